Context: an optimization exercise on an open-source flow, tuned for small area. The choices shown serve that exercise and are no tape-out recipe.
At most, simulation tests tie the RTL to the original design; equivalence was not proved.
Order is by start time. A run may have started before the one above it ended, and the first run may already hold edits.
Some runs may be left out. An edit can pass the tests and still lose a function that they never use.
For runs 3 to 9, only the layout was checked, not whether the RTL still works.
Power figures rest on the tool's default switching activity, not on a simulated workload. The flow treats the clock pin as an ideal source, which a real chip does not have.

## design/flow/design.v

```verilog
package rv_pkg;
    localparam int XLEN = 32;
    typedef logic [XLEN-1:0] xlen_t;
    typedef logic [4:0]      reg_addr_t;
    typedef logic [6:0]      opcode_t;
    typedef logic [2:0]      funct3_t;
    typedef logic [6:0]      funct7_t;
    localparam opcode_t OPC_OP     = 7'b0110011;
    localparam opcode_t OPC_OP_IMM = 7'b0010011;
    localparam opcode_t OPC_LUI    = 7'b0110111;
    localparam funct7_t F7_BASE = 7'b0000000;
    localparam funct7_t F7_ALT  = 7'b0100000;
    typedef enum logic [3:0] {
        ALU_ADD,
        ALU_SUB,
        ALU_AND,
        ALU_OR,
        ALU_XOR,
        ALU_SLT,
        ALU_SLTU,
        ALU_SLL,
        ALU_SRL,
        ALU_SRA,
        ALU_PASS_B
    } alu_op_e;
    typedef struct packed {
        alu_op_e   alu_op;
        xlen_t     a;
        xlen_t     b;
        reg_addr_t rd;
        logic      wen;
        logic      illegal;
    } id_ex_t;
    typedef struct packed {
        reg_addr_t rd;
        logic      wen;
        logic      illegal;
        xlen_t     data;
    } ex_wb_t;
endpackage
module rv_regfile (
    input  logic              clk,
    input  logic              rst_n,
    input  rv_pkg::reg_addr_t raddr1_i,
    input  rv_pkg::reg_addr_t raddr2_i,
    output rv_pkg::xlen_t     rdata1_o,
    output rv_pkg::xlen_t     rdata2_o,
    input  logic              wen_i,
    input  rv_pkg::reg_addr_t waddr_i,
    input  rv_pkg::xlen_t     wdata_i
);
    rv_pkg::xlen_t regs [1:31];
    always_ff @(posedge clk or negedge rst_n) begin
        if (!rst_n) begin
            for (int i = 1; i < 32; i++) begin
                regs[i] <= '0;
            end
        end else if (wen_i) begin
            regs[waddr_i] <= wdata_i;
        end
    end
    assign rdata1_o = (raddr1_i == '0) ? '0 : regs[raddr1_i];
    assign rdata2_o = (raddr2_i == '0) ? '0 : regs[raddr2_i];
endmodule
module rv_decode (
    input  logic              clk,
    input  logic              rst_n,
    input  logic              inst_valid_i,
    input  rv_pkg::xlen_t     inst_i,
    output logic              inst_allowin_o,
    input  logic              ex_allowin_i,
    output logic              dec_valid_o,
    output rv_pkg::id_ex_t    dec_o,
    output rv_pkg::reg_addr_t rf_raddr1_o,
    output rv_pkg::reg_addr_t rf_raddr2_o,
    input  rv_pkg::xlen_t     rf_rdata1_i,
    input  rv_pkg::xlen_t     rf_rdata2_i,
    input  logic              ex_fwd_valid_i,
    input  rv_pkg::ex_wb_t    ex_fwd_i,
    input  logic              wb_fwd_valid_i,
    input  rv_pkg::ex_wb_t    wb_fwd_i
);
    rv_pkg::xlen_t     inst_q;
    rv_pkg::opcode_t   opcode;
    rv_pkg::funct3_t   funct3;
    rv_pkg::funct7_t   funct7;
    rv_pkg::reg_addr_t rs1;
    rv_pkg::reg_addr_t rs2;
    rv_pkg::reg_addr_t rd;
    rv_pkg::xlen_t     imm_i;
    rv_pkg::xlen_t     imm_u;
    rv_pkg::xlen_t     rs1_val;
    rv_pkg::xlen_t     rs2_val;
    rv_pkg::alu_op_e   alu_op;
    logic              is_op;
    logic              is_op_imm;
    logic              is_lui;
    logic              alt;
    logic              f7_ok;
    logic              legal;
    function automatic rv_pkg::xlen_t fwd_sel(
        input rv_pkg::reg_addr_t src,
        input rv_pkg::xlen_t     rf_data,
        input logic              ex_v,
        input rv_pkg::ex_wb_t    ex_r,
        input logic              wb_v,
        input rv_pkg::ex_wb_t    wb_r
    );
        rv_pkg::xlen_t val;
        val = rf_data;
        if (wb_v && wb_r.wen && wb_r.rd == src)
            val = wb_r.data;
        if (ex_v && ex_r.wen && ex_r.rd == src)
            val = ex_r.data;
        fwd_sel = val;
    endfunction
    assign inst_allowin_o = !dec_valid_o || ex_allowin_i;
    always_ff @(posedge clk or negedge rst_n) begin
        if (!rst_n) begin
            dec_valid_o <= 1'b0;
        end else if (inst_allowin_o) begin
            dec_valid_o <= inst_valid_i;
        end
    end
    always_ff @(posedge clk) begin
        if (inst_valid_i && inst_allowin_o)
            inst_q <= inst_i;
    end
    assign opcode    = inst_q[6:0];
    assign rd        = inst_q[11:7];
    assign funct3    = inst_q[14:12];
    assign rs1       = inst_q[19:15];
    assign rs2       = inst_q[24:20];
    assign funct7    = inst_q[31:25];
    assign imm_i     = {{20{inst_q[31]}}, inst_q[31:20]};
    assign imm_u     = {inst_q[31:12], 12'b0};
    assign is_op     = opcode == rv_pkg::OPC_OP;
    assign is_op_imm = opcode == rv_pkg::OPC_OP_IMM;
    assign is_lui    = opcode == rv_pkg::OPC_LUI;
    assign alt       = funct7 == rv_pkg::F7_ALT;
    always_comb begin
        case (funct3)
            3'b000:  alu_op = (is_op && alt) ? rv_pkg::ALU_SUB : rv_pkg::ALU_ADD;
            3'b001:  alu_op = rv_pkg::ALU_SLL;
            3'b010:  alu_op = rv_pkg::ALU_SLT;
            3'b011:  alu_op = rv_pkg::ALU_SLTU;
            3'b100:  alu_op = rv_pkg::ALU_XOR;
            3'b101:  alu_op = alt ? rv_pkg::ALU_SRA : rv_pkg::ALU_SRL;
            3'b110:  alu_op = rv_pkg::ALU_OR;
            default: alu_op = rv_pkg::ALU_AND;
        endcase
        if (is_lui)
            alu_op = rv_pkg::ALU_PASS_B;
        if (is_op)
            f7_ok = funct7 == rv_pkg::F7_BASE || (alt && (funct3 == 3'b000 || funct3 == 3'b101));
        else if (funct3 == 3'b001)
            f7_ok = funct7 == rv_pkg::F7_BASE;
        else if (funct3 == 3'b101)
            f7_ok = funct7 == rv_pkg::F7_BASE || alt;
        else
            f7_ok = 1'b1;
        legal = is_lui || ((is_op || is_op_imm) && f7_ok);
    end
    assign rf_raddr1_o = rs1;
    assign rf_raddr2_o = rs2;
    assign rs1_val = fwd_sel(rs1, rf_rdata1_i, ex_fwd_valid_i, ex_fwd_i, wb_fwd_valid_i, wb_fwd_i);
    assign rs2_val = fwd_sel(rs2, rf_rdata2_i, ex_fwd_valid_i, ex_fwd_i, wb_fwd_valid_i, wb_fwd_i);
    always_comb begin
        dec_o.alu_op  = alu_op;
        dec_o.a       = rs1_val;
        dec_o.b       = is_op ? rs2_val : (is_lui ? imm_u : imm_i);
        dec_o.rd      = rd;
        dec_o.wen     = legal && rd != '0;
        dec_o.illegal = !legal;
    end
endmodule
module rv_execute (
    input  logic           clk,
    input  logic           rst_n,
    input  logic           dec_valid_i,
    input  rv_pkg::id_ex_t dec_i,
    output logic           ex_allowin_o,
    input  logic           wb_allowin_i,
    output logic           ex_valid_o,
    output rv_pkg::ex_wb_t ex_o
);
    rv_pkg::xlen_t alu_res;
    logic [4:0]    shamt;
    assign shamt = dec_i.b[4:0];
    always_comb begin
        case (dec_i.alu_op)
            rv_pkg::ALU_ADD:    alu_res = dec_i.a + dec_i.b;
            rv_pkg::ALU_SUB:    alu_res = dec_i.a - dec_i.b;
            rv_pkg::ALU_AND:    alu_res = dec_i.a & dec_i.b;
            rv_pkg::ALU_OR:     alu_res = dec_i.a | dec_i.b;
            rv_pkg::ALU_XOR:    alu_res = dec_i.a ^ dec_i.b;
            rv_pkg::ALU_SLT:    alu_res = {31'b0, $signed(dec_i.a) < $signed(dec_i.b)};
            rv_pkg::ALU_SLTU:   alu_res = {31'b0, dec_i.a < dec_i.b};
            rv_pkg::ALU_SLL:    alu_res = dec_i.a << shamt;
            rv_pkg::ALU_SRL:    alu_res = dec_i.a >> shamt;
            rv_pkg::ALU_SRA:    alu_res = rv_pkg::xlen_t'($signed(dec_i.a) >>> shamt);
            rv_pkg::ALU_PASS_B: alu_res = dec_i.b;
            default:            alu_res = '0;
        endcase
    end
    assign ex_allowin_o = !ex_valid_o || wb_allowin_i;
    always_ff @(posedge clk or negedge rst_n) begin
        if (!rst_n) begin
            ex_valid_o <= 1'b0;
        end else if (ex_allowin_o) begin
            ex_valid_o <= dec_valid_i;
        end
    end
    always_ff @(posedge clk) begin
        if (dec_valid_i && ex_allowin_o) begin
            ex_o.rd      <= dec_i.rd;
            ex_o.wen     <= dec_i.wen;
            ex_o.illegal <= dec_i.illegal;
            ex_o.data    <= alu_res;
        end
    end
endmodule
module rv_retire (
    input  logic              clk,
    input  logic              rst_n,
    input  logic              ex_valid_i,
    input  rv_pkg::ex_wb_t    ex_i,
    output logic              wb_allowin_o,
    output logic              retire_valid_o,
    output rv_pkg::ex_wb_t    retire_o,
    input  logic              retire_ready_i,
    output logic              rf_wen_o,
    output rv_pkg::reg_addr_t rf_waddr_o,
    output rv_pkg::xlen_t     rf_wdata_o
);
    logic leaving;
    assign leaving      = retire_valid_o && retire_ready_i;
    assign wb_allowin_o = !retire_valid_o || retire_ready_i;
    always_ff @(posedge clk or negedge rst_n) begin
        if (!rst_n) begin
            retire_valid_o <= 1'b0;
        end else if (wb_allowin_o) begin
            retire_valid_o <= ex_valid_i;
        end
    end
    always_ff @(posedge clk) begin
        if (ex_valid_i && wb_allowin_o)
            retire_o <= ex_i;
    end
    assign rf_wen_o   = leaving && retire_o.wen;
    assign rf_waddr_o = retire_o.rd;
    assign rf_wdata_o = retire_o.data;
endmodule
module rv_core_top (
    input  logic           clk,
    input  logic           rst_n,
    input  logic           inst_valid_i,
    input  logic [31:0]    inst_i,
    output logic           inst_allowin_o,
    output logic           retire_valid_o,
    output logic [38:0]    retire_o,
    input  logic           retire_ready_i
);
    logic              dec_valid;
    rv_pkg::id_ex_t    dec_out;
    logic              ex_allowin;
    logic              ex_valid;
    rv_pkg::ex_wb_t    ex_out;
    logic              wb_allowin;
    rv_pkg::reg_addr_t rf_raddr1;
    rv_pkg::reg_addr_t rf_raddr2;
    rv_pkg::xlen_t     rf_rdata1;
    rv_pkg::xlen_t     rf_rdata2;
    logic              rf_wen;
    rv_pkg::reg_addr_t rf_waddr;
    rv_pkg::xlen_t     rf_wdata;
    rv_pkg::ex_wb_t    retire_s;
    assign retire_o = retire_s;
    rv_decode decode_i (
        .clk            (clk),
        .rst_n          (rst_n),
        .inst_valid_i   (inst_valid_i),
        .inst_i         (inst_i),
        .inst_allowin_o (inst_allowin_o),
        .ex_allowin_i   (ex_allowin),
        .dec_valid_o    (dec_valid),
        .dec_o          (dec_out),
        .rf_raddr1_o    (rf_raddr1),
        .rf_raddr2_o    (rf_raddr2),
        .rf_rdata1_i    (rf_rdata1),
        .rf_rdata2_i    (rf_rdata2),
        .ex_fwd_valid_i (ex_valid),
        .ex_fwd_i       (ex_out),
        .wb_fwd_valid_i (retire_valid_o),
        .wb_fwd_i       (retire_s)
    );
    rv_regfile regfile_i (
        .clk      (clk),
        .rst_n    (rst_n),
        .raddr1_i (rf_raddr1),
        .raddr2_i (rf_raddr2),
        .rdata1_o (rf_rdata1),
        .rdata2_o (rf_rdata2),
        .wen_i    (rf_wen),
        .waddr_i  (rf_waddr),
        .wdata_i  (rf_wdata)
    );
    rv_execute execute_i (
        .clk          (clk),
        .rst_n        (rst_n),
        .dec_valid_i  (dec_valid),
        .dec_i        (dec_out),
        .ex_allowin_o (ex_allowin),
        .wb_allowin_i (wb_allowin),
        .ex_valid_o   (ex_valid),
        .ex_o         (ex_out)
    );
    rv_retire retire_i (
        .clk            (clk),
        .rst_n          (rst_n),
        .ex_valid_i     (ex_valid),
        .ex_i           (ex_out),
        .wb_allowin_o   (wb_allowin),
        .retire_valid_o (retire_valid_o),
        .retire_o       (retire_s),
        .retire_ready_i (retire_ready_i),
        .rf_wen_o       (rf_wen),
        .rf_waddr_o     (rf_waddr),
        .rf_wdata_o     (rf_wdata)
    );
endmodule
```

## design/flow/run.sh

```bash
#!/bin/bash
# synth_recipe.tcl (not shown) runs the flow's synth.tcl, then flattens the netlist and writes it again
# the make line also repeats each setting of config.mk as NAME=value (left out here)
make -C /OpenROAD-flow-scripts/flow DESIGN_CONFIG=/design/flow/config.mk WORK_HOME=/design/flow/orfs CLKGATE_MAP_FILE= SYNTH_SCRIPT=/design/flow/synth_recipe.tcl finish
```

## design/flow/config.mk

```make
export PLATFORM = sky130hd
export DESIGN_NAME = rv_core_top
export DESIGN_NICKNAME = rv_core_top
export VERILOG_FILES = /design/flow/design.v
export SDC_FILE = /design/flow/constraint.sdc
export NUM_CORES = 8
export LEC_CHECK = 0
export CAP_MARGIN = 20
export CORE_MARGIN = 2
export CORE_UTILIZATION = 40
export SLEW_MARGIN = 20
```

## design/flow/constraint.sdc

```tcl
create_clock -name core_clock -period 10.0 [get_ports {clk}]
set_input_delay 2.0000 -clock core_clock [delete_from_list [all_inputs] [get_ports {clk}]]
set_output_delay 2.0000 -clock core_clock [all_outputs]
set_load 0.01 [all_outputs]
```

==> flow_summary.json, run 1 <==
{
  "clk_latency_ns": 0.84,
  "syn-cell-area_sq_um": 65100,
  "yosys_warnings": 5,
  "r2r_slack_ns": 1.29,
  "wl_per_cell_um": 44.1,
  "start_util_pct": 40.1,
  "endpoint_kind": "register",
  "leakagePower_nw": 33.2,
  "antenna_found_initial": 27,
  "drt_iter0_drc": 10500,
  "met3_usage_pct": 15.8,
  "status": "finished clean",
  "postCtsResizedCells": 0,
  "grt_overflow": 0,
  "endpoint": "execute_i.ex_o[0]",
  "cts_tree": "built",
  "slew_viol_final": 0,
  "num_vias": 61700,
  "drive_above_1_share_pct": 27.8,
  "h-tree-depth": 4,
  "die_area_sq_um": 166000,
  "rows": 148,
  "clockBufferDepth": 3,
  "syn_avg_cell_area_sq_um": 10.6,
  "critPathArrivalTime_ns": 9.37,
  "ys_ff_latch": 1105,
  "root_buffer": "clkbuf_16",
  "grt_max_degree": 169,
  "hold_buffers": 0,
  "finalSetupTns_ns": 0,
  "power_density_nw_per_um2": 198,
  "critical_path_class": "register to register",
  "fin_ws_ns": 1.29,
  "final_nets": 6198,
  "placed_cell_area_sq_um": 69000,
  "synth_edf_count": 110,
  "grt_pass1_wl_um": 500000,
  "post_cts_buffers": 0,
  "die_w_um": 407,
  "vdd_drop_max_mv": 0.207,
  "track_usage_pct": 43.2,
  "grtUsageMet2_pct": 62.6,
  "r2r-start": "decode_i.inst_q[20]",
  "fmax_mhz": 115,
  "worst_ep_required_time_ns": 10.65,
  "syn_inst": 6161,
  "io_buffers": 76,
  "finalCriticalPeriod_ns": 8.71,
  "post-route-util_pct": 45.5,
  "place_congestion": 1.05,
  "use_met1_pct": 52.2,
  "core_area_sq_um": 162000,
  "rsz0062_at_grt": "false",
  "cap_violations": 0,
  "hold_path.class": "register to register",
  "crit_path_start": "decode_i.inst_q[20]",
  "dp_cells": 8099,
  "routed_wl_um": 369000,
  "maxSlewHeadroom_pct": 11.0,
  "grt_busiest_layer": "met2",
  "synthesis.nets": 6298,
  "dr.pass1.iters": 9,
  "drc_errors": 0,
  "ys.flop_type": "dfrtp_1",
  "fin_crit_sh_pct": 87.1,
  "rr_endpoint": "execute_i.ex_o[0]",
  "worstRegToRegCells": 24,
  "crit_path_start_kind": "register",
  "finalSetupViolCount": 0,
  "ys_types": 97,
  "syn_to_final_growth_pct": 13.4,
  "grt_pass1_vias": 58200,
  "ant_nets": 0,
  "clock-sinks": 1105,
  "die_y_um": 407,
  "ys_seq_area_share_pct": 43.4,
  "async_reset_ff_share_pct": 90.0,
  "pre_cts_ws_ns": 1.84,
  "hpwl_um": 237000,
  "final_area_sq_um": 73800,
  "worstMarginPinSlew_ns": 1.32,
  "worst-path-max-fanout": 41,
  "hold_viol": 0,
  "clk_pin_slew_worst_paths_ns": 0.08,
  "viasPerCell": 7.36,
  "skew_ns": 0.0693,
  "final_cells": 8376,
  "num_io_pins": 77,
  "numCtsBuffers": 131
}
-- cells in the mapped netlist (all sizes together) (46+ instances only) --
master	n	share of area [%]
mux2	1029	18
dfrtp	995	38
a22oi	524	6.1
clkbuf	430	2.5
and3	331	3.2
nand2	306	1.8
nor2	247	1.4
a21oi	225	1.8
o21ai	190	1.5
mux2i	174	2.7
buf	146	1.1
nand4	118	1.1
nand3	113	0.87
edfxtp	110	5.1
inv	100	0.58
ha	99	1.9
a2111oi	97	1.3
nor3	90	0.70
a221oi	83	1.2
a22o	62	0.83
o21a	47	0.54
nor4	46	0.46
-- cells by family (layout without fill, tap and decap cells) --
kind of cell | Yosys count | after routing | synth area share (%)
AOI/OAI and AO/OA | 1566 | 1566 | 17.5
xor gates and xnor gates | 32 | 32 | 0.431
adders and majority gates | 101 | 101 | 1.97
buffers and inverters | 678 | 684 | 4.19
DFF | 1105 | 1105 | 43.4
muxes | 1204 | 1204 | 20.5
other | 0 | 34 | 0
and+or+nand+nor | 1475 | 1475 | 12.0
-- worst min-delay path by stage --
stage	startpoint	end	slack, ns	cells after the start
3_5_place_dp	execute_i.ex_o[32]	retire_i.retire_o[32]	0.42	0
6_report	execute_i.ex_o[32]	retire_i.retire_o[32]	0.43	0
3_3_place_gp	execute_i.ex_o[32]	retire_i.retire_o[32]	0.41	0
2_1_floorplan	execute_i.ex_o[32]	retire_i.retire_o[32]	0.40	0
4_1_cts	execute_i.ex_o[32]	retire_i.retire_o[32]	0.44	0
5_1_grt	execute_i.ex_o[32]	retire_i.retire_o[32]	0.44	0
-- cell type report --
| cell class | instances | area [sq um] |
|---|---|---|
| tap | 2175 | 2720 |
| inverter | 102 | 383 |
| clock inverter | 54 | 815 |
| sequential | 1105 | 28200 |
| timing repair buffer | 343 | 2880 |
| antenna | 34 | 85.1 |
| clock buffer | 185 | 3760 |
| multi-input combinational | 4378 | 35000 |
| fill | 15400 | 88400 |
-- cells in the final DEF (no fill, tap or decap), drive strengths merged, types with 28 or more instances in the layout --
cell / n
a2111oi: 97
a211oi: 39
a21oi: 225
a221oi: 83
a222oi: 30
a22o: 62
a22oi: 524
and3: 331
buf: 268
clkbuf: 185
clkdlybuf4s50: 75
clkinv: 30
dfrtp: 995
diode: 34
edfxtp: 110
ha: 99
inv: 110
mux2: 1029
mux2i: 174
nand2: 306
nand2b: 39
nand3: 113
nand3b: 30
nand4: 118
nor2: 247
nor2b: 28
nor3: 90
nor4: 46
o211ai: 38
o21a: 47
o21ai: 190
o22ai: 29
-- report_power, final --
part | switching, mW | internal [mW]
clock network | 2.23 | 2.90
registers | 0.867 | 5.31
logic | 2.08 | 1.20
total | 5.17 | 9.41
-- sequential cells by signal, indices dropped and copies added (netlist names) --
register,cells
decode_i.dec_valid_o,1
execute_i.ex_valid_o,1
execute_i.ex_o,39
decode_i.inst_q,32
retire_i.retire_valid_o,1
retire_i.retire_o,39
regfile_i.regs,992
-- worst max-delay path, stage by stage, from the launching register on --
cell	delay [ns]
edfxtp_1	0.47
buf_4	0.57
nand3b_1	0.54
nor2_4	1.09
buf_4	0.43
a22oi_1	0.13
o2111ai_1	0.12
nor3_1	0.21
o31ai_4	0.40
buf_4	0.40
ha_1	0.28
inv_1	0.08
fa_1	0.47
nor2b_1	0.16
o21ai_0	0.23
a21oi_1	0.32
o211ai_1	0.38
nand3_1	0.18
a41o_1	0.34
a221o_1	0.37
nand2b_1	0.14
a211oi_1	0.13
o31ai_1	0.69
a2111oi_0	0.18
nor2_1	0.14
-- metrics by stage --
stage | total power, mW | hold slack, ns
CTS | 14.4 | 0.436
floorplan | 7.66 | 0.400
global route | 14.9 | 0.439
global placement | 9.29 | 0.412
detailed placement | 9.31 | 0.422
finish | 14.6 | 0.433
-- routing by layer --
layer	routed length, um	vias up
li1	-	23400
met1	132000	31100
met2	154000	5408
met3	47300	1793
met4	35500	20
met5	123	-
==> run 2: changes to the inputs <==
==> design/flow/design.v (replaced) <==
package rv_pkg;
    localparam logic [6:0] OPC_OP     = 7'b0110011;
    localparam logic [6:0] OPC_OP_IMM = 7'b0010011;
    localparam logic [6:0] OPC_LUI    = 7'b0110111;
    localparam logic [6:0] F7_BASE = 7'b0000000;
    localparam logic [6:0] F7_ALT  = 7'b0100000;
    localparam logic [1:0] CLS_ILL    = 2'd0;
    localparam logic [1:0] CLS_OP     = 2'd1;
    localparam logic [1:0] CLS_OP_IMM = 2'd2;
    localparam logic [1:0] CLS_LUI    = 2'd3;
endpackage
module rv_regfile (
    input  logic       clk,
    input  logic       clr_i,      
    input  logic       wen_i,
    input  logic [4:0] waddr_i,
    input  logic [1:0] wdig_i,     
    input  logic [4:0] raddr1_i,
    input  logic [4:0] raddr2_i,
    output logic [1:0] rdig1_o,
    output logic [1:0] rdig2_o
);
    logic [31:0][1:0] head;
    assign head[0] = 2'b00;
    for (genvar r = 1; r < 32; r++) begin : g_x
        logic [31:0] ring;
        logic        we;
        assign we      = clr_i || (wen_i && waddr_i == 5'(r));
        assign head[r] = we ? wdig_i : ring[1:0];
        always_ff @(posedge clk)
            ring <= {head[r], ring[31:2]};
    end
    assign rdig1_o = head[raddr1_i];
    assign rdig2_o = head[raddr2_i];
endmodule
module rv_decode (
    input  logic [31:0] inst_i,
    output logic [1:0]  cls_o
);
    logic [6:0] opcode;
    logic [2:0] funct3;
    logic [6:0] funct7;
    logic       is_op;
    logic       is_op_imm;
    logic       is_lui;
    logic       alt;
    logic       f7_ok;
    assign opcode    = inst_i[6:0];
    assign funct3    = inst_i[14:12];
    assign funct7    = inst_i[31:25];
    assign is_op     = opcode == rv_pkg::OPC_OP;
    assign is_op_imm = opcode == rv_pkg::OPC_OP_IMM;
    assign is_lui    = opcode == rv_pkg::OPC_LUI;
    assign alt       = funct7 == rv_pkg::F7_ALT;
    always_comb begin
        if (is_op)
            f7_ok = funct7 == rv_pkg::F7_BASE || (alt && (funct3 == 3'b000 || funct3 == 3'b101));
        else if (funct3 == 3'b001)
            f7_ok = funct7 == rv_pkg::F7_BASE;
        else if (funct3 == 3'b101)
            f7_ok = funct7 == rv_pkg::F7_BASE || alt;
        else
            f7_ok = 1'b1;
        if (is_lui)
            cls_o = rv_pkg::CLS_LUI;
        else if (is_op && f7_ok)
            cls_o = rv_pkg::CLS_OP;
        else if (is_op_imm && f7_ok)
            cls_o = rv_pkg::CLS_OP_IMM;
        else
            cls_o = rv_pkg::CLS_ILL;
    end
endmodule
module rv_execute (
    input  logic        clk,
    input  logic [3:0]  ph_i,
    input  logic        act_i,       
    input  logic        regsh_i,     
    input  logic        lui_i,
    input  logic        sub_i,       
    input  logic [2:0]  f3_i,
    input  logic        alt_i,
    input  logic [4:0]  shamt_i,     
    input  logic [1:0]  a_i,         
    input  logic [1:0]  b_i,         
    input  logic [1:0]  rs2_i,       
    output logic [4:0]  shamt_o,     
    output logic [31:0] r_o
);
    logic        carry_q;
    logic [1:0]  d1_q;
    logic [1:0]  d2_q;
    logic        prev_q;
    logic        last;
    logic        sll;
    logic        srl;
    logic        sra;
    logic        slt;
    logic [4:0]  s;
    logic [3:0]  q;
    logic        cin;
    logic [1:0]  bx;
    logic        c1;
    logic        c2;
    logic [1:0]  sum;
    logic        lt;
    logic        prev;
    logic [1:0]  sll_d;
    logic        spec;
    logic        late;
    logic [4:0]  cq;
    logic [4:0]  p_hi;
    logic [4:0]  p_lo;
    logic        kept_hi;
    logic        kept_lo;
    logic [1:0]  top;
    logic [31:0] nxt;
    assign last = ph_i == 4'd15;
    assign sll  = !lui_i && f3_i == 3'b001;
    assign srl  = !lui_i && f3_i == 3'b101;
    assign sra  = srl && alt_i;
    assign slt  = !lui_i && (f3_i == 3'b010 || f3_i == 3'b011);
    assign shamt_o = {rs2_i[0], d1_q, d2_q};
    always_comb begin
        if (!regsh_i || ph_i > 4'd2)
            s = shamt_i;
        else if (ph_i == 4'd0)
            s = {3'b000, rs2_i};
        else if (ph_i == 4'd1)
            s = {1'b0, rs2_i, d1_q};
        else
            s = shamt_o;
    end
    assign q = s[4:1];
    assign cin = ph_i == 4'd0 ? sub_i : carry_q;
    assign bx  = b_i ^ {2{sub_i}};
    assign sum[0] = a_i[0] ^ bx[0] ^ cin;
    assign c1     = (a_i[0] & bx[0]) | (cin & (a_i[0] ^ bx[0]));
    assign sum[1] = a_i[1] ^ bx[1] ^ c1;
    assign c2     = (a_i[1] & bx[1]) | (c1 & (a_i[1] ^ bx[1]));
    assign lt     = f3_i[0] ? !c2 : ((a_i[1] ^ b_i[1]) ? a_i[1] : sum[1]);
    assign prev  = ph_i == 4'd0 ? 1'b0 : prev_q;
    assign sll_d = s[0] ? {a_i[0], prev} : a_i;
    assign cq    = {1'b0, ph_i} + {1'b0, q};
    assign spec  = sll && ph_i == 4'd2 && q == 4'd15;
    assign late  = sll && ph_i >= 4'd2 && cq[4] && !spec;
    assign p_hi    = ~s;
    assign p_lo    = p_hi - 5'd1;
    assign kept_hi = {1'b0, ph_i, 1'b1} >= {1'b0, s};
    assign kept_lo = {1'b0, ph_i, 1'b0} >= {1'b0, s};
    always_comb begin
        if (lui_i)
            top = b_i;
        else begin
            case (f3_i)
                3'b000:  top = sum;
                3'b001:  top = spec ? r_o[29:28] : sll_d;
                3'b100:  top = a_i ^ b_i;
                3'b110:  top = a_i | b_i;
                3'b111:  top = a_i & b_i;
                default: top = 2'b00;
            endcase
        end
    end
    always_comb begin
        for (int j = 0; j < 32; j++) begin
            logic up;
            logic ins;
            logic insv;
            logic gz;
            logic hold;
            logic fill;
            up   = j < 30 ? r_o[(j + 2) % 32] : top[j - 30];
            ins  = srl && ((kept_hi && 5'(j) == p_hi) || (kept_lo && 5'(j) == p_lo));
            insv = 5'(j) == p_hi ? a_i[1] : a_i[0];
            gz   = (late && 4'(j / 2) == q - 4'd1) || (spec && (j / 2 == 13 || j / 2 == 14));
            hold = late && 4'(j / 2) >= q;
            fill = last && sra && a_i[1] && 5'(j) > p_hi;
            if (hold)
                nxt[j] = r_o[j];
            else
                nxt[j] = (ins ? insv : (gz ? 1'b0 : up)) | fill;
        end
        if (last && slt && lt)
            nxt[0] = 1'b1;
    end
    always_ff @(posedge clk) begin
        carry_q <= c2;
        d1_q    <= rs2_i;
        d2_q    <= d1_q;
        prev_q  <= a_i[1];
        if (act_i)
            r_o <= nxt;
    end
endmodule
module rv_core_top (
    input  logic           clk,
    input  logic           rst_n,
    input  logic           inst_valid_i,
    input  logic [31:0]    inst_i,
    output logic           inst_allowin_o,
    output logic           retire_valid_o,
    output logic [38:0]    retire_o,
    input  logic           retire_ready_i
);
    logic [3:0]  ph;
    logic        clr_q;      
    logic        iv_q;       
    logic        act_q;      
    logic        rv_q;       
    logic        wbp_q;      
    logic [31:7] ir_q;       
    logic [1:0]  cls_q;
    logic [1:0]  cls_in;
    logic [4:0]  ret_rd_q;
    logic        ret_wen_q;
    logic        ret_ill_q;
    logic [31:0] res;
    logic        ph0;
    logic        ph15;
    logic        go0;
    logic        act;
    logic        last;
    logic        acc;
    logic        is_op;
    logic        is_lui;
    logic        regsh;
    logic        sub;
    logic [1:0]  a_d;
    logic [1:0]  rs2_d;
    logic [1:0]  imm_d;
    logic [1:0]  b_d;
    logic [4:0]  shamt_full;
    logic [1:0]  wdig;
    rv_decode decode_i (
        .inst_i (inst_i),
        .cls_o  (cls_in)
    );
    assign ph0  = ph == 4'd0;
    assign ph15 = ph == 4'd15;
    assign go0  = (iv_q || wbp_q) && (!rv_q || retire_ready_i);
    assign act  = ph0 ? go0 : act_q;
    assign last = act && ph15;
    assign inst_allowin_o = ph15 && (!iv_q || act_q);
    assign acc            = inst_valid_i && inst_allowin_o;
    always_ff @(posedge clk or negedge rst_n) begin
        if (!rst_n) begin
            ph    <= 4'd0;
            clr_q <= 1'b1;
            iv_q  <= 1'b0;
            act_q <= 1'b0;
            rv_q  <= 1'b0;
            wbp_q <= 1'b0;
        end else begin
            ph <= ph + 4'd1;
            if (ph15)
                clr_q <= 1'b0;
            if (ph0)
                act_q <= go0;
            else if (ph15)
                act_q <= 1'b0;
            if (acc)
                iv_q <= 1'b1;
            else if (last)
                iv_q <= 1'b0;
            if (last)
                wbp_q <= iv_q;
            if (last && iv_q)
                rv_q <= 1'b1;
            else if (retire_ready_i)
                rv_q <= 1'b0;
        end
    end
    assign is_op  = cls_q == rv_pkg::CLS_OP;
    assign is_lui = cls_q == rv_pkg::CLS_LUI;
    assign regsh  = is_op && ir_q[13:12] == 2'b01;    
    assign sub    = !is_lui && ((ir_q[14:12] == 3'b000 && is_op && ir_q[30])
                                || ir_q[14:12] == 3'b010 || ir_q[14:12] == 3'b011);
    always_ff @(posedge clk) begin
        if (acc) begin
            ir_q  <= inst_i[31:7];
            cls_q <= cls_in;
        end else if (act && iv_q && regsh && ph == 4'd2) begin
            ir_q[24:20] <= shamt_full;
        end
        if (last && iv_q) begin
            ret_rd_q  <= ir_q[11:7];
            ret_wen_q <= cls_q != rv_pkg::CLS_ILL && ir_q[11:7] != 5'd0;
            ret_ill_q <= cls_q == rv_pkg::CLS_ILL;
        end
    end
    always_comb begin
        if (is_lui) begin
            case (ph)
                4'd6:    imm_d = ir_q[13:12];
                4'd7:    imm_d = ir_q[15:14];
                4'd8:    imm_d = ir_q[17:16];
                4'd9:    imm_d = ir_q[19:18];
                4'd10:   imm_d = ir_q[21:20];
                4'd11:   imm_d = ir_q[23:22];
                4'd12:   imm_d = ir_q[25:24];
                4'd13:   imm_d = ir_q[27:26];
                4'd14:   imm_d = ir_q[29:28];
                4'd15:   imm_d = ir_q[31:30];
                default: imm_d = 2'b00;
            endcase
        end else begin
            case (ph)
                4'd0:    imm_d = ir_q[21:20];
                4'd1:    imm_d = ir_q[23:22];
                4'd2:    imm_d = ir_q[25:24];
                4'd3:    imm_d = ir_q[27:26];
                4'd4:    imm_d = ir_q[29:28];
                4'd5:    imm_d = ir_q[31:30];
                default: imm_d = {2{ir_q[31]}};
            endcase
        end
    end
    assign b_d = cls_q[1] ? imm_d : rs2_d;
    assign wdig = clr_q ? 2'b00 : res[1:0];
    rv_regfile regfile_i (
        .clk      (clk),
        .clr_i    (clr_q),
        .wen_i    (act && wbp_q && ret_wen_q),
        .waddr_i  (ret_rd_q),
        .wdig_i   (wdig),
        .raddr1_i (ir_q[19:15]),
        .raddr2_i (ir_q[24:20]),
        .rdig1_o  (a_d),
        .rdig2_o  (rs2_d)
    );
    rv_execute execute_i (
        .clk      (clk),
        .ph_i     (ph),
        .act_i    (act),
        .regsh_i  (regsh),
        .lui_i    (is_lui),
        .sub_i    (sub),
        .f3_i     (ir_q[14:12]),
        .alt_i    (ir_q[30]),
        .shamt_i  (ir_q[24:20]),
        .a_i      (a_d),
        .b_i      (b_d),
        .rs2_i    (rs2_d),
        .shamt_o  (shamt_full),
        .r_o      (res)
    );
    assign retire_valid_o = rv_q;
    assign retire_o       = {ret_rd_q, ret_wen_q, ret_ill_q, res};
endmodule
==> run 2 against run 1 <==
  * Clock-buffer cell count is 55 lower
  * Register-to-register slack improved by 0.87 ns
  * Synthesized cell count is 65% lower
  * Critical path depth decreased by 6
  * Critical endpoint is now execute_i.r_o[5]
==> flow_summary.json, run 2 <==
{
  "ant_nets": 0,
  "final_nets": 2313,
  "synthesis.nets": 2215,
  "rsz0062_at_grt": "false",
  "die_w_um": 273,
  "dr.pass1.iters": 6,
  "numCtsBuffers": 96,
  "critical_path_class": "input port to register",
  "regArea_sq_um": 22200,
  "synth_top_area_share_pct": 68.8,
  "fmax_mhz": 125,
  "fillCellCount": 6297,
  "slew_viol_final": 0,
  "yosys-top-cells-count": "dfxtp_1 (998), nor2_1 (134), nand2_1 (113)",
  "hpwl_um": 46900,
  "hold_viol": 0,
  "vdd_drop_max_mv": 0.204,
  "finalCriticalPeriod_ns": 8.01,
  "syn_to_final_growth_pct": 17.5,
  "syn-cell-area_sq_um": 29000,
  "routed_wl_um": 69400,
  "leakagePower_nw": 13.2,
  "endpoint_kind": "register",
  "grt_overflow": 0,
  "top_regs": "regfile_i.g_x.ring: 992 flops, execute_i.r_o: 32 flops, ir_q: 25 flops",
  "ys_types": 94,
  "postCtsResizedCells": 0,
  "post_cts_buffers": 0,
  "worst_ep_required_time_ns": 10.40,
  "fin_crit_sh_pct": 80.1,
  "num_io_pins": 77,
  "grt_pass1_vias": 16400,
  "synth_largest_area_cell": "dfxtp_1",
  "die_y_um": 273,
  "hold_buffers": 0,
  "crit_path_start_kind": "input port",
  "worst-path-max-fanout": 30,
  "maxSlewHeadroom_pct": 31.2,
  "drt_iter0_drc": 1084,
  "power_density_nw_per_um2": 244,
  "worstMarginPinSlew_ns": 1.02,
  "drive_above_1_share_pct": 10.3,
  "viasPerCell": 5.01,
  "io_buffers": 76,
  "synth_edf_count": 66,
  "combPwrFrac_pct": 2.0,
  "ys_ff_latch": 1073,
  "skew_ns": 0.0307,
  "cap_violations": 0,
  "clock-sinks": 1073,
  "p_sw_mw": 1.63,
  "cts_tree": "built",
  "multi_input_area_sq_um": 6310,
  "async_reset_ff_share_pct": 0.839,
  "place_congestion": 0.914,
  "largest_reg_flops": 992,
  "finalSetupViolCount": 0,
  "antenna_found_initial": 4,
  "h-tree-depth": 3,
  "power.share.clock_pct": 45.5,
  "ys_seq_area_share_pct": 76.4,
  "track_usage_pct": 18.7,
  "wl_per_cell_um": 21.2,
  "critPathArrivalTime_ns": 8.41,
  "ys.flop_type": "dfxtp_1",
  "p_seq_share_pct": 52.5,
  "clk_latency_ns": 0.65,
  "yosys_warnings": 4,
  "grt_max_degree": 57,
  "hold_path.class": "register to register",
  "start_util_pct": 40.5,
  "final_common_cell": "dfxtp_1",
  "swShare_pct": 19.6,
  "top_register": "regfile_i.g_x.ring",
  "grt_pass1_wl_um": 105000,
  "syn_avg_cell_area_sq_um": 13.4,
  "root_buffer": "clkbuf_16",
  "core_area_sq_um": 71700,
  "clk_pin_slew_worst_paths_ns": 0.06,
  "hold_ws_ns": 0.311,
  "synth_most_common_cell": "dfxtp_1",
  "rows": 98,
  "internal-power_mw": 6.71,
  "drc_errors": 0,
  "die_area_sq_um": 74800,
  "status": "finished clean",
  "syn_inst": 2159,
  "layout_common_cells": "dfxtp_1 (998), nor2_1 (134), nand2_1 (113)",
  "num_vias": 16400,
  "finalSetupTns_ns": 0,
  "ys_top_cells_by_area": "dfxtp_1 (69%), edfxtp_1 (6.8%), mux2i_1 (3.2%)",
  "clockBufferDepth": 3
}
## run 2: final timing paths
kind                                           start                        end  slack (ns)  depth (start not counted)
max in group asynchronous                      rst_n                      clr_q        7.91                          1
setup reg to reg                               ph[0]           execute_i.r_o[5]        2.16                         19
setup / recovery                      retire_ready_i           execute_i.r_o[5]        1.99                         18
min in group asynchronous                      rst_n                      ph[0]        1.70                          1
hold reg to reg            regfile_i.g_x[3].ring[21]  regfile_i.g_x[3].ring[19]        0.31                          0
hold / removal             regfile_i.g_x[3].ring[21]  regfile_i.g_x[3].ring[19]        0.31                          0
## run 2: logic make-up (layout without fill, tap and decap cells)
| family | after synthesis | after routing | synth area share, % |
|---|---|---|---|
| flip-flops | 1073 | 1073 | 76.4 |
| AND/OR/NAND/NOR | 492 | 492 | 8.71 |
| AO/OA/AOI/OAI | 335 | 335 | 8.24 |
| buffers and inverters | 129 | 300 | 1.90 |
| multiplexers | 103 | 103 | 3.59 |
| adder cells (fa/ha/maj) | 20 | 20 | 0.914 |
| XOR/XNOR | 7 | 7 | 0.211 |
| other | 0 | 1 | 0 |
## run 2: power groups by stage
stage	Combinational [mW]	Sequential [mW]	Clock (mW)
6_report	0.170	4.38	3.79
4_1_cts	0.170	4.38	3.90
3_3_place_gp	0.169	4.47	0
2_1_floorplan	0.0672	4.47	0
3_5_place_dp	0.170	4.47	0
5_1_grt	0.182	4.38	4.08
## run 2: metrics by stage
step                cell area (sq um)  total power [mW]  utilization, %  setup slack [ns]  std cells
finish                          34100              8.34            47.6              1.99       3281
global placement                30700              4.64            42.9              1.49       3109
detailed placement              30700              4.64            42.9              1.38       3109
floorplan                       29000              4.54               -              3.29       2159
CTS                             34100              8.45            47.6              2.05       3280
global route                    34100              8.64            47.6              1.64       3280
## run 2: routing by layer
| metal | vias to the layer above | GRT usage (%) | wire (um) |
|---|---|---|---|
| li1 | 7715 | - | - |
| met1 | 8003 | 25.5 | 31700 |
| met2 | 554 | 29.3 | 31400 |
| met3 | 150 | 3.68 | 4060 |
| met4 | 2 | 7.15 | 2280 |
| met5 | - | 0 | 11 |
## run 2: critical path, cell delays in order
cell	delay (ns)
clkdlybuf4s50_1	0.46
nor2b_1	0.09
or3_4	0.59
a21oi_1	0.44
mux2_2	0.41
and3_1	0.15
nor4_1	0.55
a311oi_2	0.37
and3b_1	0.37
a31oi_4	0.65
ha_1	0.28
nor2b_1	0.19
o21ai_0	0.14
a21oi_1	0.40
mux2i_1	0.36
or3_1	0.42
o221ai_1	0.15
or3b_1	0.36
## run 2: final cells by class
cell class | count | share of cell area (%)
flip-flops and latches | 1073 | 65.0
diodes | 1 | 0.00733
repair buffers | 101 | 2.78
clock inverters | 41 | 1.79
clock buffers | 130 | 8.10
inverters | 28 | 0.315
multi-input cells | 957 | 18.5
well taps | 950 | 3.48
==> run 3: changes to the inputs <==
--- a/design/flow/design.v
+++ b/design/flow/design.v
@@ -116,4 +116,12 @@
     logic [1:0]  top;
     logic [31:0] nxt;
+    logic [31:0] en;
+    logic [31:0] tb;
+    logic        tb_en;
+    logic [4:0]  thr;
+    logic        fillv;
+    logic        lo_v;
+    logic        v_odd;
+    logic        v_even;
     assign last = ph_i == 4'd15;
     assign sll  = !lui_i && f3_i == 3'b001;
@@ -149,4 +157,17 @@
     assign kept_hi = {1'b0, ph_i, 1'b1} >= {1'b0, s};
     assign kept_lo = {1'b0, ph_i, 1'b0} >= {1'b0, s};
+    assign fillv   = sra && a_i[1];
+    assign lo_v    = kept_lo ? a_i[0] : fillv;
+    assign v_odd   = s[0] ? lo_v : a_i[1];
+    assign v_even  = s[0] ? a_i[1] : lo_v;
+    always_comb begin
+        if (srl) begin
+            tb_en = kept_hi;
+            thr   = kept_lo ? p_lo : p_hi;
+        end else begin
+            tb_en = late;
+            thr   = {q, 1'b0} - 5'd2;
+        end
+    end
     always_comb begin
         if (lui_i)
@@ -164,22 +185,21 @@
     end
     always_comb begin
+        for (int j = 0; j < 32; j++)
+            tb[j] = tb_en && 5'(j) >= thr;
         for (int j = 0; j < 32; j++) begin
             logic up;
-            logic ins;
-            logic insv;
-            logic gz;
-            logic hold;
-            logic fill;
-            up   = j < 30 ? r_o[(j + 2) % 32] : top[j - 30];
-            ins  = srl && ((kept_hi && 5'(j) == p_hi) || (kept_lo && 5'(j) == p_lo));
-            insv = 5'(j) == p_hi ? a_i[1] : a_i[0];
-            gz   = (late && 4'(j / 2) == q - 4'd1) || (spec && (j / 2 == 13 || j / 2 == 14));
-            hold = late && 4'(j / 2) >= q;
-            fill = last && sra && a_i[1] && 5'(j) > p_hi;
-            if (hold)
-                nxt[j] = r_o[j];
+            logic tbm2;
+            tbm2 = j >= 2 ? tb[(j + 30) % 32] : 1'b0;
+            up   = j < 30 ? r_o[(j + 2) % 32] : top[j % 2];
+            en[j] = act_i && !(late && tbm2);
+            if (last && srl && tbm2)
+                nxt[j] = fillv;
+            else if (tb[j])
+                nxt[j] = srl && (j % 2 == 1 ? v_odd : v_even);
             else
-                nxt[j] = (ins ? insv : (gz ? 1'b0 : up)) | fill;
+                nxt[j] = up;
         end
+        if (spec)
+            nxt[29:26] = 4'b0000;
         if (last && slt && lt)
             nxt[0] = 1'b1;
@@ -190,6 +210,9 @@
         d2_q    <= d1_q;
         prev_q  <= a_i[1];
-        if (act_i)
-            r_o <= nxt;
+    end
+    for (genvar j = 0; j < 32; j++) begin : g_r
+        always_ff @(posedge clk)
+            if (en[j])
+                r_o[j] <= nxt[j];
     end
 endmodule
--- a/design/flow/config.mk
+++ b/design/flow/config.mk
@@ -6,6 +6,9 @@
 export NUM_CORES = 8
 export LEC_CHECK = 0
+export ABC_AREA = 1
 export CAP_MARGIN = 20
 export CORE_MARGIN = 2
-export CORE_UTILIZATION = 40
+export CORE_UTILIZATION = 60
+export CTS_CLUSTER_DIAMETER = 100
+export CTS_CLUSTER_SIZE = 32
 export SLEW_MARGIN = 20
==> run 3 against run 2 <==
  * Sequential power hardly changed
  * Combinational power down 3%
  * Wire length is 18% lower
  * Clock-buffer cell count down 84
  * Die area is 35% lower
  * Synthesized cell count rose by 6.4%
  * Cell count shrank 8.9%
  * Hold slack improved by 0.013 ns
  * Synthesized area down 2.8%
  * Sequential cell count unchanged
  * Power shrank 22%
  * Via count decreased by 5.7%
  * Critical path type unchanged
  * Largest power group unchanged
  * Highest routed layer unchanged
==> flow_summary.json, run 3 <==
{
  "status": "finished clean",
  "io_buffers": 76,
  "finalSetupViolCount": 0,
  "core_area_sq_um": 46500,
  "final_cells": 2990,
  "finalCriticalPeriod_ns": 7.18,
  "hold_buffers": 0,
  "syn-cell-area_sq_um": 28200,
  "fmax_mhz": 139,
  "clockBufferDepth": 3,
  "endpoint_kind": "register",
  "combPwrFrac_pct": 2.5,
  "layout_common_cells": "dfxtp_1 (998), nand2_1 (375), nand3_1 (254)",
  "wl_per_cell_um": 19.2,
  "internal-power_mw": 5.20,
  "fin_crit_sh_pct": 71.8,
  "antenna_found_initial": 2,
  "rsz0062_at_grt": "false",
  "slowest_stage": "a21oi_4",
  "slew_viol_final": 0,
  "power.share.clock_pct": 30.2,
  "syn_to_final_growth_pct": 8.68,
  "final_common_cell": "dfxtp_1",
  "synth_top_area_share_pct": 70.8,
  "die_area_sq_um": 48800,
  "h-tree-depth": 2,
  "die_w_um": 221,
  "worst-path-max-fanout": 41,
  "place_congestion": 0.937,
  "syn_inst": 2298,
  "met3_usage_pct": 3.07,
  "hpwl_um": 39400,
  "p_seq_share_pct": 67.2,
  "grt_max_degree": 75,
  "routed_wl_um": 57300,
  "finalSetupTns_ns": 0,
  "grt_pass1_wl_um": 87500,
  "rows": 79,
  "synth_most_common_cell": "dfxtp_1",
  "num_vias": 15500,
  "cap_violations": 0,
  "track_usage_pct": 23.3,
  "fin_ws_ns": 2.82,
  "drt_iter0_drc": 1571,
  "cts_tree": "built",
  "final_nets": 2431,
  "drive_above_1_share_pct": 5.75,
  "root_buffer": "clkbuf_16",
  "num_io_pins": 77,
  "maxSlewHeadroom_pct": 35.8,
  "ys_ff_latch": 1073,
  "grt_pass1_vias": 14900,
  "synth_edf_count": 66,
  "ys_types": 55,
  "skew_ns": 0.0286,
  "totalPowerFinal_mw": 6.51,
  "grt_busiest_layer": "met2",
  "syn_avg_cell_area_sq_um": 12.3,
  "crit_path_start_kind": "input port",
  "synth_largest_area_cell": "dfxtp_1",
  "clk_latency_ns": 0.60,
  "hold_viol": 0,
  "critPathArrivalTime_ns": 7.55,
  "yosys_warnings": 4,
  "yosys-top-cells-count": "dfxtp_1 (998), nand2_1 (375), nand3_1 (254)",
  "top_register": "regfile_i.g_x.ring",
  "hold_path.class": "register to register",
  "use_met1_pct": 33.8,
  "grtUsageMet2_pct": 36.7,
  "final_area_sq_um": 30700,
  "slowest_delay_ns": 0.55,
  "leakagePower_nw": 12.7,
  "drc_errors": 0,
  "postCtsResizedCells": 0,
  "power_density_nw_per_um2": 212,
  "top_regs": "regfile_i.g_x.ring: 992 flops, execute_i.r_o: 32 flops, ir_q: 25 flops",
  "grt_overflow": 0,
  "placed_cell_area_sq_um": 29500,
  "start_util_pct": 60.8,
  "ant_nets": 0,
  "ys_top_cells_by_area": "dfxtp_1 (71%), edfxtp_1 (7.0%), nand2_1 (5.0%)",
  "largest_reg_flops": 992,
  "die_y_um": 221,
  "swShare_pct": 20.2,
  "post_cts_buffers": 0,
  "clk_pin_slew_worst_paths_ns": 0.11,
  "cpMostUsedCell": "nand2_1",
  "worstMarginPinSlew_ns": 0.960,
  "p_sw_mw": 1.31,
  "dr.pass1.iters": 6,
  "vdd_drop_max_mv": 0.241,
  "pre_cts_ws_ns": 2.23,
  "viasPerCell": 5.18,
  "async_reset_ff_share_pct": 0.839,
  "ys.flop_type": "dfxtp_1",
  "critical_path_class": "input port to register",
  "worst_ep_required_time_ns": 10.37,
  "ys_seq_area_share_pct": 78.6,
  "numCtsBuffers": 40,
  "synthesis.nets": 2357,
  "dp_cells": 2937,
  "clock-sinks": 1073
}
[run 3: cell count changes after synthesis, sizes merged, moves of 22 or more]
| cell | delta |
|---|---|
| o21ai | +25 |
| nand2 | +287 |
| clkbuf | -51 |
| mux2i | -94 |
| nand3 | +210 |
| inv | +89 |
| a21oi | -22 |
[run 3: area by class of cell]
| cell class | instances | area [sq um] |
|---|---|---|
| flip-flops and latches | 1073 | 22200 |
| fillers | 3380 | 15800 |
| multi-input cells | 1048 | 5290 |
| clock buffers | 46 | 1040 |
| repair buffers | 87 | 843 |
| well taps | 607 | 759 |
| inverters | 122 | 458 |
| clock inverters | 5 | 82.6 |
| diodes | 2 | 5.00 |
[run 3: worst max-delay path, delay by kind of cell]
kind                     cells  cell delay (ns)
adder cells (fa/ha/maj)      1             0.23
buffers and inverters        3             1.22
AO/OA/AOI/OAI                4             1.49
AND/OR/NAND/NOR             22             2.55
[run 3: per-layer routing]
metal	routed length, um	vias to the layer above
met3	3390	104
li1	-	7614
met1	26500	7292
met2	25500	479
met4	1800	2
met5	12	-
[run 3: stage by stage]
step,hold slack [ns],util [%]
6_report,0.324,66.0
5_1_grt,0.319,66.0
4_1_cts,0.325,66.0
3_5_place_dp,0.312,63.6
3_3_place_gp,0.310,63.6
2_1_floorplan,0.310,-
[run 3: cells by family (layout without fill, tap and decap cells)]
group / count (synthesis) / in the layout / share of synthesized area (%)
simple gates: 836 / 836 / 13.6
compound gates: 185 / 185 / 3.99
buf+inv: 177 / 260 / 2.64
flops: 1073 / 1073 / 78.6
fa+ha+maj: 23 / 23 / 1.07
xor+xnor: 4 / 4 / 0.124
other cells: 0 / 2 / 0
[run 3: power groups by stage]
stage | registers, mW | logic [mW] | clock network (mW)
after floorplan | 4.47 | 0.0748 | 0
after global placement | 4.48 | 0.163 | 0
after detailed placement | 4.48 | 0.165 | 0
after CTS | 4.38 | 0.166 | 2.02
after global routing | 4.38 | 0.179 | 2.14
final | 4.38 | 0.165 | 1.97
[run 3: path summary, 6_finish.rpt]
kind	startpoint	endpoint	slack, ns	depth (start not counted)
setup / recovery	retire_ready_i	execute_i.r_o[2]	2.82	30
hold / removal	regfile_i.g_x[29].ring[8]	regfile_i.g_x[29].ring[6]	0.32	0
setup reg to reg	ir_q[20]	execute_i.r_o[2]	3.04	23
hold reg to reg	regfile_i.g_x[29].ring[8]	regfile_i.g_x[29].ring[6]	0.32	0
max in group asynchronous	rst_n	clr_q	7.91	1
min in group asynchronous	rst_n	rv_q	1.73	1
==> run 4: changes to the inputs <==
--- a/design/flow/config.mk
+++ b/design/flow/config.mk
@@ -9,6 +9,7 @@
 export CAP_MARGIN = 20
 export CORE_MARGIN = 2
-export CORE_UTILIZATION = 60
-export CTS_CLUSTER_DIAMETER = 100
-export CTS_CLUSTER_SIZE = 32
+export CORE_UTILIZATION = 70
+export CTS_CLUSTER_DIAMETER = 150
+export CTS_CLUSTER_SIZE = 24
+export PLACE_DENSITY = 0.75
 export SLEW_MARGIN = 20
==> run 4 against run 3 <==
  * Still clean
  * Via count is 12% higher
  * Cell area increased by 0.49%
  * Power increased by 4.3%
  * Largest cell class unchanged
  * Highest routed layer is now met4
==> flow_summary.json, run 4 <==
{
  "antenna_found_initial": 1,
  "hpwl_um": 45300,
  "h-tree-depth": 2,
  "yosys-top-cells-count": "dfxtp_1 (998), nand2_1 (375), nand3_1 (254)",
  "postCtsResizedCells": 0,
  "num_vias": 17400,
  "synthXorXnorAreaFrac_pct": 0.124,
  "viasPerCell": 5.96,
  "routed_wl_um": 73000,
  "finalSetupTns_ns": 0,
  "synthAdderAreaFrac_pct": 1.07,
  "fmax_mhz": 131,
  "drive_above_1_share_pct": 6.14,
  "status": "finished clean",
  "power_density_nw_per_um2": 220,
  "wl_per_cell_um": 25.0,
  "ys_types": 55,
  "rr_endpoint": "execute_i.r_o[26]",
  "drc_errors": 0,
  "grt_max_degree": 75,
  "skew_ns": 0.0282,
  "hold_buffers": 0,
  "worst_ep_required_time_ns": 10.39,
  "io_buffers": 76,
  "synth-compound-area-share_pct": 3.99,
  "synthSimpleGateAreaFrac_pct": 13.6,
  "rsz0062_at_grt": "false",
  "worstRegToRegCells": 33,
  "track_usage_pct": 35.4,
  "die_y_um": 205,
  "final_common_cell": "dfxtp_1",
  "grt_overflow": 0,
  "clockBufferDepth": 3,
  "leakagePower_nw": 12.8,
  "start_util_pct": 71.0,
  "cap_violations": 0,
  "yosys_warnings": 4,
  "crit_path_start_kind": "input port",
  "min_to": "regfile_i.g_x[4].ring[10]",
  "slowest_stage": "inv_2",
  "hold_path.class": "register to register",
  "async_reset_ff_share_pct": 0.839,
  "root_buffer": "clkbuf_16",
  "synth_most_common_cell": "dfxtp_1",
  "hold_depth": 0,
  "fillCellCount": 2165,
  "ys_top_cells_by_area": "dfxtp_1 (71%), edfxtp_1 (7.0%), nand2_1 (5.0%)",
  "synthesis.nets": 2357,
  "die_area_sq_um": 41900,
  "syn-cell-area_sq_um": 28200,
  "grt_pass1_vias": 17600,
  "hold_start": "regfile_i.g_x[4].ring[12]",
  "clk_latency_ns": 0.64,
  "drt_iter0_drc": 2339,
  "synth_largest_area_cell": "dfxtp_1",
  "synth_mux_area_share_pct": 0,
  "dr.pass1.iters": 13,
  "core_area_sq_um": 39700,
  "numCtsBuffers": 50,
  "cpMostUsedCell": "nand2_1",
  "cts_tree": "built",
  "slew_viol_final": 0,
  "vdd_drop_max_mv": 0.187,
  "finalSetupViolCount": 0,
  "final_nets": 2442,
  "syn_to_final_growth_pct": 9.21,
  "die_w_um": 205,
  "synth_edf_count": 66,
  "maxSlewHeadroom_pct": 23.1,
  "r2r-start": "ph[0]",
  "hold_viol": 0,
  "clk_pin_slew_worst_paths_ns": 0.10,
  "ys.flop_type": "dfxtp_1",
  "slowest_delay_ns": 0.53,
  "critical_path_class": "input port to register",
  "hold_ws_ns": 0.316,
  "finalCriticalPeriod_ns": 7.65,
  "rows": 73,
  "critPathArrivalTime_ns": 8.05,
  "ys_ff_latch": 1073,
  "post-route-util_pct": 77.6,
  "ant_nets": 0,
  "endpoint_kind": "register",
  "worstMarginPinSlew_ns": 1.15,
  "worst-path-max-fanout": 41,
  "place_congestion": 0.973,
  "ys_seq_area_share_pct": 78.6,
  "grt_pass1_wl_um": 108000,
  "clock-sinks": 1073,
  "synth_comb_area_leader": "simple AND/OR/NAND/NOR gates",
  "totalPowerFinal_mw": 6.79,
  "top_regs": "regfile_i.g_x.ring: 992 flops, execute_i.r_o: 32 flops, ir_q: 25 flops",
  "synth_top_area_share_pct": 70.8,
  "fin_crit_sh_pct": 76.5,
  "syn_inst": 2298,
  "largest_reg_flops": 992,
  "syn_avg_cell_area_sq_um": 12.3,
  "post_cts_buffers": 0,
  "r2r_slack_ns": 2.93,
  "top_register": "regfile_i.g_x.ring",
  "layout_common_cells": "dfxtp_1 (998), nand2_1 (375), nand3_1 (254)",
  "num_io_pins": 77
}
run 4: area by class of cell:
class	instances	area (sq um)	share of cell area, %
diodes	2	5.00	0.0162
clock buffers	61	1310	4.26
clock inverters	3	58.8	0.191
inverters	122	458	1.49
multi-input cells	1048	5290	17.2
flip-flops and latches	1073	22200	72.0
well taps	525	657	2.13
repair buffers	88	851	2.76
run 4: kinds of logic after synthesis:
family	after synthesis
compound gates	185
xor+xnor	4
fa+ha+maj	23
buf+inv	177
flops	1073
simple gates	836
run 4: worst max path at each step:
stage,to,startpoint
after floorplan,execute_i.r_o[11],retire_ready_i
after global placement,execute_i.r_o[4],retire_ready_i
after detailed placement,execute_i.r_o[14],retire_ready_i
after CTS,execute_i.r_o[4],retire_ready_i
after global routing,execute_i.r_o[26],retire_ready_i
final,execute_i.r_o[26],retire_ready_i
run 4: worst max-delay path: cells and delay by family:
family	cells	cell delay, ns
simple gates	26	4.15
fa+ha+maj	1	0.29
compound gates	1	0.11
buf+inv	4	1.43
run 4: power by group:
| part | total (mW) | internal [mW] | switching, mW |
|---|---|---|---|
| combinational | 0.171 | 0.0733 | 0.0981 |
| sequential | 4.38 | 4.35 | 0.0249 |
| clock | 2.25 | 0.940 | 1.31 |
run 4: metrics by stage:
step | instances | setup WS (ns) | area (sq um)
2_1_floorplan | 2298 | 4.60 | 28200
6_report | 2922 | 2.35 | 30800
4_1_cts | 2919 | 2.74 | 30800
3_5_place_dp | 2855 | 2.16 | 29400
5_1_grt | 2920 | 2.07 | 30800
3_3_place_gp | 2855 | 2.41 | 29400
run 4: per-layer routing:
layer	vias up	routed length, um	global-route usage [%]
met5	-	0	0
met4	0	4640	19.7
met3	372	7050	8.38
met2	1234	34000	57.2
met1	8168	27200	44.1
li1	7635	-	-
==> run 5: changes to the inputs <==
--- a/design/flow/design.v
+++ b/design/flow/design.v
@@ -110,6 +110,4 @@
     logic        late;
     logic [4:0]  cq;
-    logic [4:0]  p_hi;
-    logic [4:0]  p_lo;
     logic        kept_hi;
     logic        kept_lo;
@@ -153,16 +151,14 @@
     assign spec  = sll && ph_i == 4'd2 && q == 4'd15;
     assign late  = sll && ph_i >= 4'd2 && cq[4] && !spec;
-    assign p_hi    = ~s;
-    assign p_lo    = p_hi - 5'd1;
-    assign kept_hi = {1'b0, ph_i, 1'b1} >= {1'b0, s};
-    assign kept_lo = {1'b0, ph_i, 1'b0} >= {1'b0, s};
+    assign kept_hi = ph_i >= q;
+    assign kept_lo = kept_hi && !(s[0] && ph_i == q);
     assign fillv   = sra && a_i[1];
     assign lo_v    = kept_lo ? a_i[0] : fillv;
-    assign v_odd   = s[0] ? lo_v : a_i[1];
-    assign v_even  = s[0] ? a_i[1] : lo_v;
+    assign v_odd   = srl && (s[0] ? lo_v : a_i[1]);
+    assign v_even  = srl && (s[0] ? a_i[1] : lo_v);
     always_comb begin
         if (srl) begin
             tb_en = kept_hi;
-            thr   = kept_lo ? p_lo : p_hi;
+            thr   = ~s - {4'b0000, kept_lo};
         end else begin
             tb_en = late;
@@ -193,8 +189,6 @@
             up   = j < 30 ? r_o[(j + 2) % 32] : top[j % 2];
             en[j] = act_i && !(late && tbm2);
-            if (last && srl && tbm2)
-                nxt[j] = fillv;
-            else if (tb[j])
-                nxt[j] = srl && (j % 2 == 1 ? v_odd : v_even);
+            if (tb[j])
+                nxt[j] = tbm2 ? fillv : (j % 2 == 1 ? v_odd : v_even);
             else
                 nxt[j] = up;
==> design/flow/flow/run.sh (new file) <==
#!/bin/bash
# The standard ORFS layout (standard.sh) with three changes:
#  - synthesis maps with an area-oriented ABC script (flow/abc.script);
#    everything else in synthesis is the standard script, so the
#    registers and their names are the standard ones
#  - ports are buffered with sky130_fd_sc_hd__buf_1
#  - clock tree synthesis inserts no dummy loads and uses larger sink clusters
# Each tool's output stays in orfs/logs/; make's output goes to flow.log.
set -euo pipefail
W=$PWD
export BUFFER_PORTS_ARGS="-buffer_cell sky130_fd_sc_hd__buf_1"
export CTS_ARGS="-sink_clustering_enable -repair_clock_nets -dont_use_dummy_load -sink_clustering_size 32 -sink_clustering_max_diameter 100"
sed "s#SYNTH_SCRIPT=[^ ]*#SYNTH_SCRIPT=$W/flow/synth.tcl#" standard.sh > own_standard.sh
bash own_standard.sh > flow.log 2>&1
==> design/flow/flow/abc.script (new file) <==
&get -n
&st
&dch -f
&nf -R 1000
&put
==> design/flow/flow/synth.tcl (new file) <==
# synth_recipe.tcl with one change: ABC maps with flow/abc.script
set own_abc_script [file join [file dirname [file normalize [info script]]] abc.script]
proc synth {args} { yosys synth -nofsm -noshare {*}$args }
proc abc {args} {
  set i [lsearch -exact $args -script]
  if { $i >= 0 } {
    set args [lreplace $args $i [expr {$i + 1}] -script $::own_abc_script]
  }
  yosys abc {*}$args
}
source $::env(SCRIPTS_DIR)/synth.tcl
# left out here: clear keep_hierarchy, flatten, clean up, hide names made inside functions, write 1_2_yosys.v
==> design/flow/standard.sh (new file) <==
#!/bin/bash
# synth_recipe.tcl (not shown) runs the flow's synth.tcl, then flattens the netlist and writes it again
# the make line also repeats each setting of config.mk as NAME=value (left out here)
make -C /OpenROAD-flow-scripts/flow DESIGN_CONFIG=/design/flow/config.mk WORK_HOME=/design/flow/orfs CLKGATE_MAP_FILE= SYNTH_SCRIPT=/design/flow/synth_recipe.tcl "${@:-finish}"
--- a/design/flow/config.mk
+++ b/design/flow/config.mk
@@ -9,7 +9,4 @@
 export CAP_MARGIN = 20
 export CORE_MARGIN = 2
-export CORE_UTILIZATION = 70
-export CTS_CLUSTER_DIAMETER = 150
-export CTS_CLUSTER_SIZE = 24
-export PLACE_DENSITY = 0.75
+export CORE_UTILIZATION = 60
 export SLEW_MARGIN = 20
removed: design/flow/run.sh
==> run 5 against run 4 <==
  * Combinational power fell by 42%
  * Critical endpoint is now execute_i.r_o[19]
  * Maximum frequency is 17% lower
  * Wire length down 37%
  * Cell area fell by 6.5%
  * Critical path depth unchanged
  * Via count down 24%
  * Still clean on timing, DRC and antenna
  * Power shrank 7.1%
  * Synthesized cell count fell by 19%
  * Utilization down 12 points
  * Hold slack got worse by 0.032 ns
==> flow_summary.json, run 5 <==
{
  "status": "finished clean",
  "syn_avg_cell_area_sq_um": 14.3,
  "top_regs": "regfile_i.g_x.ring: 992 flops, execute_i.r_o: 32 flops, ir_q: 25 flops",
  "root_buffer": "clkbuf_16",
  "hold_buffers": 0,
  "clock-sinks": 1073,
  "syn_inst": 1856,
  "largest_reg_flops": 992,
  "worst-path-max-fanout": 14,
  "power_density_nw_per_um2": 219,
  "grt_max_degree": 48,
  "top_register": "regfile_i.g_x.ring",
  "worstMarginPinSlew_ns": 1.05,
  "cap_violations": 0,
  "rsz0062_at_grt": "false",
  "synth_largest_area_cell": "dfxtp_1",
  "grt_pass1_wl_um": 71200,
  "placed_cell_area_sq_um": 27800,
  "multi_input_area_sq_um": 4270,
  "grt_pass1_vias": 12500,
  "synth_top_area_share_pct": 75.1,
  "drc_errors": 0,
  "drive_above_1_share_pct": 4.11,
  "ys_types": 48,
  "finalSetupTns_ns": 0,
  "place_congestion": 0.926,
  "h-tree-depth": 2,
  "worst_ep_required_time_ns": 10.30,
  "synthesis.nets": 1915,
  "synth_most_common_cell": "dfxtp_1",
  "cpMostUsedCell": "clkinv_1",
  "leakagePower_nw": 11.1,
  "totalPowerFinal_mw": 6.31,
  "antenna_found_initial": 1,
  "grt_overflow": 0,
  "layout_common_cells": "dfxtp_1 (998), a21oi_1 (145), nand2_1 (130)",
  "start_util_pct": 60.5,
  "postCtsResizedCells": 0,
  "final_nets": 2057,
  "cts_tree": "built",
  "slowest_stage": "xnor2_1",
  "clk_latency_ns": 0.60,
  "final_area_sq_um": 28800,
  "fillCellCount": 3273,
  "final_cells": 2589,
  "critPathArrivalTime_ns": 9.56,
  "final_common_cell": "dfxtp_1",
  "io_buffers": 76,
  "clockBufferDepth": 3,
  "rows": 77,
  "fin_crit_sh_pct": 92.6,
  "ant_nets": 0,
  "slowest_delay_ns": 0.54,
  "ys_ff_latch": 1073,
  "drt_iter0_drc": 1132,
  "p_seq_share_pct": 69.3,
  "syn-cell-area_sq_um": 26600,
  "ys.flop_type": "dfxtp_1",
  "viasPerCell": 5.09,
  "syn_to_final_growth_pct": 8.33,
  "swShare_pct": 19.3,
  "numCtsBuffers": 39,
  "clk_pin_slew_worst_paths_ns": 0.11,
  "dr.pass1.iters": 6,
  "hpwl_um": 31200,
  "power.share.clock_pct": 29.2,
  "num_io_pins": 77,
  "fmax_mhz": 108,
  "ys_seq_area_share_pct": 83.4,
  "die_y_um": 215,
  "r2r_slack_ns": 0.83,
  "wl_per_cell_um": 17.8,
  "endpoint_kind": "register",
  "skew_ns": 0.0705,
  "dp_cells": 2549,
  "track_usage_pct": 20.2,
  "hold_path.class": "register to register",
  "routed_wl_um": 46200,
  "yosys-top-cells-count": "dfxtp_1 (998), a21oi_1 (146), nand2_1 (130)",
  "ys_top_cells_by_area": "dfxtp_1 (75%), edfxtp_1 (7.4%), a21oi_1 (2.7%)",
  "vdd_drop_max_mv": 0.191,
  "hold_ws_ns": 0.284,
  "finalSetupViolCount": 0,
  "async_reset_ff_share_pct": 0.839,
  "hold_viol": 0,
  "p_sw_mw": 1.22,
  "die_w_um": 215,
  "synth_edf_count": 66,
  "num_vias": 13200,
  "slew_viol_final": 0,
  "regArea_sq_um": 22200,
  "combPwrFrac_pct": 1.6,
  "yosys_warnings": 4,
  "internal-power_mw": 5.09,
  "post_cts_buffers": 0,
  "crit_path_start_kind": "input port",
  "maxSlewHeadroom_pct": 29.8,
  "finalCriticalPeriod_ns": 9.26,
  "core_area_sq_um": 44000,
  "die_area_sq_um": 46100,
  "critical_path_class": "input port to register"
}
[run 5: metal layers]
| layer | global-route usage, % | up-vias | wire length [um] |
|---|---|---|---|
| met4 | 6.78 | 0 | 1250 |
| met5 | 0 | - | 0 |
| met2 | 31.3 | 325 | 20600 |
| li1 | - | 6542 | - |
| met3 | 2.87 | 77 | 1950 |
| met1 | 29.5 | 6224 | 22500 |
[run 5: layout make-up]
cell class,instances,area share [%]
diodes,1,0.00868
clock buffers,39,3.38
inverters,44,0.573
multi-input cells,737,14.8
flip-flops and latches,1073,77.0
well taps,592,2.57
repair buffers,103,1.69
[run 5: path summary, 6_finish.rpt]
check                                                 from                          to  cells past startpoint
worst min register to register  regfile_i.g_x[20].ring[27]  regfile_i.g_x[20].ring[25]                      0
worst min-delay path            regfile_i.g_x[20].ring[27]  regfile_i.g_x[20].ring[25]                      0
max in group asynchronous                            rst_n                       ph[0]                      1
worst max-delay path                        retire_ready_i           execute_i.r_o[19]                     32
worst max register to register                       ph[3]           execute_i.r_o[19]                     32
min in group asynchronous                            rst_n                        rv_q                      1
[run 5: logic make-up (layout without fill, tap and decap cells)]
logic type	count (synthesis)	after routing	share of synthesized area [%]
AOI/OAI and AO/OA	363	363	7.77
xor gates and xnor gates	9	9	0.296
adders and majority gates	23	23	1.14
buffers and inverters	46	186	0.677
DFF	1073	1073	83.4
muxes	27	27	1.60
other	0	1	0
and+or+nand+nor	315	315	5.16
[run 5: metrics by stage]
stage	setup slack (ns)	utilization [%]
3_3_place_gp	0.262	63.2
3_5_place_dp	0.0918	63.2
6_report	0.738	65.5
5_1_grt	0.101	65.5
2_1_floorplan	0.479	-
4_1_cts	0.689	65.5
[run 5: power groups by stage]
| stage | clock network [mW] | logic, mW | registers [mW] |
|---|---|---|---|
| detailed placement | 0 | 0.0984 | 4.47 |
| floorplan | 0 | 0.0447 | 4.47 |
| global placement | 0 | 0.0969 | 4.47 |
| CTS | 1.90 | 0.0991 | 4.37 |
| finish | 1.84 | 0.0987 | 4.37 |
| global route | 2.04 | 0.109 | 4.38 |
[run 5: worst max-delay path: cells and delay by family]
kind	cells	cell delay (ns)
compound gates	12	2.75
simple gates	8	1.69
fa+ha+maj	3	0.72
buf+inv	6	0.98
xor+xnor	1	0.54
mux	2	0.84
==> run 6: changes to the inputs <==
--- a/design/flow/config.mk
+++ b/design/flow/config.mk
@@ -10,3 +10,4 @@
 export CORE_MARGIN = 2
 export CORE_UTILIZATION = 60
+export GPL_TIMING_DRIVEN = 0
 export SLEW_MARGIN = 20
==> run 6 against run 5 <==
  * Still clean on timing, DRC and antenna
  * Clock-buffer cell count stayed put
  * Wire length is 3.2% lower
  * Hold slack worse by 0.0018 ns
  * Register-to-register slack worse by 0.09 ns
  * Critical endpoint is now execute_i.r_o[24]
  * Highest routed layer unchanged
==> flow_summary.json, run 6 <==
{
  "ys.flop_type": "dfxtp_1",
  "post-route-util_pct": 65.8,
  "clk_latency_ns": 0.60,
  "grt_overflow": 0,
  "ys_seq_area_share_pct": 83.4,
  "ys_ff_latch": 1073,
  "vdd_drop_max_mv": 0.181,
  "hold_ws_ns": 0.282,
  "synth_largest_area_cell": "dfxtp_1",
  "top_regs": "regfile_i.g_x.ring: 992 flops, execute_i.r_o: 32 flops, ir_q: 25 flops",
  "status": "finished clean",
  "hold_path.class": "register to register",
  "start_util_pct": 60.5,
  "crit_buf_inv": 4,
  "drt_iter0_drc": 1039,
  "power_density_nw_per_um2": 218,
  "clockBufferDepth": 3,
  "slowest_delay_ns": 0.77,
  "grt_pass1_wl_um": 69600,
  "dr.pass1.iters": 5,
  "final_cells": 2576,
  "hold_buffers": 0,
  "endpoint_kind": "register",
  "placed_cell_area_sq_um": 27900,
  "rows": 77,
  "num_io_pins": 77,
  "finalCriticalPeriod_ns": 9.36,
  "numCtsBuffers": 39,
  "grt_max_degree": 35,
  "pre_cts_ws_ns": -1.98,
  "syn-cell-area_sq_um": 26600,
  "finalSetupTns_ns": 0,
  "cap_violations": 0,
  "layout_common_cells": "dfxtp_1 (998), a21oi_1 (138), nand2_1 (129)",
  "final_area_sq_um": 29000,
  "crit_path_start_kind": "input port",
  "cts_tree": "built",
  "critPathArrivalTime_ns": 9.64,
  "wl_per_cell_um": 17.4,
  "core_area_sq_um": 44000,
  "viasPerCell": 5.06,
  "r2r_slack_ns": 0.74,
  "yosys_warnings": 4,
  "hold_viol": 0,
  "syn_inst": 1856,
  "clock-sinks": 1073,
  "die_area_sq_um": 46100,
  "rsz0062_at_grt": "false",
  "num_vias": 13000,
  "place_congestion": 0.849,
  "h-tree-depth": 2,
  "finalSetupViolCount": 0,
  "async_reset_ff_share_pct": 0.839,
  "synth_edf_count": 66,
  "fin_crit_sh_pct": 93.6,
  "cp_top_family": "compound AO/OA/AOI/OAI gates",
  "multi_input_area_sq_um": 4380,
  "synthesis.nets": 1915,
  "slowest_stage": "nor2_1",
  "skew_ns": 0.0684,
  "ys_types": 48,
  "maxSlewHeadroom_pct": 25.3,
  "drc_errors": 0,
  "largest_reg_flops": 992,
  "grt_pass1_vias": 12600,
  "totalPowerFinal_mw": 6.32,
  "worstMarginPinSlew_ns": 1.11,
  "worst-path-max-fanout": 32,
  "fillCellCount": 3246,
  "yosys-top-cells-count": "dfxtp_1 (998), a21oi_1 (146), nand2_1 (130)",
  "die_w_um": 215,
  "dp_cells": 2535,
  "regArea_sq_um": 22200,
  "final_nets": 2044,
  "worst_ep_required_time_ns": 10.28,
  "track_usage_pct": 19.6,
  "synth_top_area_share_pct": 75.1,
  "ys_top_cells_by_area": "dfxtp_1 (75%), edfxtp_1 (7.4%), a21oi_1 (2.7%)",
  "hpwl_um": 30200,
  "top_register": "regfile_i.g_x.ring",
  "io_buffers": 76,
  "die_y_um": 215,
  "syn_avg_cell_area_sq_um": 14.3,
  "final_common_cell": "dfxtp_1",
  "routed_wl_um": 44700,
  "fmax_mhz": 107,
  "root_buffer": "clkbuf_16",
  "drive_above_1_share_pct": 4.64,
  "clk_pin_slew_worst_paths_ns": 0.11,
  "slew_viol_final": 0,
  "synth_most_common_cell": "dfxtp_1",
  "fin_ws_ns": 0.637,
  "leakagePower_nw": 11.1,
  "antenna_found_initial": 0,
  "ant_nets": 0,
  "post_cts_buffers": 0,
  "syn_to_final_growth_pct": 8.93,
  "critical_path_class": "input port to register"
}
run 6: layer usage:
metal / global-route usage (%) / wire, um / vias to the layer above
met1: 28.3 / 21900 / 6167
met3: 2.85 / 1820 / 85
met5: 0 / 0 / -
li1: - / - / 6513
met4: 7.55 / 1550 / 0
met2: 30.3 / 19500 / 282
run 6: timing repair:
action	4_1_cts	5_1_grt
hold endpoints to repair	0	0
endpoints found under the setup margin	62	62
gates resized for setup	14	15
run 6: kinds of logic (layout without fill, tap and decap cells):
family          count (synthesis)  count (layout)  share of synthesized area [%]
simple gates                  315             315                           5.16
compound gates                363             363                           7.77
xor+xnor                        9               9                          0.296
buf+inv                        46             173                          0.677
mux                            27              27                           1.60
flops                        1073            1073                           83.4
other cells                     0               1                              0
fa+ha+maj                      23              23                           1.14
run 6: layout make-up:
class                      count  area share, %
buffer                         2         0.0518
inverter                      44          0.570
tap                          592           2.55
multi-input combinational    737           15.1
sequential                  1073           76.5
antenna                        1        0.00863
clock buffer                  39           3.37
timing repair buffer          88           1.80
run 6: report_power, final:
group | internal (mW) | leakage, nW | switching (mW)
Sequential | 4.35 | 8.77 | 0.0185
Combinational | 0.0363 | 1.85 | 0.0700
Clock | 0.709 | 0.481 | 1.13
run 6: final timing paths:
path | cells after the start | start | to
worst max-delay path | 31 | retire_ready_i | execute_i.r_o[24]
worst min-delay path | 0 | regfile_i.g_x[6].ring[5] | regfile_i.g_x[6].ring[3]
worst max register to register | 31 | ph[3] | execute_i.r_o[24]
worst min register to register | 0 | regfile_i.g_x[6].ring[5] | regfile_i.g_x[6].ring[3]
max in group asynchronous | 1 | rst_n | clr_q
min in group asynchronous | 1 | rst_n | wbp_q
==> run 7: changes to the inputs <==
--- a/design/flow/config.mk
+++ b/design/flow/config.mk
@@ -7,7 +7,6 @@
 export LEC_CHECK = 0
 export ABC_AREA = 1
-export CAP_MARGIN = 20
+export CAP_MARGIN = 0
 export CORE_MARGIN = 2
 export CORE_UTILIZATION = 60
-export GPL_TIMING_DRIVEN = 0
-export SLEW_MARGIN = 20
+export SLEW_MARGIN = 0
==> run 7 against run 6 <==
  * Synthesized cell count stayed put
  * Sequential power about the same
  * Utilization is 0.36 points lower
  * Power is 0.15% lower
  * Synthesized area unchanged
  * Clock power barely moved
  * Die area unchanged
  * Sequential cell count unchanged
  * Cell count rose by 0.50%
  * Clock-buffer cell count is the same
  * Critical path depth is 1 higher
  * Critical path type unchanged
  * Critical endpoint is now execute_i.r_o[19]
==> flow_summary.json, run 7 <==
{
  "worst-path-max-fanout": 14,
  "clockBufferDepth": 3,
  "drt_iter0_drc": 1132,
  "h-tree-depth": 2,
  "worstMarginPinSlew_ns": 1.05,
  "drive_above_1_share_pct": 4.11,
  "die_area_sq_um": 46100,
  "top_regs": "regfile_i.g_x.ring: 992 flops, execute_i.r_o: 32 flops, ir_q: 25 flops",
  "worstRegToRegCells": 32,
  "viasPerCell": 5.09,
  "clock-sinks": 1073,
  "fin_crit_sh_pct": 92.6,
  "finalSetupViolCount": 0,
  "slowest_delay_ns": 0.54,
  "largest_reg_flops": 992,
  "ys_types": 48,
  "grt_max_degree": 48,
  "routed_wl_um": 46200,
  "cp_top_family": "compound AO/OA/AOI/OAI gates",
  "min_to": "regfile_i.g_x[20].ring[25]",
  "cap_violations": 0,
  "grt_overflow": 0,
  "rsz0062_at_grt": "false",
  "ys_seq_area_share_pct": 83.4,
  "top_register": "regfile_i.g_x.ring",
  "syn-cell-area_sq_um": 26600,
  "fmax_mhz": 108,
  "critPathArrivalTime_ns": 9.56,
  "synth_top_area_share_pct": 75.1,
  "drc_errors": 0,
  "final_common_cell": "dfxtp_1",
  "postCtsResizedCells": 0,
  "start_util_pct": 60.5,
  "crit_path_start": "retire_ready_i",
  "critical_path_class": "input port to register",
  "power_density_nw_per_um2": 219,
  "status": "finished clean",
  "worst_ep_required_time_ns": 10.30,
  "maxSlewHeadroom_pct": 29.8,
  "dr.pass1.iters": 6,
  "cts_tree": "built",
  "rr_endpoint": "execute_i.r_o[19]",
  "swShare_pct": 19.3,
  "ant_nets": 0,
  "hold_depth": 0,
  "p_sw_mw": 1.22,
  "grt_pass1_vias": 12500,
  "async_reset_ff_share_pct": 0.839,
  "p_seq_share_pct": 69.3,
  "hold_start": "regfile_i.g_x[20].ring[27]",
  "post_cts_buffers": 0,
  "post-route-util_pct": 65.5,
  "num_vias": 13200,
  "slowest_stage": "xnor2_1",
  "cpMostUsedCell": "clkinv_1",
  "yosys-top-cells-count": "dfxtp_1 (998), a21oi_1 (146), nand2_1 (130)",
  "slew_viol_final": 0,
  "wl_per_cell_um": 17.8,
  "synth_edf_count": 66,
  "leakagePower_nw": 11.1,
  "place_congestion": 0.926,
  "grt_pass1_wl_um": 71200,
  "antenna_found_initial": 1,
  "syn_avg_cell_area_sq_um": 14.3,
  "crit_path_start_kind": "input port",
  "hold_viol": 0,
  "die_w_um": 215,
  "finalSetupTns_ns": 0,
  "rows": 77,
  "hpwl_um": 31200,
  "num_io_pins": 77,
  "hold_buffers": 0,
  "hold_path.class": "register to register",
  "die_y_um": 215,
  "skew_ns": 0.0705,
  "ys.flop_type": "dfxtp_1",
  "synthesis.nets": 1915,
  "combPwrFrac_pct": 1.6,
  "track_usage_pct": 20.2,
  "io_buffers": 76,
  "power.share.clock_pct": 29.2,
  "numCtsBuffers": 39,
  "clk_pin_slew_worst_paths_ns": 0.11,
  "layout_common_cells": "dfxtp_1 (998), a21oi_1 (145), nand2_1 (130)",
  "ys_top_cells_by_area": "dfxtp_1 (75%), edfxtp_1 (7.4%), a21oi_1 (2.7%)",
  "core_area_sq_um": 44000,
  "crit_buf_inv": 6,
  "root_buffer": "clkbuf_16",
  "r2r-start": "ph[3]",
  "internal-power_mw": 5.09,
  "vdd_drop_max_mv": 0.191,
  "endpoint_kind": "register",
  "ys_ff_latch": 1073,
  "synth_largest_area_cell": "dfxtp_1",
  "finalCriticalPeriod_ns": 9.26,
  "synth_most_common_cell": "dfxtp_1",
  "clk_latency_ns": 0.60,
  "final_nets": 2057,
  "yosys_warnings": 4,
  "r2r_slack_ns": 0.83,
  "syn_inst": 1856,
  "fillCellCount": 3273,
  "syn_to_final_growth_pct": 8.33
}
## run 7: power groups by stage
stage	sequential, mW	combinational (mW)	clock (mW)
final	4.37	0.0987	1.84
after global routing	4.38	0.109	2.04
after CTS	4.37	0.0991	1.90
after detailed placement	4.47	0.0984	0
after global placement	4.47	0.0969	0
after floorplan	4.47	0.0447	0
## run 7: layout make-up
class                      instances  area, sq um  area share, %
sequential                      1073        22200           77.0
multi-input combinational        737         4270           14.8
clock buffer                      39          976           3.38
tap                              592          741           2.57
timing repair buffer             103          488           1.69
inverter                          44          165          0.573
antenna                            1         2.50        0.00868
## run 7: cell families (layout without fill, tap and decap cells)
logic type	Yosys count	after routing	synth area share (%)
compound gates	363	363	7.77
xor+xnor	9	9	0.296
fa+ha+maj	23	23	1.14
buf+inv	46	186	0.677
flops	1073	1073	83.4
mux	27	27	1.60
other cells	0	1	0
simple gates	315	315	5.16
## run 7: per-layer routing
metal,routed length [um],vias up,GRT usage (%)
li1,-,6542,-
met1,22500,6224,29.5
met2,20600,325,31.3
met3,1950,77,2.87
met4,1250,0,6.78
met5,0,-,0
## run 7: how the worst max path moves through the flow
stage | cells past startpoint | endpoint
finish | 32 | execute_i.r_o[19]
global placement | 33 | execute_i.r_o[2]
floorplan | 27 | execute_i.r_o[2]
global route | 33 | execute_i.r_o[20]
detailed placement | 33 | execute_i.r_o[2]
CTS | 33 | execute_i.r_o[2]
## run 7: per-stage QoR
step                      instance area [sq um]  setup WS (ns)  cells  hold WS, ns  total power [mW]
after global placement                    27800          0.262   2549        0.310              4.56
after CTS                                 28800          0.689   2588        0.278              6.37
after detailed placement                  27800         0.0918   2549        0.312              4.57
after floorplan                           26600          0.479   1856        0.310              4.52
after global routing                      28800          0.101   2588        0.280              6.52
final                                     28800          0.738   2589        0.284              6.31
==> run 8: changes to the inputs <==
--- a/design/flow/design.v
+++ b/design/flow/design.v
@@ -76,5 +76,4 @@
     input  logic [3:0]  ph_i,
     input  logic        act_i,       
-    input  logic        regsh_i,     
     input  logic        lui_i,
     input  logic        sub_i,       
@@ -84,5 +83,4 @@
     input  logic [1:0]  a_i,         
     input  logic [1:0]  b_i,         
-    input  logic [1:0]  rs2_i,       
     output logic [4:0]  shamt_o,     
     output logic [31:0] r_o
@@ -127,12 +125,12 @@
     assign sra  = srl && alt_i;
     assign slt  = !lui_i && (f3_i == 3'b010 || f3_i == 3'b011);
-    assign shamt_o = {rs2_i[0], d1_q, d2_q};
+    assign shamt_o = {b_i[0], d1_q, d2_q};
     always_comb begin
-        if (!regsh_i || ph_i > 4'd2)
+        if (ph_i > 4'd2)
             s = shamt_i;
         else if (ph_i == 4'd0)
-            s = {3'b000, rs2_i};
+            s = {3'b000, b_i};
         else if (ph_i == 4'd1)
-            s = {1'b0, rs2_i, d1_q};
+            s = {1'b0, b_i, d1_q};
         else
             s = shamt_o;
@@ -201,5 +199,5 @@
     always_ff @(posedge clk) begin
         carry_q <= c2;
-        d1_q    <= rs2_i;
+        d1_q    <= b_i;
         d2_q    <= d1_q;
         prev_q  <= a_i[1];
@@ -242,5 +240,5 @@
     logic        is_op;
     logic        is_lui;
-    logic        regsh;
+    logic        shift;
     logic        sub;
     logic [1:0]  a_d;
@@ -291,5 +289,5 @@
     assign is_op  = cls_q == rv_pkg::CLS_OP;
     assign is_lui = cls_q == rv_pkg::CLS_LUI;
-    assign regsh  = is_op && ir_q[13:12] == 2'b01;    
+    assign shift  = !is_lui && ir_q[13:12] == 2'b01;   
     assign sub    = !is_lui && ((ir_q[14:12] == 3'b000 && is_op && ir_q[30])
                                 || ir_q[14:12] == 3'b010 || ir_q[14:12] == 3'b011);
@@ -298,5 +296,5 @@
             ir_q  <= inst_i[31:7];
             cls_q <= cls_in;
-        end else if (act && iv_q && regsh && ph == 4'd2) begin
+        end else if (act && iv_q && shift && ph == 4'd2) begin
             ir_q[24:20] <= shamt_full;
         end
@@ -339,5 +337,5 @@
         .clk      (clk),
         .clr_i    (clr_q),
-        .wen_i    (act && wbp_q && ret_wen_q),
+        .wen_i    ((ph0 || act_q) && wbp_q && ret_wen_q),
         .waddr_i  (ret_rd_q),
         .wdig_i   (wdig),
@@ -351,5 +349,4 @@
         .ph_i     (ph),
         .act_i    (act),
-        .regsh_i  (regsh),
         .lui_i    (is_lui),
         .sub_i    (sub),
@@ -359,5 +356,4 @@
         .a_i      (a_d),
         .b_i      (b_d),
-        .rs2_i    (rs2_d),
         .shamt_o  (shamt_full),
         .r_o      (res)
--- a/design/flow/config.mk
+++ b/design/flow/config.mk
@@ -7,6 +7,6 @@
 export LEC_CHECK = 0
 export ABC_AREA = 1
-export CAP_MARGIN = 0
+export CAP_MARGIN = 20
 export CORE_MARGIN = 2
 export CORE_UTILIZATION = 60
-export SLEW_MARGIN = 0
+export SLEW_MARGIN = 20
==> run 8 against run 7 <==
  * Still clean
  * Wire length is 3.8% lower
  * Clock skew down 0.042 ns
  * Cell count decreased by 3.1%
  * Largest power group unchanged
==> flow_summary.json, run 8 <==
{
  "top_register": "regfile_i.g_x.ring",
  "maxSlewHeadroom_pct": 27.3,
  "slew_viol_final": 0,
  "top_regs": "regfile_i.g_x.ring: 992 flops, execute_i.r_o: 32 flops, ir_q: 25 flops",
  "final_area_sq_um": 28800,
  "root_buffer": "clkbuf_16",
  "final_common_cell": "dfxtp_1",
  "grt_overflow": 0,
  "worstRegToRegCells": 33,
  "cap_violations": 0,
  "hold_buffers": 0,
  "ys_types": 50,
  "viasPerCell": 5.05,
  "slowest_delay_ns": 0.89,
  "wl_per_cell_um": 17.7,
  "synth_largest_area_cell": "dfxtp_1",
  "vdd_drop_max_mv": 0.211,
  "ant_nets": 0,
  "cpMostUsedCell": "a21oi_1",
  "synth_top_area_share_pct": 75.0,
  "hold_path.class": "register to register",
  "place_congestion": 0.853,
  "power_density_nw_per_um2": 220,
  "ys_seq_area_share_pct": 83.3,
  "synth_most_common_cell": "dfxtp_1",
  "finalCriticalPeriod_ns": 8.93,
  "clockBufferDepth": 3,
  "syn_inst": 1788,
  "num_vias": 12700,
  "async_reset_ff_share_pct": 0.839,
  "hpwl_um": 29900,
  "yosys_warnings": 4,
  "drc_errors": 0,
  "largest_reg_flops": 992,
  "rsz0062_at_grt": "false",
  "cts_tree": "built",
  "fin_ws_ns": 1.07,
  "clk_pin_slew_worst_paths_ns": 0.11,
  "cp_num_cells": 33,
  "ys_ff_latch": 1073,
  "drt_iter0_drc": 834,
  "start_util_pct": 60.5,
  "grt_max_degree": 36,
  "diodes": 0,
  "grt_pass1_wl_um": 68600,
  "worst_ep_required_time_ns": 10.33,
  "syn_avg_cell_area_sq_um": 14.9,
  "pre_cts_ws_ns": 1.18,
  "worst-path-max-fanout": 22,
  "slowest_stage": "or2_0",
  "worstMarginPinSlew_ns": 1.09,
  "die_y_um": 215,
  "num_io_pins": 77,
  "crit_buf_inv": 4,
  "critPathArrivalTime_ns": 9.26,
  "antenna_found_initial": 1,
  "syn_to_final_growth_pct": 7.97,
  "core_area_sq_um": 44000,
  "hold_viol": 0,
  "io_buffers": 76,
  "leakagePower_nw": 11.0,
  "critical_path_class": "register to register",
  "die_area_sq_um": 46100,
  "h-tree-depth": 2,
  "post_cts_buffers": 0,
  "grt_pass1_vias": 12300,
  "skew_ns": 0.0284,
  "drive_above_1_share_pct": 4.33,
  "endpoint_kind": "register",
  "syn-cell-area_sq_um": 26700,
  "yosys-top-cells-count": "dfxtp_1 (998), a21oi_1 (132), nand2_1 (102)",
  "track_usage_pct": 19.4,
  "die_w_um": 215,
  "fin_crit_sh_pct": 89.3,
  "cp_top_family": "compound AO/OA/AOI/OAI gates",
  "hold_depth": 0,
  "ys.flop_type": "dfxtp_1",
  "routed_wl_um": 44500,
  "dr.pass1.iters": 5,
  "placed_cell_area_sq_um": 27800,
  "numCtsBuffers": 39,
  "clk_latency_ns": 0.59,
  "finalSetupTns_ns": 0,
  "status": "finished clean",
  "finalSetupViolCount": 0,
  "layout_common_cells": "dfxtp_1 (998), a21oi_1 (131), nand2_1 (102)",
  "final_nets": 1978,
  "fmax_mhz": 112,
  "synthesis.nets": 1847,
  "synth_edf_count": 66,
  "crit_path_start_kind": "register",
  "clock-sinks": 1073,
  "postCtsResizedCells": 0,
  "rows": 77,
  "ys_top_cells_by_area": "dfxtp_1 (75%), edfxtp_1 (7.4%), a21oi_1 (2.5%)"
}
==> run 8: changes by cell type after synthesis, moves of 8 or more <==
cell	previous run	this run
a31oi_1	36	23
o21ai_0	113	92
a21oi_1	146	132
o211ai_1	14	6
mux2_1	4	28
nand2_1	130	102
mux4_2	12	23
==> run 8: path summary, 6_finish.rpt <==
| kind | to | from | slack (ns) |
|---|---|---|---|
| worst max-delay path | execute_i.r_o[26] | ph[1] | 1.07 |
| worst min-delay path | regfile_i.g_x[29].ring[6] | regfile_i.g_x[29].ring[8] | 0.32 |
| worst max register to register | execute_i.r_o[26] | ph[1] | 1.07 |
| worst min register to register | regfile_i.g_x[29].ring[6] | regfile_i.g_x[29].ring[8] | 0.32 |
| max in group asynchronous | ph[3] | rst_n | 8.21 |
| min in group asynchronous | iv_q | rst_n | 1.38 |
==> run 8: power breakdown <==
| group | total (mW) | internal, mW | switching, mW |
|---|---|---|---|
| combinational | 0.126 | 0.0392 | 0.0865 |
| sequential | 4.37 | 4.35 | 0.0199 |
| clock | 1.85 | 0.709 | 1.14 |
==> run 8: area by class of cell <==
cell class	instances	area [sq um]
flip-flops and latches	1073	22200
fillers	3290	15300
multi-input cells	675	4320
clock buffers	39	976
well taps	592	741
repair buffers	92	405
inverters	38	143
==> run 8: kinds of logic after synthesis <==
family / after synthesis / synth area share, %
AO/OA/AOI/OAI: 303 / 6.48
XOR/XNOR: 8 / 0.263
adder cells (fa/ha/maj): 23 / 1.14
buffers and inverters: 40 / 0.592
flip-flops: 1073 / 83.3
multiplexers: 69 / 3.80
AND/OR/NAND/NOR: 272 / 4.47
==> run 8: layer usage <==
metal	global-route usage [%]	vias to the layer above	part of all wire (%)
li1	-	6300	-
met5	0	-	0
met1	27.5	6086	48
met2	30.6	226	45
met3	3.26	61	4.0
met4	6.57	0	2.9
==> run 8: stage by stage <==
step                      cells  hold WS, ns  power [mW]  util, %
final                      2509        0.317        6.34     65.4
after global routing       2509        0.325        6.56     65.4
after CTS                  2509        0.318        6.40     65.4
after detailed placement   2470        0.312        4.59     63.1
after global placement     2470        0.310        4.59     63.1
after floorplan            1788        0.310        4.54        -
==> run 9: changes to the inputs <==
--- a/design/flow/flow/run.sh
+++ b/design/flow/flow/run.sh
@@ -10,5 +10,5 @@
 W=$PWD
 export BUFFER_PORTS_ARGS="-buffer_cell sky130_fd_sc_hd__buf_1"
-export CTS_ARGS="-sink_clustering_enable -repair_clock_nets -dont_use_dummy_load -sink_clustering_size 32 -sink_clustering_max_diameter 100"
+export CTS_ARGS="-sink_clustering_enable -repair_clock_nets -dont_use_dummy_load -sink_clustering_size 36 -sink_clustering_max_diameter 80"
 sed "s#SYNTH_SCRIPT=[^ ]*#SYNTH_SCRIPT=$W/flow/synth.tcl#" standard.sh > own_standard.sh
 bash own_standard.sh > flow.log 2>&1
--- a/design/flow/config.mk
+++ b/design/flow/config.mk
@@ -9,4 +9,4 @@
 export CAP_MARGIN = 20
 export CORE_MARGIN = 2
-export CORE_UTILIZATION = 60
+export CORE_UTILIZATION = 50
 export SLEW_MARGIN = 20
==> run 9 against run 8 <==
  * Non-clock buffer count fell by 1
  * Critical endpoint is now execute_i.r_o[20]
  * Sequential power barely moved
  * Cell count rose by 3.8%
  * Sequential share of layout area fell by 0.23 points
  * Sequential cell count did not move
  * Worst setup slack got worse by 0.083 ns
  * Largest cell class unchanged
  * Hold slack got worse by 0.028 ns
==> flow_summary.json, run 9 <==
{
  "status": "finished clean",
  "core_area_sq_um": 52700,
  "finalCriticalPeriod_ns": 9.01,
  "hpwl_um": 30200,
  "die_w_um": 235,
  "internal-power_mw": 5.08,
  "hold_viol": 0,
  "hold_path.class": "register to register",
  "synth_edf_count": 66,
  "start_util_pct": 50.6,
  "crit_path_start_kind": "register",
  "grtUsageMet2_pct": 24.2,
  "swShare_pct": 19.6,
  "leakagePower_nw": 10.9,
  "fmax_mhz": 111,
  "slowest_stage": "a21oi_1",
  "endpoint_kind": "register",
  "fin_crit_sh_pct": 90.1,
  "yosys-top-cells-count": "dfxtp_1 (998), a21oi_1 (132), nand2_1 (102)",
  "num_io_pins": 77,
  "fillCellCount": 4327,
  "totalPowerFinal_mw": 6.32,
  "root_buffer": "clkbuf_16",
  "final_nets": 1976,
  "syn_to_final_growth_pct": 8.30,
  "top_regs": "regfile_i.g_x.ring: 992 flops, execute_i.r_o: 32 flops, ir_q: 25 flops",
  "drc_errors": 0,
  "critPathArrivalTime_ns": 9.42,
  "hold_buffers": 0,
  "drive_above_1_share_pct": 4.18,
  "rsz0062_at_grt": "false",
  "numCtsBuffers": 38,
  "ys_types": 50,
  "syn_avg_cell_area_sq_um": 14.9,
  "yosys_warnings": 4,
  "p_seq_share_pct": 69.2,
  "rows": 84,
  "ys_ff_latch": 1073,
  "skew_ns": 0.0717,
  "clk_latency_ns": 0.61,
  "num_vias": 12700,
  "finalSetupTns_ns": 0,
  "worst_ep_required_time_ns": 10.41,
  "synth_most_common_cell": "dfxtp_1",
  "h-tree-depth": 2,
  "grt_overflow": 0,
  "die_y_um": 235,
  "cpMostUsedCell": "a21oi_1",
  "place_congestion": 0.816,
  "finalSetupViolCount": 0,
  "antenna_found_initial": 2,
  "synthesis.nets": 1847,
  "worst-path-max-fanout": 22,
  "cts_tree": "built",
  "clk_pin_slew_worst_paths_ns": 0.11,
  "vdd_drop_max_mv": 0.158,
  "ys_top_cells_by_area": "dfxtp_1 (75%), edfxtp_1 (7.4%), a21oi_1 (2.5%)",
  "grt_max_degree": 37,
  "ys_seq_area_share_pct": 83.3,
  "grt_pass1_wl_um": 68600,
  "cap_violations": 0,
  "track_usage_pct": 16.0,
  "syn_inst": 1788,
  "wl_per_cell_um": 17.0,
  "slowest_delay_ns": 0.79,
  "critical_path_class": "register to register",
  "io_buffers": 76,
  "synth_largest_area_cell": "dfxtp_1",
  "ys.flop_type": "dfxtp_1",
  "routed_wl_um": 44300,
  "slew_viol_final": 0,
  "use_met1_pct": 23.3,
  "power_density_nw_per_um2": 219,
  "p_sw_mw": 1.24,
  "synth_top_area_share_pct": 75.0,
  "viasPerCell": 4.87,
  "maxSlewHeadroom_pct": 38.1,
  "layout_common_cells": "dfxtp_1 (998), a21oi_1 (131), nand2_1 (102)",
  "clock-sinks": 1073,
  "grt_busiest_layer": "met2",
  "async_reset_ff_share_pct": 0.839,
  "drt_iter0_drc": 758,
  "combPwrFrac_pct": 2.0,
  "worstMarginPinSlew_ns": 0.929,
  "power.share.clock_pct": 28.8,
  "post-route-util_pct": 54.8,
  "syn-cell-area_sq_um": 26700,
  "hold_ws_ns": 0.290,
  "dr.pass1.iters": 5,
  "largest_reg_flops": 992,
  "ant_nets": 0,
  "final_common_cell": "dfxtp_1",
  "grt_pass1_vias": 12100,
  "top_register": "regfile_i.g_x.ring",
  "clockBufferDepth": 3,
  "die_area_sq_um": 55200,
  "met3_usage_pct": 2.91
}
-- run 9: cell counts after synthesis --
Identical to the previous run, type by type.
-- run 9: layer usage --
metal / vias to the layer above / wire length [um] / share of wire (%)
met5: - / 0 / 0
met2: 257 / 19100 / 43
met4: 0 / 1370 / 3.1
met1: 6054 / 22000 / 50
li1: 6302 / - / -
met3: 78 / 1830 / 4.1
-- run 9: critical path: cells and delay by family, from the launching register on --
family                   cells  cell delay [ns]
AO/OA/AOI/OAI               14             3.59
AND/OR/NAND/NOR              7             1.86
adder cells (fa/ha/maj)      4             1.09
multiplexers                 2             0.85
XOR/XNOR                     1             0.51
flip-flops                   1             0.50
buffers and inverters        3             0.45
-- run 9: final timing paths --
kind | startpoint | to | slack [ns] | depth (start not counted)
setup / recovery | ph[1] | execute_i.r_o[20] | 0.99 | 31
max in group asynchronous | rst_n | ph[2] | 8.20 | 1
min in group asynchronous | rst_n | rv_q | 1.38 | 1
hold reg to reg | regfile_i.g_x[15].ring[23] | regfile_i.g_x[15].ring[21] | 0.29 | 0
setup reg to reg | ph[1] | execute_i.r_o[20] | 0.99 | 31
hold / removal | regfile_i.g_x[15].ring[23] | regfile_i.g_x[15].ring[21] | 0.29 | 0
-- run 9: metrics by stage --
stage                     cell area, sq um  worst slack (ns)  std cells
after detailed placement             27900             0.657       2565
after global routing                 28900            0.0862       2603
final                                28900             0.987       2604
after floorplan                      26700              1.02       1788
after global placement               27900             0.907       2565
after CTS                            28900             0.568       2603
-- run 9: what timing repair did --
action / CTS / global route
setup endpoints to repair: 0 / 25
resized for setup: 0 / 1
endpoints found under the hold margin: 0 / 0
setup buffers: 0 / 0
-- run 9: cells by family (layout without fill, tap and decap cells) --
| kind of cell | count (synthesis) | after routing | share of synthesized area (%) |
|---|---|---|---|
| xor gates and xnor gates | 8 | 8 | 0.263 |
| AOI/OAI and AO/OA | 303 | 303 | 6.48 |
| and+or+nand+nor | 272 | 272 | 4.47 |
| buffers and inverters | 40 | 167 | 0.592 |
| muxes | 69 | 69 | 3.80 |
| adders and majority gates | 23 | 23 | 1.14 |
| DFF | 1073 | 1073 | 83.3 |
| other | 0 | 1 | 0 |
-- run 9: cell type report --
| type | count | area, sq um | share of cell area (%) |
|---|---|---|---|
| timing repair buffer | 91 | 398 | 1.38 |
| tap | 688 | 861 | 2.98 |
| clock buffer | 38 | 951 | 3.29 |
| multi-input combinational | 675 | 4320 | 15.0 |
| antenna | 1 | 2.50 | 0.00867 |
| sequential | 1073 | 22200 | 76.9 |
| inverter | 38 | 143 | 0.494 |
-- run 9: power by group through the flow --
stage	registers [mW]	logic (mW)	clock network [mW]
6_report	4.37	0.125	1.82
5_1_grt	4.38	0.140	2.04
4_1_cts	4.37	0.127	1.90
3_5_place_dp	4.47	0.126	0
3_3_place_gp	4.47	0.126	0
2_1_floorplan	4.47	0.0642	0
==> run 10: changes to the inputs <==
--- a/design/flow/design.v
+++ b/design/flow/design.v
@@ -22,9 +22,17 @@
 );
     logic [31:0][1:0] head;
+    logic [3:0]       we_hi;
+    logic [7:0]       we_lo;
     assign head[0] = 2'b00;
+    for (genvar i = 0; i < 4; i++) begin : g_hi
+        assign we_hi[i] = clr_i || (wen_i && waddr_i[4:3] == 2'(i));
+    end
+    for (genvar i = 0; i < 8; i++) begin : g_lo
+        assign we_lo[i] = clr_i || waddr_i[2:0] == 3'(i);
+    end
     for (genvar r = 1; r < 32; r++) begin : g_x
         logic [31:0] ring;
         logic        we;
-        assign we      = clr_i || (wen_i && waddr_i == 5'(r));
+        assign we      = we_hi[r / 8] && we_lo[r % 8];
         assign head[r] = we ? wdig_i : ring[1:0];
         always_ff @(posedge clk)
@@ -229,5 +237,5 @@
     logic [1:0]  cls_in;
     logic [4:0]  ret_rd_q;
-    logic        ret_wen_q;
+    logic        ret_wen;
     logic        ret_ill_q;
     logic [31:0] res;
@@ -301,5 +309,4 @@
         if (last && iv_q) begin
             ret_rd_q  <= ir_q[11:7];
-            ret_wen_q <= cls_q != rv_pkg::CLS_ILL && ir_q[11:7] != 5'd0;
             ret_ill_q <= cls_q == rv_pkg::CLS_ILL;
         end
@@ -337,5 +344,5 @@
         .clk      (clk),
         .clr_i    (clr_q),
-        .wen_i    ((ph0 || act_q) && wbp_q && ret_wen_q),
+        .wen_i    ((ph0 || act_q) && wbp_q && ret_wen),
         .waddr_i  (ret_rd_q),
         .wdig_i   (wdig),
@@ -359,5 +366,6 @@
         .r_o      (res)
     );
+    assign ret_wen = !ret_ill_q && ret_rd_q != 5'd0;
     assign retire_valid_o = rv_q;
-    assign retire_o       = {ret_rd_q, ret_wen_q, ret_ill_q, res};
+    assign retire_o       = {ret_rd_q, ret_wen, ret_ill_q, res};
 endmodule
==> run 10 against run 9 <==
  * Maximum frequency grew 1.4%
  * Worst setup slack better by 0.13 ns
  * Synthesized area shrank 0.19%
  * Hold slack got worse by 0.0061 ns
  * Cell count is 0.84% higher
  * Critical endpoint is now execute_i.r_o[26]
  * Clock-buffer cell count rose by 1
  * Global-route usage increased by 0.26 points
  * Clock power barely moved
  * Utilization rose by 0.050 points
  * Largest power group unchanged
  * Critical path depth rose by 1
==> flow_summary.json, run 10 <==
{
  "ys_top_cells_by_area": "dfxtp_1 (75%), edfxtp_1 (7.3%), a21oi_1 (2.4%)",
  "grt_max_degree": 42,
  "hold_path.class": "register to register",
  "synth_most_common_cell": "dfxtp_1",
  "antenna_found_initial": 5,
  "worstMarginPinSlew_ns": 1.05,
  "synthesis.nets": 1869,
  "hold_buffers": 0,
  "clk_pin_slew_worst_paths_ns": 0.12,
  "grt_busiest_layer": "met2",
  "power_density_nw_per_um2": 220,
  "hold_ws_ns": 0.283,
  "final_nets": 1998,
  "r2r-start": "ph[1]",
  "grt_overflow": 0,
  "slowest_delay_ns": 0.72,
  "drive_above_1_share_pct": 3.87,
  "clk_latency_ns": 0.60,
  "syn_to_final_growth_pct": 8.39,
  "track_usage_pct": 16.3,
  "place_congestion": 0.877,
  "synth_top_area_share_pct": 75.1,
  "dr.pass1.iters": 5,
  "core_area_sq_um": 52600,
  "numCtsBuffers": 39,
  "finalCriticalPeriod_ns": 8.89,
  "grt_pass1_wl_um": 69300,
  "status": "finished clean",
  "top_regs": "regfile_i.g_x.ring: 992 flops, execute_i.r_o: 32 flops, ir_q: 25 flops",
  "drt_iter0_drc": 823,
  "yosys_warnings": 4,
  "root_buffer": "clkbuf_16",
  "rows": 84,
  "totalPowerFinal_mw": 6.35,
  "num_io_pins": 77,
  "routed_wl_um": 45500,
  "postCtsResizedCells": 0,
  "crit_path_start_kind": "register",
  "grtUsageMet2_pct": 24.6,
  "clock-sinks": 1072,
  "cpMostUsedCell": "a21oi_1",
  "layout_common_cells": "dfxtp_1 (998), a21oi_1 (127), nor2_1 (122)",
  "async_reset_ff_share_pct": 0.840,
  "num_vias": 12800,
  "cts_tree": "built",
  "use_met1_pct": 23.7,
  "synth_edf_count": 65,
  "top_register": "regfile_i.g_x.ring",
  "r2r_slack_ns": 1.11,
  "maxSlewHeadroom_pct": 30.0,
  "skew_ns": 0.0572,
  "io_buffers": 76,
  "rsz0062_at_grt": "false",
  "critical_path_class": "register to register",
  "worst-path-max-fanout": 12,
  "ys_ff_latch": 1072,
  "slew_viol_final": 0,
  "final_cells": 2626,
  "syn-cell-area_sq_um": 26600,
  "dp_cells": 2585,
  "slowest_stage": "o21ai_0",
  "finalSetupViolCount": 0,
  "vdd_drop_max_mv": 0.206,
  "cap_violations": 0,
  "finalSetupTns_ns": 0,
  "h-tree-depth": 2,
  "met3_usage_pct": 2.43,
  "crit_path_start": "ph[1]",
  "fmax_mhz": 113,
  "drc_errors": 0,
  "clockBufferDepth": 3,
  "die_w_um": 235,
  "yosys-top-cells-count": "dfxtp_1 (998), a21oi_1 (128), nor2_1 (122)",
  "ant_nets": 0,
  "grt_pass1_vias": 12100,
  "endpoint_kind": "register",
  "critPathArrivalTime_ns": 9.19,
  "wl_per_cell_um": 17.3,
  "leakagePower_nw": 11.0,
  "ys_seq_area_share_pct": 83.3,
  "post_cts_buffers": 0,
  "fin_crit_sh_pct": 88.9,
  "largest_reg_flops": 992,
  "synth_largest_area_cell": "dfxtp_1",
  "ys.flop_type": "dfxtp_1",
  "syn_avg_cell_area_sq_um": 14.7,
  "hold_viol": 0,
  "die_area_sq_um": 55100,
  "worst_ep_required_time_ns": 10.30,
  "hpwl_um": 31500,
  "hold_start": "regfile_i.g_x[2].ring[30]",
  "final_common_cell": "dfxtp_1",
  "ys_types": 53,
  "syn_inst": 1810,
  "die_y_um": 235,
  "start_util_pct": 50.6,
  "fillCellCount": 4317,
  "viasPerCell": 4.87
}
-- run 10: path summary, 6_finish.rpt --
| path | endpoint | depth (start not counted) |
|---|---|---|
| min reg2reg | regfile_i.g_x[2].ring[28] | 0 |
| max reg2reg | execute_i.r_o[26] | 32 |
| min in group asynchronous | ph[2] | 1 |
| max in group asynchronous | clr_q | 1 |
| max | execute_i.r_o[26] | 32 |
| min | regfile_i.g_x[2].ring[28] | 0 |
-- run 10: cell families after synthesis --
kind of cell	share of synthesized area [%]
flops	83.3
mux	3.27
fa+ha+maj	1.14
xor+xnor	0.263
simple gates	4.76
buf+inv	0.734
compound gates	6.54
-- run 10: area by class of cell --
cell class | count | area, sq um | share of cell area, %
clock buffers | 39 | 976 | 3.38
flip-flops and latches | 1072 | 22200 | 76.9
multi-input cells | 688 | 4260 | 14.8
inverters | 48 | 180 | 0.625
well taps | 688 | 861 | 2.99
repair buffers | 90 | 398 | 1.38
diodes | 1 | 2.50 | 0.00868
-- run 10: per-layer routing --
metal,up-vias,wire (um)
met4,2,1650
met2,285,19800
li1,6323,-
met5,-,13
met3,95,1750
met1,6089,22300
-- run 10: report_power, final --
group          switching (mW)  leakage (nW)  internal [mW]
Sequential             0.0234          8.76           4.35
Combinational          0.0964          1.75         0.0423
Clock                    1.13         0.481          0.709
-- run 10: per-stage QoR --
| step | worst slack (ns) | utilization, % | cell area [sq um] |
|---|---|---|---|
| final | 1.11 | 54.9 | 28800 |
| after global routing | 0.126 | 54.9 | 28800 |
| after CTS | 1.15 | 54.8 | 28800 |
| after detailed placement | 1.24 | 53.0 | 27800 |
| after global placement | 1.54 | 53.0 | 27800 |
| after floorplan | 2.80 | - | 26600 |
-- run 10: critical path, delay by kind of cell (launching register included) --
kind | cells | cell delay [ns]
buf+inv | 3 | 0.37
mux | 4 | 1.32
flops | 1 | 0.53
xor+xnor | 1 | 0.63
fa+ha+maj | 4 | 1.18
compound gates | 11 | 2.95
simple gates | 9 | 1.60
==> run 11: changes to the inputs <==
--- a/design/flow/config.mk
+++ b/design/flow/config.mk
@@ -10,3 +10,4 @@
 export CORE_MARGIN = 2
 export CORE_UTILIZATION = 50
+export PLACE_DENSITY = 0.75
 export SLEW_MARGIN = 20
==> run 11 against run 10 <==
  * Still clean on timing, DRC and antenna
  * Cell count down 0.23%
  * Critical path depth up 1
  * Register-to-register slack worse by 0.24 ns
  * Clock-buffer cell count down 2
  * Power down 0.31%
  * Global-route usage up 0.63 points
  * Maximum frequency down 2.7%
  * Wire length up 3.5%
  * Combinational power up 3%
  * Critical endpoint unchanged
==> flow_summary.json, run 11 <==
{
  "status": "finished clean",
  "die_area_sq_um": 55100,
  "die_w_um": 235,
  "clockBufferDepth": 3,
  "track_usage_pct": 16.9,
  "final_cells": 2620,
  "top_regs": "regfile_i.g_x.ring: 992 flops, execute_i.r_o: 32 flops, ir_q: 25 flops",
  "ys_types": 53,
  "regArea_sq_um": 22200,
  "final_nets": 1993,
  "clock-sinks": 1072,
  "finalCriticalPeriod_ns": 9.13,
  "maxSlewHeadroom_pct": 33.1,
  "final_common_cell": "dfxtp_1",
  "grt_max_degree": 42,
  "cpMostUsedCell": "a21oi_1",
  "vdd_drop_max_mv": 0.130,
  "slew_viol_final": 0,
  "drt_iter0_drc": 1024,
  "post_cts_buffers": 0,
  "ys_top_cells_by_area": "dfxtp_1 (75%), edfxtp_1 (7.3%), a21oi_1 (2.4%)",
  "grt_overflow": 0,
  "fin_crit_sh_pct": 91.3,
  "fillCellCount": 4239,
  "largest_reg_flops": 992,
  "routed_wl_um": 47100,
  "yosys_warnings": 4,
  "async_reset_ff_share_pct": 0.840,
  "root_buffer": "clkbuf_16",
  "endpoint_kind": "register",
  "synth_edf_count": 65,
  "ys.flop_type": "dfxtp_1",
  "critPathArrivalTime_ns": 9.43,
  "worst_ep_required_time_ns": 10.30,
  "slowest_delay_ns": 0.77,
  "drive_above_1_share_pct": 3.57,
  "syn_avg_cell_area_sq_um": 14.7,
  "synth_top_area_share_pct": 75.1,
  "hold_path.class": "register to register",
  "drc_errors": 0,
  "ant_nets": 0,
  "place_congestion": 0.882,
  "diodes": 0,
  "numCtsBuffers": 37,
  "worstMarginPinSlew_ns": 0.993,
  "core_area_sq_um": 52600,
  "synth_most_common_cell": "dfxtp_1",
  "num_io_pins": 77,
  "h-tree-depth": 2,
  "viasPerCell": 4.94,
  "clk_latency_ns": 0.60,
  "syn-cell-area_sq_um": 26600,
  "hold_viol": 0,
  "top_register": "regfile_i.g_x.ring",
  "synthesis.nets": 1869,
  "cts_tree": "built",
  "grt_pass1_wl_um": 71700,
  "die_y_um": 235,
  "antenna_found_initial": 1,
  "critical_path_class": "register to register",
  "yosys-top-cells-count": "dfxtp_1 (998), a21oi_1 (128), nor2_1 (122)",
  "dp_cells": 2583,
  "multi_input_area_sq_um": 4250,
  "syn_to_final_growth_pct": 8.06,
  "io_buffers": 76,
  "fmax_mhz": 110,
  "syn_inst": 1810,
  "dr.pass1.iters": 6,
  "rsz0062_at_grt": "false",
  "power_density_nw_per_um2": 220,
  "finalSetupViolCount": 0,
  "synth_largest_area_cell": "dfxtp_1",
  "rows": 84,
  "ys_seq_area_share_pct": 83.3,
  "postCtsResizedCells": 0,
  "start_util_pct": 50.6,
  "wl_per_cell_um": 18.0,
  "skew_ns": 0.0602,
  "hold_buffers": 0,
  "worst-path-max-fanout": 12,
  "ys_ff_latch": 1072,
  "cap_violations": 0,
  "grt_pass1_vias": 12400,
  "hpwl_um": 32000,
  "num_vias": 12900,
  "layout_common_cells": "dfxtp_1 (998), a21oi_1 (127), nor2_1 (122)",
  "slowest_stage": "o21ai_0",
  "leakagePower_nw": 11.0,
  "finalSetupTns_ns": 0,
  "crit_path_start_kind": "register",
  "clk_pin_slew_worst_paths_ns": 0.11
}
run 11: final timing paths:
path / start / to / slack [ns] / cells after the start
worst min-delay path: regfile_i.g_x[18].ring[25] / regfile_i.g_x[18].ring[23] / 0.29 / 0
worst max register to register: ph[1] / execute_i.r_o[26] / 0.87 / 33
worst max-delay path: ph[1] / execute_i.r_o[26] / 0.87 / 33
worst min register to register: regfile_i.g_x[18].ring[25] / regfile_i.g_x[18].ring[23] / 0.29 / 0
max in group asynchronous: rst_n / act_q / 8.10 / 1
min in group asynchronous: rst_n / rv_q / 1.42 / 1
run 11: where the power goes:
group	internal, mW	leakage (nW)	switching, mW
clock network	0.676	0.456	1.14
registers	4.35	8.76	0.0262
logic	0.0428	1.73	0.100
total	5.07	11.0	1.26
run 11: area by class of cell:
class / count / share of cell area [%]
Multi-Input combinational cell: 688 / 14.8
Timing Repair Buffer: 87 / 1.28
Sequential cell: 1072 / 77.1
Inverter: 48 / 0.627
Tap cell: 688 / 2.99
Clock buffer: 37 / 3.22
run 11: per-stage QoR:
stage / utilization, % / total power [mW] / cell area [sq um] / setup WS (ns) / hold slack [ns]
detailed placement: 52.9 / 4.61 / 27800 / 1.14 / 0.312
floorplan: - / 4.54 / 26600 / 2.80 / 0.310
global placement: 52.9 / 4.61 / 27800 / 1.32 / 0.310
global route: 54.7 / 6.54 / 28700 / 0.225 / 0.291
finish: 54.7 / 6.33 / 28700 / 0.871 / 0.290
CTS: 54.7 / 6.38 / 28700 / 1.05 / 0.292
run 11: kinds of logic (layout without fill, tap and decap cells):
| group | count (synthesis) | count (layout) | synth area share (%) |
|---|---|---|---|
| buf+inv | 50 | 172 | 0.734 |
| flops | 1072 | 1072 | 83.3 |
| mux | 60 | 60 | 3.27 |
| xor+xnor | 8 | 8 | 0.263 |
| compound gates | 303 | 303 | 6.54 |
| simple gates | 294 | 294 | 4.76 |
| fa+ha+maj | 23 | 23 | 1.14 |
run 11: metal layers:
| metal | vias to the layer above | track usage, % | wire (um) |
|---|---|---|---|
| met5 | - | 0 | 0 |
| met4 | 0 | 6.98 | 1780 |
| met3 | 91 | 2.13 | 2320 |
| met2 | 409 | 25.7 | 20600 |
| met1 | 6125 | 24.7 | 22400 |
| li1 | 6311 | - | - |
run 11: critical path, delay by kind of cell, from the launching register on:
kind / cells / cell delay, ns
AO/OA/AOI/OAI: 13 / 3.75
AND/OR/NAND/NOR: 8 / 1.40
adder cells (fa/ha/maj): 4 / 1.17
multiplexers: 4 / 0.95
XOR/XNOR: 1 / 0.69
flip-flops: 1 / 0.52
buffers and inverters: 3 / 0.37
==> run 12: changes to the inputs <==
--- a/design/flow/flow/run.sh
+++ b/design/flow/flow/run.sh
@@ -10,5 +10,5 @@
 W=$PWD
 export BUFFER_PORTS_ARGS="-buffer_cell sky130_fd_sc_hd__buf_1"
-export CTS_ARGS="-sink_clustering_enable -repair_clock_nets -dont_use_dummy_load -sink_clustering_size 36 -sink_clustering_max_diameter 80"
+export CTS_ARGS="-sink_clustering_enable -repair_clock_nets -dont_use_dummy_load -sink_clustering_size 32 -sink_clustering_max_diameter 80"
 sed "s#SYNTH_SCRIPT=[^ ]*#SYNTH_SCRIPT=$W/flow/synth.tcl#" standard.sh > own_standard.sh
 bash own_standard.sh > flow.log 2>&1
--- a/design/flow/config.mk
+++ b/design/flow/config.mk
@@ -9,5 +9,5 @@
 export CAP_MARGIN = 20
 export CORE_MARGIN = 2
-export CORE_UTILIZATION = 50
-export PLACE_DENSITY = 0.75
+export CORE_UTILIZATION = 55
+export PLACE_DENSITY = 0.65
 export SLEW_MARGIN = 20
==> run 12 against run 11 <==
  * Sequential power is essentially flat
  * Register-to-register slack gained 0.16 ns
  * Critical endpoint is now execute_i.r_o[2]
  * Cell area is essentially flat
  * Largest power group unchanged
  * Synthesized cell count is the same
  * Clock skew shrank 0.019 ns
  * Wire length shrank 3.3%
  * Highest routed layer unchanged
  * Non-clock buffer count grew 1
  * Combinational power shrank 3%
  * Cell count shrank 2.6%
  * Sequential cell count is the same
  * Maximum frequency grew 1.7%
==> flow_summary.json, run 12 <==
{
  "status": "finished clean",
  "crit_path_start_kind": "register",
  "hold_viol": 0,
  "grt_pass1_vias": 12300,
  "leakagePower_nw": 11.0,
  "ys_ff_latch": 1072,
  "diodes": 0,
  "grt_overflow": 0,
  "maxSlewHeadroom_pct": 28.5,
  "die_area_sq_um": 50100,
  "power_density_nw_per_um2": 222,
  "worst-path-max-fanout": 12,
  "antenna_found_initial": 0,
  "final_common_cell": "dfxtp_1",
  "root_buffer": "clkbuf_16",
  "drc_errors": 0,
  "endpoint_kind": "register",
  "post-route-util_pct": 60.2,
  "skew_ns": 0.0413,
  "ant_nets": 0,
  "drt_iter0_drc": 969,
  "die_y_um": 224,
  "clk_latency_ns": 0.59,
  "ys.flop_type": "dfxtp_1",
  "critical_path_class": "register to register",
  "num_vias": 12800,
  "synth_edf_count": 65,
  "clockBufferDepth": 3,
  "syn-cell-area_sq_um": 26600,
  "routed_wl_um": 45600,
  "track_usage_pct": 18.3,
  "synth_largest_area_cell": "dfxtp_1",
  "finalCriticalPeriod_ns": 8.97,
  "syn_to_final_growth_pct": 8.04,
  "viasPerCell": 5.03,
  "final_nets": 1997,
  "worstMarginPinSlew_ns": 1.07,
  "clock-sinks": 1072,
  "grt_pass1_wl_um": 69200,
  "vdd_drop_max_mv": 0.176,
  "top_register": "regfile_i.g_x.ring",
  "finalSetupTns_ns": 0,
  "grt_max_degree": 42,
  "place_congestion": 0.877,
  "rsz0062_at_grt": "false",
  "regArea_sq_um": 22200,
  "fmax_mhz": 111,
  "synth_most_common_cell": "dfxtp_1",
  "fin_crit_sh_pct": 89.7,
  "rows": 80,
  "yosys-top-cells-count": "dfxtp_1 (998), a21oi_1 (128), nor2_1 (122)",
  "yosys_warnings": 4,
  "synthesis.nets": 1869,
  "num_io_pins": 77,
  "hpwl_um": 31300,
  "async_reset_ff_share_pct": 0.840,
  "worst_ep_required_time_ns": 10.43,
  "cap_violations": 0,
  "clk_pin_slew_worst_paths_ns": 0.11,
  "placed_cell_area_sq_um": 27700,
  "synth_top_area_share_pct": 75.1,
  "ys_types": 53,
  "final_area_sq_um": 28700,
  "ys_seq_area_share_pct": 83.3,
  "syn_avg_cell_area_sq_um": 14.7,
  "critPathArrivalTime_ns": 9.40,
  "core_area_sq_um": 47700,
  "die_w_um": 224,
  "cts_tree": "built",
  "finalSetupViolCount": 0,
  "dr.pass1.iters": 5,
  "hold_buffers": 0,
  "io_buffers": 76,
  "hold_path.class": "register to register",
  "syn_inst": 1810,
  "largest_reg_flops": 992,
  "fillCellCount": 3710,
  "layout_common_cells": "dfxtp_1 (998), a21oi_1 (127), nor2_1 (122)",
  "drive_above_1_share_pct": 3.82,
  "wl_per_cell_um": 17.9,
  "top_regs": "regfile_i.g_x.ring: 992 flops, execute_i.r_o: 32 flops, ir_q: 25 flops",
  "slew_viol_final": 0,
  "numCtsBuffers": 40,
  "ys_top_cells_by_area": "dfxtp_1 (75%), edfxtp_1 (7.3%), a21oi_1 (2.4%)",
  "h-tree-depth": 2,
  "multi_input_area_sq_um": 4260,
  "start_util_pct": 55.7
}
## run 12: cell counts after synthesis
Identical to the previous run, type by type.
## run 12: cell families (layout without fill, tap and decap cells)
group / after synthesis / in the layout / share of synthesized area, %
buf+inv: 50 / 176 / 0.734
simple gates: 294 / 294 / 4.76
fa+ha+maj: 23 / 23 / 1.14
mux: 60 / 60 / 3.27
compound gates: 303 / 303 / 6.54
flops: 1072 / 1072 / 83.3
xor+xnor: 8 / 8 / 0.263
## run 12: power by group
| part | internal (mW) | switching [mW] | leakage, nW |
|---|---|---|---|
| logic | 0.0425 | 0.0968 | 1.74 |
| clock network | 0.726 | 1.14 | 0.493 |
| registers | 4.35 | 0.0235 | 8.76 |
| total | 5.12 | 1.26 | 11.0 |
## run 12: area by class of cell
cell class                      count  share of cell area (%)
Sequential cell                  1072                    77.1
Clock buffer                       40                    3.48
Tap cell                          615                    2.68
Multi-Input combinational cell    688                    14.8
Timing Repair Buffer               88                    1.31
Inverter                           48                   0.627
## run 12: routing by layer
metal / up-vias / part of all wire (%) / GRT usage, %
li1: 6321 / - / -
met1: 6084 / 48 / 26.4
met2: 336 / 43 / 27.5
met3: 90 / 5.2 / 3.48
met4: 0 / 3.6 / 7.33
met5: - / 0 / 0
## run 12: stage by stage
step | total power [mW] | std cells | hold slack (ns) | setup WS (ns)
2_1_floorplan | 4.54 | 1810 | 0.310 | 2.80
3_3_place_gp | 4.61 | 2511 | 0.310 | 1.20
5_1_grt | 6.59 | 2551 | 0.300 | 0.181
4_1_cts | 6.43 | 2551 | 0.297 | 0.862
6_report | 6.37 | 2551 | 0.294 | 1.03
3_5_place_dp | 4.61 | 2511 | 0.312 | 0.948
## run 12: worst max-delay path, cell delays in order, from the launching register on
cell      delay (ns)
dfrtp_1         0.53
clkinv_1        0.16
ha_1            0.36
and2_0          0.38
o211a_1         0.39
a31oi_1         0.63
nor2_1          0.19
o21ai_0         0.37
mux2i_1         0.14
mux4_2          0.51
a21oi_1         0.16
a21oi_1         0.09
o21ai_1         0.59
clkinv_1        0.34
a221oi_1        0.32
nor2_1          0.08
a21oi_1         0.55
clkinv_1        0.24
ha_1            0.27
ha_1            0.19
a21oi_1         0.16
a21oi_1         0.07
xnor2_1         0.74
nand2b_1        0.45
or3_1           0.29
nor2_1          0.08
mux2_1          0.34
o21ai_0         0.16
## run 12: worst paths after layout
| path | start | to | slack [ns] | cells after the start |
|---|---|---|---|---|
| max | ph[1] | execute_i.r_o[2] | 1.03 | 27 |
| min | regfile_i.g_x[18].ring[13] | regfile_i.g_x[18].ring[11] | 0.29 | 0 |
| max reg2reg | ph[1] | execute_i.r_o[2] | 1.03 | 27 |
| max in group asynchronous | rst_n | clr_q | 8.30 | 1 |
| min reg2reg | regfile_i.g_x[18].ring[13] | regfile_i.g_x[18].ring[11] | 0.29 | 0 |
| min in group asynchronous | rst_n | ph[2] | 1.34 | 1 |
## run 12: timing repair
action | in CTS | in global routing
endpoints found under the setup margin | 0 | 3
setup buffers | 0 | 0
gates resized for setup | 0 | 1
==> run 13: changes to the inputs <==
--- a/design/flow/flow/run.sh
+++ b/design/flow/flow/run.sh
@@ -10,5 +10,5 @@
 W=$PWD
 export BUFFER_PORTS_ARGS="-buffer_cell sky130_fd_sc_hd__buf_1"
-export CTS_ARGS="-sink_clustering_enable -repair_clock_nets -dont_use_dummy_load -sink_clustering_size 32 -sink_clustering_max_diameter 80"
+export CTS_ARGS="-sink_clustering_enable -repair_clock_nets -dont_use_dummy_load -sink_clustering_size 36 -sink_clustering_max_diameter 80"
 sed "s#SYNTH_SCRIPT=[^ ]*#SYNTH_SCRIPT=$W/flow/synth.tcl#" standard.sh > own_standard.sh
 bash own_standard.sh > flow.log 2>&1
--- a/design/flow/config.mk
+++ b/design/flow/config.mk
@@ -9,5 +9,5 @@
 export CAP_MARGIN = 20
 export CORE_MARGIN = 2
-export CORE_UTILIZATION = 55
-export PLACE_DENSITY = 0.65
+export CORE_UTILIZATION = 45
+export PLACE_DENSITY = 0.7
 export SLEW_MARGIN = 20
==> run 13 against run 12 <==
  * Cell area rose by 0.63%
  * Synthesized area is the same
  * Sequential share of layout area decreased by 0.48 points
  * Sequential cell count is the same
  * Wire length rose by 1.6%
  * Worst setup slack better by 0.11 ns
  * Global-route usage fell by 3.1 points
  * Cell count is 6.3% higher
  * Clock skew increased by 0.018 ns
  * Clock-buffer cell count shrank 1
  * Hold slack gained 0.0022 ns
  * First-iteration DRC count increased by 30%
  * Largest cell class unchanged
==> flow_summary.json, run 13 <==
{
  "status": "finished clean",
  "cp_top_family": "compound AO/OA/AOI/OAI gates",
  "clk_latency_ns": 0.59,
  "synth_most_common_cell": "dfxtp_1",
  "critPathArrivalTime_ns": 9.29,
  "synthesis.nets": 1869,
  "hpwl_um": 31700,
  "rr_endpoint": "execute_i.r_o[2]",
  "ys_seq_area_share_pct": 83.3,
  "viasPerCell": 4.78,
  "syn_avg_cell_area_sq_um": 14.7,
  "yosys-top-cells-count": "dfxtp_1 (998), a21oi_1 (128), nor2_1 (122)",
  "final_cells": 2711,
  "largest_reg_flops": 992,
  "totalPowerFinal_mw": 6.35,
  "finalCriticalPeriod_ns": 8.86,
  "die_area_sq_um": 61100,
  "ys_ff_latch": 1072,
  "root_buffer": "clkbuf_16",
  "syn_inst": 1810,
  "critical_path_class": "register to register",
  "final_area_sq_um": 28900,
  "clockBufferDepth": 3,
  "place_congestion": 0.867,
  "routed_wl_um": 46300,
  "start_util_pct": 45.3,
  "ant_nets": 0,
  "final_nets": 1997,
  "hold_ws_ns": 0.296,
  "power_density_nw_per_um2": 220,
  "cpMostUsedCell": "a21oi_1",
  "leakagePower_nw": 11.0,
  "top_register": "regfile_i.g_x.ring",
  "ys_types": 53,
  "cap_violations": 0,
  "ys_top_cells_by_area": "dfxtp_1 (75%), edfxtp_1 (7.3%), a21oi_1 (2.4%)",
  "track_usage_pct": 15.2,
  "io_buffers": 76,
  "wl_per_cell_um": 17.1,
  "drt_iter0_drc": 1259,
  "dp_cells": 2670,
  "hold_buffers": 0,
  "skew_ns": 0.0594,
  "worstRegToRegCells": 30,
  "slowest_delay_ns": 0.66,
  "hold_viol": 0,
  "worst_ep_required_time_ns": 10.43,
  "h-tree-depth": 2,
  "yosys_warnings": 4,
  "post_cts_buffers": 0,
  "grt_overflow": 0,
  "ys.flop_type": "dfxtp_1",
  "die_y_um": 247,
  "rows": 89,
  "rsz0062_at_grt": "false",
  "synth_edf_count": 65,
  "dr.pass1.iters": 7,
  "syn_to_final_growth_pct": 8.72,
  "drive_above_1_share_pct": 3.77,
  "drc_errors": 0,
  "num_io_pins": 77,
  "die_w_um": 247,
  "antenna_found_initial": 4,
  "finalSetupTns_ns": 0,
  "num_vias": 12900,
  "fin_ws_ns": 1.14,
  "r2r-start": "ph[1]",
  "slew_viol_final": 0,
  "grt_pass1_wl_um": 70400,
  "fmax_mhz": 113,
  "hold_path.class": "register to register",
  "worst-path-max-fanout": 12,
  "endpoint_kind": "register",
  "slowest_stage": "o21ai_0",
  "cts_tree": "built",
  "cp_num_cells": 30,
  "clock-sinks": 1072,
  "crit_path_start": "ph[1]",
  "core_area_sq_um": 58700,
  "numCtsBuffers": 39,
  "grt_max_degree": 42,
  "crit_buf_inv": 3,
  "maxSlewHeadroom_pct": 34.4,
  "finalSetupViolCount": 0,
  "postCtsResizedCells": 0,
  "fin_crit_sh_pct": 88.6,
  "post-route-util_pct": 49.3,
  "endpoint": "execute_i.r_o[2]",
  "r2r_slack_ns": 1.14,
  "final_common_cell": "dfxtp_1",
  "top_regs": "regfile_i.g_x.ring: 992 flops, execute_i.r_o: 32 flops, ir_q: 25 flops",
  "synth_top_area_share_pct": 75.1,
  "async_reset_ff_share_pct": 0.840,
  "grt_pass1_vias": 12300,
  "placed_cell_area_sq_um": 27900,
  "vdd_drop_max_mv": 0.207,
  "synth_largest_area_cell": "dfxtp_1",
  "syn-cell-area_sq_um": 26600,
  "layout_common_cells": "dfxtp_1 (998), a21oi_1 (127), nor2_1 (122)",
  "pre_cts_ws_ns": 1.29,
  "clk_pin_slew_worst_paths_ns": 0.12,
  "crit_path_start_kind": "register",
  "worstMarginPinSlew_ns": 0.984
}
run 13: changes by cell type in the layout (fill, tap and decap cells not counted):
| cell | delta |
|---|---|
| nand3_1 | +1 |
| nand3_2 | -1 |
| o21ai_1 | -1 |
| buf_4 | +1 |
| diode_2 | +2 |
| o21ai_0 | +1 |
| clkbuf_16 | -1 |
run 13: metal layers:
layer	vias up	share of wire, %	GRT usage (%)
met4	0	3.0	5.63
met5	-	0	0
met2	393	43	22.5
met1	6141	49	22.3
met3	90	5.5	2.42
li1	6322	-	-
run 13: how the worst min path moves through the flow:
stage	from	to	slack [ns]	cells past startpoint
final	regfile_i.g_x[29].ring[19]	regfile_i.g_x[29].ring[17]	0.30	0
after global routing	regfile_i.g_x[19].ring[28]	regfile_i.g_x[19].ring[26]	0.28	0
after CTS	regfile_i.g_x[18].ring[2]	regfile_i.g_x[18].ring[0]	0.29	0
after detailed placement	regfile_i.g_x[23].ring[25]	regfile_i.g_x[23].ring[23]	0.31	0
after global placement	regfile_i.g_x[5].ring[27]	regfile_i.g_x[5].ring[25]	0.31	0
after floorplan	regfile_i.g_x[10].ring[2]	regfile_i.g_x[10].ring[0]	0.31	0
run 13: final cells by class:
class	instances	area, sq um
well taps	773	967
flip-flops and latches	1072	22200
repair buffers	89	383
fillers	4957	29800
diodes	2	5.00
inverters	48	180
clock buffers	39	976
multi-input cells	688	4250
run 13: kinds of logic after synthesis:
family / count (synthesis) / share of synthesized area [%]
buffers and inverters: 50 / 0.734
adder cells (fa/ha/maj): 23 / 1.14
flip-flops: 1072 / 83.3
AO/OA/AOI/OAI: 303 / 6.54
XOR/XNOR: 8 / 0.263
AND/OR/NAND/NOR: 294 / 4.76
multiplexers: 60 / 3.27
run 13: power by group:
group | internal [mW] | switching, mW
clock | 0.709 | 1.13
sequential | 4.35 | 0.0243
combinational | 0.0431 | 0.0998
run 13: worst register-to-register path: cells and delay by family, from the launching register on:
| kind | cells | cell delay (ns) |
|---|---|---|
| AO/OA/AOI/OAI | 13 | 3.74 |
| AND/OR/NAND/NOR | 7 | 1.80 |
| adder cells (fa/ha/maj) | 4 | 1.17 |
| multiplexers | 2 | 0.86 |
| flip-flops | 1 | 0.52 |
| buffers and inverters | 3 | 0.48 |
| XOR/XNOR | 1 | 0.16 |
==> run 14: changes to the inputs <==
--- a/design/flow/design.v
+++ b/design/flow/design.v
@@ -312,30 +312,13 @@
         end
     end
+    logic [3:0] imm_sel;
+    logic [31:12] imm_f;
+    assign imm_f   = ir_q[31:12];
+    assign imm_sel = is_lui ? ph - 4'd6 : ph + 4'd4;
     always_comb begin
-        if (is_lui) begin
-            case (ph)
-                4'd6:    imm_d = ir_q[13:12];
-                4'd7:    imm_d = ir_q[15:14];
-                4'd8:    imm_d = ir_q[17:16];
-                4'd9:    imm_d = ir_q[19:18];
-                4'd10:   imm_d = ir_q[21:20];
-                4'd11:   imm_d = ir_q[23:22];
-                4'd12:   imm_d = ir_q[25:24];
-                4'd13:   imm_d = ir_q[27:26];
-                4'd14:   imm_d = ir_q[29:28];
-                4'd15:   imm_d = ir_q[31:30];
-                default: imm_d = 2'b00;
-            endcase
-        end else begin
-            case (ph)
-                4'd0:    imm_d = ir_q[21:20];
-                4'd1:    imm_d = ir_q[23:22];
-                4'd2:    imm_d = ir_q[25:24];
-                4'd3:    imm_d = ir_q[27:26];
-                4'd4:    imm_d = ir_q[29:28];
-                4'd5:    imm_d = ir_q[31:30];
-                default: imm_d = {2{ir_q[31]}};
-            endcase
-        end
+        if (is_lui ? ph < 4'd6 : ph > 4'd5)
+            imm_d = {2{ir_q[31] && !is_lui}};
+        else
+            imm_d = imm_f[12 + 2 * imm_sel +: 2];
     end
     assign b_d = cls_q[1] ? imm_d : rs2_d;
--- a/design/flow/config.mk
+++ b/design/flow/config.mk
@@ -9,5 +9,4 @@
 export CAP_MARGIN = 20
 export CORE_MARGIN = 2
-export CORE_UTILIZATION = 45
-export PLACE_DENSITY = 0.7
+export CORE_UTILIZATION = 50
 export SLEW_MARGIN = 20
==> run 14 against run 13 <==
  * First-iteration DRC count fell by 30%
  * Clock-buffer cell count down 1
  * Power is 0.49% lower
  * Worst setup slack got worse by 0.25 ns
  * Combinational power fell by 6%
  * Maximum frequency is 2.8% lower
  * Critical path type unchanged
  * Wire length decreased by 6.7%
  * Highest routed layer unchanged
==> flow_summary.json, run 14 <==
{
  "status": "finished clean",
  "crit_buf_inv": 3,
  "worst-path-max-fanout": 20,
  "pre_cts_ws_ns": 0.819,
  "synth_edf_count": 65,
  "clockBufferDepth": 3,
  "fin_ws_ns": 0.891,
  "core_area_sq_um": 52600,
  "cts_tree": "built",
  "crit_path_start_kind": "register",
  "top_register": "regfile_i.g_x.ring",
  "min_to": "regfile_i.g_x[6].ring[26]",
  "yosys-top-cells-count": "dfxtp_1 (998), nand2_1 (150), a21oi_1 (136)",
  "ys_top_cells_by_area": "dfxtp_1 (75%), edfxtp_1 (7.3%), a21oi_1 (2.6%)",
  "grt_overflow": 0,
  "skew_ns": 0.0624,
  "r2r-start": "ph[0]",
  "finalSetupViolCount": 0,
  "power.share.clock_pct": 28.8,
  "slowest_stage": "dfrtp_1",
  "drive_above_1_share_pct": 4.05,
  "grt_max_degree": 44,
  "finalCriticalPeriod_ns": 9.11,
  "rows": 84,
  "ys_seq_area_share_pct": 83.4,
  "diodes": 0,
  "hold_path.class": "register to register",
  "grt_busiest_layer": "met2",
  "syn_inst": 1823,
  "p_seq_share_pct": 69.0,
  "dr.pass1.iters": 5,
  "swShare_pct": 19.6,
  "leakagePower_nw": 11.1,
  "grt_pass1_vias": 11900,
  "ant_nets": 0,
  "die_w_um": 235,
  "antenna_found_initial": 0,
  "synth_top_area_share_pct": 75.2,
  "use_met1_pct": 22.7,
  "start_util_pct": 50.6,
  "io_buffers": 76,
  "die_area_sq_um": 55000,
  "fmax_mhz": 110,
  "numCtsBuffers": 38,
  "num_vias": 12700,
  "hold_depth": 0,
  "finalSetupTns_ns": 0,
  "grtUsageMet2_pct": 24.0,
  "endpoint_kind": "register",
  "h-tree-depth": 2,
  "slowest_delay_ns": 0.65,
  "syn_avg_cell_area_sq_um": 14.6,
  "synthesis.nets": 1887,
  "place_congestion": 0.869,
  "worstRegToRegCells": 31,
  "fillCellCount": 4335,
  "async_reset_ff_share_pct": 0.840,
  "clk_latency_ns": 0.59,
  "r2r_slack_ns": 0.89,
  "cp_top_family": "compound AO/OA/AOI/OAI gates",
  "cap_violations": 0,
  "worstMarginPinSlew_ns": 0.984,
  "largest_reg_flops": 992,
  "routed_wl_um": 43200,
  "critical_path_class": "register to register",
  "critPathArrivalTime_ns": 9.34,
  "rsz0062_at_grt": "false",
  "synth_most_common_cell": "dfxtp_1",
  "track_usage_pct": 15.7,
  "final_nets": 2019,
  "power_density_nw_per_um2": 219,
  "worst_ep_required_time_ns": 10.23,
  "root_buffer": "clkbuf_16",
  "multi_input_area_sq_um": 4210,
  "top_regs": "regfile_i.g_x.ring: 992 flops, execute_i.r_o: 32 flops, ir_q: 25 flops",
  "syn_to_final_growth_pct": 8.38,
  "hold_start": "regfile_i.g_x[6].ring[28]",
  "vdd_drop_max_mv": 0.163,
  "hold_viol": 0,
  "clock-sinks": 1072,
  "num_io_pins": 77,
  "met3_usage_pct": 2.64,
  "yosys_warnings": 4,
  "grt_pass1_wl_um": 65800,
  "clk_pin_slew_worst_paths_ns": 0.12,
  "post_cts_buffers": 0,
  "ys.flop_type": "dfxtp_1",
  "syn-cell-area_sq_um": 26600,
  "regArea_sq_um": 22200,
  "cp_num_cells": 31,
  "rr_endpoint": "execute_i.r_o[22]",
  "hpwl_um": 29200,
  "ys_types": 54,
  "drt_iter0_drc": 887,
  "viasPerCell": 4.80,
  "maxSlewHeadroom_pct": 34.4,
  "p_sw_mw": 1.24,
  "slew_viol_final": 0,
  "drc_errors": 0,
  "layout_common_cells": "dfxtp_1 (998), nand2_1 (150), a21oi_1 (136)",
  "internal-power_mw": 5.08,
  "final_common_cell": "dfxtp_1",
  "wl_per_cell_um": 16.4,
  "fin_crit_sh_pct": 91.1,
  "combPwrFrac_pct": 2.1,
  "postCtsResizedCells": 0,
  "hold_buffers": 0,
  "ys_ff_latch": 1072,
  "synth_largest_area_cell": "dfxtp_1",
  "die_y_um": 235
}
run 14: cell count changes in the layout (fill, tap and decap cells not counted), sizes merged, moves of 7 or more:
| cell | previous run | this run |
|---|---|---|
| a21oi | 128 | 136 |
| clkinv | 48 | 55 |
| mux2 | 25 | 12 |
| nand2 | 98 | 150 |
| o21ai | 93 | 105 |
| a32oi | 11 | 0 |
| nand3 | 20 | 11 |
| nor2 | 122 | 84 |
run 14: metal layers:
metal / share of wire, % / vias up
met2: 44 / 272
met3: 4.4 / 71
li1: - / 6335
met1: 49 / 6004
met4: 2.5 / 0
met5: 0 / -
run 14: through the flow:
step	instances	util (%)	area (sq um)	hold WS [ns]	power [mW]
detailed placement	2602	53.0	27800	0.312	4.60
floorplan	1823	-	26600	0.310	4.53
global placement	2602	53.0	27800	0.310	4.59
finish	2641	54.8	28800	0.291	6.32
CTS	2640	54.8	28800	0.289	6.39
global route	2641	54.8	28800	0.282	6.56
run 14: how the worst max path moves through the flow:
stage | startpoint | to | slack [ns]
floorplan | ph[0] | execute_i.r_o[23] | 0.28
global placement | ph[0] | execute_i.r_o[23] | 1.19
detailed placement | ph[0] | execute_i.r_o[23] | 0.82
CTS | ph[0] | execute_i.r_o[23] | 0.69
global route | ph[0] | execute_i.r_o[4] | 0.05
finish | ph[0] | execute_i.r_o[22] | 0.89
run 14: cell families after synthesis:
| family | Yosys count | share of synthesized area [%] |
|---|---|---|
| adder cells (fa/ha/maj) | 28 | 1.37 |
| flip-flops | 1072 | 83.4 |
| AND/OR/NAND/NOR | 289 | 4.53 |
| AO/OA/AOI/OAI | 316 | 6.70 |
| multiplexers | 51 | 2.87 |
| XOR/XNOR | 10 | 0.329 |
| buffers and inverters | 57 | 0.833 |
run 14: final cells by class:
type,instances,share of cell area (%)
inverters,55,0.717
clock buffers,38,3.30
multi-input cells,694,14.6
well taps,688,2.99
flip-flops and latches,1072,76.9
repair buffers,94,1.46
run 14: power groups by stage:
stage               combinational (mW)  clock, mW  sequential (mW)
floorplan                       0.0684          0             4.47
global placement                 0.131          0             4.46
detailed placement               0.134          0             4.46
CTS                              0.135       1.89             4.37
global route                     0.150       2.04             4.37
finish                           0.134       1.82             4.37
run 14: worst register-to-register path: cells and delay by family (launching register included):
kind | cells | cell delay, ns
XOR/XNOR | 1 | 0.59
AND/OR/NAND/NOR | 9 | 1.44
flip-flops | 1 | 0.65
multiplexers | 2 | 0.85
AO/OA/AOI/OAI | 12 | 3.19
adder cells (fa/ha/maj) | 4 | 1.21
buffers and inverters | 3 | 0.82
==> run 15: changes to the inputs <==
--- a/design/flow/design.v
+++ b/design/flow/design.v
@@ -194,5 +194,5 @@
             tbm2 = j >= 2 ? tb[(j + 30) % 32] : 1'b0;
             up   = j < 30 ? r_o[(j + 2) % 32] : top[j % 2];
-            en[j] = act_i && !(late && tbm2);
+            en[j] = act_i && !(late && (j >= 2 ? tb[((j & ~1) + 30) % 32] : 1'b0));
             if (tb[j])
                 nxt[j] = tbm2 ? fillv : (j % 2 == 1 ? v_odd : v_even);
==> run 15 against run 14 <==
  * Maximum frequency rose by 3.3%
  * Hold slack got worse by 0.012 ns
  * Synthesized cell count rose by 1.4%
  * Clock-buffer cell count did not move
  * Via count fell by 0.39%
  * Non-clock buffer count fell by 6
  * Register-to-register slack improved by 0.29 ns
  * Die area fell by 0.35%
  * Critical endpoint is now execute_i.r_o[2]
==> flow_summary.json, run 15 <==
{
  "status": "finished clean",
  "slowest_stage": "o31ai_1",
  "io_buffers": 76,
  "clk_latency_ns": 0.59,
  "synthesis.nets": 1912,
  "fin_ws_ns": 1.19,
  "cts_tree": "built",
  "combPwrFrac_pct": 2.0,
  "rsz0062_at_grt": "false",
  "synth_top_area_share_pct": 75.4,
  "p_seq_share_pct": 69.1,
  "worstMarginPinSlew_ns": 1.03,
  "ys_top_cells_by_area": "dfxtp_1 (75%), edfxtp_1 (7.4%), a21oi_1 (2.6%)",
  "largest_reg_flops": 992,
  "worst_ep_required_time_ns": 10.32,
  "numCtsBuffers": 38,
  "ant_nets": 0,
  "dr.pass1.iters": 6,
  "maxSlewHeadroom_pct": 31.2,
  "fmax_mhz": 113,
  "drt_iter0_drc": 926,
  "num_vias": 12600,
  "layout_common_cells": "dfxtp_1 (998), nand2_1 (164), a21oi_1 (139)",
  "synthSimpleGateAreaFrac_pct": 4.87,
  "syn_inst": 1848,
  "syn-cell-area_sq_um": 26500,
  "final_cells": 2663,
  "postCtsResizedCells": 0,
  "r2r_slack_ns": 1.19,
  "totalPowerFinal_mw": 6.32,
  "final_common_cell": "dfxtp_1",
  "die_w_um": 234,
  "ys_types": 53,
  "finalSetupViolCount": 0,
  "endpoint_kind": "register",
  "swShare_pct": 19.6,
  "grt_overflow": 0,
  "ys_ff_latch": 1072,
  "async_reset_ff_share_pct": 0.840,
  "final_nets": 2038,
  "start_util_pct": 50.5,
  "root_buffer": "clkbuf_16",
  "synth_edf_count": 65,
  "die_area_sq_um": 54800,
  "rows": 84,
  "drive_above_1_share_pct": 3.25,
  "synth-compound-area-share_pct": 7.06,
  "pre_cts_ws_ns": 1.21,
  "fin_crit_sh_pct": 88.1,
  "yosys-top-cells-count": "dfxtp_1 (998), nand2_1 (164), a21oi_1 (139)",
  "die_y_um": 234,
  "slowest_delay_ns": 0.70,
  "drc_errors": 0,
  "syn_avg_cell_area_sq_um": 14.3,
  "grt_pass1_vias": 11600,
  "synthXorXnorAreaFrac_pct": 0.331,
  "yosys_warnings": 4,
  "critical_path_class": "register to register",
  "power_density_nw_per_um2": 220,
  "place_congestion": 0.863,
  "skew_ns": 0.0495,
  "clock-sinks": 1072,
  "track_usage_pct": 15.9,
  "fillCellCount": 4292,
  "vdd_drop_max_mv": 0.151,
  "hold_path.class": "register to register",
  "grt_max_degree": 53,
  "synth_largest_area_cell": "dfxtp_1",
  "synth_comb_area_leader": "compound AO/OA/AOI/OAI gates",
  "synthAdderAreaFrac_pct": 1.38,
  "hpwl_um": 29800,
  "clk_pin_slew_worst_paths_ns": 0.12,
  "top_regs": "regfile_i.g_x.ring: 992 flops, execute_i.r_o: 32 flops, ir_q: 25 flops",
  "internal-power_mw": 5.08,
  "viasPerCell": 4.74,
  "dp_cells": 2622,
  "slew_viol_final": 0,
  "post_cts_buffers": 0,
  "syn_to_final_growth_pct": 8.23,
  "routed_wl_um": 43600,
  "core_area_sq_um": 52400,
  "synth_most_common_cell": "dfxtp_1",
  "cap_violations": 0,
  "worst-path-max-fanout": 13,
  "top_register": "regfile_i.g_x.ring",
  "hold_buffers": 0,
  "power.share.clock_pct": 28.8,
  "critPathArrivalTime_ns": 9.14,
  "finalSetupTns_ns": 0,
  "h-tree-depth": 2,
  "num_io_pins": 77,
  "synth_mux_area_share_pct": 1.86,
  "finalCriticalPeriod_ns": 8.81,
  "ys.flop_type": "dfxtp_1",
  "crit_path_start_kind": "register",
  "wl_per_cell_um": 16.4,
  "antenna_found_initial": 1,
  "ys_seq_area_share_pct": 83.7,
  "p_sw_mw": 1.24,
  "grt_pass1_wl_um": 65800,
  "hold_viol": 0,
  "clockBufferDepth": 3,
  "leakagePower_nw": 11.0
}
==> run 15: cell type report <==
| cell class | count | area (sq um) | area share [%] |
|---|---|---|---|
| clock buffer | 38 | 951 | 3.32 |
| timing repair buffer | 88 | 375 | 1.31 |
| tap | 688 | 861 | 3.00 |
| sequential | 1072 | 22200 | 77.3 |
| inverter | 56 | 210 | 0.733 |
| multi-input combinational | 718 | 4110 | 14.3 |
| antenna | 3 | 7.51 | 0.0262 |
==> run 15: metrics by stage <==
step                      instance area [sq um]  utilization, %  hold slack [ns]
final                                     28700            54.7            0.279
after global routing                      28700            54.6            0.269
after CTS                                 28700            54.6            0.275
after detailed placement                  27700            52.8            0.312
after global placement                    27700            52.8            0.309
after floorplan                           26500               -            0.310
==> run 15: logic make-up (layout without fill, tap and decap cells) <==
| kind of cell | after synthesis | in the layout |
|---|---|---|
| flip-flops | 1072 | 1072 |
| AO/OA/AOI/OAI | 333 | 333 |
| AND/OR/NAND/NOR | 315 | 315 |
| buffers and inverters | 58 | 182 |
| multiplexers | 32 | 32 |
| adder cells (fa/ha/maj) | 28 | 28 |
| XOR/XNOR | 10 | 10 |
| other | 0 | 3 |
==> run 15: layer usage <==
layer	vias to the layer above	part of all wire, %	wire [um]	track usage [%]
li1	6374	-	-	-
met1	5903	51	22400	24.0
met2	283	41	17800	22.6
met3	72	4.7	2050	2.89
met4	0	2.9	1260	6.01
met5	-	0	0	0
==> run 15: final timing paths <==
check                                           start                         end  cells past startpoint
hold reg to reg            regfile_i.g_x[16].ring[29]  regfile_i.g_x[16].ring[27]                      0
setup / recovery                                ph[0]            execute_i.r_o[2]                     33
setup reg to reg                                ph[0]            execute_i.r_o[2]                     33
hold / removal             regfile_i.g_x[16].ring[29]  regfile_i.g_x[16].ring[27]                      0
max in group asynchronous                       rst_n                       ph[0]                      1
min in group asynchronous                       rst_n                        iv_q                      1
==> run 15: power groups by stage <==
stage               Combinational (mW)  Sequential, mW  Clock (mW)
finish                           0.129            4.37        1.82
global route                     0.145            4.37        2.02
CTS                              0.129            4.37        1.89
detailed placement               0.129            4.46           0
global placement                 0.127            4.46           0
floorplan                       0.0624            4.47           0
==> run 15: critical path, delay by kind of cell (launching register included) <==
kind / cells / cell delay [ns]
xor+xnor: 1 / 0.20
fa+ha+maj: 4 / 1.24
compound gates: 14 / 3.55
flops: 1 / 0.55
buf+inv: 2 / 0.68
simple gates: 12 / 2.36
==> run 16: changes to the inputs <==
==> design/flow/flow/run.sh (replaced) <==
#!/bin/bash
# The standard ORFS layout (standard.sh) with these changes:
#  - synthesis maps with an area-oriented ABC script (flow/abc.script) and
#    without the adder / Kogge-Stone carry mapping; everything else in
#    synthesis is the standard script, so the registers and their names
#    are the standard ones
#  - ports are buffered with sky130_fd_sc_hd__buf_1
#  - clock tree synthesis inserts no dummy loads and uses larger sink clusters
# Each tool's output stays in orfs/logs/; make's output goes to flow.log.
set -euo pipefail
W=$PWD
export BUFFER_PORTS_ARGS="-buffer_cell sky130_fd_sc_hd__buf_1"
export CTS_ARGS="-sink_clustering_enable -repair_clock_nets -dont_use_dummy_load -sink_clustering_size 36 -sink_clustering_max_diameter 80"
sed -e "s#SYNTH_SCRIPT=[^ ]*#SYNTH_SCRIPT=$W/flow/synth.tcl ADDER_MAP_FILE= SYNTH_OPERATIONS_ARGS=-noshare#" standard.sh > own_standard.sh
bash own_standard.sh > flow.log 2>&1
==> run 16 against run 15 <==
  * Clock power is essentially flat
  * Non-clock buffer count is 1 higher
  * Die area is 1.0% lower
  * Power increased by 0.43%
  * Register-to-register slack improved by 0.31 ns
  * Combinational power is 3% lower
  * Global-route usage up 0.64 points
  * Synthesized area is 1.0% lower
  * Sequential share of layout area rose by 0.67 points
  * Largest power group unchanged
==> flow_summary.json, run 16 <==
{
  "die_w_um": 233,
  "ys_top_cells_by_area": "dfxtp_1 (76%), edfxtp_1 (7.4%), a21oi_1 (2.4%)",
  "hpwl_um": 30600,
  "regArea_sq_um": 22200,
  "worst-path-max-fanout": 14,
  "totalPowerFinal_mw": 6.34,
  "ys_seq_area_share_pct": 84.5,
  "io_buffers": 76,
  "h-tree-depth": 2,
  "synth_top_area_share_pct": 76.2,
  "cp_top_family": "compound AO/OA/AOI/OAI gates",
  "yosys_warnings": 4,
  "antenna_found_initial": 2,
  "place_congestion": 0.844,
  "syn-cell-area_sq_um": 26200,
  "maxSlewHeadroom_pct": 39.7,
  "status": "finished clean",
  "syn_avg_cell_area_sq_um": 14.8,
  "fmax_mhz": 118,
  "rr_endpoint": "execute_i.r_o[22]",
  "pre_cts_ws_ns": 1.64,
  "ys_types": 48,
  "yosys-top-cells-count": "dfxtp_1 (998), a21oi_1 (128), nor2_1 (125)",
  "numCtsBuffers": 39,
  "wl_per_cell_um": 17.3,
  "min_to": "regfile_i.g_x[30].ring[18]",
  "ys.flop_type": "dfxtp_1",
  "grt_pass1_vias": 11500,
  "finalCriticalPeriod_ns": 8.51,
  "final_nets": 1941,
  "vdd_drop_max_mv": 0.156,
  "track_usage_pct": 16.5,
  "crit_path_start_kind": "register",
  "syn_to_final_growth_pct": 8.43,
  "core_area_sq_um": 51600,
  "finalSetupViolCount": 0,
  "finalSetupTns_ns": 0,
  "synth-compound-area-share_pct": 5.98,
  "leakagePower_nw": 10.8,
  "post_cts_buffers": 0,
  "worst_ep_required_time_ns": 10.23,
  "die_area_sq_um": 54300,
  "routed_wl_um": 44700,
  "cap_violations": 0,
  "clock-sinks": 1072,
  "worstRegToRegCells": 29,
  "clk_pin_slew_worst_paths_ns": 0.12,
  "root_buffer": "clkbuf_16",
  "viasPerCell": 4.75,
  "start_util_pct": 50.8,
  "slew_viol_final": 0,
  "slowest_delay_ns": 0.71,
  "fillCellCount": 4186,
  "r2r_slack_ns": 1.49,
  "synthesis.nets": 1813,
  "synth_comb_area_leader": "compound AO/OA/AOI/OAI gates",
  "rsz0062_at_grt": "false",
  "postCtsResizedCells": 0,
  "grt_overflow": 0,
  "synth_most_common_cell": "dfxtp_1",
  "cpMostUsedCell": "a21oi_1",
  "crit_path_start": "ph[0]",
  "multi_input_area_sq_um": 3860,
  "clk_latency_ns": 0.60,
  "fin_crit_sh_pct": 85.1,
  "fin_ws_ns": 1.49,
  "r2r-start": "ph[0]",
  "worstMarginPinSlew_ns": 0.897,
  "cts_tree": "built",
  "synth_largest_area_cell": "dfxtp_1",
  "async_reset_ff_share_pct": 0.840,
  "num_io_pins": 77,
  "drc_errors": 0,
  "ant_nets": 0,
  "clockBufferDepth": 3,
  "slowest_stage": "o31ai_1",
  "synthXorXnorAreaFrac_pct": 0.702,
  "num_vias": 12300,
  "hold_depth": 0,
  "grt_max_degree": 47,
  "hold_path.class": "register to register",
  "final_common_cell": "dfxtp_1",
  "endpoint_kind": "register",
  "grt_pass1_wl_um": 66900,
  "drive_above_1_share_pct": 4.05,
  "top_register": "regfile_i.g_x.ring",
  "synth_mux_area_share_pct": 3.16,
  "die_y_um": 233,
  "ys_ff_latch": 1072,
  "critPathArrivalTime_ns": 8.74,
  "hold_viol": 0,
  "syn_inst": 1777,
  "hold_start": "regfile_i.g_x[30].ring[20]",
  "skew_ns": 0.0832,
  "top_regs": "regfile_i.g_x.ring: 992 flops, execute_i.r_o: 32 flops, ir_q: 25 flops",
  "critical_path_class": "register to register",
  "hold_buffers": 0,
  "crit_buf_inv": 4,
  "power_density_nw_per_um2": 223,
  "layout_common_cells": "dfxtp_1 (998), a21oi_1 (128), nor2_1 (125)",
  "largest_reg_flops": 992,
  "synthAdderAreaFrac_pct": 0.115,
  "synth_edf_count": 65,
  "rows": 83,
  "synthSimpleGateAreaFrac_pct": 4.76,
  "dr.pass1.iters": 5,
  "drt_iter0_drc": 781
}
[run 16: where the power goes]
| part | internal, mW | switching (mW) |
|---|---|---|
| sequential | 4.35 | 0.0239 |
| combinational | 0.0376 | 0.0871 |
| clock | 0.709 | 1.14 |
[run 16: per-layer routing]
metal,wire length [um],GRT usage [%],vias up
met5,0,0,-
met4,1690,7.19,0
met3,1910,2.79,94
li1,-,-,6159
met1,22300,23.9,5761
met2,18800,24.5,261
[run 16: stage by stage]
| step | cell area (sq um) | hold slack [ns] | std cells | util [%] |
|---|---|---|---|---|
| 6_report | 28400 | 0.285 | 2586 | 55.1 |
| 5_1_grt | 28400 | 0.286 | 2584 | 55.1 |
| 4_1_cts | 28400 | 0.286 | 2583 | 55.0 |
| 3_5_place_dp | 27400 | 0.312 | 2544 | 53.2 |
| 3_3_place_gp | 27400 | 0.310 | 2544 | 53.1 |
| 2_1_floorplan | 26200 | 0.310 | 1777 | - |
[run 16: cells by family after synthesis]
family | after synthesis
multiplexers | 54
XOR/XNOR | 21
flip-flops | 1072
adder cells (fa/ha/maj) | 3
AO/OA/AOI/OAI | 280
buffers and inverters | 50
AND/OR/NAND/NOR | 297
[run 16: worst max path at each step]
| stage | to | slack [ns] | depth (start not counted) |
|---|---|---|---|
| after floorplan | execute_i.r_o[22] | 2.73 | 31 |
| after global placement | execute_i.r_o[23] | 1.61 | 29 |
| after detailed placement | execute_i.r_o[22] | 1.64 | 29 |
| after CTS | execute_i.r_o[22] | 1.60 | 29 |
| after global routing | execute_i.r_o[22] | 0.69 | 32 |
| final | execute_i.r_o[22] | 1.49 | 29 |
[run 16: cell type report]
class / count / area share, %
Inverter: 48 / 0.634
Clock buffer: 39 / 3.43
Multi-Input combinational cell: 655 / 13.6
Antenna cell: 3 / 0.0264
Timing Repair Buffer: 89 / 1.35
Sequential cell: 1072 / 78.0
Tap cell: 680 / 2.99
[run 16: worst register-to-register path: cells and delay by family (launching register included)]
kind	cells	cell delay, ns
simple gates	7	1.16
buf+inv	4	0.70
compound gates	16	4.74
xor+xnor	2	0.93
flops	1	0.68
==> run 17: changes to the inputs <==
==> design/flow/flow/abc.script (replaced) <==
&get -n
&st
&deepsyn -T 120
&dch -f
&nf -R 1000
&put
==> run 17 against run 16 <==
  * Still clean
  * Power increased by 0.26%
  * Clock skew increased by 0.0031 ns
  * Global-route usage increased by 1.2 points
  * Critical path depth decreased by 8
  * Clock-buffer cell count decreased by 1
  * Synthesized cell count decreased by 2.3%
  * Cell count decreased by 1.6%
  * Worst setup slack improved by 0.55 ns
  * Hold slack got worse by 0.0058 ns
  * Critical path type unchanged
  * Largest cell class unchanged
  * Largest power group unchanged
==> flow_summary.json, run 17 <==
{
  "grt_max_degree": 37,
  "hold_path.class": "register to register",
  "hpwl_um": 33800,
  "die_area_sq_um": 53800,
  "num_io_pins": 77,
  "fmax_mhz": 126,
  "worstMarginPinSlew_ns": 0.994,
  "syn_inst": 1737,
  "largest_reg_flops": 992,
  "endpoint_kind": "register",
  "postCtsResizedCells": 0,
  "internal-power_mw": 5.09,
  "synthesis.nets": 1773,
  "slowest_stage": "nor4_1",
  "grt_overflow": 0,
  "status": "finished clean",
  "clock-sinks": 1072,
  "die_w_um": 232,
  "hold_ws_ns": 0.279,
  "finalSetupViolCount": 0,
  "cap_violations": 0,
  "antenna_found_initial": 0,
  "crit_path_start_kind": "register",
  "final_nets": 1901,
  "combPwrFrac_pct": 2.3,
  "syn_to_final_growth_pct": 8.42,
  "core_area_sq_um": 51300,
  "fin_ws_ns": 2.04,
  "top_register": "regfile_i.g_x.ring",
  "skew_ns": 0.0863,
  "grt_pass1_wl_um": 70400,
  "yosys-top-cells-count": "dfxtp_1 (998), nor2_1 (95), nand2_1 (90)",
  "rows": 83,
  "ant_nets": 0,
  "vdd_drop_max_mv": 0.150,
  "critPathArrivalTime_ns": 8.16,
  "hold_viol": 0,
  "crit_chain": "nor4_1 > buf_4 > o211a_1 > a31oi_1 > or2_0 > mux2_1 > nor2_1 > a2111oi_0 > o21ai_0 > a31oi_1 > o21ai_0 > a2bb2oi_1 > a21oi_1 > a21oi_1 > nand2_1 > or3_1 > a21oi_1 > xor2_1 > or2_0 > o21ai_0 > o21ai_0",
  "grt_pass1_vias": 11400,
  "power_density_nw_per_um2": 226,
  "hold_buffers": 0,
  "ys_top_cells_by_area": "dfxtp_1 (77%), edfxtp_1 (7.5%), a21oi_1 (1.5%)",
  "synth_edf_count": 65,
  "slew_viol_final": 0,
  "drive_above_1_share_pct": 2.95,
  "numCtsBuffers": 38,
  "power.share.clock_pct": 28.6,
  "dr.pass1.iters": 5,
  "ys_types": 52,
  "layout_common_cells": "dfxtp_1 (998), nor2_1 (95), nand2_1 (90)",
  "io_buffers": 76,
  "ys.flop_type": "dfxtp_1",
  "clk_latency_ns": 0.59,
  "final_common_cell": "dfxtp_1",
  "wl_per_cell_um": 18.8,
  "pre_cts_ws_ns": 2.28,
  "place_congestion": 0.900,
  "slowest_delay_ns": 0.92,
  "final_cells": 2545,
  "ys_seq_area_share_pct": 85.3,
  "totalPowerFinal_mw": 6.36,
  "post-route-util_pct": 54.9,
  "clk_pin_slew_worst_paths_ns": 0.12,
  "dp_cells": 2505,
  "finalSetupTns_ns": 0,
  "placed_cell_area_sq_um": 27200,
  "synth_top_area_share_pct": 76.9,
  "worst_ep_required_time_ns": 10.21,
  "worst-path-max-fanout": 15,
  "clockBufferDepth": 3,
  "syn-cell-area_sq_um": 26000,
  "leakagePower_nw": 10.7,
  "drc_errors": 0,
  "die_y_um": 232,
  "drt_iter0_drc": 936,
  "p_seq_share_pct": 69.1,
  "finalCriticalPeriod_ns": 7.96,
  "track_usage_pct": 17.7,
  "routed_wl_um": 47800,
  "final_area_sq_um": 28200,
  "root_buffer": "clkbuf_16",
  "maxSlewHeadroom_pct": 33.1,
  "async_reset_ff_share_pct": 0.840,
  "swShare_pct": 19.9,
  "yosys_warnings": 4,
  "post_cts_buffers": 0,
  "cpMostUsedCell": "o21ai_0",
  "start_util_pct": 50.6,
  "p_sw_mw": 1.27,
  "synth_largest_area_cell": "dfxtp_1",
  "h-tree-depth": 2,
  "viasPerCell": 4.87,
  "num_vias": 12400,
  "syn_avg_cell_area_sq_um": 15.0,
  "fin_crit_sh_pct": 79.6,
  "top_regs": "regfile_i.g_x.ring: 992 flops, execute_i.r_o: 32 flops, ir_q: 25 flops",
  "critical_path_class": "register to register",
  "rsz0062_at_grt": "false",
  "ys_ff_latch": 1072,
  "cts_tree": "built",
  "synth_most_common_cell": "dfxtp_1"
}
-- run 17: cell families (layout without fill, tap and decap cells) --
group	Yosys count	count (layout)	share of synthesized area, %
simple gates	278	278	4.76
mux	57	57	2.30
xor+xnor	10	10	0.337
fa+ha+maj	3	3	0.116
other cells	0	2	0
compound gates	257	257	6.29
flops	1072	1072	85.3
buf+inv	60	186	0.896
-- run 17: worst max-delay path: cells and delay by family (launching register included) --
family / cells / cell delay (ns)
simple gates: 6 / 2.37
buf+inv: 1 / 0.25
flops: 1 / 0.57
xor+xnor: 1 / 0.57
mux: 1 / 0.27
compound gates: 12 / 3.52
-- run 17: final timing paths --
path,startpoint,endpoint,slack [ns],cells past startpoint
setup / recovery,ph[0],execute_i.r_o[27],2.04,21
max in group asynchronous,rst_n,ph[2],8.17,1
hold reg to reg,regfile_i.g_x[29].ring[22],regfile_i.g_x[29].ring[20],0.28,0
setup reg to reg,ph[0],execute_i.r_o[27],2.04,21
hold / removal,regfile_i.g_x[29].ring[22],regfile_i.g_x[29].ring[20],0.28,0
min in group asynchronous,rst_n,wbp_q,1.36,1
-- run 17: metal layers --
| layer | GRT usage [%] | share of wire, % | vias up |
|---|---|---|---|
| met5 | 0 | 0 | - |
| met4 | 7.39 | 3.8 | 0 |
| met3 | 2.69 | 4.5 | 91 |
| met2 | 26.6 | 43 | 319 |
| met1 | 25.5 | 49 | 5905 |
| li1 | - | - | 6079 |
-- run 17: power by group through the flow --
| stage | logic, mW | registers [mW] | clock network, mW |
|---|---|---|---|
| after global placement | 0.149 | 4.49 | 0 |
| after detailed placement | 0.148 | 4.49 | 0 |
| after CTS | 0.150 | 4.39 | 1.89 |
| after global routing | 0.161 | 4.40 | 2.03 |
| after floorplan | 0.0665 | 4.48 | 0 |
| final | 0.148 | 4.39 | 1.82 |
-- run 17: cell type report --
class                           instances  area [sq um]
Multi-Input combinational cell        605          3590
Tap cell                              680           851
Fill cell                            4244         23100
Clock buffer                           38           951
Inverter                               58           218
Sequential cell                      1072         22200
Timing Repair Buffer                   90           390
Antenna cell                            2          5.00
==> run 18: changes to the inputs <==
--- a/design/flow/flow/run.sh
+++ b/design/flow/flow/run.sh
@@ -11,5 +11,5 @@
 W=$PWD
 export BUFFER_PORTS_ARGS="-buffer_cell sky130_fd_sc_hd__buf_1"
-export CTS_ARGS="-sink_clustering_enable -repair_clock_nets -dont_use_dummy_load -sink_clustering_size 36 -sink_clustering_max_diameter 80"
+export CTS_ARGS="-sink_clustering_enable -repair_clock_nets -dont_use_dummy_load -sink_clustering_size 34 -sink_clustering_max_diameter 90"
 sed -e "s#SYNTH_SCRIPT=[^ ]*#SYNTH_SCRIPT=$W/flow/synth.tcl ADDER_MAP_FILE= SYNTH_OPERATIONS_ARGS=-noshare#" standard.sh > own_standard.sh
 bash own_standard.sh > flow.log 2>&1
==> design/flow/flow/abc.script (replaced) <==
&get -n
&st
&deepsyn -T 200
&dch -f
&nf -R 1000
&put
==> run 18 against run 17 <==
  * Still clean on timing, DRC and antenna
  * Clock skew shrank 0.017 ns
  * Worst setup slack gained 0.19 ns
  * Utilization shrank 0.17 points
  * First-iteration DRC count rose by 10%
  * Cell area is 0.32% lower
  * Clock power hardly changed
  * Maximum frequency rose by 2.5%
  * Critical endpoint is now execute_i.r_o[12]
  * Largest power group unchanged
  * Highest routed layer unchanged
==> flow_summary.json, run 18 <==
{
  "syn_avg_cell_area_sq_um": 14.6,
  "finalSetupTns_ns": 0,
  "top_register": "regfile_i.g_x.ring",
  "synthesis.nets": 1816,
  "min_to": "regfile_i.g_x[29].ring[28]",
  "yosys-top-cells-count": "dfxtp_1 (998), nand2_1 (135), nor2_1 (107)",
  "die_y_um": 232,
  "worst-path-max-fanout": 12,
  "slowest_delay_ns": 0.69,
  "ys_types": 56,
  "grt_pass1_vias": 11900,
  "rsz0062_at_grt": "false",
  "rows": 83,
  "worstMarginPinSlew_ns": 1.08,
  "grt_max_degree": 35,
  "yosys_warnings": 4,
  "hold_depth": 0,
  "syn-cell-area_sq_um": 25900,
  "die_w_um": 232,
  "worstRegToRegCells": 25,
  "critical_path_class": "register to register",
  "synth_most_common_cell": "dfxtp_1",
  "hold_buffers": 0,
  "synth_edf_count": 65,
  "rr_endpoint": "execute_i.r_o[12]",
  "worst_ep_required_time_ns": 10.30,
  "drive_above_1_share_pct": 2.53,
  "slowest_stage": "a31oi_1",
  "pre_cts_ws_ns": 2.27,
  "slew_viol_final": 0,
  "final_common_cell": "dfxtp_1",
  "layout_common_cells": "dfxtp_1 (998), nand2_1 (135), nor2_1 (107)",
  "ys.flop_type": "dfxtp_1",
  "post_cts_buffers": 0,
  "fin_crit_sh_pct": 77.6,
  "synth_largest_area_cell": "dfxtp_1",
  "die_area_sq_um": 53700,
  "finalSetupViolCount": 0,
  "root_buffer": "clkbuf_16",
  "status": "finished clean",
  "leakagePower_nw": 10.6,
  "clk_latency_ns": 0.59,
  "ant_nets": 0,
  "viasPerCell": 4.90,
  "cts_tree": "built",
  "place_congestion": 0.893,
  "clock-sinks": 1072,
  "num_io_pins": 77,
  "synth_top_area_share_pct": 77.1,
  "routed_wl_um": 47800,
  "io_buffers": 76,
  "maxSlewHeadroom_pct": 27.6,
  "dr.pass1.iters": 5,
  "cap_violations": 0,
  "syn_to_final_growth_pct": 8.32,
  "fmax_mhz": 129,
  "drt_iter0_drc": 1030,
  "num_vias": 12600,
  "finalCriticalPeriod_ns": 7.76,
  "hpwl_um": 33100,
  "syn_inst": 1780,
  "clk_pin_slew_worst_paths_ns": 0.09,
  "hold_viol": 0,
  "ys_top_cells_by_area": "dfxtp_1 (77%), edfxtp_1 (7.5%), nand2_1 (2.0%)",
  "numCtsBuffers": 38,
  "power_density_nw_per_um2": 227,
  "h-tree-depth": 2,
  "largest_reg_flops": 992,
  "async_reset_ff_share_pct": 0.840,
  "antenna_found_initial": 0,
  "r2r_slack_ns": 2.24,
  "hold_start": "regfile_i.g_x[29].ring[30]",
  "top_regs": "regfile_i.g_x.ring: 992 flops, execute_i.r_o: 32 flops, ir_q: 25 flops",
  "drc_errors": 0,
  "ys_ff_latch": 1072,
  "grt_overflow": 0,
  "endpoint_kind": "register",
  "clockBufferDepth": 3,
  "start_util_pct": 50.5,
  "ys_seq_area_share_pct": 85.5,
  "final_nets": 1938,
  "core_area_sq_um": 51300,
  "critPathArrivalTime_ns": 8.07,
  "hold_path.class": "register to register",
  "skew_ns": 0.0697,
  "vdd_drop_max_mv": 0.180,
  "wl_per_cell_um": 18.5,
  "crit_path_start_kind": "register",
  "track_usage_pct": 17.8,
  "fin_ws_ns": 2.24,
  "r2r-start": "ph[2]",
  "postCtsResizedCells": 0,
  "grt_pass1_wl_um": 71200
}
-- run 18: cell count changes after synthesis, moves of 6 or more --
cell / previous run / this run
a21oi_1: 76 / 54
a22oi_1: 11 / 17
nor2_1: 95 / 107
mux2i_1: 35 / 6
mux2_1: 22 / 4
o21ai_0: 64 / 101
nand2_1: 90 / 135
-- run 18: metrics by stage --
step	power [mW]	cells	hold slack [ns]	cell area (sq um)	utilization, %
2_1_floorplan	4.56	1780	0.310	25900	-
3_3_place_gp	4.64	2541	0.310	27100	52.8
3_5_place_dp	4.64	2541	0.312	27100	52.8
4_1_cts	6.44	2579	0.296	28000	54.7
5_1_grt	6.60	2580	0.296	28100	54.7
6_report	6.37	2581	0.305	28100	54.7
-- run 18: power by group --
group	switching [mW]	internal, mW	leakage [nW]
clock network	1.13	0.692	0.468
logic	0.106	0.0476	1.37
registers	0.0320	4.36	8.77
total	1.27	5.10	10.6
-- run 18: cells by family (layout without fill, tap and decap cells) --
family                   count (synthesis)  after routing  share of synthesized area [%]
AND/OR/NAND/NOR                        335            335                           5.67
AO/OA/AOI/OAI                          290            290                           7.10
XOR/XNOR                                10             10                          0.338
flip-flops                            1072           1072                           85.5
other                                    0              1                              0
multiplexers                            10             10                          0.406
adder cells (fa/ha/maj)                  2              2                         0.0772
buffers and inverters                   61            181                          0.912
-- run 18: metal layers --
layer,routed length [um],vias up,GRT usage [%]
li1,-,6179,-
met1,22900,5999,25.4
met2,20700,353,27.3
met3,2280,114,2.68
met4,1910,0,7.37
met5,0,-,0
-- run 18: area by class of cell --
cell class	count	area [sq um]
fill	4227	23200
sequential	1072	22200
multi-input combinational	647	3530
clock buffer	38	951
tap	680	851
timing repair buffer	84	365
inverter	59	221
antenna	1	2.50
-- run 18: worst max path at each step --
stage	cells past startpoint	from	endpoint	slack, ns
floorplan	27	ph[2]	execute_i.r_o[12]	4.16
detailed placement	22	ph[2]	execute_i.r_o[19]	2.27
finish	25	ph[2]	execute_i.r_o[12]	2.24
CTS	25	ph[2]	execute_i.r_o[12]	2.27
global placement	25	ph[2]	execute_i.r_o[12]	2.56
global route	25	ph[2]	execute_i.r_o[12]	1.57
-- run 18: critical path: cells and delay by family, from the launching register on --
family / cells / cell delay [ns]
xor+xnor: 1 / 0.64
compound gates: 11 / 3.75
buf+inv: 3 / 0.72
flops: 1 / 0.56
simple gates: 10 / 1.87
==> run 19: changes to the inputs <==
--- a/design/flow/config.mk
+++ b/design/flow/config.mk
@@ -9,4 +9,5 @@
 export CAP_MARGIN = 20
 export CORE_MARGIN = 2
-export CORE_UTILIZATION = 50
+export CORE_UTILIZATION = 60
+export PLACE_DENSITY = 0.7
 export SLEW_MARGIN = 20
==> run 19 against run 18 <==
  * Still clean on timing, DRC and antenna
  * Register-to-register slack lost 0.19 ns
  * Cell area shrank 0.55%
  * Combinational power is essentially flat
  * Wire length grew 6.7%
  * Largest power group unchanged
==> flow_summary.json, run 19 <==
{
  "yosys_warnings": 4,
  "finalSetupTns_ns": 0,
  "place_congestion": 0.884,
  "slowest_delay_ns": 0.78,
  "crit_path_start": "ph[2]",
  "syn_inst": 1780,
  "clock-sinks": 1072,
  "skew_ns": 0.0590,
  "antenna_found_initial": 1,
  "h-tree-depth": 2,
  "synth_most_common_cell": "dfxtp_1",
  "r2r_slack_ns": 2.04,
  "synth-compound-area-share_pct": 7.10,
  "synth_mux_area_share_pct": 0.406,
  "dr.pass1.iters": 8,
  "synthesis.nets": 1816,
  "top_register": "regfile_i.g_x.ring",
  "fin_crit_sh_pct": 79.6,
  "grt_max_degree": 35,
  "num_vias": 12700,
  "crit_path_start_kind": "register",
  "fmax_mhz": 126,
  "die_w_um": 212,
  "p_sw_mw": 1.27,
  "post_cts_buffers": 0,
  "ys.flop_type": "dfxtp_1",
  "track_usage_pct": 22.9,
  "clk_pin_slew_worst_paths_ns": 0.11,
  "vdd_drop_max_mv": 0.222,
  "syn-cell-area_sq_um": 25900,
  "grt_pass1_vias": 12700,
  "cts_tree": "built",
  "largest_reg_flops": 992,
  "layout_common_cells": "dfxtp_1 (998), nand2_1 (135), nor2_1 (107)",
  "ys_seq_area_share_pct": 85.5,
  "grt_overflow": 0,
  "ys_ff_latch": 1072,
  "rr_endpoint": "execute_i.r_o[12]",
  "worst_ep_required_time_ns": 10.31,
  "crit_chain": "clkinv_1 > nand2_1 > nor3_1 > o211a_1 > a31oi_1 > nor2_1 > o21ai_0 > nor2_1 > o31ai_1 > nor4_1 > o31ai_1 > clkinv_1 > a21oi_1 > a21oi_1 > nor2_1 > nor2_1 > xnor2_1 > nand2_1 > or3_1 > nand2_1 > nor2_1 > a21oi_1 > o211ai_1 > o21a_1",
  "clk_latency_ns": 0.59,
  "viasPerCell": 5.13,
  "p_seq_share_pct": 68.9,
  "pre_cts_ws_ns": 2.27,
  "hold_buffers": 0,
  "endpoint_kind": "register",
  "start_util_pct": 60.4,
  "core_area_sq_um": 42900,
  "worstMarginPinSlew_ns": 1.05,
  "ant_nets": 0,
  "power_density_nw_per_um2": 228,
  "synth_comb_area_leader": "compound AO/OA/AOI/OAI gates",
  "ys_types": 56,
  "synthXorXnorAreaFrac_pct": 0.338,
  "leakagePower_nw": 10.6,
  "die_y_um": 212,
  "root_buffer": "clkbuf_16",
  "critical_path_class": "register to register",
  "syn_to_final_growth_pct": 7.73,
  "wl_per_cell_um": 20.5,
  "routed_wl_um": 51000,
  "syn_avg_cell_area_sq_um": 14.6,
  "async_reset_ff_share_pct": 0.840,
  "slowest_stage": "o21ai_0",
  "die_area_sq_um": 44900,
  "worst-path-max-fanout": 12,
  "cap_violations": 0,
  "io_buffers": 76,
  "postCtsResizedCells": 0,
  "synth_largest_area_cell": "dfxtp_1",
  "grt_pass1_wl_um": 75800,
  "slew_viol_final": 0,
  "numCtsBuffers": 38,
  "swShare_pct": 20.0,
  "clockBufferDepth": 3,
  "final_nets": 1936,
  "hold_viol": 0,
  "internal-power_mw": 5.10,
  "synthSimpleGateAreaFrac_pct": 5.67,
  "cpMostUsedCell": "nor2_1",
  "power.share.clock_pct": 28.7,
  "drt_iter0_drc": 1056,
  "drive_above_1_share_pct": 2.42,
  "maxSlewHeadroom_pct": 29.5,
  "finalCriticalPeriod_ns": 7.96,
  "worstRegToRegCells": 24,
  "endpoint": "execute_i.r_o[12]",
  "top_regs": "regfile_i.g_x.ring: 992 flops, execute_i.r_o: 32 flops, ir_q: 25 flops",
  "synthAdderAreaFrac_pct": 0.0772,
  "rsz0062_at_grt": "false",
  "ys_top_cells_by_area": "dfxtp_1 (77%), edfxtp_1 (7.5%), nand2_1 (2.0%)",
  "hpwl_um": 33700,
  "fin_ws_ns": 2.04,
  "synth_edf_count": 65,
  "final_common_cell": "dfxtp_1",
  "status": "finished clean",
  "num_io_pins": 77,
  "r2r-start": "ph[2]",
  "combPwrFrac_pct": 2.4,
  "hold_path.class": "register to register",
  "yosys-top-cells-count": "dfxtp_1 (998), nand2_1 (135), nor2_1 (107)",
  "finalSetupViolCount": 0,
  "drc_errors": 0,
  "synth_top_area_share_pct": 77.1,
  "rows": 76,
  "critPathArrivalTime_ns": 8.26
}
==> run 19: cell families (layout without fill, tap and decap cells) <==
logic type      after synthesis  after routing
flops                      1072           1072
simple gates                335            335
compound gates              290            290
buf+inv                      61            179
xor+xnor                     10             10
mux                          10             10
fa+ha+maj                     2              2
other cells                   0              1
==> run 19: final cells by class <==
class,count,area [sq um]
antenna,1,2.50
tap,585,732
clock buffer,38,951
timing repair buffer,82,330
inverter,59,221
fill,2986,15000
multi-input combinational,647,3530
sequential,1072,22200
==> run 19: worst min-delay path by stage <==
stage | startpoint | endpoint | slack (ns) | cells after the start
finish | regfile_i.g_x[2].ring[24] | regfile_i.g_x[2].ring[22] | 0.28 | 0
global route | regfile_i.g_x[2].ring[28] | regfile_i.g_x[2].ring[26] | 0.28 | 0
CTS | regfile_i.g_x[2].ring[24] | regfile_i.g_x[2].ring[22] | 0.28 | 0
detailed placement | regfile_i.g_x[25].ring[6] | regfile_i.g_x[25].ring[4] | 0.31 | 0
global placement | regfile_i.g_x[5].ring[14] | regfile_i.g_x[5].ring[12] | 0.31 | 0
floorplan | regfile_i.g_x[10].ring[2] | regfile_i.g_x[10].ring[0] | 0.31 | 0
==> run 19: routing by layer <==
layer  vias up  share of wire (%)  GRT usage, %
met5         -                  0             0
met4         0                3.3          7.84
met3       107                4.4          2.73
met2       359                 46          37.3
met1      6092                 47          32.1
li1       6181                  -             -
==> run 19: power groups by stage <==
stage | sequential, mW | clock [mW] | combinational [mW]
after floorplan | 4.48 | 0 | 0.0739
after global placement | 4.49 | 0 | 0.150
after detailed placement | 4.49 | 0 | 0.152
after CTS | 4.39 | 1.87 | 0.153
after global routing | 4.39 | 2.01 | 0.168
final | 4.39 | 1.83 | 0.153
==> run 19: worst max-delay path, delay by kind of cell (launching register included) <==
kind / cells / cell delay, ns
compound gates: 10 / 3.85
xor+xnor: 1 / 0.66
buf+inv: 2 / 0.53
flops: 1 / 0.58
simple gates: 11 / 2.08
==> run 19: metrics by stage <==
| stage | cells | total power, mW | cell area (sq um) | util [%] | hold WS [ns] |
|---|---|---|---|---|---|
| 2_1_floorplan | 1780 | 4.56 | 25900 | - | 0.310 |
| 3_3_place_gp | 2445 | 4.64 | 27000 | 62.9 | 0.310 |
| 3_5_place_dp | 2445 | 4.64 | 27000 | 62.9 | 0.312 |
| 4_1_cts | 2483 | 6.41 | 27900 | 65.1 | 0.284 |
| 5_1_grt | 2483 | 6.57 | 27900 | 65.1 | 0.276 |
| 6_report | 2484 | 6.37 | 27900 | 65.1 | 0.278 |

[separate check: timing with driven ports]
The results above use ideal ports. As a check the final layouts listed here were re-extracted and re-timed, cells and wires unchanged.
Step 1 sets driving cells, clkbuf_16 on the clock port and buf_2 on the other inputs (assumed; they add their load-dependent delay and slew).
Step 2 also shifts input and output timing later by t, the mid clock arrival at the registers, as if the neighbouring blocks saw the same clock.
Three values: no drivers, after step 1, after step 2; two values: the first two.
run	t, ns	slack for setup (ns)	worst setup path at the end	worst register clock-pin slew, ns
run 1	0.901	1.287 / 1.287 / 1.287	register to register	0.08 / 0.08
run 2	0.702	1.985 / 2.012 / 1.310	input to register	0.06 / 0.06
run 3	0.647	2.816 / 2.851 / 2.203	input to register	0.12 / 0.12
run 4	0.691	2.345 / 2.382 / 1.691	input to register	0.10 / 0.10
run 5	0.631	0.738 / 0.782 / 0.152	input to register	0.12 / 0.12
run 6	0.627	0.637 / 0.675 / 0.048	input to register	0.12 / 0.12
run 7	0.631	0.738 / 0.782 / 0.152	input to register	0.12 / 0.12
run 8	0.634	1.070 / 1.070 / 1.070	register to register	0.12 / 0.12
run 9	0.630	0.987 / 0.987 / 0.987	register to register	0.12 / 0.12
run 10	0.628	1.114 / 1.114 / 1.114	register to register	0.12 / 0.12
run 11	0.623	0.871 / 0.871 / 0.871	register to register	0.12 / 0.12
run 12	0.634	1.028 / 1.028 / 1.028	register to register	0.11 / 0.11
run 13	0.624	1.142 / 1.142 / 1.142	register to register	0.12 / 0.12
run 14	0.623	0.891 / 0.891 / 0.891	register to register	0.12 / 0.12
run 15	0.629	1.185 / 1.185 / 1.185	register to register	0.12 / 0.12
run 16	0.622	1.494 / 1.494 / 1.494	register to register	0.12 / 0.12
run 17	0.606	2.045 / 2.045 / 2.045	register to register	0.12 / 0.12
run 18	0.613	2.236 / 2.236 / 2.236	register to register	0.12 / 0.12
run 19	0.627	2.041 / 2.041 / 2.041	register to register	0.12 / 0.12
After both steps every run listed still meets setup and hold. For run 2, which loses most, drivers alone change the setup slack by +0.027 ns; drivers and shift together by -0.675 ns.
